Source: an optimization exercise on an open RTL-to-GDS flow (aim: small area, a short achievable clock period and few clock cycles per item). Production flows keep margins and buffers that such runs may drop.
Only simulation tests tie the RTL to the original design; equivalence was not proved.
Runs are listed by start time; runs that overlapped did not see each other's results, and the first one shown may already differ from the original design.
Some runs may be left out. An edit can pass the tests and still lose a function that they never use.

--- flow/run.sh ---
#!/bin/bash
# synth_recipe.tcl (not shown) runs the flow's synth.tcl, then flattens the netlist and writes it again
# the make line also repeats each setting of config.mk as NAME=value (left out here)
make -C /OpenROAD-flow-scripts/flow DESIGN_CONFIG=/design/flow/config.mk WORK_HOME=/design/flow/orfs CLKGATE_MAP_FILE= SYNTH_SCRIPT=/design/flow/synth_recipe.tcl finish
--- flow/config.mk ---
export PLATFORM = sky130hd
export DESIGN_NAME = inverse_square_field_sum_core
export DESIGN_NICKNAME = inverse_square_field_sum_core
export VERILOG_FILES = /design/flow/design.v
export SDC_FILE = /design/flow/constraint.sdc
export NUM_CORES = 4
export LEC_CHECK = 0
export CAP_MARGIN = 20
export CORE_MARGIN = 2
export CORE_UTILIZATION = 40
export SLEW_MARGIN = 20
--- flow/constraint.sdc ---
create_clock -name core_clock -period 9.0 [get_ports {clk}]
set_input_delay 1.8000 -clock core_clock [delete_from_list [all_inputs] [get_ports {clk}]]
set_output_delay 1.8000 -clock core_clock [all_outputs]
set_load 0.01 [all_outputs]
--- flow/design.v ---
package isfs_pkg;
    localparam int MAX_SOURCES   = 5;
    localparam int SRC_IDX_BITS  = 3;
    localparam int COORD_BITS    = 10;
    localparam int CFG_IDX_BITS  = 3;
    localparam int CFG_DATA_BITS = 24;
    localparam int OUT_BITS      = 20;
    localparam int ACC_BITS      = 22;
    localparam int D2_BITS       = 22;
    localparam int ROOT_BITS     = 19;
    localparam int MAG_BITS      = 16;
    localparam int PROD_BITS     = 26;
    localparam int OPA_BITS      = 38;
    localparam int QUO_BITS      = 34;
    localparam int REM_BITS      = 24;
    localparam int CNT_BITS      = 6;
    localparam int DIV_STEPS     = 34;
    localparam int ROOT_STEPS    = 19;
    localparam logic [CFG_IDX_BITS-1:0] REG_SOURCE_COUNT = 3'd0;
    localparam logic [CFG_IDX_BITS-1:0] REG_SOURCE_A     = 3'd1;
    localparam logic [CFG_IDX_BITS-1:0] REG_SOURCE_E     = 3'd5;
    localparam logic [CFG_IDX_BITS-1:0] REG_STRENGTH     = 3'd6;
    localparam logic [CFG_IDX_BITS-1:0] REG_FORCE_CAP    = 3'd7;
    localparam logic [23:0] STRENGTH_RESET  = 24'd1000000;
    localparam logic [15:0] FORCE_CAP_RESET = 16'd5120;
    typedef struct packed {
        logic [COORD_BITS-1:0] point_y;
        logic [COORD_BITS-1:0] point_x;
    } isfs_in_t;
    typedef struct packed {
        logic signed [OUT_BITS-1:0] end_y;
        logic signed [OUT_BITS-1:0] end_x;
    } isfs_out_t;
    typedef enum logic {
        OP_DIV,
        OP_SQRT
    } unit_op_t;
    typedef struct packed {
        logic     start;
        unit_op_t op;
    } unit_req_t;
    typedef enum logic [3:0] {
        ST_IDLE,
        ST_SELECT,
        ST_DIST,
        ST_MAG,
        ST_MAG_WAIT,
        ST_ROOT,
        ST_ROOT_WAIT,
        ST_PROD,
        ST_COMP,
        ST_COMP_WAIT,
        ST_FINISH
    } seq_state_t;
endpackage
import isfs_pkg::*;
module isfs_unit
(
    input  logic                clk,
    input  logic                rst_n,
    input  isfs_pkg::unit_req_t           req,
    input  logic [OPA_BITS-1:0] opa,
    input  logic [D2_BITS-1:0]  opb,
    output logic                done,
    output logic [QUO_BITS-1:0] result
);
    logic                busy_reg, busy_next;
    logic                done_reg, done_next;
    isfs_pkg::unit_op_t            op_reg;
    logic [OPA_BITS-1:0] rad_reg;
    logic [REM_BITS-1:0] rem_reg;
    logic [QUO_BITS-1:0] quo_reg;
    logic [D2_BITS-1:0]  dvs_reg;
    logic [CNT_BITS-1:0] cnt_reg;
    logic [REM_BITS+1:0] shifted;
    logic [REM_BITS+1:0] trial;
    logic [REM_BITS+1:0] diff;
    logic                take;
    always_comb
    begin
        if (op_reg == OP_SQRT)
        begin
            shifted = {rem_reg, rad_reg[OPA_BITS-1 -: 2]};
            trial   = {quo_reg[REM_BITS-1:0], 2'b01};
        end
        else
        begin
            shifted = {1'b0, rem_reg, rad_reg[OPA_BITS-1]};
            trial   = {{(REM_BITS+2-D2_BITS){1'b0}}, dvs_reg};
        end
        take = (shifted >= trial);
        diff = shifted - trial;
    end
    always_comb
    begin
        busy_next = busy_reg;
        done_next = 1'b0;
        if (req.start)
        begin
            busy_next = 1'b1;
        end
        else if (busy_reg && cnt_reg == CNT_BITS'(1))
        begin
            busy_next = 1'b0;
            done_next = 1'b1;
        end
    end
    always_ff @(posedge clk or negedge rst_n)
    begin
        if (!rst_n)
        begin
            busy_reg <= 1'b0;
            done_reg <= 1'b0;
        end
        else
        begin
            busy_reg <= busy_next;
            done_reg <= done_next;
        end
    end
    always_ff @(posedge clk)
    begin
        if (req.start)
        begin
            op_reg  <= req.op;
            rad_reg <= opa;
            dvs_reg <= opb;
            rem_reg <= '0;
            quo_reg <= '0;
            cnt_reg <= (req.op == OP_SQRT) ? CNT_BITS'(ROOT_STEPS) : CNT_BITS'(DIV_STEPS);
        end
        else if (busy_reg)
        begin
            rem_reg <= take ? diff[REM_BITS-1:0] : shifted[REM_BITS-1:0];
            quo_reg <= {quo_reg[QUO_BITS-2:0], take};
            rad_reg <= (op_reg == OP_SQRT) ? {rad_reg[OPA_BITS-3:0], 2'b00}
                                           : {rad_reg[OPA_BITS-2:0], 1'b0};
            cnt_reg <= cnt_reg - CNT_BITS'(1);
        end
    end
    assign done   = done_reg;
    assign result = quo_reg;
endmodule
import isfs_pkg::*;
module inverse_square_field_sum_core
(
    input  logic                     clk,
    input  logic                     rst_n,
    input  logic                     in_valid,
    output logic                     in_stall,
    input  isfs_pkg::isfs_in_t                 in_data,
    output logic                     out_valid,
    input  logic                     out_stall,
    output isfs_pkg::isfs_out_t                out_data,
    input  logic                     cfg_we,
    input  logic [CFG_IDX_BITS-1:0]  cfg_index,
    input  logic [CFG_DATA_BITS-1:0] cfg_data
);
    isfs_pkg::seq_state_t state_reg, state_next;
    logic [2:0]                   count_reg;
    logic [2*COORD_BITS-1:0]      src_reg [MAX_SOURCES];
    logic [23:0]                  strength_reg;
    logic [MAG_BITS-1:0]          cap_reg;
    logic [COORD_BITS-1:0]        px_reg, py_reg;
    logic [SRC_IDX_BITS-1:0]      idx_reg, lim_reg;
    logic signed [COORD_BITS:0]   dx_reg, dy_reg;
    logic [D2_BITS-1:0]           d2_reg;
    logic [MAG_BITS-1:0]          mag_reg;
    logic [ROOT_BITS-1:0]         root_reg;
    logic [PROD_BITS-1:0]         prod_reg;
    logic                         axis_reg;
    logic signed [ACC_BITS-1:0]   sumx_reg, sumy_reg;
    logic                         out_valid_reg;
    isfs_pkg::isfs_out_t                    out_data_reg;
    isfs_pkg::unit_req_t                    req;
    logic [OPA_BITS-1:0]          opa;
    logic [D2_BITS-1:0]           opb;
    logic                         unit_done;
    logic [QUO_BITS-1:0]          unit_result;
    logic                         in_take;
    logic                         out_free;
    logic [2*COORD_BITS-1:0]      src;
    logic signed [COORD_BITS:0]   dsel;
    logic [COORD_BITS-1:0]        dabs;
    logic signed [ACC_BITS-1:0]   comp;
    logic signed [OUT_BITS-1:0]   satx, saty;
    isfs_unit u_unit (
        .clk    (clk),
        .rst_n  (rst_n),
        .req    (req),
        .opa    (opa),
        .opb    (opb),
        .done   (unit_done),
        .result (unit_result)
    );
    assign in_take  = in_valid && (state_reg == ST_IDLE);
    assign out_free = !out_valid_reg || !out_stall;
    assign src      = src_reg[idx_reg];
    assign dsel     = axis_reg ? dy_reg : dx_reg;
    always_comb
    begin
        logic signed [COORD_BITS:0] neg;
        neg  = -dsel;
        dabs = dsel[COORD_BITS] ? neg[COORD_BITS-1:0] : dsel[COORD_BITS-1:0];
    end
    always_comb
    begin
        logic signed [ACC_BITS-1:0] q;
        q    = $signed({{(ACC_BITS-MAG_BITS-1){1'b0}}, unit_result[MAG_BITS:0]});
        comp = dsel[COORD_BITS] ? -q : q;
    end
    always_comb
    begin
        if (!sumx_reg[ACC_BITS-1] && (|sumx_reg[ACC_BITS-2:OUT_BITS-1]))
            satx = {1'b0, {(OUT_BITS-1){1'b1}}};
        else if (sumx_reg[ACC_BITS-1] && !(&sumx_reg[ACC_BITS-2:OUT_BITS-1]))
            satx = {1'b1, {(OUT_BITS-1){1'b0}}};
        else
            satx = sumx_reg[OUT_BITS-1:0];
        if (!sumy_reg[ACC_BITS-1] && (|sumy_reg[ACC_BITS-2:OUT_BITS-1]))
            saty = {1'b0, {(OUT_BITS-1){1'b1}}};
        else if (sumy_reg[ACC_BITS-1] && !(&sumy_reg[ACC_BITS-2:OUT_BITS-1]))
            saty = {1'b1, {(OUT_BITS-1){1'b0}}};
        else
            saty = sumy_reg[OUT_BITS-1:0];
    end
    always_comb
    begin
        state_next = state_reg;
        case (state_reg)
            ST_IDLE:
                if (in_take)
                    state_next = ST_SELECT;
            ST_SELECT:
                state_next = (idx_reg == lim_reg) ? ST_FINISH : ST_DIST;
            ST_DIST:
                state_next = ST_MAG;
            ST_MAG:
                state_next = (d2_reg == '0) ? ST_SELECT : ST_MAG_WAIT;
            ST_MAG_WAIT:
                if (unit_done)
                    state_next = ST_ROOT;
            ST_ROOT:
                state_next = ST_ROOT_WAIT;
            ST_ROOT_WAIT:
                if (unit_done)
                    state_next = ST_PROD;
            ST_PROD:
                state_next = ST_COMP;
            ST_COMP:
                state_next = ST_COMP_WAIT;
            ST_COMP_WAIT:
                if (unit_done)
                    state_next = axis_reg ? ST_SELECT : ST_PROD;
            ST_FINISH:
                if (out_free)
                    state_next = ST_IDLE;
            default:
                state_next = ST_IDLE;
        endcase
    end
    always_comb
    begin
        req.start = 1'b0;
        req.op    = OP_DIV;
        opa       = {2'b00, strength_reg, 8'h00, 4'h0};
        opb       = d2_reg;
        case (state_reg)
            ST_MAG:
                req.start = (d2_reg != '0);
            ST_ROOT:
            begin
                req.start = 1'b1;
                req.op    = OP_SQRT;
                opa       = {d2_reg, 16'h0000};
            end
            ST_COMP:
            begin
                req.start = 1'b1;
                opa       = {prod_reg, 8'h00, 4'h0};
                opb       = {{(D2_BITS-ROOT_BITS){1'b0}}, root_reg};
            end
            default:
                req.start = 1'b0;
        endcase
    end
    assign in_stall  = (state_reg != ST_IDLE);
    assign out_valid = out_valid_reg;
    assign out_data  = out_data_reg;
    always_ff @(posedge clk or negedge rst_n)
    begin
        if (!rst_n)
        begin
            state_reg     <= ST_IDLE;
            out_valid_reg <= 1'b0;
            count_reg     <= '0;
            strength_reg  <= STRENGTH_RESET;
            cap_reg       <= FORCE_CAP_RESET;
            for (int i = 0; i < MAX_SOURCES; i++)
                src_reg[i] <= '0;
        end
        else
        begin
            state_reg <= state_next;
            if (state_reg == ST_FINISH && out_free)
                out_valid_reg <= 1'b1;
            else if (!out_stall)
                out_valid_reg <= 1'b0;
            if (cfg_we)
            begin
                if (cfg_index == REG_SOURCE_COUNT)
                    count_reg <= cfg_data[2:0];
                else if (cfg_index == REG_STRENGTH)
                    strength_reg <= cfg_data;
                else if (cfg_index == REG_FORCE_CAP)
                    cap_reg <= cfg_data[MAG_BITS-1:0];
                else if (cfg_index >= REG_SOURCE_A && cfg_index <= REG_SOURCE_E)
                    src_reg[cfg_index - REG_SOURCE_A] <= cfg_data[2*COORD_BITS-1:0];
            end
        end
    end
    always_ff @(posedge clk)
    begin
        case (state_reg)
            ST_IDLE:
                if (in_take)
                begin
                    px_reg   <= in_data.point_x;
                    py_reg   <= in_data.point_y;
                    sumx_reg <= $signed({{(ACC_BITS-COORD_BITS-8){1'b0}}, in_data.point_x, 8'h00});
                    sumy_reg <= $signed({{(ACC_BITS-COORD_BITS-8){1'b0}}, in_data.point_y, 8'h00});
                    idx_reg  <= '0;
                    lim_reg  <= (count_reg > 3'(MAX_SOURCES)) ? SRC_IDX_BITS'(MAX_SOURCES)
                                                              : count_reg;
                end
            ST_SELECT:
            begin
                dx_reg <= $signed({1'b0, src[COORD_BITS-1:0]}) - $signed({1'b0, px_reg});
                dy_reg <= $signed({1'b0, src[2*COORD_BITS-1:COORD_BITS]})
                        - $signed({1'b0, py_reg});
            end
            ST_DIST:
                d2_reg <= unsigned'(D2_BITS'(dx_reg) * D2_BITS'(dx_reg))
                        + unsigned'(D2_BITS'(dy_reg) * D2_BITS'(dy_reg));
            ST_MAG:
                if (d2_reg == '0)
                    idx_reg <= idx_reg + SRC_IDX_BITS'(1);
            ST_MAG_WAIT:
                if (unit_done)
                    mag_reg <= (unit_result > QUO_BITS'(cap_reg)) ? cap_reg
                                                                  : unit_result[MAG_BITS-1:0];
            ST_ROOT_WAIT:
                if (unit_done)
                begin
                    root_reg <= unit_result[ROOT_BITS-1:0];
                    axis_reg <= 1'b0;
                end
            ST_PROD:
                prod_reg <= PROD_BITS'(mag_reg) * PROD_BITS'(dabs);
            ST_COMP_WAIT:
                if (unit_done)
                begin
                    if (axis_reg)
                    begin
                        sumy_reg <= sumy_reg + comp;
                        idx_reg  <= idx_reg + SRC_IDX_BITS'(1);
                    end
                    else
                    begin
                        sumx_reg <= sumx_reg + comp;
                    end
                    axis_reg <= !axis_reg;
                end
            ST_FINISH:
                if (out_free)
                begin
                    out_data_reg.end_x <= satx;
                    out_data_reg.end_y <= saty;
                end
            default:
                idx_reg <= idx_reg;
        endcase
    end
endmodule
==> run notes, run 1 <==
- Status: no timing/DRC/antenna violations
- Final setup fails: 0
- Sequential share of the synthesized area: 0.341
- M1 WL: ~42000 um
- Clock Path Buffers: 3
- Total global-route track usage: 0.199
- Die area: 98200 sq um
- CORE AREA: 94900 sq um
- Hold crit path type: reg2reg
- F_max: about 0.13 GHz
- CTS tree: done
- DRT antenna net count: 0
- Setup bufs post-CTS: 0
- GPL Wtd Cong: 0.863
- Routed WL: between 90000 and 100000 um
- Yosys warning count: 3
- Ranking of synthesized cells by area: edfxtp_1 (21%), fa_1 (18%), dfrtp_1 (9.2%), ha_1 (8.6%), mux2_2 (6.0%)
- Met2 wire length: approximately 45000 um
- Nets: roughly 4300
- Clk root buf: clkbuf_16
- DPL Wire Length: 74100 um
- Delay of the slowest cell on the worst path: between 600 and 700 ps
- Top post-synthesis cells by count: inv_1 (509), fa_1 (350), edfxtp_1 (271), ha_1 (262), nor2_1 (261)
- Syn avg cell area: around 11 sq um
- Final Max Tran Viols: 0
- DRC viols: 0
- Max-cap violations: 0
- Initial DRC Count: ~1600
- Yosys top cell by area: edfxtp_1
- Clk slew on worst S/H paths: about 60 ps
- Critical path's most frequent cell: fa_1
- Post-synth ARST share: 0.313
- WL/cell: roughly 19 um
- Number of port buffers: 93
- Worst-Margin Slew: between 1000 and 1500 ps
- Worst-path cell chain: buf_4 > nand2_1 > inv_1 > fa_1 > inv_1 > fa_1 > inv_1 > fa_1 > fa_1 > inv_1 > fa_1 > inv_1 > fa_1 > fa_1 > ha_1 > o21a_1 > o21ai_0 > o31ai_1 > o41ai_1 > o2111ai_1 > a21oi_1 > xnor2_1
- Min cycle time layout: ~7600 ps
- Metal3 WL: between 6000 and 7000 um
- Grt ovf: 0
- Crit path capture type: flip-flop
- Chip width: about 310 um
- Top cell type's share of synthesized area: 0.213
- RSZ-0062 raised after global routing: false
- Max reg flops: 100
- Die height: 313 um
- Post-synth top flop: edfxtp_1
- First-pass GRT wire length: 152000 um
- Initial Utilization: 0.403
- Period Utilization, post-route: 0.847
- Area grow syn2layout: 11.2%
- Mapped Area: 38300 sq um
- Worst path arrival time: 7950 ps
- H-Tree Depth: 2
- Crit-path max FO: 15
- Vias/cell: about 5.2
- Drt pass-1 iters: 5
- Synth Instances: ~3600
- Startpoint class of the critical path: flip-flop
- Initial antenna violation count: 6
- Worst path bufs/invs: 6
- Most frequent cell after synthesis: inv_1
- Share of cells above drive strength 1: 0.107
- Delay-heaviest family, CP: adder cells
- Syn nets: between 4000 and 5000
- # hold bufs at CTS: 0
- Post-CTS sizing: 0
- Vias in the first global route: 26800
- Kind of critical path: reg2reg
- Final Hold Viols: 0
- Yosys cell types: 80
- Worst Path Required: slightly above 9000 ps
- # rows: roughly 110
- Vias: between 20000 and 30000
- Total Neg Setup Slack: 0 ps
- IO Count: 94
- Worst path slowest cell: o41ai_1
- Number of synthesized flops with an enable pin: 271
- Pin count of the biggest net entering global routing: between 90 and 100
- Num CTS Buffers: 54
- Worst-case clock skew: approximately 90 ps
- Top layer in use: met5
- CTS Sinks: 479
- Synth Register Bits: 479
- Slew headroom: 0.249
- Worst skew pair latency: about 660 ps
-- area by class of cell --
class	count	area (sq um)
timing repair buffer	156	1430
antenna	2	5.00
fill	8981	52300
clock buffer	68	1460
clock inverter	30	348
tap	1265	1580
sequential	479	13100
multi-input combinational	2482	22800
inverter	511	1920
-- stage by stage --
stage	instance area, sq um	setup WS [ps]	util	hold slack [ps]	instances
2_1_floorplan	38300	2200	-	432	3624
6_report	42600	1370	0.449	471	4993
4_1_cts	42500	1110	0.448	467	4989
3_3_place_gp	40700	1320	0.429	460	4891
3_5_place_dp	40700	1160	0.429	465	4891
5_1_grt	42600	860	0.449	504	4991
-- final timing paths --
kind / startpoint / end / depth (start not counted) / slack [ps]
max: dy_reg[10]$_DFFE_PP_ / d2_reg[20]$_DFFE_PP_ / 22 / 1370
min: u_unit.rem_reg[21]$_SDFFE_PP0P_ / u_unit.rem_reg[21]$_SDFFE_PP0P_ / 2 / 470
max reg2reg: dy_reg[10]$_DFFE_PP_ / d2_reg[20]$_DFFE_PP_ / 22 / 1370
min reg2reg: u_unit.rem_reg[21]$_SDFFE_PP0P_ / u_unit.rem_reg[21]$_SDFFE_PP0P_ / 2 / 470
max in group asynchronous: rst_n / u_unit.busy_reg$_DFFE_PN0P_ / 2 / 6310
min in group asynchronous: rst_n / src_reg[1][18]$_DFFE_PN0P_ / 1 / 1220
-- layer usage --
metal	vias to the layer above	global-route usage
met4	6	0.0532
met1	13000	0.268
li1	12300	-
met3	120	0.0451
met5	-	0
met2	592	0.324
-- logic make-up after synthesis --
| group | share of synthesized area |
|---|---|
| buffers and inverters | 0.0659 |
| flip-flops | 0.341 |
| multiplexers | 0.0882 |
| AND/OR/NAND/NOR | 0.108 |
| XOR/XNOR | 0.0348 |
| AO/OA/AOI/OAI | 0.0930 |
| adder cells (fa/ha/maj) | 0.269 |
-- cells in the final DEF, fill, tap and decap left out, types with 58 or more instances in the layout --
master | netlist | final
a21oi_1 | 117 | 116
and2_1 | 144 | 143
buf_4 | 0 | 61
clkdlybuf4s50_1 | 0 | 92
dfrtp_1 | 141 | 140
dfxtp_1 | 58 | 58
edfxtp_1 | 271 | 271
fa_1 | 350 | 350
ha_1 | 262 | 262
inv_1 | 509 | 509
mux2_2 | 203 | 203
mux2i_1 | 109 | 109
nand2_1 | 242 | 242
nor2_1 | 261 | 259
o21ai_0 | 107 | 107
xnor2_1 | 97 | 97
-- worst reg2reg max path: stages (launching register included) --
cell and delay (ps):
edfxtp_1 580, buf_4 280, nand2_1 100, inv_1 480
fa_1 510, inv_1 90, fa_1 410, inv_1 80
fa_1 450, fa_1 510, inv_1 70, fa_1 530
inv_1 60, fa_1 500, fa_1 510, ha_1 340
o21a_1 130, o21ai_0 370, o31ai_1 180, o41ai_1 630
o2111ai_1 230, a21oi_1 210, xnor2_1 80
Testbench counts, summed over its fixed seeds: cycles 641,182, items 960.
Power of run 1 is not shown: the default activity estimate is doubtful for this run.
==> inputs of run 2 (changes only) <==
==> flow/design.v (replaced) <==
package isfs_pkg;
    localparam int MAX_SOURCES   = 5;
    localparam int COORD_BITS    = 10;
    localparam int CFG_IDX_BITS  = 3;
    localparam int CFG_DATA_BITS = 24;
    localparam int OUT_BITS      = 20;
    localparam int SUM_BITS      = 21;    
    localparam int D2_BITS       = 21;
    localparam int ROOT_BITS     = 19;
    localparam int MAG_BITS      = 16;
    localparam int PROD_BITS     = 26;
    localparam int SLOT          = 17;    
    localparam logic [CFG_IDX_BITS-1:0] REG_SOURCE_COUNT = 3'd0;
    localparam logic [CFG_IDX_BITS-1:0] REG_SOURCE_A     = 3'd1;
    localparam logic [CFG_IDX_BITS-1:0] REG_SOURCE_E     = 3'd5;
    localparam logic [CFG_IDX_BITS-1:0] REG_STRENGTH     = 3'd6;
    localparam logic [CFG_IDX_BITS-1:0] REG_FORCE_CAP    = 3'd7;
    localparam logic [23:0] STRENGTH_RESET  = 24'd1000000;
    localparam logic [15:0] FORCE_CAP_RESET = 16'd5120;
    typedef struct packed {
        logic [COORD_BITS-1:0] point_y;
        logic [COORD_BITS-1:0] point_x;
    } isfs_in_t;
    typedef struct packed {
        logic signed [OUT_BITS-1:0] end_y;
        logic signed [OUT_BITS-1:0] end_x;
    } isfs_out_t;
endpackage
module isfs_unit
(
    input  logic        clk,
    input  logic        aload,       
    input  logic        xload,       
    input  logic        yload,       
    input  logic [20:0] d2_in,
    input  logic        ovf_in,
    input  logic [3:0]  sr_in,       
    input  logic [2:0]  sq_in,       
    input  logic [23:0] strength,
    input  logic [25:0] prod,        
    input  logic [18:0] r_in,
    input  logic        sgx_in,
    input  logic        sgy_in,
    input  logic        skip_in,
    output logic [15:0] mq,
    output logic        ovf,
    output logic [18:0] root,
    output logic [15:0] xq,
    output logic [15:0] yq,
    output logic        sgx,
    output logic        sgy,
    output logic        skx,
    output logic        sky
);
    logic [20:0] d2;
    logic [20:0] m_r;
    logic [15:0] m_q;
    logic [19:0] s_r;
    logic [18:0] s_q;
    logic [15:0] rad;
    logic [18:0] r;
    logic [18:0] x_r, y_r;
    logic [15:0] x_q, y_q;
    logic        sgy_l, sky_l;
    logic [21:0] m_t, m_d;
    logic        m_take;
    logic [21:0] s_t, s_d;
    logic        s_take;
    always_comb
    begin
        m_t    = {m_r, m_q[15]};
        m_d    = m_t - {1'b0, d2};
        m_take = (m_t >= {1'b0, d2});
        s_t    = {s_r, rad[15:14]};
        s_d    = s_t - {2'b00, s_q[17:0], 2'b01};
        s_take = (s_t >= {2'b00, s_q[17:0], 2'b01});
    end
    always_ff @(posedge clk)
    begin
        if (aload)
        begin
            d2  <= d2_in;
            ovf <= ovf_in;
            m_r <= {5'd0, strength[23:8]};
            m_q <= {strength[7:0], 8'h00};
            s_r <= {16'd0, sr_in};
            s_q <= {16'd0, sq_in};
            rad <= d2_in[15:0];
        end
        else
        begin
            m_r <= m_take ? m_d[20:0] : m_t[20:0];
            m_q <= {m_q[14:0], m_take};
            s_r <= s_take ? s_d[19:0] : s_t[19:0];
            s_q <= {s_q[17:0], s_take};
            rad <= {rad[13:0], 2'b00};
        end
    end
    logic [19:0] x_t, x_d, y_t, y_d;
    logic        x_take, y_take;
    always_comb
    begin
        x_t    = {x_r, x_q[15]};
        x_d    = x_t - {1'b0, r};
        x_take = (x_t >= {1'b0, r});
        y_t    = {y_r, y_q[15]};
        y_d    = y_t - {1'b0, r};
        y_take = (y_t >= {1'b0, r});
    end
    always_ff @(posedge clk)
    begin
        if (xload)
        begin
            r     <= r_in;
            x_r   <= {1'b0, prod[25:8]};
            x_q   <= {prod[7:0], 8'h00};
            sgx   <= sgx_in;
            sgy_l <= sgy_in;
            skx   <= skip_in;
            sky_l <= skip_in;
        end
        else
        begin
            x_r <= x_take ? x_d[18:0] : x_t[18:0];
            x_q <= {x_q[14:0], x_take};
        end
        if (yload)
        begin
            y_r <= {1'b0, prod[25:8]};
            y_q <= {prod[7:0], 8'h00};
            sgy <= sgy_l;
            sky <= sky_l;
        end
        else
        begin
            y_r <= y_take ? y_d[18:0] : y_t[18:0];
            y_q <= {y_q[14:0], y_take};
        end
    end
    assign mq   = m_q;
    assign root = s_q;
    assign xq   = x_q;
    assign yq   = y_q;
endmodule
import isfs_pkg::*;
module inverse_square_field_sum_core
(
    input  logic                     clk,
    input  logic                     rst_n,
    input  logic                     in_valid,
    output logic                     in_stall,
    input  isfs_pkg::isfs_in_t                 in_data,
    output logic                     out_valid,
    input  logic                     out_stall,
    output isfs_pkg::isfs_out_t                out_data,
    input  logic                     cfg_we,
    input  logic [CFG_IDX_BITS-1:0]  cfg_index,
    input  logic [CFG_DATA_BITS-1:0] cfg_data
);
    localparam int NL = MAX_SOURCES;
    logic [2:0]                   count_reg;
    logic [2*COORD_BITS-1:0]      src_reg [NL];
    logic [23:0]                  strength_reg;
    logic [MAG_BITS-1:0]          cap_reg;
    logic [4:0]                   c_reg;
    logic                         va, vb, vc;      
    logic                         ha, hb, hc;      
    logic                         blocked;
    logic                         reinj;
    logic                         acc_en;
    logic                         out_valid_reg;
    logic [2*COORD_BITS-1:0]      pa, pb, pc;      
    logic [COORD_BITS-1:0]        dxa, dya;
    logic [D2_BITS-1:0]           d2c;
    logic [MAG_BITS-1:0]          magc;
    logic [ROOT_BITS-1:0]         rc;
    logic [COORD_BITS-1:0]        dxb, dyb;
    logic                         sgxb, sgyb, skipb;
    logic [PROD_BITS-1:0]         prod;
    logic signed [SUM_BITS-1:0]   sumx, sumy;
    logic [15:0]                  l_mq   [NL];
    logic                         l_ovf  [NL];
    logic [18:0]                  l_root [NL];
    logic [15:0]                  l_xq   [NL];
    logic [15:0]                  l_yq   [NL];
    logic                         l_sgx  [NL];
    logic                         l_sgy  [NL];
    logic                         l_skx  [NL];
    logic                         l_sky  [NL];
    logic                         ovfc;
    logic [3:0]                   sr3;
    logic [2:0]                   sq3;
    logic                         empty;
    logic                         adv;
    logic                         take;
    logic                         deliver;
    logic [2:0]                   cnt_eff;
    assign cnt_eff  = (count_reg > 3'd5) ? 3'd5 : count_reg;
    assign empty    = !va && !vb && !vc && !blocked;
    assign in_stall = !(((c_reg == 5'(SLOT-1)) && !blocked && !reinj) || empty);
    assign take     = in_valid && !in_stall;
    assign adv      = (c_reg == 5'(SLOT-1)) || (empty && in_valid);
    assign deliver  = vc && !out_valid_reg && (!blocked || hc);
    for (genvar j = 0; j < NL; j++)
    begin : g_lane
        isfs_unit u_lane (
            .clk      (clk),
            .aload    (c_reg == 5'(2*j+2)),
            .xload    (c_reg == 5'(2*j+4)),
            .yload    (c_reg == 5'(2*j+5)),
            .d2_in    (d2c),
            .ovf_in   (ovfc),
            .sr_in    (sr3),
            .sq_in    (sq3),
            .strength (strength_reg),
            .prod     (prod),
            .r_in     (rc),
            .sgx_in   (sgxb),
            .sgy_in   (sgyb),
            .skip_in  (skipb),
            .mq       (l_mq[j]),
            .ovf      (l_ovf[j]),
            .root     (l_root[j]),
            .xq       (l_xq[j]),
            .yq       (l_yq[j]),
            .sgx      (l_sgx[j]),
            .sgy      (l_sgy[j]),
            .skx      (l_skx[j]),
            .sky      (l_sky[j])
        );
    end
    logic [2:0]                   jf, jb, jacc;
    logic [2*COORD_BITS-1:0]      srcf, srcb;
    assign jf   = c_reg[3:1];
    assign jb   = c_reg[3:1] - 3'd1;
    assign jacc = c_reg[3:1] - 3'd2;
    always_comb
    begin
        srcf = src_reg[0];
        srcb = src_reg[0];
        for (int i = 1; i < NL; i++)
        begin
            if (jf == 3'(i)) srcf = src_reg[i];
            if (jb == 3'(i)) srcb = src_reg[i];
        end
    end
    always_comb
    begin
        logic [5:0] t;
        logic [4:0] tr;
        logic [3:0] r;
        logic [2:0] q;
        ovfc = ({5'd0, strength_reg[23:8]} >= d2c);
        r = '0;
        q = '0;
        for (int k = 2; k >= 0; k--)
        begin
            t  = {r, (k == 2) ? {1'b0, d2c[20]} : d2c[16+2*k +: 2]};
            tr = {q, 2'b01};
            if (t >= {1'b0, tr})
            begin
                r = 4'(t - {1'b0, tr});
                q = {q[1:0], 1'b1};
            end
            else
            begin
                r = t[3:0];
                q = {q[1:0], 1'b0};
            end
        end
        sr3 = r;
        sq3 = q;
    end
    logic [15:0] mq_sel;
    logic        ovf_sel;
    logic [18:0] root_sel;
    always_comb
    begin
        mq_sel   = l_mq[0];
        ovf_sel  = l_ovf[0];
        root_sel = l_root[0];
        for (int i = 1; i < NL; i++)
            if (jb == 3'(i))
            begin
                mq_sel   = l_mq[i];
                ovf_sel  = l_ovf[i];
                root_sel = l_root[i];
            end
    end
    always_ff @(posedge clk)
    begin
        logic signed [COORD_BITS:0] ex, ey;
        ex  = $signed({1'b0, srcf[COORD_BITS-1:0]}) - $signed({1'b0, pa[COORD_BITS-1:0]});
        ey  = $signed({1'b0, srcf[2*COORD_BITS-1:COORD_BITS]})
            - $signed({1'b0, pa[2*COORD_BITS-1:COORD_BITS]});
        dxa <= ex[COORD_BITS] ? COORD_BITS'(-ex) : ex[COORD_BITS-1:0];
        dya <= ey[COORD_BITS] ? COORD_BITS'(-ey) : ey[COORD_BITS-1:0];
        d2c <= D2_BITS'(D2_BITS'(dxa) * D2_BITS'(dxa)) + D2_BITS'(D2_BITS'(dya) * D2_BITS'(dya));
        ex  = $signed({1'b0, srcb[COORD_BITS-1:0]}) - $signed({1'b0, pb[COORD_BITS-1:0]});
        ey  = $signed({1'b0, srcb[2*COORD_BITS-1:COORD_BITS]})
            - $signed({1'b0, pb[2*COORD_BITS-1:COORD_BITS]});
        dxb   <= ex[COORD_BITS] ? COORD_BITS'(-ex) : ex[COORD_BITS-1:0];
        dyb   <= ey[COORD_BITS] ? COORD_BITS'(-ey) : ey[COORD_BITS-1:0];
        sgxb  <= ex[COORD_BITS];
        sgyb  <= ey[COORD_BITS];
        skipb <= (ex == '0) && (ey == '0);
        if (!c_reg[0])
        begin
            magc <= (ovf_sel || (mq_sel > cap_reg)) ? cap_reg : mq_sel;
            rc   <= root_sel;
        end
        prod  <= PROD_BITS'(magc) * PROD_BITS'(c_reg[0] ? dxb : dyb);
    end
    logic [15:0] xq_sel, yq_sel;
    logic        sgx_sel, sgy_sel, skx_sel, sky_sel;
    logic        con_x, con_y;
    logic        en_x, en_y;
    logic signed [SUM_BITS-1:0] base_x, base_y, add_x, add_y;
    always_comb
    begin
        xq_sel  = l_xq[0];
        yq_sel  = l_yq[0];
        sgx_sel = l_sgx[0];
        sgy_sel = l_sgy[0];
        skx_sel = l_skx[0];
        sky_sel = l_sky[0];
        for (int i = 1; i < NL; i++)
            if (jacc == 3'(i))
            begin
                xq_sel  = l_xq[i];
                yq_sel  = l_yq[i];
                sgx_sel = l_sgx[i];
                sgy_sel = l_sgy[i];
                skx_sel = l_skx[i];
                sky_sel = l_sky[i];
            end
        con_x  = !skx_sel && (jacc < cnt_eff);
        con_y  = !sky_sel && (jacc < cnt_eff);
        en_x   = !c_reg[0] && (c_reg >= 5'd4) && (c_reg <= 5'd12)
               && ((c_reg == 5'd4) ? deliver : acc_en);
        en_y   = c_reg[0] && (c_reg >= 5'd5) && (c_reg <= 5'd13) && acc_en;
        base_x = (c_reg == 5'd4) ? $signed({3'b000, pc[COORD_BITS-1:0], 8'h00}) : sumx;
        base_y = (c_reg == 5'd5) ? $signed({3'b000, pc[2*COORD_BITS-1:COORD_BITS], 8'h00})
                                 : sumy;
        add_x  = con_x ? (sgx_sel ? -$signed({5'd0, xq_sel}) : $signed({5'd0, xq_sel})) : '0;
        add_y  = con_y ? (sgy_sel ? -$signed({5'd0, yq_sel}) : $signed({5'd0, yq_sel})) : '0;
    end
    always_ff @(posedge clk)
    begin
        if (en_x) sumx <= base_x + add_x;
        if (en_y) sumy <= base_y + add_y;
    end
    always_comb
    begin
        out_data.end_x = (!sumx[SUM_BITS-1] && sumx[OUT_BITS-1]) ? {1'b0, {(OUT_BITS-1){1'b1}}}
                                                                 : sumx[OUT_BITS-1:0];
        out_data.end_y = (!sumy[SUM_BITS-1] && sumy[OUT_BITS-1]) ? {1'b0, {(OUT_BITS-1){1'b1}}}
                                                                 : sumy[OUT_BITS-1:0];
    end
    assign out_valid = out_valid_reg;
    always_ff @(posedge clk)
    begin
        if (adv)
        begin
            pc <= pb;
            pb <= pa;
            if (reinj)
                pa <= pc;
            else if (take)
                pa <= in_data;
        end
    end
    always_ff @(posedge clk or negedge rst_n)
    begin
        if (!rst_n)
        begin
            c_reg         <= '0;
            va            <= 1'b0;
            vb            <= 1'b0;
            vc            <= 1'b0;
            ha            <= 1'b0;
            hb            <= 1'b0;
            hc            <= 1'b0;
            blocked       <= 1'b0;
            reinj         <= 1'b0;
            acc_en        <= 1'b0;
            out_valid_reg <= 1'b0;
            count_reg     <= '0;
            strength_reg  <= STRENGTH_RESET;
            cap_reg       <= FORCE_CAP_RESET;
            for (int i = 0; i < NL; i++)
                src_reg[i] <= '0;
        end
        else
        begin
            c_reg <= adv ? 5'd0 : c_reg + 5'd1;
            if (c_reg == 5'd4)
            begin
                acc_en <= deliver;
                if (vc && !deliver)
                begin
                    reinj <= 1'b1;
                    if (!blocked)
                    begin
                        blocked <= 1'b1;
                        hc      <= 1'b1;
                    end
                end
                if (deliver && hc)
                    blocked <= 1'b0;
            end
            if (adv)
            begin
                vc    <= vb;
                hc    <= hb;
                vb    <= va;
                hb    <= ha;
                va    <= reinj || take;
                ha    <= reinj && hc;
                reinj <= 1'b0;
            end
            if (c_reg == 5'd13 && acc_en)
                out_valid_reg <= 1'b1;
            else if (!out_stall)
                out_valid_reg <= 1'b0;
            if (cfg_we)
            begin
                if (cfg_index == REG_SOURCE_COUNT)
                    count_reg <= cfg_data[2:0];
                else if (cfg_index == REG_STRENGTH)
                    strength_reg <= cfg_data;
                else if (cfg_index == REG_FORCE_CAP)
                    cap_reg <= cfg_data[MAG_BITS-1:0];
                else
                    src_reg[cfg_index - REG_SOURCE_A] <= cfg_data[2*COORD_BITS-1:0];
            end
        end
    end
endmodule
==> run notes, run 2 <==
- GPL Wtd Cong: ~0.89
- Total global-route track usage: 0.215
- Worst-Margin Slew: approximately 1100 ps
- Worst r2r dst: prod[23]$_DFF_P_
- Grt ovf: 0
- Clock Path Buffers: 3
- Initial antenna violation count: 17
- Top post-synthesis cells by count: nand2_1 (1015), nor2_1 (901), dfxtp_1 (900), inv_1 (879), a21oi_1 (689)
- Post-synth ARST share: 0.111
- Worst path arrival time: 7970 ps
- CORE AREA: approximately 220000 sq um
- Clk slew on worst S/H paths: about 70 ps
- Status: no timing/DRC/antenna violations
- Place WS: between 1500 and 2000 ps
- Startpoint class of the critical path: flip-flop
- Area grow syn2layout: 10.7%
- R2r worst-path depth: 22
- Initial Utilization: 0.401
- DPL Wire Length: roughly 180000 um
- Most frequent cell after synthesis: nand2_1
- Worst r2r src: c_reg[0]$_DFF_PN0_
- Worst Path Required: just under 10000 ps
- Number of port buffers: just over 90
- Max-cap violations: 0
- IO Count: 94
- DRT antenna net count: 0
- Routed WL: roughly 250000 um
- Slew headroom: 0.248
- CTS Sinks: ~1400
- Syn avg cell area: approximately 9.1 sq um
- Initial DRC Count: approximately 4700
- Vias in the first global route: between 60000 and 70000
- Vias: about 68000
- Drt pass-1 iters: 6
- Crit path capture type: flip-flop
- Period Utilization, post-route: 0.805
- Yosys warning count: 13
- DRC viols: 0
- Pin count of the biggest net entering global routing: 151
- Mapped Area: 88000 sq um
- WHS Endpoint: g_lane[3].u_lane.rad[5]$_DFF_P_
- Clk root buf: clkbuf_16
- Commonest cells after routing, fill and taps aside: nand2_1 (1006), dfxtp_1 (900), nor2_1 (897)
- H-Tree Depth: 4
- Top cell type's share of synthesized area: 0.205
- Share of cells above drive strength 1: 0.0728
- RSZ-0062 raised after global routing: false
- Total Neg Setup Slack: 0 ps
- Hold crit path type: reg2reg
- Vias/cell: approximately 5.4
- Min cycle time layout: between 7000 and 8000 ps
- Sequential share of the synthesized area: 0.375
- Die height: about 470 um
- Nets: 10600
- Num CTS Buffers: ~160
- Post-CTS sizing: 0
- Commonest non-fill, non-tap cell in the layout: nand2_1
- Design area: between 90000 and 100000 sq um
- Synth Register Bits: roughly 1400
- Kind of critical path: reg2reg
- Min-delay src: g_lane[3].u_lane.rad[3]$_DFF_P_
- Setup bufs post-CTS: 0
- Chip width: 473 um
- Synth Instances: 9650
- Post-synth top flop: dfxtp_1
- Final Hold Viols: 0
- # rows: 172
- # hold bufs at CTS: 0
- Worst-case clock skew: 40.3 ps
- First-pass GRT wire length: approximately 380000 um
- R2R setup slack: 1760 ps
- Syn nets: ~11000
- WL/cell: between 15 and 20 um
- Final setup fails: 0
- Final core utilization: 0.444
- Yosys cell types: 91
- Worst skew pair latency: between 800 and 900 ps
- WHS Path Cells: 2
- Crit-path max FO: 18
- Die area: approximately 220000 sq um
- Area after DPL: roughly 90000 sq um
- F_max: 0.138 GHz
- Final worst slack: 1760 ps
- Yosys top cell by area: dfxtp_1
- Final Max Tran Viols: 0
- Ranking of synthesized cells by area: dfxtp_1 (20%), edfxtp_1 (13%), ha_1 (9.7%), fa_1 (5.9%), nand2_1 (4.3%)
- Number of synthesized flops with an enable pin: about 370
- CTS tree: done
==> run 2: through the flow <==
step | std cells | hold slack, ps
2_1_floorplan | 9650 | 400
3_3_place_gp | 12300 | 405
3_5_place_dp | 12300 | 405
4_1_cts | 12600 | 413
5_1_grt | 12600 | 424
6_report | 12600 | 415
==> run 2: logic make-up (layout without fill, tap and decap cells) <==
group | Yosys count | count (layout) | synth area share
AND/OR/NAND/NOR | 2956 | 2956 | 0.153
AO/OA/AOI/OAI | 2008 | 2008 | 0.142
flip-flops | 1425 | 1425 | 0.375
buffers and inverters | 1280 | 1368 | 0.0558
adder cells (fa/ha/maj) | 941 | 941 | 0.156
multiplexers | 614 | 614 | 0.0754
XOR/XNOR | 426 | 426 | 0.0424
other | 0 | 1 | 0
==> run 2: how the worst max path moves through the flow <==
stage	startpoint	to	slack [ps]	cells after the start
after floorplan	c_reg[0]$_DFF_PN0_	prod[23]$_DFF_P_	2330	25
after global placement	c_reg[0]$_DFF_PN0_	prod[23]$_DFF_P_	1920	22
after detailed placement	c_reg[0]$_DFF_PN0_	prod[23]$_DFF_P_	1810	22
after CTS	c_reg[0]$_DFF_PN0_	prod[23]$_DFF_P_	1780	22
after global routing	c_reg[0]$_DFF_PN0_	prod[23]$_DFF_P_	1220	22
final	c_reg[0]$_DFF_PN0_	prod[23]$_DFF_P_	1760	22
==> run 2: per-layer routing <==
metal	GRT usage	part of all wire	vias up
met5	0	0.00026	-
met4	0.0693	0.032	10
met3	0.0265	0.052	414
met2	0.356	0.47	1658
li1	-	-	33100
met1	0.291	0.45	33000
==> run 2: worst max-delay path: stages, from the launching register on <==
cell	delay, ps
dfrtp_1	750
mux2_2	500
nand2_1	130
fa_1	560
inv_1	60
fa_1	530
inv_1	60
fa_1	530
inv_1	60
fa_1	530
inv_1	60
fa_1	530
inv_1	40
ha_1	370
and3_1	250
a221oi_1	340
o21ai_0	170
a2111oi_0	730
nor3_1	190
nor3_1	350
o21bai_1	100
a21oi_1	180
xnor2_1	130
==> run 2: cell type report <==
class | count | area, sq um
antenna | 1 | 2.50
clock buffer | 224 | 4620
clock inverter | 73 | 832
fill | 21000 | 122000
inverter | 886 | 3340
multi-input combinational | 6945 | 50400
sequential | 1425 | 33000
tap | 2871 | 3590
timing repair buffer | 185 | 1660
Testbench counts for the RTL of run 2, summed over its fixed seeds: cycles 17,376, items 960.
Power of run 2 is left out: the tool's default activity adds up to more than one toggle a clock period on the data nets, which glitch-free logic cannot reach.
==> inputs of run 3 (changes only) <==
==> flow/design.v (replaced) <==
package isfs_pkg;
    localparam int MAX_SOURCES   = 5;
    localparam int COORD_BITS    = 10;
    localparam int CFG_IDX_BITS  = 3;
    localparam int CFG_DATA_BITS = 24;
    localparam int OUT_BITS      = 20;
    localparam int SUM_BITS      = 21;    
    localparam int D2_BITS       = 21;
    localparam int ROOT_BITS     = 19;
    localparam int MAG_BITS      = 16;
    localparam int PROD_BITS     = 26;
    localparam int SLOT          = 16;    
    localparam logic [CFG_IDX_BITS-1:0] REG_SOURCE_COUNT = 3'd0;
    localparam logic [CFG_IDX_BITS-1:0] REG_SOURCE_A     = 3'd1;
    localparam logic [CFG_IDX_BITS-1:0] REG_SOURCE_E     = 3'd5;
    localparam logic [CFG_IDX_BITS-1:0] REG_STRENGTH     = 3'd6;
    localparam logic [CFG_IDX_BITS-1:0] REG_FORCE_CAP    = 3'd7;
    localparam logic [23:0] STRENGTH_RESET  = 24'd1000000;
    localparam logic [15:0] FORCE_CAP_RESET = 16'd5120;
    typedef struct packed {
        logic [COORD_BITS-1:0] point_y;
        logic [COORD_BITS-1:0] point_x;
    } isfs_in_t;
    typedef struct packed {
        logic signed [OUT_BITS-1:0] end_y;
        logic signed [OUT_BITS-1:0] end_x;
    } isfs_out_t;
endpackage
module isfs_unit
(
    input  logic        clk,
    input  logic        aload,       
    input  logic        xload,       
    input  logic        yload,       
    input  logic [20:0] d2_in,
    input  logic        ovf_in,
    input  logic [4:0]  sr_in,       
    input  logic [3:0]  sq_in,       
    input  logic [20:0] mr_in,       
    input  logic        mb_in,       
    input  logic [6:0]  mt_in,       
    input  logic [18:0] br_in,       
    input  logic [15:0] bq_in,       
    input  logic [18:0] r_in,
    input  logic        sgx_in,
    input  logic        sgy_in,
    input  logic        skip_in,
    output logic [15:0] mq,
    output logic        ovf,
    output logic [18:0] root,
    output logic [15:0] xq,
    output logic [15:0] yq,
    output logic        sgx,
    output logic        sgy,
    output logic        skx,
    output logic        sky
);
    logic [20:0] d2;
    logic [20:0] m_r;
    logic [15:0] m_q;
    logic [19:0] s_r;
    logic [18:0] s_q;
    logic [13:0] rad;
    logic [18:0] r;
    logic [18:0] x_r, y_r;
    logic [15:0] x_q, y_q;
    logic        sgy_l, sky_l;
    logic [21:0] m_t, s_t;
    logic [22:0] m_d, s_d;
    logic        m_take, s_take;
    always_comb
    begin
        m_t    = {m_r, m_q[15]};
        m_take = !m_d[22];
        s_t    = {s_r, rad[13:12]};
        s_take = !s_d[22];
    end
    always_ff @(posedge clk)
    begin
        if (aload)
        begin
            d2  <= d2_in;
            ovf <= ovf_in;
            m_r <= mr_in;
            m_q <= {mt_in, 8'h00, mb_in};
            s_r <= {15'd0, sr_in};
            s_q <= {15'd0, sq_in};
            rad <= d2_in[13:0];
        end
        else
        begin
            m_r <= m_take ? m_d[20:0] : m_t[20:0];
            m_q <= {m_q[14:0], m_take};
            s_r <= s_take ? s_d[19:0] : s_t[19:0];
            s_q <= {s_q[17:0], s_take};
            rad <= {rad[11:0], 2'b00};
        end
    end
    isfs_sub #(.N(22)) u_ms (.t(m_t), .d({1'b0, d2}), .diff(m_d[21:0]), .borrow(m_d[22]));
    isfs_sub #(.N(22)) u_ss (.t(s_t), .d({2'b00, s_q[17:0], 2'b01}), .diff(s_d[21:0]), .borrow(s_d[22]));
    logic [19:0] x_t, y_t;
    logic [20:0] x_d, y_d;
    logic        x_take, y_take;
    always_comb
    begin
        x_t    = {x_r, x_q[15]};
        x_take = !x_d[20];
        y_t    = {y_r, y_q[15]};
        y_take = !y_d[20];
    end
    isfs_sub #(.N(20)) u_xs (.t(x_t), .d({1'b0, r}), .diff(x_d[19:0]), .borrow(x_d[20]));
    isfs_sub #(.N(20)) u_ys (.t(y_t), .d({1'b0, r}), .diff(y_d[19:0]), .borrow(y_d[20]));
    always_ff @(posedge clk)
    begin
        if (xload)
        begin
            r     <= r_in;
            x_r   <= br_in;
            x_q   <= bq_in;
            sgx   <= sgx_in;
            sgy_l <= sgy_in;
            skx   <= skip_in;
            sky_l <= skip_in;
        end
        else
        begin
            x_r <= x_take ? x_d[18:0] : x_t[18:0];
            x_q <= {x_q[14:0], x_take};
        end
        if (yload)
        begin
            y_r <= br_in;
            y_q <= bq_in;
            sgy <= sgy_l;
            sky <= sky_l;
        end
        else
        begin
            y_r <= y_take ? y_d[18:0] : y_t[18:0];
            y_q <= {y_q[14:0], y_take};
        end
    end
    assign mq   = m_q;
    assign root = s_q;
    assign xq   = x_q;
    assign yq   = y_q;
endmodule
module isfs_sub #(parameter int N = 22)
(
    input  logic [N-1:0] t,
    input  logic [N-1:0] d,
    output logic [N-1:0] diff,
    output logic         borrow
);
    always_comb
    begin
        logic [N-1:0] g, p, hp;
        hp = ~(t ^ d);
        g  = ~t & d;
        p  = hp;
        for (int l = 1; l < N; l = l * 2)
            for (int i = 2 * l - 1; i < N; i = i + 2 * l)
            begin
                g[i] = g[i] | (p[i] & g[i-l]);
                p[i] = p[i] & p[i-l];
            end
        for (int l = 16; l >= 1; l = l / 2)
            for (int i = 3 * l - 1; i < N; i = i + 2 * l)
            begin
                g[i] = g[i] | (p[i] & g[i-l]);
                p[i] = p[i] & p[i-l];
            end
        diff   = ~hp ^ {g[N-2:0], 1'b0};
        borrow = g[N-1];
    end
endmodule
module isfs_mul_csa
(
    input  logic [15:0] m,
    input  logic [9:0]  u,
    input  logic        s,
    output logic [25:0] vs,
    output logic [25:0] vc
);
    logic w1, w2, w3, w4, w5, w6, w7, w8, w9, w10, w11, w12, w13, w14, w15, w16, w17, w18, w19, w20, w21, w22, w23, w24, w25, w26, w27, w28, w29, w30, w31, w32, w33, w34, w35, w36, w37, w38, w39, w40, w41, w42, w43, w44, w45, w46, w47, w48, w49, w50, w51, w52, w53, w54, w55, w56, w57, w58, w59, w60, w61, w62, w63, w64, w65, w66, w67, w68, w69, w70, w71, w72, w73, w74, w75, w76, w77, w78, w79, w80, w81, w82, w83, w84, w85, w86, w87, w88, w89, w90, w91, w92, w93, w94, w95, w96, w97, w98, w99, w100, w101, w102, w103, w104, w105, w106, w107, w108, w109, w110, w111, w112, w113, w114, w115, w116, w117, w118, w119, w120, w121, w122, w123, w124, w125, w126, w127, w128, w129, w130, w131, w132, w133, w134, w135, w136, w137, w138, w139, w140, w141, w142, w143, w144, w145, w146, w147, w148, w149, w150, w151, w152, w153, w154, w155, w156, w157, w158, w159, w160, w161, w162, w163, w164, w165, w166, w167, w168, w169, w170, w171, w172, w173, w174, w175, w176, w177, w178, w179, w180, w181, w182, w183, w184, w185, w186, w187, w188, w189, w190, w191, w192, w193, w194, w195, w196, w197, w198, w199, w200, w201, w202, w203, w204, w205, w206, w207, w208, w209, w210, w211, w212, w213, w214, w215, w216, w217, w218, w219, w220, w221, w222, w223, w224, w225, w226, w227, w228, w229, w230, w231, w232, w233, w234, w235, w236, w237, w238, w239, w240, w241, w242, w243, w244, w245, w246, w247, w248, w249, w250, w251, w252, w253, w254, w255, w256, w257, w258, w259, w260, w261, w262, w263, w264, w265, w266, w267, w268, w269, w270;
    assign w1 = (u[0] & m[8]) ^ (u[1] & m[7]);
    assign w2 = (u[0] & m[8]) & (u[1] & m[7]);
    assign w3 = (u[0] & m[9]) ^ (u[1] & m[8]) ^ (u[2] & m[7]);
    assign w4 = ((u[0] & m[9]) & (u[1] & m[8])) | ((u[0] & m[9]) & (u[2] & m[7])) | ((u[1] & m[8]) & (u[2] & m[7]));
    assign w5 = (u[3] & m[6]) ^ (u[4] & m[5]);
    assign w6 = (u[3] & m[6]) & (u[4] & m[5]);
    assign w7 = (u[0] & m[10]) ^ (u[1] & m[9]) ^ (u[2] & m[8]);
    assign w8 = ((u[0] & m[10]) & (u[1] & m[9])) | ((u[0] & m[10]) & (u[2] & m[8])) | ((u[1] & m[9]) & (u[2] & m[8]));
    assign w9 = (u[3] & m[7]) ^ (u[4] & m[6]) ^ (u[5] & m[5]);
    assign w10 = ((u[3] & m[7]) & (u[4] & m[6])) | ((u[3] & m[7]) & (u[5] & m[5])) | ((u[4] & m[6]) & (u[5] & m[5]));
    assign w11 = (u[0] & m[11]) ^ (u[1] & m[10]) ^ (u[2] & m[9]);
    assign w12 = ((u[0] & m[11]) & (u[1] & m[10])) | ((u[0] & m[11]) & (u[2] & m[9])) | ((u[1] & m[10]) & (u[2] & m[9]));
    assign w13 = (u[3] & m[8]) ^ (u[4] & m[7]) ^ (u[5] & m[6]);
    assign w14 = ((u[3] & m[8]) & (u[4] & m[7])) | ((u[3] & m[8]) & (u[5] & m[6])) | ((u[4] & m[7]) & (u[5] & m[6]));
    assign w15 = (u[0] & m[12]) ^ (u[1] & m[11]) ^ (u[2] & m[10]);
    assign w16 = ((u[0] & m[12]) & (u[1] & m[11])) | ((u[0] & m[12]) & (u[2] & m[10])) | ((u[1] & m[11]) & (u[2] & m[10]));
    assign w17 = (u[3] & m[9]) ^ (u[4] & m[8]) ^ (u[5] & m[7]);
    assign w18 = ((u[3] & m[9]) & (u[4] & m[8])) | ((u[3] & m[9]) & (u[5] & m[7])) | ((u[4] & m[8]) & (u[5] & m[7]));
    assign w19 = (u[0] & m[13]) ^ (u[1] & m[12]) ^ (u[2] & m[11]);
    assign w20 = ((u[0] & m[13]) & (u[1] & m[12])) | ((u[0] & m[13]) & (u[2] & m[11])) | ((u[1] & m[12]) & (u[2] & m[11]));
    assign w21 = (u[3] & m[10]) ^ (u[4] & m[9]) ^ (u[5] & m[8]);
    assign w22 = ((u[3] & m[10]) & (u[4] & m[9])) | ((u[3] & m[10]) & (u[5] & m[8])) | ((u[4] & m[9]) & (u[5] & m[8]));
    assign w23 = (u[0] & m[14]) ^ (u[1] & m[13]) ^ (u[2] & m[12]);
    assign w24 = ((u[0] & m[14]) & (u[1] & m[13])) | ((u[0] & m[14]) & (u[2] & m[12])) | ((u[1] & m[13]) & (u[2] & m[12]));
    assign w25 = (u[3] & m[11]) ^ (u[4] & m[10]) ^ (u[5] & m[9]);
    assign w26 = ((u[3] & m[11]) & (u[4] & m[10])) | ((u[3] & m[11]) & (u[5] & m[9])) | ((u[4] & m[10]) & (u[5] & m[9]));
    assign w27 = (u[0] & m[15]) ^ (u[1] & m[14]) ^ (u[2] & m[13]);
    assign w28 = ((u[0] & m[15]) & (u[1] & m[14])) | ((u[0] & m[15]) & (u[2] & m[13])) | ((u[1] & m[14]) & (u[2] & m[13]));
    assign w29 = (u[3] & m[12]) ^ (u[4] & m[11]) ^ (u[5] & m[10]);
    assign w30 = ((u[3] & m[12]) & (u[4] & m[11])) | ((u[3] & m[12]) & (u[5] & m[10])) | ((u[4] & m[11]) & (u[5] & m[10]));
    assign w31 = (u[1] & m[15]) ^ (u[2] & m[14]) ^ (u[3] & m[13]);
    assign w32 = ((u[1] & m[15]) & (u[2] & m[14])) | ((u[1] & m[15]) & (u[3] & m[13])) | ((u[2] & m[14]) & (u[3] & m[13]));
    assign w33 = (u[0] & m[5]) ^ (u[1] & m[4]);
    assign w34 = (u[0] & m[5]) & (u[1] & m[4]);
    assign w35 = (u[0] & m[6]) ^ (u[1] & m[5]) ^ (u[2] & m[4]);
    assign w36 = ((u[0] & m[6]) & (u[1] & m[5])) | ((u[0] & m[6]) & (u[2] & m[4])) | ((u[1] & m[5]) & (u[2] & m[4]));
    assign w37 = (u[3] & m[3]) ^ (u[4] & m[2]);
    assign w38 = (u[3] & m[3]) & (u[4] & m[2]);
    assign w39 = (u[0] & m[7]) ^ (u[1] & m[6]) ^ (u[2] & m[5]);
    assign w40 = ((u[0] & m[7]) & (u[1] & m[6])) | ((u[0] & m[7]) & (u[2] & m[5])) | ((u[1] & m[6]) & (u[2] & m[5]));
    assign w41 = (u[3] & m[4]) ^ (u[4] & m[3]) ^ (u[5] & m[2]);
    assign w42 = ((u[3] & m[4]) & (u[4] & m[3])) | ((u[3] & m[4]) & (u[5] & m[2])) | ((u[4] & m[3]) & (u[5] & m[2]));
    assign w43 = (u[6] & m[1]) ^ (u[7] & m[0]);
    assign w44 = (u[6] & m[1]) & (u[7] & m[0]);
    assign w45 = (u[2] & m[6]) ^ (u[3] & m[5]) ^ (u[4] & m[4]);
    assign w46 = ((u[2] & m[6]) & (u[3] & m[5])) | ((u[2] & m[6]) & (u[4] & m[4])) | ((u[3] & m[5]) & (u[4] & m[4]));
    assign w47 = (u[5] & m[3]) ^ (u[6] & m[2]) ^ (u[7] & m[1]);
    assign w48 = ((u[5] & m[3]) & (u[6] & m[2])) | ((u[5] & m[3]) & (u[7] & m[1])) | ((u[6] & m[2]) & (u[7] & m[1]));
    assign w49 = (u[8] & m[0]) ^ (s & m[8]) ^ w1;
    assign w50 = ((u[8] & m[0]) & (s & m[8])) | ((u[8] & m[0]) & w1) | ((s & m[8]) & w1);
    assign w51 = (u[5] & m[4]) ^ (u[6] & m[3]) ^ (u[7] & m[2]);
    assign w52 = ((u[5] & m[4]) & (u[6] & m[3])) | ((u[5] & m[4]) & (u[7] & m[2])) | ((u[6] & m[3]) & (u[7] & m[2]));
    assign w53 = (u[8] & m[1]) ^ (u[9] & m[0]) ^ (s & m[9]);
    assign w54 = ((u[8] & m[1]) & (u[9] & m[0])) | ((u[8] & m[1]) & (s & m[9])) | ((u[9] & m[0]) & (s & m[9]));
    assign w55 = w2 ^ w3 ^ w5;
    assign w56 = (w2 & w3) | (w2 & w5) | (w3 & w5);
    assign w57 = (u[6] & m[4]) ^ (u[7] & m[3]) ^ (u[8] & m[2]);
    assign w58 = ((u[6] & m[4]) & (u[7] & m[3])) | ((u[6] & m[4]) & (u[8] & m[2])) | ((u[7] & m[3]) & (u[8] & m[2]));
    assign w59 = (u[9] & m[1]) ^ (s & m[10]) ^ w4;
    assign w60 = ((u[9] & m[1]) & (s & m[10])) | ((u[9] & m[1]) & w4) | ((s & m[10]) & w4);
    assign w61 = w6 ^ w7 ^ w9;
    assign w62 = (w6 & w7) | (w6 & w9) | (w7 & w9);
    assign w63 = (u[6] & m[5]) ^ (u[7] & m[4]) ^ (u[8] & m[3]);
    assign w64 = ((u[6] & m[5]) & (u[7] & m[4])) | ((u[6] & m[5]) & (u[8] & m[3])) | ((u[7] & m[4]) & (u[8] & m[3]));
    assign w65 = (u[9] & m[2]) ^ (s & m[11]) ^ w8;
    assign w66 = ((u[9] & m[2]) & (s & m[11])) | ((u[9] & m[2]) & w8) | ((s & m[11]) & w8);
    assign w67 = w10 ^ w11 ^ w13;
    assign w68 = (w10 & w11) | (w10 & w13) | (w11 & w13);
    assign w69 = (u[6] & m[6]) ^ (u[7] & m[5]) ^ (u[8] & m[4]);
    assign w70 = ((u[6] & m[6]) & (u[7] & m[5])) | ((u[6] & m[6]) & (u[8] & m[4])) | ((u[7] & m[5]) & (u[8] & m[4]));
    assign w71 = (u[9] & m[3]) ^ (s & m[12]) ^ w12;
    assign w72 = ((u[9] & m[3]) & (s & m[12])) | ((u[9] & m[3]) & w12) | ((s & m[12]) & w12);
    assign w73 = w14 ^ w15 ^ w17;
    assign w74 = (w14 & w15) | (w14 & w17) | (w15 & w17);
    assign w75 = (u[6] & m[7]) ^ (u[7] & m[6]) ^ (u[8] & m[5]);
    assign w76 = ((u[6] & m[7]) & (u[7] & m[6])) | ((u[6] & m[7]) & (u[8] & m[5])) | ((u[7] & m[6]) & (u[8] & m[5]));
    assign w77 = (u[9] & m[4]) ^ (s & m[13]) ^ w16;
    assign w78 = ((u[9] & m[4]) & (s & m[13])) | ((u[9] & m[4]) & w16) | ((s & m[13]) & w16);
    assign w79 = w18 ^ w19 ^ w21;
    assign w80 = (w18 & w19) | (w18 & w21) | (w19 & w21);
    assign w81 = (u[6] & m[8]) ^ (u[7] & m[7]) ^ (u[8] & m[6]);
    assign w82 = ((u[6] & m[8]) & (u[7] & m[7])) | ((u[6] & m[8]) & (u[8] & m[6])) | ((u[7] & m[7]) & (u[8] & m[6]));
    assign w83 = (u[9] & m[5]) ^ (s & m[14]) ^ w20;
    assign w84 = ((u[9] & m[5]) & (s & m[14])) | ((u[9] & m[5]) & w20) | ((s & m[14]) & w20);
    assign w85 = w22 ^ w23 ^ w25;
    assign w86 = (w22 & w23) | (w22 & w25) | (w23 & w25);
    assign w87 = (u[6] & m[9]) ^ (u[7] & m[8]) ^ (u[8] & m[7]);
    assign w88 = ((u[6] & m[9]) & (u[7] & m[8])) | ((u[6] & m[9]) & (u[8] & m[7])) | ((u[7] & m[8]) & (u[8] & m[7]));
    assign w89 = (u[9] & m[6]) ^ (s & m[15]) ^ w24;
    assign w90 = ((u[9] & m[6]) & (s & m[15])) | ((u[9] & m[6]) & w24) | ((s & m[15]) & w24);
    assign w91 = w26 ^ w27 ^ w29;
    assign w92 = (w26 & w27) | (w26 & w29) | (w27 & w29);
    assign w93 = (u[4] & m[12]) ^ (u[5] & m[11]) ^ (u[6] & m[10]);
    assign w94 = ((u[4] & m[12]) & (u[5] & m[11])) | ((u[4] & m[12]) & (u[6] & m[10])) | ((u[5] & m[11]) & (u[6] & m[10]));
    assign w95 = (u[7] & m[9]) ^ (u[8] & m[8]) ^ (u[9] & m[7]);
    assign w96 = ((u[7] & m[9]) & (u[8] & m[8])) | ((u[7] & m[9]) & (u[9] & m[7])) | ((u[8] & m[8]) & (u[9] & m[7]));
    assign w97 = w28 ^ w30 ^ w31;
    assign w98 = (w28 & w30) | (w28 & w31) | (w30 & w31);
    assign w99 = (u[2] & m[15]) ^ (u[3] & m[14]) ^ (u[4] & m[13]);
    assign w100 = ((u[2] & m[15]) & (u[3] & m[14])) | ((u[2] & m[15]) & (u[4] & m[13])) | ((u[3] & m[14]) & (u[4] & m[13]));
    assign w101 = (u[5] & m[12]) ^ (u[6] & m[11]) ^ (u[7] & m[10]);
    assign w102 = ((u[5] & m[12]) & (u[6] & m[11])) | ((u[5] & m[12]) & (u[7] & m[10])) | ((u[6] & m[11]) & (u[7] & m[10]));
    assign w103 = (u[8] & m[9]) ^ (u[9] & m[8]) ^ w32;
    assign w104 = ((u[8] & m[9]) & (u[9] & m[8])) | ((u[8] & m[9]) & w32) | ((u[9] & m[8]) & w32);
    assign w105 = (u[3] & m[15]) ^ (u[4] & m[14]) ^ (u[5] & m[13]);
    assign w106 = ((u[3] & m[15]) & (u[4] & m[14])) | ((u[3] & m[15]) & (u[5] & m[13])) | ((u[4] & m[14]) & (u[5] & m[13]));
    assign w107 = (u[6] & m[12]) ^ (u[7] & m[11]) ^ (u[8] & m[10]);
    assign w108 = ((u[6] & m[12]) & (u[7] & m[11])) | ((u[6] & m[12]) & (u[8] & m[10])) | ((u[7] & m[11]) & (u[8] & m[10]));
    assign w109 = (u[4] & m[15]) ^ (u[5] & m[14]) ^ (u[6] & m[13]);
    assign w110 = ((u[4] & m[15]) & (u[5] & m[14])) | ((u[4] & m[15]) & (u[6] & m[13])) | ((u[5] & m[14]) & (u[6] & m[13]));
    assign w111 = (u[0] & m[3]) ^ (u[1] & m[2]);
    assign w112 = (u[0] & m[3]) & (u[1] & m[2]);
    assign w113 = (u[0] & m[4]) ^ (u[1] & m[3]) ^ (u[2] & m[2]);
    assign w114 = ((u[0] & m[4]) & (u[1] & m[3])) | ((u[0] & m[4]) & (u[2] & m[2])) | ((u[1] & m[3]) & (u[2] & m[2]));
    assign w115 = (u[3] & m[1]) ^ (u[4] & m[0]);
    assign w116 = (u[3] & m[1]) & (u[4] & m[0]);
    assign w117 = (u[2] & m[3]) ^ (u[3] & m[2]) ^ (u[4] & m[1]);
    assign w118 = ((u[2] & m[3]) & (u[3] & m[2])) | ((u[2] & m[3]) & (u[4] & m[1])) | ((u[3] & m[2]) & (u[4] & m[1]));
    assign w119 = (u[5] & m[0]) ^ (s & m[5]) ^ w33;
    assign w120 = ((u[5] & m[0]) & (s & m[5])) | ((u[5] & m[0]) & w33) | ((s & m[5]) & w33);
    assign w121 = (u[5] & m[1]) ^ (u[6] & m[0]) ^ (s & m[6]);
    assign w122 = ((u[5] & m[1]) & (u[6] & m[0])) | ((u[5] & m[1]) & (s & m[6])) | ((u[6] & m[0]) & (s & m[6]));
    assign w123 = w34 ^ w35 ^ w37;
    assign w124 = (w34 & w35) | (w34 & w37) | (w35 & w37);
    assign w125 = (s & m[7]) ^ w36 ^ w38;
    assign w126 = ((s & m[7]) & w36) | ((s & m[7]) & w38) | (w36 & w38);
    assign w127 = w39 ^ w41 ^ w43;
    assign w128 = (w39 & w41) | (w39 & w43) | (w41 & w43);
    assign w129 = w40 ^ w42 ^ w44;
    assign w130 = (w40 & w42) | (w40 & w44) | (w42 & w44);
    assign w131 = w45 ^ w47 ^ w49;
    assign w132 = (w45 & w47) | (w45 & w49) | (w47 & w49);
    assign w133 = w46 ^ w48 ^ w50;
    assign w134 = (w46 & w48) | (w46 & w50) | (w48 & w50);
    assign w135 = w51 ^ w53 ^ w55;
    assign w136 = (w51 & w53) | (w51 & w55) | (w53 & w55);
    assign w137 = w52 ^ w54 ^ w56;
    assign w138 = (w52 & w54) | (w52 & w56) | (w54 & w56);
    assign w139 = w57 ^ w59 ^ w61;
    assign w140 = (w57 & w59) | (w57 & w61) | (w59 & w61);
    assign w141 = w58 ^ w60 ^ w62;
    assign w142 = (w58 & w60) | (w58 & w62) | (w60 & w62);
    assign w143 = w63 ^ w65 ^ w67;
    assign w144 = (w63 & w65) | (w63 & w67) | (w65 & w67);
    assign w145 = w64 ^ w66 ^ w68;
    assign w146 = (w64 & w66) | (w64 & w68) | (w66 & w68);
    assign w147 = w69 ^ w71 ^ w73;
    assign w148 = (w69 & w71) | (w69 & w73) | (w71 & w73);
    assign w149 = w70 ^ w72 ^ w74;
    assign w150 = (w70 & w72) | (w70 & w74) | (w72 & w74);
    assign w151 = w75 ^ w77 ^ w79;
    assign w152 = (w75 & w77) | (w75 & w79) | (w77 & w79);
    assign w153 = w76 ^ w78 ^ w80;
    assign w154 = (w76 & w78) | (w76 & w80) | (w78 & w80);
    assign w155 = w81 ^ w83 ^ w85;
    assign w156 = (w81 & w83) | (w81 & w85) | (w83 & w85);
    assign w157 = w82 ^ w84 ^ w86;
    assign w158 = (w82 & w84) | (w82 & w86) | (w84 & w86);
    assign w159 = w87 ^ w89 ^ w91;
    assign w160 = (w87 & w89) | (w87 & w91) | (w89 & w91);
    assign w161 = w88 ^ w90 ^ w92;
    assign w162 = (w88 & w90) | (w88 & w92) | (w90 & w92);
    assign w163 = w93 ^ w95 ^ w97;
    assign w164 = (w93 & w95) | (w93 & w97) | (w95 & w97);
    assign w165 = w94 ^ w96 ^ w98;
    assign w166 = (w94 & w96) | (w94 & w98) | (w96 & w98);
    assign w167 = w99 ^ w101 ^ w103;
    assign w168 = (w99 & w101) | (w99 & w103) | (w101 & w103);
    assign w169 = (u[9] & m[9]) ^ w100 ^ w102;
    assign w170 = ((u[9] & m[9]) & w100) | ((u[9] & m[9]) & w102) | (w100 & w102);
    assign w171 = w104 ^ w105 ^ w107;
    assign w172 = (w104 & w105) | (w104 & w107) | (w105 & w107);
    assign w173 = (u[7] & m[12]) ^ (u[8] & m[11]) ^ (u[9] & m[10]);
    assign w174 = ((u[7] & m[12]) & (u[8] & m[11])) | ((u[7] & m[12]) & (u[9] & m[10])) | ((u[8] & m[11]) & (u[9] & m[10]));
    assign w175 = w106 ^ w108 ^ w109;
    assign w176 = (w106 & w108) | (w106 & w109) | (w108 & w109);
    assign w177 = (u[5] & m[15]) ^ (u[6] & m[14]) ^ (u[7] & m[13]);
    assign w178 = ((u[5] & m[15]) & (u[6] & m[14])) | ((u[5] & m[15]) & (u[7] & m[13])) | ((u[6] & m[14]) & (u[7] & m[13]));
    assign w179 = (u[8] & m[12]) ^ (u[9] & m[11]) ^ w110;
    assign w180 = ((u[8] & m[12]) & (u[9] & m[11])) | ((u[8] & m[12]) & w110) | ((u[9] & m[11]) & w110);
    assign w181 = (u[6] & m[15]) ^ (u[7] & m[14]) ^ (u[8] & m[13]);
    assign w182 = ((u[6] & m[15]) & (u[7] & m[14])) | ((u[6] & m[15]) & (u[8] & m[13])) | ((u[7] & m[14]) & (u[8] & m[13]));
    assign w183 = (u[0] & m[2]) ^ (u[1] & m[1]);
    assign w184 = (u[0] & m[2]) & (u[1] & m[1]);
    assign w185 = (u[2] & m[1]) ^ (u[3] & m[0]) ^ (s & m[3]);
    assign w186 = ((u[2] & m[1]) & (u[3] & m[0])) | ((u[2] & m[1]) & (s & m[3])) | ((u[3] & m[0]) & (s & m[3]));
    assign w187 = (s & m[4]) ^ w112 ^ w113;
    assign w188 = ((s & m[4]) & w112) | ((s & m[4]) & w113) | (w112 & w113);
    assign w189 = w114 ^ w116 ^ w117;
    assign w190 = (w114 & w116) | (w114 & w117) | (w116 & w117);
    assign w191 = w118 ^ w120 ^ w121;
    assign w192 = (w118 & w120) | (w118 & w121) | (w120 & w121);
    assign w193 = w122 ^ w124 ^ w125;
    assign w194 = (w122 & w124) | (w122 & w125) | (w124 & w125);
    assign w195 = w126 ^ w128 ^ w129;
    assign w196 = (w126 & w128) | (w126 & w129) | (w128 & w129);
    assign w197 = w130 ^ w132 ^ w133;
    assign w198 = (w130 & w132) | (w130 & w133) | (w132 & w133);
    assign w199 = w134 ^ w136 ^ w137;
    assign w200 = (w134 & w136) | (w134 & w137) | (w136 & w137);
    assign w201 = w138 ^ w140 ^ w141;
    assign w202 = (w138 & w140) | (w138 & w141) | (w140 & w141);
    assign w203 = w142 ^ w144 ^ w145;
    assign w204 = (w142 & w144) | (w142 & w145) | (w144 & w145);
    assign w205 = w146 ^ w148 ^ w149;
    assign w206 = (w146 & w148) | (w146 & w149) | (w148 & w149);
    assign w207 = w150 ^ w152 ^ w153;
    assign w208 = (w150 & w152) | (w150 & w153) | (w152 & w153);
    assign w209 = w154 ^ w156 ^ w157;
    assign w210 = (w154 & w156) | (w154 & w157) | (w156 & w157);
    assign w211 = w158 ^ w160 ^ w161;
    assign w212 = (w158 & w160) | (w158 & w161) | (w160 & w161);
    assign w213 = w162 ^ w164 ^ w165;
    assign w214 = (w162 & w164) | (w162 & w165) | (w164 & w165);
    assign w215 = w166 ^ w168 ^ w169;
    assign w216 = (w166 & w168) | (w166 & w169) | (w168 & w169);
    assign w217 = w170 ^ w172 ^ w173;
    assign w218 = (w170 & w172) | (w170 & w173) | (w172 & w173);
    assign w219 = w174 ^ w176 ^ w177;
    assign w220 = (w174 & w176) | (w174 & w177) | (w176 & w177);
    assign w221 = (u[9] & m[12]) ^ w178 ^ w180;
    assign w222 = ((u[9] & m[12]) & w178) | ((u[9] & m[12]) & w180) | (w178 & w180);
    assign w223 = (u[7] & m[15]) ^ (u[8] & m[14]) ^ (u[9] & m[13]);
    assign w224 = ((u[7] & m[15]) & (u[8] & m[14])) | ((u[7] & m[15]) & (u[9] & m[13])) | ((u[8] & m[14]) & (u[9] & m[13]));
    assign w225 = (u[0] & m[1]) ^ (u[1] & m[0]);
    assign w226 = (u[0] & m[1]) & (u[1] & m[0]);
    assign w227 = (u[2] & m[0]) ^ (s & m[2]) ^ w183;
    assign w228 = ((u[2] & m[0]) & (s & m[2])) | ((u[2] & m[0]) & w183) | ((s & m[2]) & w183);
    assign w229 = w111 ^ w184 ^ w185;
    assign w230 = (w111 & w184) | (w111 & w185) | (w184 & w185);
    assign w231 = w115 ^ w186 ^ w187;
    assign w232 = (w115 & w186) | (w115 & w187) | (w186 & w187);
    assign w233 = w119 ^ w188 ^ w189;
    assign w234 = (w119 & w188) | (w119 & w189) | (w188 & w189);
    assign w235 = w123 ^ w190 ^ w191;
    assign w236 = (w123 & w190) | (w123 & w191) | (w190 & w191);
    assign w237 = w127 ^ w192 ^ w193;
    assign w238 = (w127 & w192) | (w127 & w193) | (w192 & w193);
    assign w239 = w131 ^ w194 ^ w195;
    assign w240 = (w131 & w194) | (w131 & w195) | (w194 & w195);
    assign w241 = w135 ^ w196 ^ w197;
    assign w242 = (w135 & w196) | (w135 & w197) | (w196 & w197);
    assign w243 = w139 ^ w198 ^ w199;
    assign w244 = (w139 & w198) | (w139 & w199) | (w198 & w199);
    assign w245 = w143 ^ w200 ^ w201;
    assign w246 = (w143 & w200) | (w143 & w201) | (w200 & w201);
    assign w247 = w147 ^ w202 ^ w203;
    assign w248 = (w147 & w202) | (w147 & w203) | (w202 & w203);
    assign w249 = w151 ^ w204 ^ w205;
    assign w250 = (w151 & w204) | (w151 & w205) | (w204 & w205);
    assign w251 = w155 ^ w206 ^ w207;
    assign w252 = (w155 & w206) | (w155 & w207) | (w206 & w207);
    assign w253 = w159 ^ w208 ^ w209;
    assign w254 = (w159 & w208) | (w159 & w209) | (w208 & w209);
    assign w255 = w163 ^ w210 ^ w211;
    assign w256 = (w163 & w210) | (w163 & w211) | (w210 & w211);
    assign w257 = w167 ^ w212 ^ w213;
    assign w258 = (w167 & w212) | (w167 & w213) | (w212 & w213);
    assign w259 = w171 ^ w214 ^ w215;
    assign w260 = (w171 & w214) | (w171 & w215) | (w214 & w215);
    assign w261 = w175 ^ w216 ^ w217;
    assign w262 = (w175 & w216) | (w175 & w217) | (w216 & w217);
    assign w263 = w179 ^ w218 ^ w219;
    assign w264 = (w179 & w218) | (w179 & w219) | (w218 & w219);
    assign w265 = w181 ^ w220 ^ w221;
    assign w266 = (w181 & w220) | (w181 & w221) | (w220 & w221);
    assign w267 = w182 ^ w222 ^ w223;
    assign w268 = (w182 & w222) | (w182 & w223) | (w222 & w223);
    assign w269 = (u[8] & m[15]) ^ (u[9] & m[14]) ^ w224;
    assign w270 = ((u[8] & m[15]) & (u[9] & m[14])) | ((u[8] & m[15]) & w224) | ((u[9] & m[14]) & w224);
    assign vs[0] = (u[0] & m[0]);
    assign vc[0] = (s & m[0]);
    assign vs[1] = (s & m[1]);
    assign vc[1] = w225;
    assign vs[2] = w226;
    assign vc[2] = w227;
    assign vs[3] = w228;
    assign vc[3] = w229;
    assign vs[4] = w230;
    assign vc[4] = w231;
    assign vs[5] = w232;
    assign vc[5] = w233;
    assign vs[6] = w234;
    assign vc[6] = w235;
    assign vs[7] = w236;
    assign vc[7] = w237;
    assign vs[8] = w238;
    assign vc[8] = w239;
    assign vs[9] = w240;
    assign vc[9] = w241;
    assign vs[10] = w242;
    assign vc[10] = w243;
    assign vs[11] = w244;
    assign vc[11] = w245;
    assign vs[12] = w246;
    assign vc[12] = w247;
    assign vs[13] = w248;
    assign vc[13] = w249;
    assign vs[14] = w250;
    assign vc[14] = w251;
    assign vs[15] = w252;
    assign vc[15] = w253;
    assign vs[16] = w254;
    assign vc[16] = w255;
    assign vs[17] = w256;
    assign vc[17] = w257;
    assign vs[18] = w258;
    assign vc[18] = w259;
    assign vs[19] = w260;
    assign vc[19] = w261;
    assign vs[20] = w262;
    assign vc[20] = w263;
    assign vs[21] = w264;
    assign vc[21] = w265;
    assign vs[22] = w266;
    assign vc[22] = w267;
    assign vs[23] = w268;
    assign vc[23] = w269;
    assign vs[24] = (u[9] & m[15]);
    assign vc[24] = w270;
    assign vs[25] = 1'b0;
    assign vc[25] = 1'b0;
endmodule
module isfs_sq_csa
(
    input  logic [9:0]  ux,
    input  logic        sx,
    input  logic [9:0]  uy,
    input  logic        sy,
    output logic [20:0] vs,
    output logic [20:0] vc
);
    logic w1, w2, w3, w4, w5, w6, w7, w8, w9, w10, w11, w12, w13, w14, w15, w16, w17, w18, w19, w20, w21, w22, w23, w24, w25, w26, w27, w28, w29, w30, w31, w32, w33, w34, w35, w36, w37, w38, w39, w40, w41, w42, w43, w44, w45, w46, w47, w48, w49, w50, w51, w52, w53, w54, w55, w56, w57, w58, w59, w60, w61, w62, w63, w64, w65, w66, w67, w68, w69, w70, w71, w72, w73, w74, w75, w76, w77, w78, w79, w80, w81, w82, w83, w84, w85, w86, w87, w88, w89, w90, w91, w92, w93, w94, w95, w96, w97, w98, w99, w100, w101, w102, w103, w104, w105, w106, w107, w108, w109, w110, w111, w112, w113, w114, w115, w116, w117, w118, w119, w120, w121, w122, w123, w124, w125, w126, w127, w128, w129, w130, w131, w132, w133, w134, w135, w136, w137, w138, w139, w140, w141, w142, w143, w144, w145, w146, w147, w148, w149, w150, w151, w152, w153, w154, w155, w156, w157, w158, w159, w160, w161, w162, w163, w164, w165, w166, w167, w168, w169, w170, w171, w172, w173, w174, w175, w176, w177, w178, w179, w180, w181, w182, w183, w184, w185, w186, w187, w188, w189, w190, w191, w192, w193, w194, w195, w196, w197, w198, w199, w200, w201, w202, w203, w204, w205, w206, w207, w208, w209, w210, w211, w212, w213, w214, w215, w216, w217, w218, w219, w220, w221, w222;
    assign w1 = (ux[0] & ux[9]) ^ (ux[1] & ux[8]);
    assign w2 = (ux[0] & ux[9]) & (ux[1] & ux[8]);
    assign w3 = (ux[0] & ux[5]) ^ (ux[1] & ux[4]);
    assign w4 = (ux[0] & ux[5]) & (ux[1] & ux[4]);
    assign w5 = (ux[0] & ux[7]) ^ (ux[1] & ux[6]) ^ (ux[2] & ux[5]);
    assign w6 = ((ux[0] & ux[7]) & (ux[1] & ux[6])) | ((ux[0] & ux[7]) & (ux[2] & ux[5])) | ((ux[1] & ux[6]) & (ux[2] & ux[5]));
    assign w7 = (ux[3] & ux[4]) ^ ux[4];
    assign w8 = (ux[3] & ux[4]) & ux[4];
    assign w9 = (ux[0] & ux[8]) ^ (ux[1] & ux[7]) ^ (ux[2] & ux[6]);
    assign w10 = ((ux[0] & ux[8]) & (ux[1] & ux[7])) | ((ux[0] & ux[8]) & (ux[2] & ux[6])) | ((ux[1] & ux[7]) & (ux[2] & ux[6]));
    assign w11 = (ux[3] & ux[5]) ^ (sx & ux[8]);
    assign w12 = (ux[3] & ux[5]) & (sx & ux[8]);
    assign w13 = (ux[2] & ux[7]) ^ (ux[3] & ux[6]) ^ (ux[4] & ux[5]);
    assign w14 = ((ux[2] & ux[7]) & (ux[3] & ux[6])) | ((ux[2] & ux[7]) & (ux[4] & ux[5])) | ((ux[3] & ux[6]) & (ux[4] & ux[5]));
    assign w15 = ux[5] ^ (sx & ux[9]) ^ (uy[0] & uy[9]);
    assign w16 = (ux[5] & (sx & ux[9])) | (ux[5] & (uy[0] & uy[9])) | ((sx & ux[9]) & (uy[0] & uy[9]));
    assign w17 = (uy[1] & uy[8]) ^ (uy[2] & uy[7]) ^ (uy[3] & uy[6]);
    assign w18 = ((uy[1] & uy[8]) & (uy[2] & uy[7])) | ((uy[1] & uy[8]) & (uy[3] & uy[6])) | ((uy[2] & uy[7]) & (uy[3] & uy[6]));
    assign w19 = (ux[1] & ux[9]) ^ (ux[2] & ux[8]) ^ (ux[3] & ux[7]);
    assign w20 = ((ux[1] & ux[9]) & (ux[2] & ux[8])) | ((ux[1] & ux[9]) & (ux[3] & ux[7])) | ((ux[2] & ux[8]) & (ux[3] & ux[7]));
    assign w21 = (ux[4] & ux[6]) ^ (uy[1] & uy[9]);
    assign w22 = (ux[4] & ux[6]) & (uy[1] & uy[9]);
    assign w23 = (ux[2] & ux[9]) ^ (ux[3] & ux[8]) ^ (ux[4] & ux[7]);
    assign w24 = ((ux[2] & ux[9]) & (ux[3] & ux[8])) | ((ux[2] & ux[9]) & (ux[4] & ux[7])) | ((ux[3] & ux[8]) & (ux[4] & ux[7]));
    assign w25 = (ux[5] & ux[6]) ^ ux[6];
    assign w26 = (ux[5] & ux[6]) & ux[6];
    assign w27 = (ux[0] & ux[3]) ^ (ux[1] & ux[2]) ^ ux[2];
    assign w28 = ((ux[0] & ux[3]) & (ux[1] & ux[2])) | ((ux[0] & ux[3]) & ux[2]) | ((ux[1] & ux[2]) & ux[2]);
    assign w29 = (ux[0] & ux[4]) ^ (ux[1] & ux[3]);
    assign w30 = (ux[0] & ux[4]) & (ux[1] & ux[3]);
    assign w31 = (ux[2] & ux[3]) ^ ux[3] ^ (sx & ux[5]);
    assign w32 = ((ux[2] & ux[3]) & ux[3]) | ((ux[2] & ux[3]) & (sx & ux[5])) | (ux[3] & (sx & ux[5]));
    assign w33 = (uy[0] & uy[5]) ^ (uy[1] & uy[4]) ^ (uy[2] & uy[3]);
    assign w34 = ((uy[0] & uy[5]) & (uy[1] & uy[4])) | ((uy[0] & uy[5]) & (uy[2] & uy[3])) | ((uy[1] & uy[4]) & (uy[2] & uy[3]));
    assign w35 = (ux[0] & ux[6]) ^ (ux[1] & ux[5]) ^ (ux[2] & ux[4]);
    assign w36 = ((ux[0] & ux[6]) & (ux[1] & ux[5])) | ((ux[0] & ux[6]) & (ux[2] & ux[4])) | ((ux[1] & ux[5]) & (ux[2] & ux[4]));
    assign w37 = (sx & ux[6]) ^ (uy[0] & uy[6]) ^ (uy[1] & uy[5]);
    assign w38 = ((sx & ux[6]) & (uy[0] & uy[6])) | ((sx & ux[6]) & (uy[1] & uy[5])) | ((uy[0] & uy[6]) & (uy[1] & uy[5]));
    assign w39 = (uy[2] & uy[4]) ^ (sy & uy[6]);
    assign w40 = (uy[2] & uy[4]) & (sy & uy[6]);
    assign w41 = (sx & ux[7]) ^ (uy[0] & uy[7]) ^ (uy[1] & uy[6]);
    assign w42 = ((sx & ux[7]) & (uy[0] & uy[7])) | ((sx & ux[7]) & (uy[1] & uy[6])) | ((uy[0] & uy[7]) & (uy[1] & uy[6]));
    assign w43 = (uy[2] & uy[5]) ^ (uy[3] & uy[4]) ^ uy[4];
    assign w44 = ((uy[2] & uy[5]) & (uy[3] & uy[4])) | ((uy[2] & uy[5]) & uy[4]) | ((uy[3] & uy[4]) & uy[4]);
    assign w45 = (sy & uy[7]) ^ w5 ^ w7;
    assign w46 = ((sy & uy[7]) & w5) | ((sy & uy[7]) & w7) | (w5 & w7);
    assign w47 = (uy[0] & uy[8]) ^ (uy[1] & uy[7]) ^ (uy[2] & uy[6]);
    assign w48 = ((uy[0] & uy[8]) & (uy[1] & uy[7])) | ((uy[0] & uy[8]) & (uy[2] & uy[6])) | ((uy[1] & uy[7]) & (uy[2] & uy[6]));
    assign w49 = (uy[3] & uy[5]) ^ (sy & uy[8]) ^ w6;
    assign w50 = ((uy[3] & uy[5]) & (sy & uy[8])) | ((uy[3] & uy[5]) & w6) | ((sy & uy[8]) & w6);
    assign w51 = w8 ^ w9 ^ w11;
    assign w52 = (w8 & w9) | (w8 & w11) | (w9 & w11);
    assign w53 = (uy[4] & uy[5]) ^ uy[5] ^ (sy & uy[9]);
    assign w54 = ((uy[4] & uy[5]) & uy[5]) | ((uy[4] & uy[5]) & (sy & uy[9])) | (uy[5] & (sy & uy[9]));
    assign w55 = w1 ^ w10 ^ w12;
    assign w56 = (w1 & w10) | (w1 & w12) | (w10 & w12);
    assign w57 = w13 ^ w15 ^ w17;
    assign w58 = (w13 & w15) | (w13 & w17) | (w15 & w17);
    assign w59 = (uy[2] & uy[8]) ^ (uy[3] & uy[7]) ^ (uy[4] & uy[6]);
    assign w60 = ((uy[2] & uy[8]) & (uy[3] & uy[7])) | ((uy[2] & uy[8]) & (uy[4] & uy[6])) | ((uy[3] & uy[7]) & (uy[4] & uy[6]));
    assign w61 = w2 ^ w14 ^ w16;
    assign w62 = (w2 & w14) | (w2 & w16) | (w14 & w16);
    assign w63 = w18 ^ w19 ^ w21;
    assign w64 = (w18 & w19) | (w18 & w21) | (w19 & w21);
    assign w65 = (uy[2] & uy[9]) ^ (uy[3] & uy[8]) ^ (uy[4] & uy[7]);
    assign w66 = ((uy[2] & uy[9]) & (uy[3] & uy[8])) | ((uy[2] & uy[9]) & (uy[4] & uy[7])) | ((uy[3] & uy[8]) & (uy[4] & uy[7]));
    assign w67 = (uy[5] & uy[6]) ^ uy[6] ^ w20;
    assign w68 = ((uy[5] & uy[6]) & uy[6]) | ((uy[5] & uy[6]) & w20) | (uy[6] & w20);
    assign w69 = w22 ^ w23 ^ w25;
    assign w70 = (w22 & w23) | (w22 & w25) | (w23 & w25);
    assign w71 = (ux[3] & ux[9]) ^ (ux[4] & ux[8]) ^ (ux[5] & ux[7]);
    assign w72 = ((ux[3] & ux[9]) & (ux[4] & ux[8])) | ((ux[3] & ux[9]) & (ux[5] & ux[7])) | ((ux[4] & ux[8]) & (ux[5] & ux[7]));
    assign w73 = (uy[3] & uy[9]) ^ (uy[4] & uy[8]) ^ (uy[5] & uy[7]);
    assign w74 = ((uy[3] & uy[9]) & (uy[4] & uy[8])) | ((uy[3] & uy[9]) & (uy[5] & uy[7])) | ((uy[4] & uy[8]) & (uy[5] & uy[7]));
    assign w75 = w24 ^ w26;
    assign w76 = w24 & w26;
    assign w77 = (ux[4] & ux[9]) ^ (ux[5] & ux[8]) ^ (ux[6] & ux[7]);
    assign w78 = ((ux[4] & ux[9]) & (ux[5] & ux[8])) | ((ux[4] & ux[9]) & (ux[6] & ux[7])) | ((ux[5] & ux[8]) & (ux[6] & ux[7]));
    assign w79 = ux[7] ^ (uy[4] & uy[9]) ^ (uy[5] & uy[8]);
    assign w80 = (ux[7] & (uy[4] & uy[9])) | (ux[7] & (uy[5] & uy[8])) | ((uy[4] & uy[9]) & (uy[5] & uy[8]));
    assign w81 = (uy[6] & uy[7]) ^ uy[7];
    assign w82 = (uy[6] & uy[7]) & uy[7];
    assign w83 = (ux[5] & ux[9]) ^ (ux[6] & ux[8]);
    assign w84 = (ux[5] & ux[9]) & (ux[6] & ux[8]);
    assign w85 = (ux[6] & ux[9]) ^ (ux[7] & ux[8]);
    assign w86 = (ux[6] & ux[9]) & (ux[7] & ux[8]);
    assign w87 = (ux[0] & ux[1]) ^ ux[1] ^ (sx & ux[1]);
    assign w88 = ((ux[0] & ux[1]) & ux[1]) | ((ux[0] & ux[1]) & (sx & ux[1])) | (ux[1] & (sx & ux[1]));
    assign w89 = (ux[0] & ux[2]) ^ (sx & ux[2]);
    assign w90 = (ux[0] & ux[2]) & (sx & ux[2]);
    assign w91 = (sx & ux[3]) ^ (uy[0] & uy[3]) ^ (uy[1] & uy[2]);
    assign w92 = ((sx & ux[3]) & (uy[0] & uy[3])) | ((sx & ux[3]) & (uy[1] & uy[2])) | ((uy[0] & uy[3]) & (uy[1] & uy[2]));
    assign w93 = uy[2] ^ (sy & uy[3]);
    assign w94 = uy[2] & (sy & uy[3]);
    assign w95 = (sx & ux[4]) ^ (uy[0] & uy[4]) ^ (uy[1] & uy[3]);
    assign w96 = ((sx & ux[4]) & (uy[0] & uy[4])) | ((sx & ux[4]) & (uy[1] & uy[3])) | ((uy[0] & uy[4]) & (uy[1] & uy[3]));
    assign w97 = (sy & uy[4]) ^ w28 ^ w29;
    assign w98 = ((sy & uy[4]) & w28) | ((sy & uy[4]) & w29) | (w28 & w29);
    assign w99 = uy[3] ^ (sy & uy[5]) ^ w3;
    assign w100 = (uy[3] & (sy & uy[5])) | (uy[3] & w3) | ((sy & uy[5]) & w3);
    assign w101 = w30 ^ w31 ^ w33;
    assign w102 = (w30 & w31) | (w30 & w33) | (w31 & w33);
    assign w103 = w4 ^ w32 ^ w34;
    assign w104 = (w4 & w32) | (w4 & w34) | (w32 & w34);
    assign w105 = w35 ^ w37 ^ w39;
    assign w106 = (w35 & w37) | (w35 & w39) | (w37 & w39);
    assign w107 = w36 ^ w38 ^ w40;
    assign w108 = (w36 & w38) | (w36 & w40) | (w38 & w40);
    assign w109 = w41 ^ w43 ^ w45;
    assign w110 = (w41 & w43) | (w41 & w45) | (w43 & w45);
    assign w111 = w42 ^ w44 ^ w46;
    assign w112 = (w42 & w44) | (w42 & w46) | (w44 & w46);
    assign w113 = w47 ^ w49 ^ w51;
    assign w114 = (w47 & w49) | (w47 & w51) | (w49 & w51);
    assign w115 = w48 ^ w50 ^ w52;
    assign w116 = (w48 & w50) | (w48 & w52) | (w50 & w52);
    assign w117 = w53 ^ w55 ^ w57;
    assign w118 = (w53 & w55) | (w53 & w57) | (w55 & w57);
    assign w119 = w54 ^ w56 ^ w58;
    assign w120 = (w54 & w56) | (w54 & w58) | (w56 & w58);
    assign w121 = w59 ^ w61 ^ w63;
    assign w122 = (w59 & w61) | (w59 & w63) | (w61 & w63);
    assign w123 = w60 ^ w62 ^ w64;
    assign w124 = (w60 & w62) | (w60 & w64) | (w62 & w64);
    assign w125 = w65 ^ w67 ^ w69;
    assign w126 = (w65 & w67) | (w65 & w69) | (w67 & w69);
    assign w127 = w66 ^ w68 ^ w70;
    assign w128 = (w66 & w68) | (w66 & w70) | (w68 & w70);
    assign w129 = w71 ^ w73 ^ w75;
    assign w130 = (w71 & w73) | (w71 & w75) | (w73 & w75);
    assign w131 = w72 ^ w74 ^ w76;
    assign w132 = (w72 & w74) | (w72 & w76) | (w74 & w76);
    assign w133 = w77 ^ w79 ^ w81;
    assign w134 = (w77 & w79) | (w77 & w81) | (w79 & w81);
    assign w135 = (uy[5] & uy[9]) ^ (uy[6] & uy[8]) ^ w78;
    assign w136 = ((uy[5] & uy[9]) & (uy[6] & uy[8])) | ((uy[5] & uy[9]) & w78) | ((uy[6] & uy[8]) & w78);
    assign w137 = w80 ^ w82 ^ w83;
    assign w138 = (w80 & w82) | (w80 & w83) | (w82 & w83);
    assign w139 = ux[8] ^ (uy[6] & uy[9]) ^ (uy[7] & uy[8]);
    assign w140 = (ux[8] & (uy[6] & uy[9])) | (ux[8] & (uy[7] & uy[8])) | ((uy[6] & uy[9]) & (uy[7] & uy[8]));
    assign w141 = uy[8] ^ w84 ^ w85;
    assign w142 = (uy[8] & w84) | (uy[8] & w85) | (w84 & w85);
    assign w143 = (ux[7] & ux[9]) ^ (uy[7] & uy[9]);
    assign w144 = (ux[7] & ux[9]) & (uy[7] & uy[9]);
    assign w145 = (ux[8] & ux[9]) ^ ux[9];
    assign w146 = (ux[8] & ux[9]) & ux[9];
    assign w147 = ux[0] ^ sx;
    assign w148 = ux[0] & sx;
    assign w149 = (uy[0] & uy[1]) ^ uy[1];
    assign w150 = (uy[0] & uy[1]) & uy[1];
    assign w151 = (uy[0] & uy[2]) ^ (sy & uy[2]) ^ w88;
    assign w152 = ((uy[0] & uy[2]) & (sy & uy[2])) | ((uy[0] & uy[2]) & w88) | ((sy & uy[2]) & w88);
    assign w153 = w27 ^ w90 ^ w91;
    assign w154 = (w27 & w90) | (w27 & w91) | (w90 & w91);
    assign w155 = w92 ^ w94 ^ w95;
    assign w156 = (w92 & w94) | (w92 & w95) | (w94 & w95);
    assign w157 = w96 ^ w98 ^ w99;
    assign w158 = (w96 & w98) | (w96 & w99) | (w98 & w99);
    assign w159 = w100 ^ w102 ^ w103;
    assign w160 = (w100 & w102) | (w100 & w103) | (w102 & w103);
    assign w161 = w104 ^ w106 ^ w107;
    assign w162 = (w104 & w106) | (w104 & w107) | (w106 & w107);
    assign w163 = w108 ^ w110 ^ w111;
    assign w164 = (w108 & w110) | (w108 & w111) | (w110 & w111);
    assign w165 = w112 ^ w114 ^ w115;
    assign w166 = (w112 & w114) | (w112 & w115) | (w114 & w115);
    assign w167 = w116 ^ w118 ^ w119;
    assign w168 = (w116 & w118) | (w116 & w119) | (w118 & w119);
    assign w169 = w120 ^ w122 ^ w123;
    assign w170 = (w120 & w122) | (w120 & w123) | (w122 & w123);
    assign w171 = w124 ^ w126 ^ w127;
    assign w172 = (w124 & w126) | (w124 & w127) | (w126 & w127);
    assign w173 = w128 ^ w130 ^ w131;
    assign w174 = (w128 & w130) | (w128 & w131) | (w130 & w131);
    assign w175 = w132 ^ w134 ^ w135;
    assign w176 = (w132 & w134) | (w132 & w135) | (w134 & w135);
    assign w177 = w136 ^ w138 ^ w139;
    assign w178 = (w136 & w138) | (w136 & w139) | (w138 & w139);
    assign w179 = w86 ^ w140 ^ w142;
    assign w180 = (w86 & w140) | (w86 & w142) | (w140 & w142);
    assign w181 = (uy[8] & uy[9]) ^ uy[9] ^ w144;
    assign w182 = ((uy[8] & uy[9]) & uy[9]) | ((uy[8] & uy[9]) & w144) | (uy[9] & w144);
    assign w183 = uy[0] ^ sy;
    assign w184 = uy[0] & sy;
    assign w185 = (sx & ux[0]) ^ (sy & uy[0]) ^ w148;
    assign w186 = ((sx & ux[0]) & (sy & uy[0])) | ((sx & ux[0]) & w148) | ((sy & uy[0]) & w148);
    assign w187 = (sy & uy[1]) ^ w87 ^ w149;
    assign w188 = ((sy & uy[1]) & w87) | ((sy & uy[1]) & w149) | (w87 & w149);
    assign w189 = w89 ^ w150 ^ w151;
    assign w190 = (w89 & w150) | (w89 & w151) | (w150 & w151);
    assign w191 = w93 ^ w152 ^ w153;
    assign w192 = (w93 & w152) | (w93 & w153) | (w152 & w153);
    assign w193 = w97 ^ w154 ^ w155;
    assign w194 = (w97 & w154) | (w97 & w155) | (w154 & w155);
    assign w195 = w101 ^ w156 ^ w157;
    assign w196 = (w101 & w156) | (w101 & w157) | (w156 & w157);
    assign w197 = w105 ^ w158 ^ w159;
    assign w198 = (w105 & w158) | (w105 & w159) | (w158 & w159);
    assign w199 = w109 ^ w160 ^ w161;
    assign w200 = (w109 & w160) | (w109 & w161) | (w160 & w161);
    assign w201 = w113 ^ w162 ^ w163;
    assign w202 = (w113 & w162) | (w113 & w163) | (w162 & w163);
    assign w203 = w117 ^ w164 ^ w165;
    assign w204 = (w117 & w164) | (w117 & w165) | (w164 & w165);
    assign w205 = w121 ^ w166 ^ w167;
    assign w206 = (w121 & w166) | (w121 & w167) | (w166 & w167);
    assign w207 = w125 ^ w168 ^ w169;
    assign w208 = (w125 & w168) | (w125 & w169) | (w168 & w169);
    assign w209 = w129 ^ w170 ^ w171;
    assign w210 = (w129 & w170) | (w129 & w171) | (w170 & w171);
    assign w211 = w133 ^ w172 ^ w173;
    assign w212 = (w133 & w172) | (w133 & w173) | (w172 & w173);
    assign w213 = w137 ^ w174 ^ w175;
    assign w214 = (w137 & w174) | (w137 & w175) | (w174 & w175);
    assign w215 = w141 ^ w176 ^ w177;
    assign w216 = (w141 & w176) | (w141 & w177) | (w176 & w177);
    assign w217 = w143 ^ w178 ^ w179;
    assign w218 = (w143 & w178) | (w143 & w179) | (w178 & w179);
    assign w219 = w145 ^ w180 ^ w181;
    assign w220 = (w145 & w180) | (w145 & w181) | (w180 & w181);
    assign w221 = w146 ^ w182;
    assign w222 = w146 & w182;
    assign vs[0] = w147;
    assign vc[0] = w183;
    assign vs[1] = w184;
    assign vc[1] = w185;
    assign vs[2] = w186;
    assign vc[2] = w187;
    assign vs[3] = w188;
    assign vc[3] = w189;
    assign vs[4] = w190;
    assign vc[4] = w191;
    assign vs[5] = w192;
    assign vc[5] = w193;
    assign vs[6] = w194;
    assign vc[6] = w195;
    assign vs[7] = w196;
    assign vc[7] = w197;
    assign vs[8] = w198;
    assign vc[8] = w199;
    assign vs[9] = w200;
    assign vc[9] = w201;
    assign vs[10] = w202;
    assign vc[10] = w203;
    assign vs[11] = w204;
    assign vc[11] = w205;
    assign vs[12] = w206;
    assign vc[12] = w207;
    assign vs[13] = w208;
    assign vc[13] = w209;
    assign vs[14] = w210;
    assign vc[14] = w211;
    assign vs[15] = w212;
    assign vc[15] = w213;
    assign vs[16] = w214;
    assign vc[16] = w215;
    assign vs[17] = w216;
    assign vc[17] = w217;
    assign vs[18] = w218;
    assign vc[18] = w219;
    assign vs[19] = w220;
    assign vc[19] = w221;
    assign vs[20] = w222;
    assign vc[20] = 1'b0;
endmodule
import isfs_pkg::*;
module inverse_square_field_sum_core
(
    input  logic                     clk,
    input  logic                     rst_n,
    input  logic                     in_valid,
    output logic                     in_stall,
    input  isfs_pkg::isfs_in_t                 in_data,
    output logic                     out_valid,
    input  logic                     out_stall,
    output isfs_pkg::isfs_out_t                out_data,
    input  logic                     cfg_we,
    input  logic [CFG_IDX_BITS-1:0]  cfg_index,
    input  logic [CFG_DATA_BITS-1:0] cfg_data
);
    localparam int NL = MAX_SOURCES;
    logic [2:0]                   count_reg;
    logic [2*COORD_BITS-1:0]      src_reg [NL];
    logic [23:0]                  strength_reg;
    logic [MAG_BITS-1:0]          cap_reg;
    logic [SLOT-1:0]              ring;
    logic                         par;             
    logic                         xadd, yadd;      
    logic                         va, vb, vc;      
    logic                         ha, hb, hc;      
    logic                         blocked;
    logic                         reinj;
    logic                         acc_en;
    logic                         ready;
    logic                         out_valid_reg;
    logic [2*COORD_BITS-1:0]      pa, pb, pc;      
    logic [COORD_BITS-1:0]        uxa, uya;        
    logic                         sxa, sya;
    logic [D2_BITS-1:0]           d2s, d2k;        
    logic [D2_BITS-1:0]           d2c;
    logic [MAG_BITS-1:0]          magc;
    logic [ROOT_BITS-1:0]         rc, rb;
    logic [COORD_BITS-1:0]        um;
    logic                         sm, zm;
    logic                         sgx_h, zx_h, sgy_h, sk_h;
    logic [PROD_BITS-1:0]         ps, pk;          
    logic [PROD_BITS-1:0]         prod;
    logic [15:0]                  aq;
    logic                         as, ac;
    logic signed [SUM_BITS-1:0]   sumx, sumy;
    logic [15:0]                  l_mq   [NL];
    logic                         l_ovf  [NL];
    logic [18:0]                  l_root [NL];
    logic [15:0]                  l_xq   [NL];
    logic [15:0]                  l_yq   [NL];
    logic                         l_sgx  [NL];
    logic                         l_sgy  [NL];
    logic                         l_skx  [NL];
    logic                         l_sky  [NL];
    logic                         ovfc;
    logic [4:0]                   sr4;
    logic [3:0]                   sq4;
    logic [20:0]                  mr1;
    logic                         mb1;
    logic [18:0]                  br1;
    logic [15:0]                  bq1;
    logic                         empty;
    logic                         adv;
    logic                         take;
    logic                         deliver;
    logic [2:0]                   cnt_eff;
    logic [NL-1:0]                lact;
    assign cnt_eff = (count_reg > 3'd5) ? 3'd5 : count_reg;
    always_comb
        for (int i = 0; i < NL; i++)
            lact[i] = (3'(i) < cnt_eff);
    assign empty    = !va && !vb && !vc && !blocked;
    assign take     = in_valid && ready;
    assign adv      = ring[SLOT-1] || take;
    assign deliver  = vc && !out_valid_reg && (!blocked || hc);
    assign in_stall = !ready;
    for (genvar j = 0; j < NL; j++)
    begin : g_lane
        isfs_unit u_lane (
            .clk      (clk),
            .aload    (ring[2*j+3]),
            .xload    (ring[2*j+6]),
            .yload    (ring[2*j+7]),
            .d2_in    (d2c),
            .ovf_in   (ovfc),
            .sr_in    (sr4),
            .sq_in    (sq4),
            .mr_in    (mr1),
            .mb_in    (mb1),
            .mt_in    (strength_reg[6:0]),
            .br_in    (br1),
            .bq_in    (bq1),
            .r_in     (rb),
            .sgx_in   (sgx_h),
            .sgy_in   (sgy_h),
            .skip_in  (sk_h),
            .mq       (l_mq[j]),
            .ovf      (l_ovf[j]),
            .root     (l_root[j]),
            .xq       (l_xq[j]),
            .yq       (l_yq[j]),
            .sgx      (l_sgx[j]),
            .sgy      (l_sgy[j]),
            .skx      (l_skx[j]),
            .sky      (l_sky[j])
        );
    end
    logic [2*COORD_BITS-1:0]      srcf, srcb;
    logic [15:0]                  mq_sel;
    logic                         ovf_sel;
    logic [18:0]                  root_sel;
    logic [15:0]                  q_sel;
    logic                         s_sel, k_sel;
    always_comb
    begin
        srcf     = '0;
        srcb     = '0;
        mq_sel   = '0;
        ovf_sel  = 1'b0;
        root_sel = '0;
        q_sel    = '0;
        s_sel    = 1'b0;
        k_sel    = 1'b0;
        for (int i = 0; i < NL; i++)
        begin
            if (ring[2*i])
                srcf = srcf | src_reg[i];
            if (ring[2*i+3] || ring[2*i+4])
                srcb = srcb | src_reg[i];
            if (ring[2*i+3])
            begin
                mq_sel   = mq_sel | l_mq[i];
                ovf_sel  = ovf_sel | l_ovf[i];
                root_sel = root_sel | l_root[i];
            end
            if (ring[2*i+6])
            begin
                q_sel = q_sel | l_xq[i];
                s_sel = s_sel | l_sgx[i];
                k_sel = k_sel | (lact[i] && !l_skx[i]);
            end
            if (ring[(2*i+7) % SLOT])
            begin
                q_sel = q_sel | l_yq[i];
                s_sel = s_sel | l_sgy[i];
                k_sel = k_sel | (lact[i] && !l_sky[i]);
            end
        end
    end
    logic [D2_BITS-1:0] d2s_n, d2k_n;
    isfs_sq_csa u_sq (.ux(uxa), .sx(sxa), .uy(uya), .sy(sya), .vs(d2s_n), .vc(d2k_n));
    always_comb
    begin
        logic [6:0] t;
        logic [5:0] tr;
        logic [4:0] r;
        logic [3:0] q;
        logic [21:0] md;
        ovfc = ({5'd0, strength_reg[23:8]} >= d2c);
        md   = {5'd0, strength_reg[23:7]} - {1'b0, d2c};
        mb1  = !md[21];
        mr1  = mb1 ? md[20:0] : {4'd0, strength_reg[23:7]};
        r = '0;
        q = '0;
        for (int k = 3; k >= 0; k--)
        begin
            t  = {r, (k == 3) ? {1'b0, d2c[20]} : d2c[14+2*k +: 2]};
            tr = {q, 2'b01};
            if (t >= {1'b0, tr})
            begin
                r = 5'(t - {1'b0, tr});
                q = {q[2:0], 1'b1};
            end
            else
            begin
                r = t[4:0];
                q = {q[2:0], 1'b0};
            end
        end
        sr4 = r;
        sq4 = q;
    end
    logic [PROD_BITS-1:0] ps_n, pk_n;
    isfs_mul_csa u_mul (.m(magc), .u(um), .s(sm), .vs(ps_n), .vc(pk_n));
    always_comb
    begin
        logic [19:0] bd;
        logic [18:0] bt;
        bt   = prod[25:7];
        bd   = {1'b0, bt} - {1'b0, rb};
        br1  = bd[19] ? bt : bd[18:0];
        bq1  = {prod[6:0], 8'h00, !bd[19]};
    end
    always_ff @(posedge clk)
    begin
        logic signed [COORD_BITS:0] ex, ey, em;
        ex  = $signed({1'b0, srcf[COORD_BITS-1:0]}) - $signed({1'b0, pa[COORD_BITS-1:0]});
        ey  = $signed({1'b0, srcf[2*COORD_BITS-1:COORD_BITS]})
            - $signed({1'b0, pa[2*COORD_BITS-1:COORD_BITS]});
        uxa <= ex[COORD_BITS-1:0] ^ {COORD_BITS{ex[COORD_BITS]}};
        sxa <= ex[COORD_BITS];
        uya <= ey[COORD_BITS-1:0] ^ {COORD_BITS{ey[COORD_BITS]}};
        sya <= ey[COORD_BITS];
        d2s <= d2s_n;
        d2k <= d2k_n;
        d2c <= d2s + d2k;
        if (par)
        begin
            magc <= (ovf_sel || (mq_sel > cap_reg)) ? cap_reg : mq_sel;
            rc   <= root_sel;
            rb   <= rc;
            sgy_h <= sm;
            sk_h  <= zx_h && zm;
        end
        else
        begin
            sgx_h <= sm;
            zx_h  <= zm;
        end
        em = par ? $signed({1'b0, srcb[COORD_BITS-1:0]}) - $signed({1'b0, pb[COORD_BITS-1:0]})
                 : $signed({1'b0, srcb[2*COORD_BITS-1:COORD_BITS]})
                 - $signed({1'b0, pb[2*COORD_BITS-1:COORD_BITS]});
        um <= em[COORD_BITS-1:0] ^ {COORD_BITS{em[COORD_BITS]}};
        sm <= em[COORD_BITS];
        zm <= (em == '0);
        ps   <= ps_n;
        pk   <= pk_n;
        prod <= ps + pk;
        aq <= q_sel;
        as <= s_sel;
        ac <= k_sel;
    end
    logic                         en_x, en_y;
    logic signed [SUM_BITS-1:0]   sum_x, sum_y;
    always_comb
    begin
        logic signed [SUM_BITS-1:0] base_x, base_y, add;
        en_x   = ring[7] ? deliver : (acc_en && xadd);
        en_y   = acc_en && yadd;
        base_x = ring[7] ? $signed({3'b000, pc[COORD_BITS-1:0], 8'h00}) : sumx;
        base_y = ring[8] ? $signed({3'b000, pc[2*COORD_BITS-1:COORD_BITS], 8'h00}) : sumy;
        add    = ac ? $signed({5'd0, aq} ^ {SUM_BITS{as}}) : '0;
        sum_x  = base_x + add + SUM_BITS'(ac && as);
        sum_y  = base_y + add + SUM_BITS'(ac && as);
        if (ring[15] && !sum_x[SUM_BITS-1] && sum_x[OUT_BITS-1])
            sum_x = SUM_BITS'({1'b0, {(OUT_BITS-1){1'b1}}});
        if (ring[0] && !sum_y[SUM_BITS-1] && sum_y[OUT_BITS-1])
            sum_y = SUM_BITS'({1'b0, {(OUT_BITS-1){1'b1}}});
    end
    always_ff @(posedge clk)
    begin
        if (en_x) sumx <= sum_x;
        if (en_y) sumy <= sum_y;
    end
    assign out_data.end_x = sumx[OUT_BITS-1:0];
    assign out_data.end_y = sumy[OUT_BITS-1:0];
    assign out_valid      = out_valid_reg;
    always_ff @(posedge clk)
    begin
        if (adv)
        begin
            pc <= pb;
            pb <= pa;
            if (reinj)
                pa <= pc;
            else if (take)
                pa <= in_data;
        end
    end
    logic [SLOT-1:0] ring_n;
    logic            va_n, vb_n, vc_n, ha_n, hb_n, hc_n;
    logic            blocked_n, reinj_n, acc_en_n, ready_n;
    always_comb
    begin
        ring_n    = adv ? SLOT'(1) : {ring[SLOT-2:0], ring[SLOT-1]};
        va_n      = va;
        vb_n      = vb;
        vc_n      = vc;
        ha_n      = ha;
        hb_n      = hb;
        hc_n      = hc;
        blocked_n = blocked;
        reinj_n   = reinj;
        acc_en_n  = acc_en;
        if (ring[0])
            acc_en_n = 1'b0;
        if (ring[7])
        begin
            acc_en_n = deliver;
            if (vc && !deliver)
            begin
                reinj_n = 1'b1;
                if (!blocked)
                begin
                    blocked_n = 1'b1;
                    hc_n      = 1'b1;
                end
            end
            if (deliver && hc)
                blocked_n = 1'b0;
        end
        if (adv)
        begin
            vc_n    = vb;
            hc_n    = hb;
            vb_n    = va;
            hb_n    = ha;
            va_n    = reinj || take;
            ha_n    = reinj && hc;
            reinj_n = 1'b0;
        end
        ready_n = (ring_n[SLOT-1] && !blocked_n && !reinj_n)
               || (!va_n && !vb_n && !vc_n && !blocked_n);
    end
    always_ff @(posedge clk or negedge rst_n)
    begin
        if (!rst_n)
        begin
            ring          <= SLOT'(1);
            par           <= 1'b0;
            xadd          <= 1'b0;
            yadd          <= 1'b0;
            va            <= 1'b0;
            vb            <= 1'b0;
            vc            <= 1'b0;
            ha            <= 1'b0;
            hb            <= 1'b0;
            hc            <= 1'b0;
            blocked       <= 1'b0;
            reinj         <= 1'b0;
            acc_en        <= 1'b0;
            ready         <= 1'b1;
            out_valid_reg <= 1'b0;
            count_reg     <= '0;
            strength_reg  <= STRENGTH_RESET;
            cap_reg       <= FORCE_CAP_RESET;
            for (int i = 0; i < NL; i++)
                src_reg[i] <= '0;
        end
        else
        begin
            ring    <= ring_n;
            par     <= |(ring_n & 16'hAAAA);
            xadd    <= ring_n[9] || ring_n[11] || ring_n[13] || ring_n[15];
            yadd    <= ring_n[8] || ring_n[10] || ring_n[12] || ring_n[14] || ring_n[0];
            va      <= va_n;
            vb      <= vb_n;
            vc      <= vc_n;
            ha      <= ha_n;
            hb      <= hb_n;
            hc      <= hc_n;
            blocked <= blocked_n;
            reinj   <= reinj_n;
            acc_en  <= acc_en_n;
            ready   <= ready_n;
            if (ring[0] && acc_en)
                out_valid_reg <= 1'b1;
            else if (!out_stall)
                out_valid_reg <= 1'b0;
            if (cfg_we)
            begin
                if (cfg_index == REG_SOURCE_COUNT)
                    count_reg <= cfg_data[2:0];
                else if (cfg_index == REG_STRENGTH)
                    strength_reg <= cfg_data;
                else if (cfg_index == REG_FORCE_CAP)
                    cap_reg <= cfg_data[MAG_BITS-1:0];
                else
                    src_reg[cfg_index - REG_SOURCE_A] <= cfg_data[2*COORD_BITS-1:0];
            end
        end
    end
endmodule
--- a/flow/config.mk
+++ b/flow/config.mk
@@ -9,3 +9,4 @@
 export CORE_MARGIN = 2
-export CORE_UTILIZATION = 40
+export CORE_UTILIZATION = 50
+export SETUP_SLACK_MARGIN = 5
 export SLEW_MARGIN = 20
==> run notes, run 3 <==
- Status: no timing/DRC/antenna violations
- Top post-synthesis cells by count: dfxtp_1 (989), inv_1 (828), ha_1 (606), nor2_1 (497)
- Startpoint class of the critical path: flip-flop
- Worst-Margin Slew: approximately 1100 ps
- Most frequent cell after synthesis: dfxtp_1
- Sequential share of the synthesized area: 0.409
- Fillers: ~15000
- Area of the multi-input gates: approximately 48000 sq um
- F_max: between 0.2 and 0.3 GHz
- Worst Path Required: approximately 10000 ps
- Syn avg cell area: 10.4 sq um
- Routed WL: between 200000 and 250000 um
- Hold crit path type: reg2reg
- Final core utilization: 0.564
- GPL Wtd Cong: roughly 0.86
- Post-synth top flop: dfxtp_1
- Commonest non-fill, non-tap cell in the layout: dfxtp_1
- Yosys cell types: 92
- Die height: about 420 um
- # rows: ~150
- Total global-route track usage: 0.257
- Min cycle time layout: about 3900 ps
- Initial Utilization: 0.504
- Yosys warning count: 15
- Number of port buffers: 93
- Synth Register Bits: approximately 1600
- Worst-path cell chain: inv_1 > ha_1 > inv_1 > fa_1 > nor2b_1 > o31a_1 > o41a_1 > o31ai_1 > o21a_1 > o211ai_1 > nand3_1 > a21oi_2 > buf_4 > nand2_1 > o221ai_1
- Worst skew pair latency: about 830 ps
- Kind of critical path: reg2reg
- Die area: roughly 180000 sq um
- Vias/cell: between 5 and 6
- Slew headroom: 0.274
- CTS tree: done
- Met2 wire length: 109000 um
- Worst-case clock skew: 29.7 ps
- Crit-path max FO: 22
- Clk slew on worst S/H paths: about 60 ps
- Share of cells above drive strength 1: 0.123
- Place WS: between 3000 and 4000 ps
- Area grow syn2layout: 12.0%
- Worst r2r src: g_lane[4].u_lane.m_q[15]$_DFF_P_
- Nets: around 9500
- Critical path's most frequent cell: inv_1
- Clk root buf: clkbuf_16
- Post-synth ARST share: 0.111
- Final Hold Viols: 0
- Num CTS Buffers: 170
- Mapped Area: just under 90000 sq um
- DPL Wire Length: 158000 um
- Crit path capture type: flip-flop
- Initial DRC Count: between 4000 and 5000
- H-Tree Depth: 4
- DRT antenna net count: 0
- Drt pass-1 iters: 8
- Syn nets: between 9000 and 10000
- Synth Instances: between 8000 and 9000
- Clock Path Buffers: 3
- DRC viols: 0
- Delay of the slowest cell on the worst path: 460 ps
- Chip width: 423 um
- Sequential cell area: 35900 sq um
- Design area: between 90000 and 100000 sq um
- CORE AREA: 174000 sq um
- Max-cap violations: 0
- Worst path slowest cell: nand2_1
- Yosys top cell by area: dfxtp_1
- Metal3 WL: 12700 um
- Total Neg Setup Slack: 0 ps
- Final Max Tran Viols: 0
- RSZ-0062 raised after global routing: false
- Top cell type's share of synthesized area: 0.226
- First-pass GRT wire length: 361000 um
- Vias in the first global route: a little over 60000
- CTS Sinks: around 1600
- Ranking of synthesized cells by area: dfxtp_1 (23%), edfxtp_1 (13%), fa_1 (9.3%), ha_1 (8.7%), mux2_2 (5.0%)
- Area after DPL: a little over 90000 sq um
- Final worst slack: a little over 5000 ps
- Final setup fails: 0
- Initial antenna violation count: 10
- Commonest cells after routing, fill and taps aside: dfxtp_1 (982), inv_1 (824), ha_1 (601)
- Number of synthesized flops with an enable pin: 390
- Grt ovf: 0
- WL/cell: 21.3 um
- Period Utilization, post-route: 0.431
- Pin count of the biggest net entering global routing: about 150
- Min-delay src: rc[6]$_DFFE_PP_
- Critical Path Source: g_lane[4].u_lane.m_q[15]$_DFF_P_
- Top layer in use: met5
- IO Count: 94
- M1 WL: 104000 um
- Vias: ~62000
- Worst path arrival time: between 4000 and 5000 ps
-- run 3: cell types whose count changed in the layout (fill, tap and decap cells not counted), sizes merged, moves of 109 or more --
cell	delta
nor2	-405
a22oi	+113
nand2	-639
o21ai	-240
mux2	+155
fa	+145
a21oi	-285
mux2i	-182
xnor2	-109
nor2b	+162
-- run 3: cell families after synthesis --
logic type / synth area share
compound gates: 0.137
xor+xnor: 0.0346
fa+ha+maj: 0.179
buf+inv: 0.0560
flops: 0.409
mux: 0.0709
simple gates: 0.113
-- run 3: final timing paths --
check,to,slack (ps),cells past startpoint
hold / removal,rb[6]$_DFFE_PP_,420,0
setup / recovery,g_lane[4].u_lane.m_r[2]$_DFF_P_,5120,15
hold reg to reg,rb[6]$_DFFE_PP_,420,0
max in group asynchronous,strength_reg[22]$_DFFE_PN0P_,6430,2
min in group asynchronous,src_reg[4][2]$_DFFE_PN0P_,1090,1
setup reg to reg,g_lane[4].u_lane.m_r[2]$_DFF_P_,5120,15
-- run 3: repair_timing --
action / CTS / global route
setup endpoints to repair: 369 / 338
setup buffers: 65 / 19
resized for setup: 110 / 102
pin swaps: 14 / 33
hold buffers: 0 / 0
cloned: 4 / 6
-- run 3: layout make-up --
cell class                      instances  share of cell area
Sequential cell                      1552               0.366
Tap cell                             2325              0.0296
Timing Repair Buffer                  262              0.0262
Multi-Input combinational cell       5597               0.487
Antenna cell                            1           0.0000255
Clock buffer                          246              0.0506
Inverter                              835              0.0320
Clock inverter                         74             0.00906
-- run 3: per-layer routing --
| metal | global-route usage | up-vias |
|---|---|---|
| met3 | 0.0356 | 375 |
| met2 | 0.422 | 1670 |
| li1 | - | 29400 |
| met4 | 0.0852 | 4 |
| met1 | 0.351 | 30700 |
| met5 | 0 | - |
-- run 3: worst max-delay path, delay by kind of cell (launching register included) --
family	cells	cell delay, ps
AO/OA/AOI/OAI	7	1680
adder cells (fa/ha/maj)	2	530
buffers and inverters	3	440
AND/OR/NAND/NOR	3	800
flip-flops	1	310
-- run 3: stage by stage --
stage | cells | hold WS [ps]
global placement | 10500 | 402
floorplan | 8390 | 400
CTS | 10900 | 419
detailed placement | 10500 | 406
global route | 10900 | 426
finish | 10900 | 416
Testbench counts for the RTL of run 3, summed over its fixed seeds: cycles 16,480, items 960.
Power of run 3 is not shown: the default activity estimate is doubtful for this run.
==> inputs of run 4 (changes only) <==
--- a/flow/design.v
+++ b/flow/design.v
@@ -176,2 +176,31 @@
 endmodule
+module isfs_add #(parameter int N = 21)
+(
+    input  logic [N-1:0] a,
+    input  logic [N-1:0] b,
+    input  logic         ci,
+    output logic [N-1:0] s
+);
+    always_comb
+    begin
+        logic [N-1:0] g, p, h;
+        h = a ^ b;
+        g = a & b;
+        p = h;
+        g[0] = g[0] | (p[0] & ci);
+        for (int l = 1; l < N; l = l * 2)
+            for (int i = 2 * l - 1; i < N; i = i + 2 * l)
+            begin
+                g[i] = g[i] | (p[i] & g[i-l]);
+                p[i] = p[i] & p[i-l];
+            end
+        for (int l = 16; l >= 1; l = l / 2)
+            for (int i = 3 * l - 1; i < N; i = i + 2 * l)
+            begin
+                g[i] = g[i] | (p[i] & g[i-l]);
+                p[i] = p[i] & p[i-l];
+            end
+        s = h ^ {g[N-2:0], ci};
+    end
+endmodule
 module isfs_mul_csa
@@ -934,2 +963,6 @@
     isfs_sq_csa u_sq (.ux(uxa), .sx(sxa), .uy(uya), .sy(sya), .vs(d2s_n), .vc(d2k_n));
+    logic [20:0] md, od;
+    logic        mbw, obw;
+    isfs_sub #(.N(21)) u_md (.t({4'd0, strength_reg[23:7]}), .d(d2c), .diff(md), .borrow(mbw));
+    isfs_sub #(.N(21)) u_od (.t({5'd0, strength_reg[23:8]}), .d(d2c), .diff(od), .borrow(obw));
     always_comb
@@ -940,7 +973,5 @@
         logic [3:0] q;
-        logic [21:0] md;
-        ovfc = ({5'd0, strength_reg[23:8]} >= d2c);
-        md   = {5'd0, strength_reg[23:7]} - {1'b0, d2c};
-        mb1  = !md[21];
-        mr1  = mb1 ? md[20:0] : {4'd0, strength_reg[23:7]};
+        ovfc = !obw;
+        mb1  = !mbw;
+        mr1  = mb1 ? md : {4'd0, strength_reg[23:7]};
         r = '0;
@@ -967,11 +998,11 @@
     isfs_mul_csa u_mul (.m(magc), .u(um), .s(sm), .vs(ps_n), .vc(pk_n));
-    always_comb
-    begin
-        logic [19:0] bd;
-        logic [18:0] bt;
-        bt   = prod[25:7];
-        bd   = {1'b0, bt} - {1'b0, rb};
-        br1  = bd[19] ? bt : bd[18:0];
-        bq1  = {prod[6:0], 8'h00, !bd[19]};
-    end
+    logic [18:0] bd;
+    logic        bbw;
+    isfs_sub #(.N(19)) u_bd (.t(prod[25:7]), .d(rb), .diff(bd), .borrow(bbw));
+    assign br1 = bbw ? prod[25:7] : bd;
+    assign bq1 = {prod[6:0], 8'h00, !bbw};
+    logic [D2_BITS-1:0]   d2_n;
+    logic [PROD_BITS-1:0] prod_n;
+    isfs_add #(.N(D2_BITS))   u_d2a (.a(d2s), .b(d2k), .ci(1'b0), .s(d2_n));
+    isfs_add #(.N(PROD_BITS)) u_pa  (.a(ps), .b(pk), .ci(1'b0), .s(prod_n));
     always_ff @(posedge clk)
@@ -988,3 +1019,3 @@
         d2k <= d2k_n;
-        d2c <= d2s + d2k;
+        d2c <= d2_n;
         if (par)
@@ -1010,3 +1041,3 @@
         pk   <= pk_n;
-        prod <= ps + pk;
+        prod <= prod_n;
         aq <= q_sel;
@@ -1015,23 +1046,20 @@
     end
-    logic                         en_x, en_y;
-    logic signed [SUM_BITS-1:0]   sum_x, sum_y;
-    always_comb
-    begin
-        logic signed [SUM_BITS-1:0] base_x, base_y, add;
-        en_x   = ring[7] ? deliver : (acc_en && xadd);
-        en_y   = acc_en && yadd;
-        base_x = ring[7] ? $signed({3'b000, pc[COORD_BITS-1:0], 8'h00}) : sumx;
-        base_y = ring[8] ? $signed({3'b000, pc[2*COORD_BITS-1:COORD_BITS], 8'h00}) : sumy;
-        add    = ac ? $signed({5'd0, aq} ^ {SUM_BITS{as}}) : '0;
-        sum_x  = base_x + add + SUM_BITS'(ac && as);
-        sum_y  = base_y + add + SUM_BITS'(ac && as);
-        if (ring[15] && !sum_x[SUM_BITS-1] && sum_x[OUT_BITS-1])
-            sum_x = SUM_BITS'({1'b0, {(OUT_BITS-1){1'b1}}});
-        if (ring[0] && !sum_y[SUM_BITS-1] && sum_y[OUT_BITS-1])
-            sum_y = SUM_BITS'({1'b0, {(OUT_BITS-1){1'b1}}});
-    end
+    logic signed [SUM_BITS-1:0]   addv, sum_a;
+    assign addv = ac ? $signed({5'd0, aq} ^ {SUM_BITS{as}}) : '0;
+    isfs_add #(.N(SUM_BITS)) u_acc (.a(par ? sumx : sumy), .b(addv), .ci(ac && as), .s(sum_a));
     always_ff @(posedge clk)
     begin
-        if (en_x) sumx <= sum_x;
-        if (en_y) sumy <= sum_y;
+        if (ring[6] && deliver)
+        begin
+            sumx <= $signed({3'b000, pc[COORD_BITS-1:0], 8'h00});
+            sumy <= $signed({3'b000, pc[2*COORD_BITS-1:COORD_BITS], 8'h00});
+        end
+        if (acc_en && xadd)
+            sumx <= sum_a;
+        if (acc_en && yadd)
+            sumy <= sum_a;
+        if (acc_en && ring[0] && !sumx[SUM_BITS-1] && sumx[OUT_BITS-1])
+            sumx <= SUM_BITS'({1'b0, {(OUT_BITS-1){1'b1}}});
+        if (acc_en && ring[1] && !sumy[SUM_BITS-1] && sumy[OUT_BITS-1])
+            sumy <= SUM_BITS'({1'b0, {(OUT_BITS-1){1'b1}}});
     end
@@ -1067,5 +1095,5 @@
         acc_en_n  = acc_en;
-        if (ring[0])
+        if (ring[1])
             acc_en_n = 1'b0;
-        if (ring[7])
+        if (ring[6])
         begin
@@ -1126,3 +1154,3 @@
             par     <= |(ring_n & 16'hAAAA);
-            xadd    <= ring_n[9] || ring_n[11] || ring_n[13] || ring_n[15];
+            xadd    <= ring_n[7] || ring_n[9] || ring_n[11] || ring_n[13] || ring_n[15];
             yadd    <= ring_n[8] || ring_n[10] || ring_n[12] || ring_n[14] || ring_n[0];
@@ -1138,3 +1166,3 @@
             ready   <= ready_n;
-            if (ring[0] && acc_en)
+            if (ring[1] && acc_en)
                 out_valid_reg <= 1'b1;
--- a/flow/config.mk
+++ b/flow/config.mk
@@ -9,3 +9,3 @@
 export CORE_MARGIN = 2
-export CORE_UTILIZATION = 50
+export CORE_UTILIZATION = 60
 export SETUP_SLACK_MARGIN = 5
==> run notes, run 4 <==
- CORE AREA: around 140000 sq um
- Pin count of the biggest net entering global routing: roughly 140
- Post-synth top flop: dfxtp_1
- Kind of critical path: reg2reg
- Num CTS Buffers: 167
- Crit-path max FO: 6
- Yosys warning count: 19
- Die area: 146000 sq um
- Max-cap violations: 0
- Nets: between 9000 and 10000
- Routed WL: 210000 um
- Clk slew on worst S/H paths: 60 ps
- Worst path slowest cell: fa_4
- F_max: around 0.25 GHz
- CTS tree: done
- Final Max Tran Viols: 0
- Post-synth ARST share: 0.111
- CTS Sinks: about 1600
- Die height: 383 um
- Crit path capture type: flip-flop
- Yosys cell types: 97
- Number of port buffers: just over 90
- Vias/cell: 5.81
- Vias: around 59000
- Ranking of synthesized cells by area: dfxtp_1 (24%), edfxtp_1 (12%), fa_1 (10%), ha_1 (8.4%), mux2_2 (5.9%)
- Chip width: ~380 um
- Worst-case clock skew: 30.1 ps
- Grt ovf: 0
- First-pass GRT wire length: about 330000 um
- Syn nets: between 9000 and 10000
- Most frequent cell after synthesis: dfxtp_1
- GPL Wtd Cong: between 0.8 and 0.9
- H-Tree Depth: 4
- Hold crit path type: reg2reg
- Total Neg Setup Slack: 0 ps
- Share of cells above drive strength 1: 0.134
- Top cell type's share of synthesized area: 0.240
- Worst Path Required: ~9700 ps
- Worst-Margin Slew: about 1100 ps
- Number of synthesized flops with an enable pin: 348
- # rows: 138
- Slew headroom: 0.273
- Commonest non-fill, non-tap cell in the layout: dfxtp_1
- DRC viols: 0
- Worst path arrival time: around 4600 ps
- Status: no timing/DRC/antenna violations
- DPL Wire Length: 146000 um
- Period Utilization, post-route: 0.436
- Min cycle time layout: about 3900 ps
- Final core utilization: 0.677
- Initial antenna violation count: 2
- RSZ-0062 raised after global routing: true
- Worst skew pair latency: a little over 800 ps
- Clock Path Buffers: 3
- Total global-route track usage: 0.286
- Top post-synthesis cells by count: dfxtp_1 (1031), inv_1 (869), ha_1 (581), nand2_1 (487), mux2_2 (451)
- Vias in the first global route: 59900
- Mapped Area: 86100 sq um
- Initial DRC Count: between 4000 and 5000
- Startpoint class of the critical path: flip-flop
- Yosys top cell by area: dfxtp_1
- Drt pass-1 iters: 10
- Syn avg cell area: 10.6 sq um
- Worst-path cell chain: ha_2 > inv_2 > fa_2 > nor2b_2 > o21ai_2 > a21boi_2 > o211a_1 > o211ai_1 > buf_4 > a31oi_4 > nand3_2 > nand2_2 > a31o_4 > fa_4 > buf_16 > a21oi_4 > buf_6 > nor2_4 > a311o_1
- Delay of the slowest cell on the worst path: between 500 and 600 ps
- Synth Register Bits: about 1600
- Final setup fails: 0
- Sequential share of the synthesized area: 0.412
- Area grow syn2layout: 11.6%
- DRT antenna net count: 0
- Initial Utilization: 0.606
- Commonest cells after routing, fill and taps aside: dfxtp_1 (1021), inv_1 (860), ha_1 (577)
- WL/cell: approximately 21 um
- IO Count: 94
- Synth Instances: 8081
- Clk root buf: clkbuf_16
- R2R setup slack: slightly above 5000 ps
- Final Hold Viols: 0
-- run 4: through the flow --
stage | setup slack, ps | instances | area (sq um) | hold slack, ps
floorplan | 5010 | 8081 | 86100 | 400
global placement | 3660 | 9724 | 88400 | 401
detailed placement | 3470 | 9724 | 88400 | 405
CTS | 4920 | 10100 | 95200 | 416
global route | 4930 | 10100 | 96100 | 423
finish | 5070 | 10100 | 96100 | 413
-- run 4: area by class of cell --
class | instances | area (sq um)
timing repair buffer | 264 | 2830
fill | 11100 | 45900
timing repair inverter | 1 | 5.00
multi-input combinational | 5246 | 46400
antenna | 3 | 7.51
sequential | 1552 | 35500
inverter | 873 | 3300
clock inverter | 73 | 885
clock buffer | 242 | 4720
tap | 1890 | 2360
-- run 4: routing by layer --
metal  vias to the layer above  global-route usage  part of all wire
met5                         -                   0                 0
met4                         0              0.0966             0.032
met3                       356              0.0345             0.043
met2                      1318               0.481              0.48
met1                     29100               0.385              0.45
li1                      28100                   -                 -
-- run 4: kinds of logic after synthesis --
kind of cell,count (synthesis),synth area share
adders and majority gates,1031,0.189
xor gates and xnor gates,313,0.0319
AOI/OAI and AO/OA,1469,0.125
muxes,588,0.0752
DFF,1552,0.412
buffers and inverters,1286,0.0585
and+or+nand+nor,1842,0.109
-- run 4: worst max-delay path, delay by kind of cell (launching register included) --
kind | cells | cell delay [ps]
buf+inv | 4 | 600
fa+ha+maj | 3 | 970
flops | 1 | 410
simple gates | 4 | 250
compound gates | 8 | 1560
-- run 4: timing repair --
action,in CTS,in global routing
pin swaps,18,40
resized for setup,130,80
hold buffers,0,0
endpoints found under the setup margin,377,373
gates cloned,6,3
setup buffers,43,46
-- run 4: worst paths after layout --
path | depth (start not counted) | start | endpoint
min | 0 | g_lane[3].u_lane.sgy_l$_DFFE_PP_ | g_lane[3].u_lane.sgy$_DFFE_PP_
max | 19 | rb[0]$_DFFE_PP_ | g_lane[0].u_lane.x_r[5]$_DFF_P_
min reg2reg | 0 | g_lane[3].u_lane.sgy_l$_DFFE_PP_ | g_lane[3].u_lane.sgy$_DFFE_PP_
max in group asynchronous | 2 | rst_n | ring[7]$_DFF_PN0_
max reg2reg | 19 | rb[0]$_DFFE_PP_ | g_lane[0].u_lane.x_r[5]$_DFF_P_
min in group asynchronous | 1 | rst_n | acc_en$_DFFE_PN0P_
Testbench counts for the RTL of run 4, summed over its fixed seeds: cycles 16,512, items 960.
Power of run 4 is not shown: the default activity estimate is doubtful for this run.
==> inputs of run 5 (changes only) <==
--- a/flow/design.v
+++ b/flow/design.v
@@ -11,3 +11,3 @@
     localparam int PROD_BITS     = 26;
-    localparam int SLOT          = 16;    
+    localparam int SLOT          = 15;    
     localparam logic [CFG_IDX_BITS-1:0] REG_SOURCE_COUNT = 3'd0;
@@ -36,7 +36,6 @@
     input  logic        ovf_in,
-    input  logic [4:0]  sr_in,       
-    input  logic [3:0]  sq_in,       
+    input  logic [5:0]  sr_in,       
+    input  logic [4:0]  sq_in,       
     input  logic [20:0] mr_in,       
-    input  logic        mb_in,       
-    input  logic [6:0]  mt_in,       
+    input  logic [15:0] mq_in,       
     input  logic [18:0] br_in,       
@@ -62,3 +61,3 @@
     logic [18:0] s_q;
-    logic [13:0] rad;
+    logic [11:0] rad;
     logic [18:0] r;
@@ -74,3 +73,3 @@
         m_take = !m_d[22];
-        s_t    = {s_r, rad[13:12]};
+        s_t    = {s_r, rad[11:10]};
         s_take = !s_d[22];
@@ -84,6 +83,6 @@
             m_r <= mr_in;
-            m_q <= {mt_in, 8'h00, mb_in};
-            s_r <= {15'd0, sr_in};
-            s_q <= {15'd0, sq_in};
-            rad <= d2_in[13:0];
+            m_q <= mq_in;
+            s_r <= {14'd0, sr_in};
+            s_q <= {14'd0, sq_in};
+            rad <= d2_in[11:0];
         end
@@ -95,3 +94,3 @@
             s_q <= {s_q[17:0], s_take};
-            rad <= {rad[11:0], 2'b00};
+            rad <= {rad[9:0], 2'b00};
         end
@@ -833,3 +832,7 @@
     logic [SLOT-1:0]              ring;
-    logic                         par;             
+    logic                         b0c;             
+    logic                         sxc;             
+    logic                         syc;             
+    logic                         sx2c;            
+    logic                         xld;             
     logic                         xadd, yadd;      
@@ -846,10 +849,17 @@
     logic [D2_BITS-1:0]           d2s, d2k;        
-    logic [D2_BITS-1:0]           d2c;
+    logic [D2_BITS-1:0]           d2c, d2c2;
+    logic [16:0]                  mr1;
+    logic                         mb1, ovf2;
+    logic [3:0]                   sr3;
+    logic [2:0]                   sq3;
     logic [MAG_BITS-1:0]          magc;
-    logic [ROOT_BITS-1:0]         rc, rb;
+    logic [ROOT_BITS-1:0]         rc, rb, rb2;
     logic [COORD_BITS-1:0]        um;
     logic                         sm, zm;
-    logic                         sgx_h, zx_h, sgy_h, sk_h;
+    logic                         sgx_h, sgx_h2, zx_h, sgy_h, sk_h;
     logic [PROD_BITS-1:0]         ps, pk;          
     logic [PROD_BITS-1:0]         prod;
+    logic [18:0]                  br1;
+    logic                         bb1;
+    logic [6:0]                   bt1;
     logic [15:0]                  aq;
@@ -866,9 +876,8 @@
     logic                         l_sky  [NL];
-    logic                         ovfc;
-    logic [4:0]                   sr4;
-    logic [3:0]                   sq4;
-    logic [20:0]                  mr1;
-    logic                         mb1;
-    logic [18:0]                  br1;
-    logic [15:0]                  bq1;
+    logic [5:0]                   sr5;
+    logic [4:0]                   sq5;
+    logic [20:0]                  mr2;
+    logic [15:0]                  mq2;
+    logic [18:0]                  br2;
+    logic [15:0]                  bq2;
     logic                         empty;
@@ -892,16 +901,15 @@
             .clk      (clk),
-            .aload    (ring[2*j+3]),
-            .xload    (ring[2*j+6]),
-            .yload    (ring[2*j+7]),
-            .d2_in    (d2c),
-            .ovf_in   (ovfc),
-            .sr_in    (sr4),
-            .sq_in    (sq4),
-            .mr_in    (mr1),
-            .mb_in    (mb1),
-            .mt_in    (strength_reg[6:0]),
-            .br_in    (br1),
-            .bq_in    (bq1),
+            .aload    (ring[2*j+4]),
+            .xload    (ring[(2*j+8) % SLOT]),
+            .yload    (ring[(2*j+9) % SLOT]),
+            .d2_in    (d2c2),
+            .ovf_in   (ovf2),
+            .sr_in    (sr5),
+            .sq_in    (sq5),
+            .mr_in    (mr2),
+            .mq_in    (mq2),
+            .br_in    (br2),
+            .bq_in    (bq2),
             .r_in     (rb),
-            .sgx_in   (sgx_h),
+            .sgx_in   (sgx_h2),
             .sgy_in   (sgy_h),
@@ -939,5 +947,5 @@
                 srcf = srcf | src_reg[i];
-            if (ring[2*i+3] || ring[2*i+4])
+            if (ring[2*i+4] || ring[2*i+5])
                 srcb = srcb | src_reg[i];
-            if (ring[2*i+3])
+            if (ring[2*i+4])
             begin
@@ -947,3 +955,3 @@
             end
-            if (ring[2*i+6])
+            if (ring[(2*i+8) % SLOT])
             begin
@@ -953,3 +961,3 @@
             end
-            if (ring[(2*i+7) % SLOT])
+            if (ring[(2*i+9) % SLOT])
             begin
@@ -961,22 +969,46 @@
     end
-    logic [D2_BITS-1:0] d2s_n, d2k_n;
+    logic [D2_BITS-1:0] d2s_n, d2k_n, d2_n;
     isfs_sq_csa u_sq (.ux(uxa), .sx(sxa), .uy(uya), .sy(sya), .vs(d2s_n), .vc(d2k_n));
-    logic [20:0] md, od;
-    logic        mbw, obw;
-    isfs_sub #(.N(21)) u_md (.t({4'd0, strength_reg[23:7]}), .d(d2c), .diff(md), .borrow(mbw));
-    isfs_sub #(.N(21)) u_od (.t({5'd0, strength_reg[23:8]}), .d(d2c), .diff(od), .borrow(obw));
+    isfs_add #(.N(D2_BITS)) u_d2a (.a(d2s), .b(d2k), .ci(1'b0), .s(d2_n));
+    logic [20:0] md1, od;
+    logic        mbw1, obw;
+    isfs_sub #(.N(21)) u_md1 (.t({4'd0, strength_reg[23:7]}), .d(d2c), .diff(md1), .borrow(mbw1));
+    isfs_sub #(.N(21)) u_od  (.t({5'd0, strength_reg[23:8]}), .d(d2c), .diff(od), .borrow(obw));
+    logic [20:0] md2;
+    logic        mbw2;
+    isfs_sub #(.N(21)) u_md2 (.t({3'd0, mr1, strength_reg[6]}), .d(d2c2), .diff(md2), .borrow(mbw2));
+    assign mr2 = mbw2 ? {3'd0, mr1, strength_reg[6]} : md2;
+    assign mq2 = {strength_reg[5:0], 8'h00, mb1, !mbw2};
+    logic [3:0] sr3_n;
+    logic [2:0] sq3_n;
     always_comb
     begin
-        logic [6:0] t;
-        logic [5:0] tr;
-        logic [4:0] r;
-        logic [3:0] q;
-        ovfc = !obw;
-        mb1  = !mbw;
-        mr1  = mb1 ? md : {4'd0, strength_reg[23:7]};
+        logic [7:0] t;
+        logic [6:0] tr;
+        logic [5:0] r;
+        logic [4:0] q;
         r = '0;
         q = '0;
-        for (int k = 3; k >= 0; k--)
+        for (int k = 4; k >= 2; k--)
+        begin
+            t  = {r, (k == 4) ? {1'b0, d2c[20]} : d2c[12+2*k +: 2]};
+            tr = {q, 2'b01};
+            if (t >= {1'b0, tr})
+            begin
+                r = 6'(t - {1'b0, tr});
+                q = {q[3:0], 1'b1};
+            end
+            else
+            begin
+                r = t[5:0];
+                q = {q[3:0], 1'b0};
+            end
+        end
+        sr3_n = r[3:0];
+        sq3_n = q[2:0];
+        r = {2'b00, sr3};
+        q = {2'b00, sq3};
+        for (int k = 1; k >= 0; k--)
         begin
-            t  = {r, (k == 3) ? {1'b0, d2c[20]} : d2c[14+2*k +: 2]};
+            t  = {r, d2c2[12+2*k +: 2]};
             tr = {q, 2'b01};
@@ -984,4 +1016,4 @@
             begin
-                r = 5'(t - {1'b0, tr});
-                q = {q[2:0], 1'b1};
+                r = 6'(t - {1'b0, tr});
+                q = {q[3:0], 1'b1};
             end
@@ -989,20 +1021,21 @@
             begin
-                r = t[4:0];
-                q = {q[2:0], 1'b0};
+                r = t[5:0];
+                q = {q[3:0], 1'b0};
             end
         end
-        sr4 = r;
-        sq4 = q;
+        sr5 = r;
+        sq5 = q;
     end
-    logic [PROD_BITS-1:0] ps_n, pk_n;
+    logic [PROD_BITS-1:0] ps_n, pk_n, prod_n;
     isfs_mul_csa u_mul (.m(magc), .u(um), .s(sm), .vs(ps_n), .vc(pk_n));
-    logic [18:0] bd;
-    logic        bbw;
-    isfs_sub #(.N(19)) u_bd (.t(prod[25:7]), .d(rb), .diff(bd), .borrow(bbw));
-    assign br1 = bbw ? prod[25:7] : bd;
-    assign bq1 = {prod[6:0], 8'h00, !bbw};
-    logic [D2_BITS-1:0]   d2_n;
-    logic [PROD_BITS-1:0] prod_n;
-    isfs_add #(.N(D2_BITS))   u_d2a (.a(d2s), .b(d2k), .ci(1'b0), .s(d2_n));
-    isfs_add #(.N(PROD_BITS)) u_pa  (.a(ps), .b(pk), .ci(1'b0), .s(prod_n));
+    isfs_add #(.N(PROD_BITS)) u_pa (.a(ps), .b(pk), .ci(1'b0), .s(prod_n));
+    logic [18:0] bd1, rdiv;
+    logic        bbw1;
+    isfs_sub #(.N(19)) u_bd1 (.t(prod[25:7]), .d(rb), .diff(bd1), .borrow(bbw1));
+    logic [19:0] bd2;
+    logic        bbw2;
+    assign rdiv = xld ? rb : rb2;
+    isfs_sub #(.N(20)) u_bd2 (.t({br1, bt1[6]}), .d({1'b0, rdiv}), .diff(bd2), .borrow(bbw2));
+    assign br2 = bbw2 ? {br1[17:0], bt1[6]} : bd2[18:0];
+    assign bq2 = {bt1[5:0], 8'h00, bb1, !bbw2};
     always_ff @(posedge clk)
@@ -1013,10 +1046,16 @@
             - $signed({1'b0, pa[2*COORD_BITS-1:COORD_BITS]});
-        uxa <= ex[COORD_BITS-1:0] ^ {COORD_BITS{ex[COORD_BITS]}};
-        sxa <= ex[COORD_BITS];
-        uya <= ey[COORD_BITS-1:0] ^ {COORD_BITS{ey[COORD_BITS]}};
-        sya <= ey[COORD_BITS];
-        d2s <= d2s_n;
-        d2k <= d2k_n;
-        d2c <= d2_n;
-        if (par)
+        uxa  <= ex[COORD_BITS-1:0] ^ {COORD_BITS{ex[COORD_BITS]}};
+        sxa  <= ex[COORD_BITS];
+        uya  <= ey[COORD_BITS-1:0] ^ {COORD_BITS{ey[COORD_BITS]}};
+        sya  <= ey[COORD_BITS];
+        d2s  <= d2s_n;
+        d2k  <= d2k_n;
+        d2c  <= d2_n;
+        d2c2 <= d2c;
+        mr1  <= mbw1 ? strength_reg[23:7] : md1[16:0];
+        mb1  <= !mbw1;
+        ovf2 <= !obw;
+        sr3  <= sr3_n;
+        sq3  <= sq3_n;
+        if (b0c)
         begin
@@ -1024,7 +1063,4 @@
             rc   <= root_sel;
-            rb   <= rc;
-            sgy_h <= sm;
-            sk_h  <= zx_h && zm;
         end
-        else
+        if (sxc)
         begin
@@ -1033,8 +1069,18 @@
         end
-        em = par ? $signed({1'b0, srcb[COORD_BITS-1:0]}) - $signed({1'b0, pb[COORD_BITS-1:0]})
+        if (syc)
+        begin
+            rb    <= rc;
+            sgy_h <= sm;
+            sk_h  <= zx_h && zm;
+        end
+        if (sx2c)
+            sgx_h2 <= sgx_h;
+        if (xld)
+            rb2 <= rb;
+        em = b0c ? $signed({1'b0, srcb[COORD_BITS-1:0]}) - $signed({1'b0, pb[COORD_BITS-1:0]})
                  : $signed({1'b0, srcb[2*COORD_BITS-1:COORD_BITS]})
                  - $signed({1'b0, pb[2*COORD_BITS-1:COORD_BITS]});
-        um <= em[COORD_BITS-1:0] ^ {COORD_BITS{em[COORD_BITS]}};
-        sm <= em[COORD_BITS];
-        zm <= (em == '0);
+        um   <= em[COORD_BITS-1:0] ^ {COORD_BITS{em[COORD_BITS]}};
+        sm   <= em[COORD_BITS];
+        zm   <= (em == '0);
         ps   <= ps_n;
@@ -1042,2 +1088,5 @@
         prod <= prod_n;
+        br1  <= bbw1 ? prod[25:7] : bd1;
+        bb1  <= !bbw1;
+        bt1  <= prod[6:0];
         aq <= q_sel;
@@ -1048,6 +1097,6 @@
     assign addv = ac ? $signed({5'd0, aq} ^ {SUM_BITS{as}}) : '0;
-    isfs_add #(.N(SUM_BITS)) u_acc (.a(par ? sumx : sumy), .b(addv), .ci(ac && as), .s(sum_a));
+    isfs_add #(.N(SUM_BITS)) u_acc (.a(xadd ? sumx : sumy), .b(addv), .ci(ac && as), .s(sum_a));
     always_ff @(posedge clk)
     begin
-        if (ring[6] && deliver)
+        if (ring[8] && deliver)
         begin
@@ -1060,5 +1109,5 @@
             sumy <= sum_a;
-        if (acc_en && ring[0] && !sumx[SUM_BITS-1] && sumx[OUT_BITS-1])
+        if (acc_en && ring[3] && !sumx[SUM_BITS-1] && sumx[OUT_BITS-1])
             sumx <= SUM_BITS'({1'b0, {(OUT_BITS-1){1'b1}}});
-        if (acc_en && ring[1] && !sumy[SUM_BITS-1] && sumy[OUT_BITS-1])
+        if (acc_en && ring[4] && !sumy[SUM_BITS-1] && sumy[OUT_BITS-1])
             sumy <= SUM_BITS'({1'b0, {(OUT_BITS-1){1'b1}}});
@@ -1095,5 +1144,5 @@
         acc_en_n  = acc_en;
-        if (ring[1])
+        if (ring[4])
             acc_en_n = 1'b0;
-        if (ring[6])
+        if (ring[8])
         begin
@@ -1130,3 +1179,7 @@
             ring          <= SLOT'(1);
-            par           <= 1'b0;
+            b0c           <= 1'b0;
+            sxc           <= 1'b0;
+            syc           <= 1'b0;
+            sx2c          <= 1'b0;
+            xld           <= 1'b0;
             xadd          <= 1'b0;
@@ -1153,5 +1206,9 @@
             ring    <= ring_n;
-            par     <= |(ring_n & 16'hAAAA);
-            xadd    <= ring_n[7] || ring_n[9] || ring_n[11] || ring_n[13] || ring_n[15];
-            yadd    <= ring_n[8] || ring_n[10] || ring_n[12] || ring_n[14] || ring_n[0];
+            b0c     <= ring_n[4] || ring_n[6] || ring_n[8] || ring_n[10] || ring_n[12];
+            sxc     <= ring_n[5] || ring_n[7] || ring_n[9] || ring_n[11] || ring_n[13];
+            syc     <= ring_n[6] || ring_n[8] || ring_n[10] || ring_n[12] || ring_n[14];
+            sx2c    <= ring_n[7] || ring_n[9] || ring_n[11] || ring_n[13] || ring_n[0];
+            xld     <= ring_n[8] || ring_n[10] || ring_n[12] || ring_n[14] || ring_n[1];
+            xadd    <= ring_n[9] || ring_n[11] || ring_n[13] || ring_n[0] || ring_n[2];
+            yadd    <= ring_n[10] || ring_n[12] || ring_n[14] || ring_n[1] || ring_n[3];
             va      <= va_n;
@@ -1166,3 +1223,3 @@
             ready   <= ready_n;
-            if (ring[1] && acc_en)
+            if (ring[4] && acc_en)
                 out_valid_reg <= 1'b1;
--- a/flow/config.mk
+++ b/flow/config.mk
@@ -9,3 +9,3 @@
 export CORE_MARGIN = 2
-export CORE_UTILIZATION = 60
+export CORE_UTILIZATION = 50
 export SETUP_SLACK_MARGIN = 5
==> run notes, run 5 <==
- Syn avg cell area: around 10 sq um
- Max-cap violations: 0
- Post-synth ARST share: 0.107
- Critical Path Source: xld$_DFF_PN0_
- Num CTS Buffers: approximately 180
- Syn nets: 9981
- Worst r2r dst: g_lane[3].u_lane.y_r[16]$_DFF_P_
- Delay-heaviest family, CP: compound AO/OA/AOI/OAI gates
- Commonest cells after routing, fill and taps aside: dfxtp_1 (1100), inv_1 (888), ha_1 (615)
- Sequential cell area: approximately 37000 sq um
- IO Count: between 90 and 100
- Initial antenna violation count: 11
- Place WS: 3610 ps
- Min cycle time layout: slightly above 4000 ps
- WHS Endpoint: bt1[2]$_DFF_P_
- Delay of the slowest cell on the worst path: around 520 ps
- Die area: 187000 sq um
- Chip width: roughly 430 um
- CTS Sinks: between 1500 and 2000
- Commonest non-fill, non-tap cell in the layout: dfxtp_1
- # hold bufs at CTS: 0
- Drt pass-1 iters: 9
- Yosys top cell by area: dfxtp_1
- Top cell type's share of synthesized area: 0.242
- Clock Path Buffers: 3
- Area of the multi-input gates: slightly above 50000 sq um
- Final worst slack: just under 5000 ps
- Crit-path max FO: 7
- Final setup fails: 0
- F_max: between 0.2 and 0.25 GHz
- R2R setup slack: around 4900 ps
- First-pass GRT wire length: 380000 um
- Worst-path cell chain: mux2_4 > ha_4 > inv_2 > fa_2 > nor2b_2 > o31a_1 > a21oi_2 > a21o_1 > inv_2 > a211o_1 > fa_2 > nor3b_4 > a221oi_4 > nand2_4 > buf_4 > a221oi_2
- H-Tree Depth: 4
- RSZ-0062 raised after global routing: true
- # rows: roughly 160
- Worst skew pair latency: just over 800 ps
- Post-synthesis xor/xnor area fraction: 0.0320
- Mux share of post-synthesis cell area: 0.0765
- Area grow syn2layout: 12.5%
- Period Utilization, post-route: 0.461
- Mapped Area: just over 90000 sq um
- Worst Path Required: 9740 ps
- R2r worst-path depth: 16
- Worst path slowest cell: dfrtp_4
- Synth Instances: slightly below 9000
- Clk root buf: clkbuf_16
- Synth Register Bits: approximately 1600
- Number of synthesized flops with an enable pin: roughly 350
- Routed WL: about 250000 um
- Die height: around 430 um
- GPL Wtd Cong: roughly 0.90
- Yosys warning count: 19
- Total Neg Setup Slack: 0 ps
- Post-synth top flop: dfxtp_1
- Vias in the first global route: ~65000
- DP Cell Count: roughly 11000
- Grt ovf: 0
- Final Max Tran Viols: 0
- Min-delay src: prod[2]$_DFF_P_
- CORE AREA: approximately 180000 sq um
- Worst path arrival time: around 4900 ps
- Most frequent cell after synthesis: dfxtp_1
- Design area: between 100000 and 150000 sq um
- Crit path capture type: flip-flop
- Ranking of synthesized cells by area: dfxtp_1 (24%), edfxtp_1 (11%), fa_1 (10%), ha_1 (8.4%), mux2_2 (5.1%)
- Fin cells: 11500
- Startpoint class of the critical path: flip-flop
- Vias/cell: ~5.7
- Fillers: about 16000
- Vias: roughly 65000
- Compound-Gate Fraction of Synth Area: 0.129
- DPL Wire Length: ~170000 um
- DRT antenna net count: 0
- Worst path bufs/invs: 3
- Area after DPL: ~95000 sq um
- Worst r2r src: xld$_DFF_PN0_
- Worst-Margin Slew: between 1000 and 1500 ps
- Main combinational cell family by area after synthesis: adder cells
- Final Hold Viols: 0
- Worst-case clock skew: 31.3 ps
- Share of cells above drive strength 1: 0.130
- Status: no timing/DRC/antenna violations
- Nets: 9986
- Total global-route track usage: 0.261
- Sequential share of the synthesized area: 0.404
- Pin count of the biggest net entering global routing: ~140
- DRC viols: 0
- CTS tree: done
- Clk slew on worst S/H paths: 60 ps
- Yosys cell types: 96
- Initial DRC Count: between 4000 and 5000
- Number of port buffers: just over 90
- Post-synthesis simple-gate area fraction: 0.114
- Hold crit path type: reg2reg
- Initial Utilization: 0.503
- WL/cell: ~22 um
- Adder-cell share of the synthesized area: 0.186
- Kind of critical path: reg2reg
- Top post-synthesis cells by count: dfxtp_1 (1113), inv_1 (898), ha_1 (621), fa_1 (467), a21oi_1 (463)
- Slew headroom: 0.0996
- WHS Path Cells: 0
run 5: kinds of logic after synthesis:
| kind of cell | count (synthesis) |
|---|---|
| adder cells (fa/ha/maj) | 1088 |
| flip-flops | 1638 |
| multiplexers | 649 |
| buffers and inverters | 1362 |
| AO/OA/AOI/OAI | 1708 |
| AND/OR/NAND/NOR | 2060 |
| XOR/XNOR | 336 |
run 5: area by class of cell:
class / instances / share of cell area
Inverter: 903 / 0.0329
Sequential cell: 1638 / 0.360
Clock inverter: 80 / 0.0104
Tap cell: 2464 / 0.0298
Antenna cell: 3 / 0.0000725
Timing Repair inverter: 1 / 0.0000725
Timing Repair Buffer: 280 / 0.0276
Multi-Input combinational cell: 5843 / 0.489
Clock buffer: 258 / 0.0501
run 5: timing repair:
action                                  in CTS  in global routing
gates resized for setup                    129                214
setup buffers                               30                 64
pin swaps                                   11                 42
gates cloned                                 2                  7
endpoints found under the setup margin     437                368
run 5: how the worst max path moves through the flow:
stage | end | slack, ps | depth (start not counted)
after floorplan | uxa[0]$_DFF_P_ | 5010 | 18
after global placement | um[9]$_DFF_P_ | 3590 | 15
after detailed placement | um[3]$_DFF_P_ | 3610 | 15
after CTS | g_lane[3].u_lane.x_r[16]$_DFF_P_ | 4860 | 16
after global routing | g_lane[3].u_lane.x_r[16]$_DFF_P_ | 4680 | 16
final | g_lane[3].u_lane.y_r[16]$_DFF_P_ | 4850 | 16
run 5: routing by layer:
metal	wire (um)	global-route usage	share of wire	up-vias
met1	114000	0.368	0.46	32300
met4	7630	0.0846	0.031	10
met3	14500	0.0378	0.058	396
met2	112000	0.411	0.45	1774
li1	-	-	-	30800
met5	64	0	0.00026	-
run 5: per-stage QoR:
step                      hold WS (ps)   util
final                              323  0.566
after global routing               329  0.566
after CTS                          325  0.557
after detailed placement           313  0.518
after global placement             312  0.518
after floorplan                    310      -
Testbench counts for the RTL of run 5, summed over its fixed seeds: cycles 15,584, items 960.
Power of run 5 is not shown: the default activity estimate is doubtful for this run.
==> inputs of run 6 (changes only) <==
--- a/flow/design.v
+++ b/flow/design.v
@@ -11,3 +11,3 @@
     localparam int PROD_BITS     = 26;
-    localparam int SLOT          = 15;    
+    localparam int SLOT          = 16;    
     localparam logic [CFG_IDX_BITS-1:0] REG_SOURCE_COUNT = 3'd0;
@@ -28,5 +28,6 @@
 endpackage
-module isfs_unit
+module isfs_unit #(parameter int A0 = 0, parameter int SL = 16)
 (
     input  logic        clk,
+    input  logic [SL-1:0] ring,      
     input  logic        aload,       
@@ -36,6 +37,7 @@
     input  logic        ovf_in,
-    input  logic [5:0]  sr_in,       
-    input  logic [4:0]  sq_in,       
+    input  logic [4:0]  sr_in,       
+    input  logic [3:0]  sq_in,       
     input  logic [20:0] mr_in,       
-    input  logic [15:0] mq_in,       
+    input  logic        mb_in,       
+    input  logic [6:0]  mt_in,       
     input  logic [18:0] br_in,       
@@ -61,3 +63,2 @@
     logic [18:0] s_q;
-    logic [11:0] rad;
     logic [18:0] r;
@@ -66,2 +67,10 @@
     logic        sgy_l, sky_l;
+    logic [1:0] pair;
+    always_comb
+    begin
+        pair = 2'b00;
+        for (int k = 0; k < 7; k++)
+            if (ring[(A0 + 1 + k) % SL])
+                pair = pair | d2[13-2*k -: 2];
+    end
     logic [21:0] m_t, s_t;
@@ -73,3 +82,3 @@
         m_take = !m_d[22];
-        s_t    = {s_r, rad[11:10]};
+        s_t    = {s_r, pair};
         s_take = !s_d[22];
@@ -83,6 +92,5 @@
             m_r <= mr_in;
-            m_q <= mq_in;
-            s_r <= {14'd0, sr_in};
-            s_q <= {14'd0, sq_in};
-            rad <= d2_in[11:0];
+            m_q <= {mt_in, 8'h00, mb_in};
+            s_r <= {15'd0, sr_in};
+            s_q <= {15'd0, sq_in};
         end
@@ -94,3 +102,2 @@
             s_q <= {s_q[17:0], s_take};
-            rad <= {rad[9:0], 2'b00};
         end
@@ -832,7 +839,3 @@
     logic [SLOT-1:0]              ring;
-    logic                         b0c;             
-    logic                         sxc;             
-    logic                         syc;             
-    logic                         sx2c;            
-    logic                         xld;             
+    logic                         par;             
     logic                         xadd, yadd;      
@@ -849,17 +852,10 @@
     logic [D2_BITS-1:0]           d2s, d2k;        
-    logic [D2_BITS-1:0]           d2c, d2c2;
-    logic [16:0]                  mr1;
-    logic                         mb1, ovf2;
-    logic [3:0]                   sr3;
-    logic [2:0]                   sq3;
+    logic [D2_BITS-1:0]           d2c;
     logic [MAG_BITS-1:0]          magc;
-    logic [ROOT_BITS-1:0]         rc, rb, rb2;
+    logic [ROOT_BITS-1:0]         rc, rb;
     logic [COORD_BITS-1:0]        um;
     logic                         sm, zm;
-    logic                         sgx_h, sgx_h2, zx_h, sgy_h, sk_h;
+    logic                         sgx_h, zx_h, sgy_h, sk_h;
     logic [PROD_BITS-1:0]         ps, pk;          
     logic [PROD_BITS-1:0]         prod;
-    logic [18:0]                  br1;
-    logic                         bb1;
-    logic [6:0]                   bt1;
     logic [15:0]                  aq;
@@ -876,8 +872,9 @@
     logic                         l_sky  [NL];
-    logic [5:0]                   sr5;
-    logic [4:0]                   sq5;
-    logic [20:0]                  mr2;
-    logic [15:0]                  mq2;
-    logic [18:0]                  br2;
-    logic [15:0]                  bq2;
+    logic                         ovfc;
+    logic [4:0]                   sr4;
+    logic [3:0]                   sq4;
+    logic [20:0]                  mr1;
+    logic                         mb1;
+    logic [18:0]                  br1;
+    logic [15:0]                  bq1;
     logic                         empty;
@@ -899,17 +896,19 @@
     begin : g_lane
-        isfs_unit u_lane (
+        isfs_unit #(.A0(2*j+3), .SL(SLOT)) u_lane (
             .clk      (clk),
-            .aload    (ring[2*j+4]),
-            .xload    (ring[(2*j+8) % SLOT]),
-            .yload    (ring[(2*j+9) % SLOT]),
-            .d2_in    (d2c2),
-            .ovf_in   (ovf2),
-            .sr_in    (sr5),
-            .sq_in    (sq5),
-            .mr_in    (mr2),
-            .mq_in    (mq2),
-            .br_in    (br2),
-            .bq_in    (bq2),
+            .ring     (ring),
+            .aload    (ring[2*j+3]),
+            .xload    (ring[2*j+6]),
+            .yload    (ring[2*j+7]),
+            .d2_in    (d2c),
+            .ovf_in   (ovfc),
+            .sr_in    (sr4),
+            .sq_in    (sq4),
+            .mr_in    (mr1),
+            .mb_in    (mb1),
+            .mt_in    (strength_reg[6:0]),
+            .br_in    (br1),
+            .bq_in    (bq1),
             .r_in     (rb),
-            .sgx_in   (sgx_h2),
+            .sgx_in   (sgx_h),
             .sgy_in   (sgy_h),
@@ -947,5 +946,5 @@
                 srcf = srcf | src_reg[i];
-            if (ring[2*i+4] || ring[2*i+5])
+            if (ring[2*i+3] || ring[2*i+4])
                 srcb = srcb | src_reg[i];
-            if (ring[2*i+4])
+            if (ring[2*i+3])
             begin
@@ -955,3 +954,3 @@
             end
-            if (ring[(2*i+8) % SLOT])
+            if (ring[2*i+6])
             begin
@@ -961,3 +960,3 @@
             end
-            if (ring[(2*i+9) % SLOT])
+            if (ring[(2*i+7) % SLOT])
             begin
@@ -969,27 +968,22 @@
     end
-    logic [D2_BITS-1:0] d2s_n, d2k_n, d2_n;
+    logic [D2_BITS-1:0] d2s_n, d2k_n;
     isfs_sq_csa u_sq (.ux(uxa), .sx(sxa), .uy(uya), .sy(sya), .vs(d2s_n), .vc(d2k_n));
-    isfs_add #(.N(D2_BITS)) u_d2a (.a(d2s), .b(d2k), .ci(1'b0), .s(d2_n));
-    logic [20:0] md1, od;
-    logic        mbw1, obw;
-    isfs_sub #(.N(21)) u_md1 (.t({4'd0, strength_reg[23:7]}), .d(d2c), .diff(md1), .borrow(mbw1));
-    isfs_sub #(.N(21)) u_od  (.t({5'd0, strength_reg[23:8]}), .d(d2c), .diff(od), .borrow(obw));
-    logic [20:0] md2;
-    logic        mbw2;
-    isfs_sub #(.N(21)) u_md2 (.t({3'd0, mr1, strength_reg[6]}), .d(d2c2), .diff(md2), .borrow(mbw2));
-    assign mr2 = mbw2 ? {3'd0, mr1, strength_reg[6]} : md2;
-    assign mq2 = {strength_reg[5:0], 8'h00, mb1, !mbw2};
-    logic [3:0] sr3_n;
-    logic [2:0] sq3_n;
+    logic [20:0] md, od;
+    logic        mbw, obw;
+    isfs_sub #(.N(21)) u_md (.t({4'd0, strength_reg[23:7]}), .d(d2c), .diff(md), .borrow(mbw));
+    isfs_sub #(.N(21)) u_od (.t({5'd0, strength_reg[23:8]}), .d(d2c), .diff(od), .borrow(obw));
     always_comb
     begin
-        logic [7:0] t;
-        logic [6:0] tr;
-        logic [5:0] r;
-        logic [4:0] q;
+        logic [6:0] t;
+        logic [5:0] tr;
+        logic [4:0] r;
+        logic [3:0] q;
+        ovfc = !obw;
+        mb1  = !mbw;
+        mr1  = mb1 ? md : {4'd0, strength_reg[23:7]};
         r = '0;
         q = '0;
-        for (int k = 4; k >= 2; k--)
+        for (int k = 3; k >= 0; k--)
         begin
-            t  = {r, (k == 4) ? {1'b0, d2c[20]} : d2c[12+2*k +: 2]};
+            t  = {r, (k == 3) ? {1'b0, d2c[20]} : d2c[14+2*k +: 2]};
             tr = {q, 2'b01};
@@ -997,4 +991,4 @@
             begin
-                r = 6'(t - {1'b0, tr});
-                q = {q[3:0], 1'b1};
+                r = 5'(t - {1'b0, tr});
+                q = {q[2:0], 1'b1};
             end
@@ -1002,40 +996,20 @@
             begin
-                r = t[5:0];
-                q = {q[3:0], 1'b0};
+                r = t[4:0];
+                q = {q[2:0], 1'b0};
             end
         end
-        sr3_n = r[3:0];
-        sq3_n = q[2:0];
-        r = {2'b00, sr3};
-        q = {2'b00, sq3};
-        for (int k = 1; k >= 0; k--)
-        begin
-            t  = {r, d2c2[12+2*k +: 2]};
-            tr = {q, 2'b01};
-            if (t >= {1'b0, tr})
-            begin
-                r = 6'(t - {1'b0, tr});
-                q = {q[3:0], 1'b1};
-            end
-            else
-            begin
-                r = t[5:0];
-                q = {q[3:0], 1'b0};
-            end
-        end
-        sr5 = r;
-        sq5 = q;
+        sr4 = r;
+        sq4 = q;
     end
-    logic [PROD_BITS-1:0] ps_n, pk_n, prod_n;
+    logic [PROD_BITS-1:0] ps_n, pk_n;
     isfs_mul_csa u_mul (.m(magc), .u(um), .s(sm), .vs(ps_n), .vc(pk_n));
-    isfs_add #(.N(PROD_BITS)) u_pa (.a(ps), .b(pk), .ci(1'b0), .s(prod_n));
-    logic [18:0] bd1, rdiv;
-    logic        bbw1;
-    isfs_sub #(.N(19)) u_bd1 (.t(prod[25:7]), .d(rb), .diff(bd1), .borrow(bbw1));
-    logic [19:0] bd2;
-    logic        bbw2;
-    assign rdiv = xld ? rb : rb2;
-    isfs_sub #(.N(20)) u_bd2 (.t({br1, bt1[6]}), .d({1'b0, rdiv}), .diff(bd2), .borrow(bbw2));
-    assign br2 = bbw2 ? {br1[17:0], bt1[6]} : bd2[18:0];
-    assign bq2 = {bt1[5:0], 8'h00, bb1, !bbw2};
+    logic [18:0] bd;
+    logic        bbw;
+    isfs_sub #(.N(19)) u_bd (.t(prod[25:7]), .d(rb), .diff(bd), .borrow(bbw));
+    assign br1 = bbw ? prod[25:7] : bd;
+    assign bq1 = {prod[6:0], 8'h00, !bbw};
+    logic [D2_BITS-1:0]   d2_n;
+    logic [PROD_BITS-1:0] prod_n;
+    isfs_add #(.N(D2_BITS))   u_d2a (.a(d2s), .b(d2k), .ci(1'b0), .s(d2_n));
+    isfs_add #(.N(PROD_BITS)) u_pa  (.a(ps), .b(pk), .ci(1'b0), .s(prod_n));
     always_ff @(posedge clk)
@@ -1046,16 +1020,10 @@
             - $signed({1'b0, pa[2*COORD_BITS-1:COORD_BITS]});
-        uxa  <= ex[COORD_BITS-1:0] ^ {COORD_BITS{ex[COORD_BITS]}};
-        sxa  <= ex[COORD_BITS];
-        uya  <= ey[COORD_BITS-1:0] ^ {COORD_BITS{ey[COORD_BITS]}};
-        sya  <= ey[COORD_BITS];
-        d2s  <= d2s_n;
-        d2k  <= d2k_n;
-        d2c  <= d2_n;
-        d2c2 <= d2c;
-        mr1  <= mbw1 ? strength_reg[23:7] : md1[16:0];
-        mb1  <= !mbw1;
-        ovf2 <= !obw;
-        sr3  <= sr3_n;
-        sq3  <= sq3_n;
-        if (b0c)
+        uxa <= ex[COORD_BITS-1:0] ^ {COORD_BITS{ex[COORD_BITS]}};
+        sxa <= ex[COORD_BITS];
+        uya <= ey[COORD_BITS-1:0] ^ {COORD_BITS{ey[COORD_BITS]}};
+        sya <= ey[COORD_BITS];
+        d2s <= d2s_n;
+        d2k <= d2k_n;
+        d2c <= d2_n;
+        if (par)
         begin
@@ -1063,4 +1031,7 @@
             rc   <= root_sel;
+            rb   <= rc;
+            sgy_h <= sm;
+            sk_h  <= zx_h && zm;
         end
-        if (sxc)
+        else
         begin
@@ -1069,18 +1040,8 @@
         end
-        if (syc)
-        begin
-            rb    <= rc;
-            sgy_h <= sm;
-            sk_h  <= zx_h && zm;
-        end
-        if (sx2c)
-            sgx_h2 <= sgx_h;
-        if (xld)
-            rb2 <= rb;
-        em = b0c ? $signed({1'b0, srcb[COORD_BITS-1:0]}) - $signed({1'b0, pb[COORD_BITS-1:0]})
+        em = par ? $signed({1'b0, srcb[COORD_BITS-1:0]}) - $signed({1'b0, pb[COORD_BITS-1:0]})
                  : $signed({1'b0, srcb[2*COORD_BITS-1:COORD_BITS]})
                  - $signed({1'b0, pb[2*COORD_BITS-1:COORD_BITS]});
-        um   <= em[COORD_BITS-1:0] ^ {COORD_BITS{em[COORD_BITS]}};
-        sm   <= em[COORD_BITS];
-        zm   <= (em == '0);
+        um <= em[COORD_BITS-1:0] ^ {COORD_BITS{em[COORD_BITS]}};
+        sm <= em[COORD_BITS];
+        zm <= (em == '0);
         ps   <= ps_n;
@@ -1088,5 +1049,2 @@
         prod <= prod_n;
-        br1  <= bbw1 ? prod[25:7] : bd1;
-        bb1  <= !bbw1;
-        bt1  <= prod[6:0];
         aq <= q_sel;
@@ -1097,6 +1055,6 @@
     assign addv = ac ? $signed({5'd0, aq} ^ {SUM_BITS{as}}) : '0;
-    isfs_add #(.N(SUM_BITS)) u_acc (.a(xadd ? sumx : sumy), .b(addv), .ci(ac && as), .s(sum_a));
+    isfs_add #(.N(SUM_BITS)) u_acc (.a(par ? sumx : sumy), .b(addv), .ci(ac && as), .s(sum_a));
     always_ff @(posedge clk)
     begin
-        if (ring[8] && deliver)
+        if (ring[6] && deliver)
         begin
@@ -1109,5 +1067,5 @@
             sumy <= sum_a;
-        if (acc_en && ring[3] && !sumx[SUM_BITS-1] && sumx[OUT_BITS-1])
+        if (acc_en && ring[0] && !sumx[SUM_BITS-1] && sumx[OUT_BITS-1])
             sumx <= SUM_BITS'({1'b0, {(OUT_BITS-1){1'b1}}});
-        if (acc_en && ring[4] && !sumy[SUM_BITS-1] && sumy[OUT_BITS-1])
+        if (acc_en && ring[1] && !sumy[SUM_BITS-1] && sumy[OUT_BITS-1])
             sumy <= SUM_BITS'({1'b0, {(OUT_BITS-1){1'b1}}});
@@ -1144,5 +1102,5 @@
         acc_en_n  = acc_en;
-        if (ring[4])
+        if (ring[1])
             acc_en_n = 1'b0;
-        if (ring[8])
+        if (ring[6])
         begin
@@ -1179,7 +1137,3 @@
             ring          <= SLOT'(1);
-            b0c           <= 1'b0;
-            sxc           <= 1'b0;
-            syc           <= 1'b0;
-            sx2c          <= 1'b0;
-            xld           <= 1'b0;
+            par           <= 1'b0;
             xadd          <= 1'b0;
@@ -1206,9 +1160,5 @@
             ring    <= ring_n;
-            b0c     <= ring_n[4] || ring_n[6] || ring_n[8] || ring_n[10] || ring_n[12];
-            sxc     <= ring_n[5] || ring_n[7] || ring_n[9] || ring_n[11] || ring_n[13];
-            syc     <= ring_n[6] || ring_n[8] || ring_n[10] || ring_n[12] || ring_n[14];
-            sx2c    <= ring_n[7] || ring_n[9] || ring_n[11] || ring_n[13] || ring_n[0];
-            xld     <= ring_n[8] || ring_n[10] || ring_n[12] || ring_n[14] || ring_n[1];
-            xadd    <= ring_n[9] || ring_n[11] || ring_n[13] || ring_n[0] || ring_n[2];
-            yadd    <= ring_n[10] || ring_n[12] || ring_n[14] || ring_n[1] || ring_n[3];
+            par     <= |(ring_n & 16'hAAAA);
+            xadd    <= ring_n[7] || ring_n[9] || ring_n[11] || ring_n[13] || ring_n[15];
+            yadd    <= ring_n[8] || ring_n[10] || ring_n[12] || ring_n[14] || ring_n[0];
             va      <= va_n;
@@ -1223,3 +1173,3 @@
             ready   <= ready_n;
-            if (ring[4] && acc_en)
+            if (ring[1] && acc_en)
                 out_valid_reg <= 1'b1;
--- a/flow/config.mk
+++ b/flow/config.mk
@@ -9,3 +9,3 @@
 export CORE_MARGIN = 2
-export CORE_UTILIZATION = 50
+export CORE_UTILIZATION = 60
 export SETUP_SLACK_MARGIN = 5
==> run notes, run 6 <==
- Status: no timing/DRC/antenna violations
- Share of cells above drive strength 1: 0.136
- Sequential share of the synthesized area: 0.407
- Crit-path max FO: 5
- Die height: approximately 380 um
- Kind of critical path: reg2reg
- Period Utilization, post-route: 0.436
- Slew headroom: 0.304
- Total Neg Setup Slack: 0 ps
- Delay of the slowest cell on the worst path: 770 ps
- Clk root buf: clkbuf_16
- CTS Sinks: around 1500
- Worst-case clock skew: around 32 ps
- Number of synthesized flops with an enable pin: between 300 and 400
- Main combinational cell family by area after synthesis: adder cells
- Worst path bufs/invs: 4
- Top cell type's share of synthesized area: 0.230
- Chip width: 377 um
- Worst path slowest cell: fa_4
- Final Max Tran Viols: 0
- Area grow syn2layout: 12.6%
- Worst-path cell chain: ha_2 > inv_2 > fa_2 > inv_2 > a21o_1 > a21o_1 > a21o_1 > o31a_1 > a31oi_4 > o21ai_2 > a21boi_2 > o21ai_2 > fa_4 > nor2_4 > a21oi_4 > buf_6 > buf_8 > nand2_2 > o31ai_2 > a31oi_1
- Pin count of the biggest net entering global routing: roughly 100
- Worst Path Required: slightly below 10000 ps
- CTS tree: done
- Die area: 142000 sq um
- GPL Wtd Cong: between 0.8 and 0.9
- Initial antenna violation count: 2
- Vias in the first global route: about 57000
- Delay-heaviest family, CP: compound AO/OA/AOI/OAI gates
- Top post-synthesis cells by count: dfxtp_1 (961), inv_1 (808), ha_1 (581), fa_1 (450), nand2_1 (417)
- Fillers: about 11000
- Final Hold Viols: 0
- Area after DPL: 85800 sq um
- Max-cap violations: 0
- Design area: 94000 sq um
- Yosys top cell by area: dfxtp_1
- DRC viols: 0
- Grt ovf: 0
- Total global-route track usage: 0.295
- DRT antenna net count: 0
- RSZ-0062 raised after global routing: true
- Vias/cell: between 5 and 6
- Most frequent cell after synthesis: dfxtp_1
- Worst-Margin Slew: around 1000 ps
- Worst path arrival time: 4580 ps
- DP Cell Count: 9321
- Mapped Area: around 84000 sq um
- Hold crit path type: reg2reg
- WL/cell: ~22 um
- Routed WL: between 200000 and 250000 um
- IO Count: 94
- Clk slew on worst S/H paths: 60 ps
- F_max: about 0.25 GHz
- Mux share of post-synthesis cell area: 0.0967
- Min cycle time layout: about 3900 ps
- # hold bufs at CTS: 0
- Worst skew pair latency: between 700 and 800 ps
- Synth Register Bits: 1482
- First-pass GRT wire length: roughly 330000 um
- Adder-cell share of the synthesized area: 0.195
- Yosys warning count: 23
- CORE AREA: around 140000 sq um
- Critical path's most frequent cell: a21o_1
- Post-synthesis simple-gate area fraction: 0.0992
- Number of port buffers: 93
- Compound-Gate Fraction of Synth Area: 0.112
- Synth Instances: between 7000 and 8000
- Clock Path Buffers: 3
- # rows: about 140
- Final setup fails: 0
- Post-synth ARST share: 0.117
- Nets: 8909
- Hold_ws: around 410 ps
- Post-synthesis xor/xnor area fraction: 0.0332
- Initial Utilization: 0.606
- Crit path capture type: flip-flop
- Vias: 57000
- Initial DRC Count: roughly 4400
- Syn avg cell area: around 11 sq um
- Num CTS Buffers: between 150 and 200
- R2R setup slack: approximately 5000 ps
- Fin cells: between 9000 and 10000
- DPL Wire Length: between 100000 and 150000 um
- Post-synth top flop: dfxtp_1
- Drt pass-1 iters: 8
- Startpoint class of the critical path: flip-flop
- Syn nets: about 8800
- Commonest cells after routing, fill and taps aside: dfxtp_1 (958), inv_1 (797), ha_1 (574)
- H-Tree Depth: 4
- Yosys cell types: 87
- Commonest non-fill, non-tap cell in the layout: dfxtp_1
- Ranking of synthesized cells by area: dfxtp_1 (23%), edfxtp_1 (13%), fa_1 (11%), ha_1 (8.7%), mux2_2 (5.4%)
==> run 6: changes by cell type after synthesis, moves of 68 or more <==
cell,change
a21oi_1,-210
dfxtp_1,-152
nor2_1,-152
mux2i_1,+122
nor3_1,-100
inv_1,-90
a2111oi_0,-69
xor2_1,-68
==> run 6: layout make-up <==
| type | count | area (sq um) | area share |
|---|---|---|---|
| multi-input cells | 5073 | 45800 | 0.488 |
| flip-flops and latches | 1482 | 34100 | 0.362 |
| well taps | 1794 | 2240 | 0.0239 |
| repair buffers | 295 | 3120 | 0.0332 |
| clock buffers | 231 | 4720 | 0.0502 |
| inverters | 813 | 3080 | 0.0327 |
| diodes | 1 | 2.50 | 0.0000266 |
| clock inverters | 73 | 940 | 0.00999 |
==> run 6: kinds of logic (layout without fill, tap and decap cells) <==
| kind of cell | after synthesis | after routing |
|---|---|---|
| simple gates | 1636 | 1640 |
| mux | 756 | 756 |
| other cells | 0 | 1 |
| compound gates | 1326 | 1329 |
| buf+inv | 1192 | 1412 |
| flops | 1482 | 1482 |
| xor+xnor | 317 | 317 |
| fa+ha+maj | 1031 | 1031 |
==> run 6: per-stage QoR <==
stage | utilization | setup slack, ps
floorplan | - | 5000
global placement | 0.622 | 3800
detailed placement | 0.622 | 3670
CTS | 0.674 | 5000
global route | 0.682 | 4910
finish | 0.682 | 5070
==> run 6: metal layers <==
metal  vias up  global-route usage  share of wire
met4         2               0.102          0.035
met2      1593               0.462           0.45
li1      27000                   -              -
met1     28000               0.414           0.46
met5         -                   0       0.000061
met3       340              0.0499          0.062
==> run 6: timing repair <==
item | 4_1_cts | 5_1_grt
gates resized for setup | 145 | 106
setup buffers | 58 | 60
cloned | 7 | 9
endpoints found under the setup margin | 464 | 422
pin swaps | 23 | 48
endpoints found under the hold margin | 0 | 0
==> run 6: final timing paths <==
kind / from / depth (start not counted) / end
max: rb[0]$_DFFE_PP_ / 20 / g_lane[4].u_lane.y_r[18]$_DFF_P_
min: g_lane[0].u_lane.sgy_l$_DFFE_PP_ / 0 / g_lane[0].u_lane.sgy$_DFFE_PP_
max reg2reg: rb[0]$_DFFE_PP_ / 20 / g_lane[4].u_lane.y_r[18]$_DFF_P_
min reg2reg: g_lane[0].u_lane.sgy_l$_DFFE_PP_ / 0 / g_lane[0].u_lane.sgy$_DFFE_PP_
max in group asynchronous: rst_n / 2 / strength_reg[11]$_DFFE_PN0P_
min in group asynchronous: rst_n / 1 / out_valid_reg$_DFFE_PN0P_
Testbench counts for the RTL of run 6, summed over its fixed seeds: cycles 16,512, items 960.
Power of run 6 is not shown: the default activity estimate is doubtful for this run.
==> inputs of run 7 (changes only) <==
--- a/flow/config.mk
+++ b/flow/config.mk
@@ -7,2 +7,3 @@
 export LEC_CHECK = 0
+export ABC_AREA = 1
 export CAP_MARGIN = 20
==> run notes, run 7 <==
- H-Tree Depth: 4
- Kind of critical path: reg2out
- Commonest cells after routing, fill and taps aside: nand2_1 (2420), inv_1 (1573), dfxtp_1 (959)
- Top post-synthesis cells by count: nand2_1 (2431), inv_1 (1585), dfxtp_1 (961), ha_1 (581), nand3_1 (548)
- Worst skew pair latency: 820 ps
- Crit path capture type: output port
- IO Count: 94
- Hold crit path type: reg2reg
- Mux share of post-synthesis cell area: 0.000238
- Min cycle time layout: between 4000 and 5000 ps
- Vias: approximately 67000
- # rows: 137
- Crit-path max FO: 3
- Status: no timing/DRC/antenna violations
- Delay-heaviest family, CP: buffers and inverters
- Worst r2r dst: g_lane[3].u_lane.s_r[19]$_SDFF_PP0_
- Post-synthesis xor/xnor area fraction: 0.0281
- Share of cells above drive strength 1: 0.0572
- First-pass GRT wire length: between 300000 and 400000 um
- Die height: 378 um
- Adder-cell share of the synthesized area: 0.194
- Grt ovf: 0
- Delay of the slowest cell on the worst path: about 760 ps
- Worst-case clock skew: 33.4 ps
- Worst Path Required: 7200 ps
- DRT antenna net count: 0
- DRC viols: 0
- Critical Path Source: sumx[0]$_SDFFE_PP1P_
- Number of synthesized flops with an enable pin: between 300 and 400
- Yosys warning count: 23
- CTS Sinks: ~1500
- Syn avg cell area: between 8 and 9 sq um
- Ranking of synthesized cells by area: dfxtp_1 (23%), edfxtp_1 (12%), nand2_1 (11%), fa_1 (11%), ha_1 (8.6%)
- Vias in the first global route: approximately 65000
- GPL Wtd Cong: approximately 0.93
- Pin count of the biggest net entering global routing: 112
- Worst path slowest cell: clkdlybuf4s50_1
- Number of port buffers: between 90 and 100
- Worst r2r src: ring[11]$_DFF_PN0_
- Initial DRC Count: 5477
- R2r worst-path depth: 15
- Nets: about 11000
- Syn nets: ~11000
- Initial antenna violation count: 19
- Final setup fails: 0
- DPL Wire Length: ~180000 um
- Slew headroom: 0.201
- CTS tree: done
- Post-synth top flop: dfxtp_1
- Yosys cell types: 59
- R2R setup slack: ~5100 ps
- Synth Instances: ~9900
- Total global-route track usage: 0.352
- Die area: 143000 sq um
- Worst path arrival time: around 2200 ps
- Hold_ws: ~420 ps
- Max-cap violations: 0
- Main combinational cell family by area after synthesis: adder cells
- Worst path depth: 1
- CORE AREA: about 140000 sq um
- Area grow syn2layout: 10.1%
- Most frequent cell after synthesis: nand2_1
- Clk slew on worst S/H paths: ~60 ps
- Worst-Margin Slew: between 1000 and 1500 ps
- Top cell type's share of synthesized area: 0.229
- Clk root buf: clkbuf_16
- Sequential share of the synthesized area: 0.405
- Final core utilization: 0.665
- Chip width: 378 um
- Crit path capture: out_data[0]
- DP Cell Count: 11500
- Commonest non-fill, non-tap cell in the layout: nand2_1
- Compound-Gate Fraction of Synth Area: 0.107
- Yosys top cell by area: dfxtp_1
- Clock Path Buffers: 3
- Period Utilization, post-route: 0.446
- RSZ-0062 raised after global routing: true
- Vias/cell: roughly 5.6
- Post-synth ARST share: 0.117
- Startpoint class of the critical path: flip-flop
- Drt pass-1 iters: 6
- Num CTS Buffers: around 160
- Mapped Area: about 84000 sq um
- Fin cells: about 12000
- Final Hold Viols: 0
- Worst-path cell chain: clkdlybuf4s50_1
- Routed WL: approximately 250000 um
- Worst path bufs/invs: 1
- Synth Register Bits: around 1500
- WL/cell: about 21 um
- Final Max Tran Viols: 0
- Initial Utilization: 0.604
- F_max: roughly 0.25 GHz
- Post-synthesis simple-gate area fraction: 0.171
- Total Neg Setup Slack: 0 ps
run 7: changes by cell type after synthesis, moves of 177 or more:
cell and delta:
nand2_1 +2014, inv_1 +777, nand3_1 +453, mux2_2 -402
mux2i_1 -350, o21ai_1 +342, and2_1 -265, nor2b_1 -265
o21ai_0 +222, xnor2_1 -177
run 7: logic make-up (layout without fill, tap and decap cells):
kind of cell | count (synthesis) | after routing
adder cells (fa/ha/maj) | 1031 | 1031
multiplexers | 2 | 2
other | 0 | 5
flip-flops | 1482 | 1482
buffers and inverters | 2054 | 2126
AO/OA/AOI/OAI | 1555 | 1555
XOR/XNOR | 270 | 270
AND/OR/NAND/NOR | 3519 | 3519
run 7: repair_timing:
item / CTS / global route
pin swaps: 0 / 6
gates resized for setup: 81 / 44
cloned: 1 / 2
setup endpoints to repair: 286 / 221
setup buffers: 13 / 24
hold buffers: 0 / 0
run 7: layout make-up:
| type | count | area [sq um] |
|---|---|---|
| diodes | 5 | 12.5 |
| clock buffers | 227 | 4600 |
| clock inverters | 76 | 840 |
| fillers | 11700 | 46600 |
| inverters | 1605 | 6080 |
| multi-input cells | 6377 | 42400 |
| flip-flops and latches | 1482 | 34100 |
| well taps | 1876 | 2350 |
| repair buffers | 217 | 2180 |
| repair inverters | 1 | 7.51 |
run 7: metrics by stage:
step           setup WS (ps)  instance area (sq um)
6_report                4990                  92600
2_1_floorplan           5030                  84100
5_1_grt                 4950                  92600
3_5_place_dp            3990                  86100
3_3_place_gp            4030                  86100
4_1_cts                 5000                  92000
run 7: worst min path at each step:
stage | from | endpoint | cells past startpoint
2_1_floorplan | g_lane[0].u_lane.sgy_l$_DFFE_PP_ | g_lane[0].u_lane.sgy$_DFFE_PP_ | 0
3_3_place_gp | g_lane[2].u_lane.sgy_l$_DFFE_PP_ | g_lane[2].u_lane.sgy$_DFFE_PP_ | 0
3_5_place_dp | rc[12]$_DFFE_PP_ | rb[12]$_DFFE_PP_ | 0
4_1_cts | rc[16]$_DFFE_PP_ | rb[16]$_DFFE_PP_ | 0
5_1_grt | rc[16]$_DFFE_PP_ | rb[16]$_DFFE_PP_ | 0
6_report | g_lane[3].u_lane.m_q[7]$_SDFF_PP0_ | g_lane[3].u_lane.m_q[8]$_SDFF_PP0_ | 2
run 7: routing by layer:
metal	GRT usage	share of wire	vias up
met5	0	0.00033	-
met4	0.190	0.058	12
met3	0.0565	0.072	627
met2	0.569	0.46	2407
met1	0.452	0.41	31900
li1	-	-	31600
Power of run 7 is not shown: the default activity estimate is doubtful for this run.
==> inputs of run 8 (changes only) <==
--- a/flow/config.mk
+++ b/flow/config.mk
@@ -10,3 +10,3 @@
 export CORE_MARGIN = 2
-export CORE_UTILIZATION = 60
+export CORE_UTILIZATION = 65
 export SETUP_SLACK_MARGIN = 5
==> run notes, run 8 <==
- Die height: around 360 um
- Worst path slowest cell: dfrtp_4
- Worst path bufs/invs: 1
- Place WS: just over 4000 ps
- Grt ovf: 0
- Worst-case clock skew: roughly 25 ps
- Total Neg Setup Slack: 0 ps
- Syn nets: roughly 11000
- DRT antenna net count: 0
- Final Max Tran Viols: 0
- WL/cell: roughly 21 um
- Period Utilization, post-route: 0.434
- F_max: 0.256 GHz
- Ranking of synthesized cells by area: dfxtp_1 (23%), edfxtp_1 (12%), nand2_1 (11%), fa_1 (11%), ha_1 (8.6%)
- Clk root buf: clkbuf_16
- Crit path capture type: flip-flop
- Top post-synthesis cells by count: nand2_1 (2431), inv_1 (1585), dfxtp_1 (961), ha_1 (581), nand3_1 (548)
- Syn avg cell area: about 8.5 sq um
- Post-synth top flop: dfxtp_1
- Nets: 10900
- CORE AREA: 128000 sq um
- Commonest cells after routing, fill and taps aside: nand2_1 (2417), inv_1 (1574), dfxtp_1 (960)
- Post-synth ARST share: 0.117
- CTS tree: done
- Delay-heaviest family, CP: simple AND/OR/NAND/NOR gates
- Number of port buffers: between 90 and 100
- Clk slew on worst S/H paths: approximately 60 ps
- Startpoint class of the critical path: flip-flop
- DPL Wire Length: between 150000 and 200000 um
- Status: no timing/DRC/antenna violations
- Top cell type's share of synthesized area: 0.229
- Critical Path Source: ring[6]$_DFF_PN0_
- Worst skew pair latency: a little over 800 ps
- Worst path arrival time: 4650 ps
- Initial DRC Count: a little over 6000
- Min cycle time layout: 3910 ps
- Num CTS Buffers: 158
- GPL Wtd Cong: about 0.94
- CTS Sinks: 1482
- Fin cells: approximately 12000
- Chip width: 364 um
- DRC viols: 0
- Commonest non-fill, non-tap cell in the layout: nand2_1
- Vias: 66900
- R2r worst-path depth: 15
- Delay of the slowest cell on the worst path: around 660 ps
- Area of the multi-input gates: approximately 42000 sq um
- Slew headroom: 0.269
- First-pass GRT wire length: approximately 370000 um
- Final Hold Viols: 0
- Fillers: 9973
- Vias/cell: 5.72
- Yosys warning count: 23
- IO Count: between 90 and 100
- Sequential share of the synthesized area: 0.405
- Worst-Margin Slew: approximately 1100 ps
- Yosys cell types: 59
- Initial antenna violation count: 9
- Min-delay src: rc[15]$_DFFE_PP_
- H-Tree Depth: 4
- Critical path's most frequent cell: nand2_1
- Clock Path Buffers: 3
- Kind of critical path: reg2reg
- Drt pass-1 iters: 6
- Initial Utilization: 0.657
- Most frequent cell after synthesis: nand2_1
- Crit-path max FO: 26
- RSZ-0062 raised after global routing: true
- Die area: 132000 sq um
- Area after DPL: approximately 86000 sq um
- Synth Register Bits: 1482
- Hold crit path type: reg2reg
- Area grow syn2layout: 9.68%
- Sequential cell area: between 30000 and 40000 sq um
- Worst-path cell chain: nor2_1 > clkinvlp_4 > a221oi_1 > o221ai_1 > ha_1 > nand2_1 > o21ai_0 > nand4_1 > nand2_1 > nand2_1 > nand3_1 > nand2_1 > nor2_1 > nand3_1 > nor2_1
- R2R setup slack: approximately 5100 ps
- WHS Endpoint: rb[15]$_DFFE_PP_
- Share of cells above drive strength 1: 0.0564
- Max-cap violations: 0
- Synth Instances: around 9900
- Mapped Area: 84000 sq um
- Final setup fails: 0
- Number of synthesized flops with an enable pin: around 350
- Pin count of the biggest net entering global routing: between 90 and 100
- Routed WL: between 200000 and 250000 um
- Worst Path Required: between 9000 and 10000 ps
- Yosys top cell by area: dfxtp_1
- # rows: roughly 130
- DP Cell Count: between 10000 and 15000
- Worst r2r src: ring[6]$_DFF_PN0_
- Worst r2r dst: zm$_DFF_P_
- WHS Path Cells: 0
- Total global-route track usage: 0.370
- Vias in the first global route: 65800
- Design area: between 90000 and 100000 sq um
- Final worst slack: 5090 ps
run 8: cell counts after synthesis:
No cell type changed its count.
run 8: worst max path at each step:
stage | slack (ps) | to | depth (start not counted)
2_1_floorplan | 5030 | sumx[14]$_SDFFE_PP1P_ | 22
3_3_place_gp | 4230 | g_lane[0].u_lane.s_r[15]$_SDFF_PP0_ | 18
3_5_place_dp | 4090 | g_lane[0].u_lane.s_r[17]$_SDFF_PP0_ | 18
4_1_cts | 4990 | g_lane[1].u_lane.y_r[15]$_DFF_P_ | 19
5_1_grt | 4860 | zm$_DFF_P_ | 14
6_report | 5090 | zm$_DFF_P_ | 15
run 8: area by class of cell:
cell class	instances	area share
Inverter	1605	0.0660
Multi-Input combinational cell	6377	0.460
Timing Repair inverter	2	0.000136
Timing Repair Buffer	210	0.0225
Clock inverter	74	0.00922
Clock buffer	221	0.0487
Tap cell	1729	0.0235
Antenna cell	4	0.000109
Sequential cell	1482	0.370
run 8: what timing repair did:
action | 4_1_cts | 5_1_grt
gates cloned | 0 | 3
pin swaps | 2 | 2
resized for setup | 71 | 54
hold buffers | 0 | 0
endpoints found under the setup margin | 260 | 298
setup buffers | 8 | 18
run 8: stage by stage:
step | hold WS (ps) | util
final | 416 | 0.720
after detailed placement | 405 | 0.672
after global routing | 418 | 0.720
after global placement | 400 | 0.672
after CTS | 417 | 0.716
after floorplan | 400 | -
run 8: cells by family after synthesis:
| logic type | share of synthesized area |
|---|---|
| DFF | 0.405 |
| adders and majority gates | 0.194 |
| buffers and inverters | 0.0948 |
| muxes | 0.000238 |
| xor gates and xnor gates | 0.0281 |
| and+or+nand+nor | 0.171 |
| AOI/OAI and AO/OA | 0.107 |
run 8: metal layers:
layer  track usage  vias up  routed length (um)
met5             0        -                  12
met4         0.202        2               15600
met3        0.0576      714               18900
met2         0.610     2764              113000
met1         0.469    31800               95500
li1              -    31600                   -
Power of run 8 is not shown: the default activity estimate is doubtful for this run.
==> inputs of run 9 (changes only) <==
--- a/flow/config.mk
+++ b/flow/config.mk
@@ -11,2 +11,4 @@
 export CORE_UTILIZATION = 65
+export CTS_CLUSTER_DIAMETER = 70
+export CTS_CLUSTER_SIZE = 16
 export SETUP_SLACK_MARGIN = 5
==> run notes, run 9 <==
- Status: no timing/DRC/antenna violations
- Top post-synthesis cells by count: nand2_1 (2431), inv_1 (1585), dfxtp_1 (961), ha_1 (581), nand3_1 (548)
- Yosys warning count: 23
- # hold bufs at CTS: 0
- Syn nets: roughly 11000
- Nets: 10900
- Final Hold Viols: 0
- Chip width: 364 um
- Period Utilization, post-route: 0.432
- Worst path slowest cell: dfrtp_4
- Initial Utilization: 0.657
- Syn avg cell area: 8.48 sq um
- Post-synth top flop: dfxtp_1
- Total global-route track usage: 0.367
- Vias in the first global route: around 65000
- Routed WL: between 200000 and 250000 um
- Pin count of the biggest net entering global routing: between 90 and 100
- Synth Instances: around 9900
- First-pass GRT wire length: around 370000 um
- Crit-path max FO: 26
- Top cell type's share of synthesized area: 0.229
- Final Max Tran Viols: 0
- CTS Sinks: 1482
- Num CTS Buffers: roughly 110
- DRT antenna net count: 0
- Delay-heaviest family, CP: simple AND/OR/NAND/NOR gates
- Drt pass-1 iters: 8
- Slew headroom: 0.252
- Vias: ~67000
- Worst Path Required: 9710 ps
- Post-synth ARST share: 0.117
- Clock Path Buffers: 3
- Commonest cells after routing, fill and taps aside: nand2_1 (2418), inv_1 (1574), dfxtp_1 (959)
- Worst path arrival time: 4600 ps
- Area of the multi-input gates: about 42000 sq um
- Synth Register Bits: around 1500
- Die height: 364 um
- Number of synthesized flops with an enable pin: between 300 and 400
- Share of cells above drive strength 1: 0.0476
- F_max: between 0.2 and 0.3 GHz
- Clk slew on worst S/H paths: ~70 ps
- Kind of critical path: reg2reg
- Yosys top cell by area: dfxtp_1
- Mapped Area: around 84000 sq um
- Hold crit path type: reg2reg
- # rows: around 130
- WL/cell: 20.9 um
- CTS tree: done
- Startpoint class of the critical path: flip-flop
- Most frequent cell after synthesis: nand2_1
- Fillers: between 10000 and 15000
- CORE AREA: between 100000 and 150000 sq um
- Clk root buf: clkbuf_16
- Initial DRC Count: between 5000 and 6000
- DPL Wire Length: 176000 um
- Vias/cell: 5.74
- Yosys cell types: about 60
- Grt ovf: 0
- Max-cap violations: 0
- Worst path bufs/invs: 1
- Ranking of synthesized cells by area: dfxtp_1 (23%), edfxtp_1 (12%), nand2_1 (11%), fa_1 (11%), ha_1 (8.6%)
- Critical path's most frequent cell: nand2_1
- Worst skew pair latency: 780 ps
- Die area: about 130000 sq um
- Worst-path cell chain: nor2_1 > clkinvlp_4 > a221oi_1 > o221ai_1 > ha_1 > nand2_1 > o21ai_0 > nand4_1 > nand2_1 > nand2_1 > nand3_1 > nand2_1 > nor2_1 > nand3_1 > nor2_1
- DRC viols: 0
- R2R setup slack: 5110 ps
- Number of port buffers: between 90 and 100
- Min cycle time layout: ~3900 ps
- Delay of the slowest cell on the worst path: ~660 ps
- Total Neg Setup Slack: 0 ps
- GPL Wtd Cong: ~0.94
- Sequential share of the synthesized area: 0.405
- Initial antenna violation count: 11
- H-Tree Depth: 3
- Worst-Margin Slew: 1120 ps
- Area grow syn2layout: 7.70%
- RSZ-0062 raised after global routing: true
- Final setup fails: 0
- Crit path capture type: flip-flop
- Sequential cell area: about 34000 sq um
- Worst-case clock skew: ~36 ps
- Commonest non-fill, non-tap cell in the layout: nand2_1
- IO Count: 94
==> run 9: cell counts after synthesis <==
Identical to the previous run, type by type.
==> run 9: cell families (layout without fill, tap and decap cells) <==
| group | count (synthesis) | in the layout | synth area share |
|---|---|---|---|
| AND/OR/NAND/NOR | 3519 | 3519 | 0.171 |
| buffers and inverters | 2054 | 2031 | 0.0948 |
| AO/OA/AOI/OAI | 1555 | 1555 | 0.107 |
| flip-flops | 1482 | 1482 | 0.405 |
| adder cells (fa/ha/maj) | 1031 | 1031 | 0.194 |
| XOR/XNOR | 270 | 270 | 0.0281 |
| multiplexers | 2 | 2 | 0.000238 |
| other | 0 | 5 | 0 |
==> run 9: final cells by class <==
class | count | area share
diodes | 5 | 0.000138
clock inverters | 30 | 0.00386
repair inverters | 1 | 0.0000829
well taps | 1729 | 0.0239
multi-input cells | 6377 | 0.469
repair buffers | 217 | 0.0242
clock buffers | 178 | 0.0355
inverters | 1605 | 0.0672
flip-flops and latches | 1482 | 0.377
==> run 9: layer usage <==
metal,vias up,part of all wire,track usage,wire [um]
met5,-,0.00011,0,27
met4,4,0.064,0.201,15400
met3,690,0.075,0.0525,18200
met2,2714,0.46,0.604,113000
met1,31800,0.40,0.470,96300
li1,31500,-,-,-
==> run 9: final timing paths <==
check / startpoint / end / depth (start not counted)
hold reg to reg: rc[1]$_DFFE_PP_ / rb[1]$_DFFE_PP_ / 0
setup reg to reg: ring[6]$_DFF_PN0_ / zm$_DFF_P_ / 15
max in group asynchronous: rst_n / ring[10]$_DFF_PN0_ / 2
hold / removal: rc[1]$_DFFE_PP_ / rb[1]$_DFFE_PP_ / 0
setup / recovery: ring[6]$_DFF_PN0_ / zm$_DFF_P_ / 15
min in group asynchronous: rst_n / strength_reg[4]$_DFFE_PN0P_ / 1
==> run 9: timing repair <==
action                                  CTS  global route
resized for setup                        71            54
setup buffers                             6            27
cloned                                    0             2
endpoints found under the setup margin  247           316
endpoints found under the hold margin     0             0
pin swaps                                 2             6
==> run 9: metrics by stage <==
stage           util  worst slack (ps)  hold slack, ps  area, sq um  std cells
2_1_floorplan      -              5030             400        84100       9913
3_5_place_dp   0.672              4090             405        86000      11400
6_report       0.707              5110             408        90500      11600
3_3_place_gp   0.672              4230             400        86000      11400
5_1_grt        0.707              4860             425        90500      11600
4_1_cts        0.702              4970             412        89900      11600
Power of run 9 is not shown: the default activity estimate is doubtful for this run.
==> inputs of run 10 (changes only) <==
--- a/flow/config.mk
+++ b/flow/config.mk
@@ -10,3 +10,3 @@
 export CORE_MARGIN = 2
-export CORE_UTILIZATION = 65
+export CORE_UTILIZATION = 60
 export CTS_CLUSTER_DIAMETER = 70
==> run notes, run 10 <==
- Status: no timing/DRC/antenna violations
- DRT antenna net count: 0
- # rows: 137
- Clk root buf: clkbuf_16
- Mux share of post-synthesis cell area: 0.000238
- Top post-synthesis cells by count: nand2_1 (2431), inv_1 (1585), dfxtp_1 (961), ha_1 (581), nand3_1 (548)
- CTS tree: done
- Initial antenna violation count: 14
- Startpoint class of the critical path: flip-flop
- IO Count: between 90 and 100
- Share of cells above drive strength 1: 0.0497
- Post-synth top flop: dfxtp_1
- Yosys cell types: 59
- Adder-cell share of the synthesized area: 0.194
- Compound-Gate Fraction of Synth Area: 0.107
- Initial Utilization: 0.604
- Worst skew pair latency: just under 800 ps
- Top cell type's share of synthesized area: 0.229
- Commonest non-fill, non-tap cell in the layout: nand2_1
- WL/cell: between 20 and 25 um
- Grt ovf: 0
- Crit path capture type: output port
- Post-synthesis simple-gate area fraction: 0.171
- Initial DRC Count: 5433
- Final Max Tran Viols: 0
- Period Utilization, post-route: 0.438
- DP Cell Count: 11500
- Yosys top cell by area: dfxtp_1
- Chip width: about 380 um
- Routed WL: ~250000 um
- Num CTS Buffers: approximately 120
- Post-synthesis xor/xnor area fraction: 0.0281
- Die height: approximately 380 um
- Design area: ~91000 sq um
- Worst Path Required: 7200 ps
- Worst path bufs/invs: 1
- Synth Register Bits: ~1500
- Critical Path Source: sumx[0]$_SDFFE_PP1P_
- Min cycle time layout: ~3900 ps
- Main combinational cell family by area after synthesis: adder cells
- DPL Wire Length: ~180000 um
- Delay-heaviest family, CP: buffers and inverters
- Final Hold Viols: 0
- Slew headroom: 0.186
- Worst-case clock skew: roughly 34 ps
- Clock Path Buffers: 3
- Drt pass-1 iters: 9
- Die area: ~140000 sq um
- GPL Wtd Cong: roughly 0.93
- Ranking of synthesized cells by area: dfxtp_1 (23%), edfxtp_1 (12%), nand2_1 (11%), fa_1 (11%), ha_1 (8.6%)
- Worst-Margin Slew: roughly 1200 ps
- CTS Sinks: between 1000 and 1500
- Clk slew on worst S/H paths: around 80 ps
- Syn avg cell area: between 8 and 9 sq um
- Synth Instances: around 9900
- CORE AREA: between 100000 and 150000 sq um
- Total global-route track usage: 0.349
- H-Tree Depth: 3
- F_max: 0.253 GHz
- First-pass GRT wire length: approximately 380000 um
- Sequential share of the synthesized area: 0.405
- Worst path slowest cell: clkdlybuf4s50_1
- RSZ-0062 raised after global routing: true
- Most frequent cell after synthesis: nand2_1
- Crit-path max FO: 3
- Vias/cell: ~5.6
- Kind of critical path: reg2out
- Worst r2r src: ring[10]$_DFF_PN0_
- Worst-path cell chain: clkdlybuf4s50_1
- Total Neg Setup Slack: 0 ps
- Commonest cells after routing, fill and taps aside: nand2_1 (2420), inv_1 (1573), dfxtp_1 (960)
- Delay of the slowest cell on the worst path: between 700 and 800 ps
- Fin cells: between 10000 and 15000
- Vias in the first global route: ~65000
- Post-synth ARST share: 0.117
- Nets: approximately 11000
- Hold crit path type: reg2reg
- Area grow syn2layout: 8.31%
- Area after DPL: between 80000 and 90000 sq um
- Fillers: ~12000
- Vias: ~66000
- DRC viols: 0
- Final setup fails: 0
- Max-cap violations: 0
- Worst path arrival time: about 2200 ps
- Number of synthesized flops with an enable pin: about 350
- Mapped Area: around 84000 sq um
- Min-delay src: g_lane[2].u_lane.sgy_l$_DFFE_PP_
- Pin count of the biggest net entering global routing: roughly 110
- Syn nets: roughly 11000
- Yosys warning count: 23
- Number of port buffers: 93
==> run 10: cell types whose count changed in the layout (fill, tap and decap cells not counted), sizes merged <==
cell	change
buf	+7
clkbuf	+5
clkinvlp	+4
diode	-3
inv	+3
bufinv	+2
clkinv	-2
==> run 10: metal layers <==
metal  GRT usage  vias up  routed length (um)
met5           0        -                  63
met4       0.178       10               14800
met3      0.0474      593               17400
met2       0.571     2327              116000
met1       0.456    31700              103000
li1            -    31500                   -
==> run 10: through the flow <==
| step | worst slack [ps] | util | hold WS, ps |
|---|---|---|---|
| floorplan | 5030 | - | 400 |
| global placement | 4030 | 0.619 | 402 |
| finish | 5050 | 0.654 | 411 |
| global route | 4990 | 0.654 | 430 |
| detailed placement | 3990 | 0.619 | 405 |
| CTS | 5000 | 0.650 | 406 |
==> run 10: timing repair <==
| item | CTS | global route |
|---|---|---|
| gates cloned | 1 | 2 |
| setup endpoints to repair | 286 | 228 |
| gates resized for setup | 82 | 43 |
| hold buffers | 0 | 0 |
| pin swaps | 0 | 8 |
| setup buffers | 15 | 30 |
==> run 10: cell families (layout without fill, tap and decap cells) <==
logic type / Yosys count / in the layout
XOR/XNOR: 270 / 270
multiplexers: 2 / 2
flip-flops: 1482 / 1482
other: 0 / 2
buffers and inverters: 2054 / 2050
AO/OA/AOI/OAI: 1555 / 1555
AND/OR/NAND/NOR: 3519 / 3519
adder cells (fa/ha/maj): 1031 / 1031
==> run 10: layout make-up <==
cell class	count	area [sq um]	area share
Antenna cell	2	5.00	0.0000550
Timing Repair Buffer	225	2280	0.0251
Clock inverter	37	404	0.00444
Sequential cell	1482	34100	0.374
Inverter	1605	6080	0.0668
Clock buffer	182	3430	0.0377
Tap cell	1876	2350	0.0258
Timing Repair inverter	1	7.51	0.0000825
Multi-Input combinational cell	6377	42400	0.466
==> run 10: path summary, 6_finish.rpt <==
check | endpoint | slack [ps] | cells after the start
worst max-delay path | out_data[0] | 5050 | 1
worst min-delay path | g_lane[2].u_lane.sgy$_DFFE_PP_ | 410 | 0
worst max register to register | g_lane[3].u_lane.s_r[5]$_SDFF_PP0_ | 5160 | 15
worst min register to register | g_lane[2].u_lane.sgy$_DFFE_PP_ | 410 | 0
max in group asynchronous | src_reg[0][13]$_DFFE_PN0P_ | 6760 | 2
min in group asynchronous | strength_reg[3]$_DFFE_PN0P_ | 920 | 1
Power of run 10 is not shown: the default activity estimate is doubtful for this run.
==> inputs of run 11 (changes only) <==
--- a/flow/config.mk
+++ b/flow/config.mk
@@ -10,5 +10,5 @@
 export CORE_MARGIN = 2
-export CORE_UTILIZATION = 60
-export CTS_CLUSTER_DIAMETER = 70
-export CTS_CLUSTER_SIZE = 16
+export CORE_UTILIZATION = 65
+export CTS_CLUSTER_DIAMETER = 80
+export CTS_CLUSTER_SIZE = 20
 export SETUP_SLACK_MARGIN = 5
==> run notes, run 11 <==
- Num CTS Buffers: 89
- DRT antenna net count: 0
- Ranking of synthesized cells by area: dfxtp_1 (23%), edfxtp_1 (12%), nand2_1 (11%), fa_1 (11%), ha_1 (8.6%)
- Worst-case clock skew: ~56 ps
- Crit-path max FO: 19
- Place WS: 4090 ps
- Grt ovf: 0
- Yosys warning count: 23
- CTS tree: done
- IO Count: 94
- Compound-Gate Fraction of Synth Area: 0.107
- Total global-route track usage: 0.364
- Main combinational cell family by area after synthesis: adder cells
- Area grow syn2layout: 6.70%
- Startpoint class of the critical path: flip-flop
- Pin count of the biggest net entering global routing: slightly above 90
- Worst-Margin Slew: roughly 1100 ps
- GPL Wtd Cong: around 0.94
- Vias in the first global route: 64700
- Syn nets: between 10000 and 15000
- Adder-cell share of the synthesized area: 0.194
- Die height: between 300 and 400 um
- Initial DRC Count: just over 6000
- # rows: 131
- DPL Wire Length: around 180000 um
- Worst Path Required: just under 10000 ps
- Top cell type's share of synthesized area: 0.229
- Fillers: between 10000 and 15000
- Clock Path Buffers: 3
- Crit path capture type: flip-flop
- Design area: around 90000 sq um
- Initial antenna violation count: 7
- Chip width: 364 um
- Mux share of post-synthesis cell area: 0.000238
- Post-synthesis simple-gate area fraction: 0.171
- Final setup fails: 0
- Worst skew pair latency: around 750 ps
- Hold_ws: between 400 and 500 ps
- F_max: between 0.2 and 0.3 GHz
- Nets: around 11000
- Min cycle time layout: a little under 4000 ps
- Mapped Area: between 80000 and 90000 sq um
- Vias: ~66000
- H-Tree Depth: 3
- Drt pass-1 iters: 7
- Yosys cell types: ~60
- Area after DPL: 86000 sq um
- Top post-synthesis cells by count: nand2_1 (2431), inv_1 (1585), dfxtp_1 (961), ha_1 (581), nand3_1 (548)
- Synth Register Bits: between 1000 and 1500
- Vias/cell: about 5.7
- Delay of the slowest cell on the worst path: approximately 960 ps
- Routed WL: around 240000 um
- Worst path arrival time: between 4000 and 5000 ps
- Yosys top cell by area: dfxtp_1
- Initial Utilization: 0.657
- Commonest cells after routing, fill and taps aside: nand2_1 (2418), inv_1 (1574), dfxtp_1 (960)
- Total Neg Setup Slack: 0 ps
- Number of port buffers: between 90 and 100
- RSZ-0062 raised after global routing: true
- Clk slew on worst S/H paths: ~90 ps
- Final Hold Viols: 0
- Status: no timing/DRC/antenna violations
- Worst-path cell chain: nor2_2 > inv_1 > a221oi_1 > ha_1 > fa_1 > inv_1 > nand3_1 > nand2_1 > o21ai_1 > nand3_1 > nor2_1 > nand2_1 > nor2_1 > nand3_1 > nor2_1
- CORE AREA: 128000 sq um
- Post-synthesis xor/xnor area fraction: 0.0281
- Commonest non-fill, non-tap cell in the layout: nand2_1
- Slew headroom: 0.261
- DRC viols: 0
- WL/cell: about 21 um
- Period Utilization, post-route: 0.437
- CTS Sinks: 1482
- Final Max Tran Viols: 0
- Sequential share of the synthesized area: 0.405
- First-pass GRT wire length: about 370000 um
- Final worst slack: ~5100 ps
- Worst path slowest cell: nor2_2
- Post-synth ARST share: 0.117
- Hold crit path type: reg2reg
- Number of synthesized flops with an enable pin: 348
- Synth Instances: 9913
- Max-cap violations: 0
- Post-synth top flop: dfxtp_1
- Clk root buf: clkbuf_16
- Syn avg cell area: roughly 8.5 sq um
- Share of cells above drive strength 1: 0.0438
- Die area: 132000 sq um
- Most frequent cell after synthesis: nand2_1
- Kind of critical path: reg2reg
run 11: cell types whose count changed in the layout (fill, tap and decap cells not counted), sizes merged, moves of 2 or more:
| cell | change |
|---|---|
| buf | -9 |
| clkbuf | -38 |
| clkinv | -6 |
| clkinvlp | -3 |
| diode | +2 |
| inv | -9 |
run 11: cells by family after synthesis:
group | after synthesis
DFF | 1482
and+or+nand+nor | 3519
AOI/OAI and AO/OA | 1555
xor gates and xnor gates | 270
buffers and inverters | 2054
adders and majority gates | 1031
muxes | 2
run 11: timing repair:
item / in CTS / in global routing
setup buffers: 8 / 24
setup endpoints to repair: 253 / 253
cloned: 0 / 3
hold buffers: 0 / 0
pin swaps: 2 / 6
gates resized for setup: 73 / 53
run 11: layout make-up:
type / instances / area (sq um) / area share
Tap cell: 1729 / 2160 / 0.0241
Antenna cell: 4 / 10.0 / 0.000112
Clock buffer: 144 / 2560 / 0.0285
Multi-Input combinational cell: 6377 / 42400 / 0.473
Sequential cell: 1482 / 34100 / 0.380
Clock inverter: 17 / 201 / 0.00225
Timing Repair Buffer: 216 / 2140 / 0.0238
Timing Repair inverter: 2 / 12.5 / 0.000140
Inverter: 1605 / 6080 / 0.0678
run 11: final timing paths:
kind | slack [ps] | start | to | cells past startpoint
min | 420 | rc[1]$_DFFE_PP_ | rb[1]$_DFFE_PP_ | 0
max reg2reg | 5070 | ring[4]$_DFF_PN0_ | zm$_DFF_P_ | 15
max in group asynchronous | 6300 | rst_n | ring[10]$_DFF_PN0_ | 2
min in group asynchronous | 1120 | rst_n | strength_reg[4]$_DFFE_PN0P_ | 1
max | 5070 | ring[4]$_DFF_PN0_ | zm$_DFF_P_ | 15
min reg2reg | 420 | rc[1]$_DFFE_PP_ | rb[1]$_DFFE_PP_ | 0
run 11: critical path: cells and delay by family, from the launching register on:
family | cells | cell delay [ps]
simple gates | 9 | 1680
compound gates | 2 | 730
flops | 1 | 660
fa+ha+maj | 2 | 570
buf+inv | 2 | 240
run 11: layer usage:
| metal | GRT usage | vias up | share of wire | wire (um) |
|---|---|---|---|---|
| li1 | - | 31400 | - | - |
| met1 | 0.471 | 31700 | 0.40 | 96500 |
| met2 | 0.604 | 2511 | 0.47 | 112000 |
| met3 | 0.0437 | 586 | 0.072 | 17300 |
| met4 | 0.189 | 0 | 0.059 | 14100 |
| met5 | 0 | - | 0 | 0 |
run 11: stage by stage:
step / cells / utilization
3_3_place_gp: 11400 / 0.672
3_5_place_dp: 11400 / 0.672
4_1_cts: 11500 / 0.696
5_1_grt: 11600 / 0.700
2_1_floorplan: 9913 / -
6_report: 11600 / 0.700
Power of run 11 is not shown: the default activity estimate is doubtful for this run.

-- re-timing with driven ports --
The flow's constraints put no driver on any port. The routed layouts listed below were extracted and timed again, unchanged, in two steps.
Step 1 (the two cells are an assumption about what drives the block):
set clk [get_ports {clk}]
set_driving_cell -lib_cell sky130_fd_sc_hd__clkbuf_16 $clk
set_driving_cell -lib_cell sky130_fd_sc_hd__buf_2 [delete_from_list [all_inputs] $clk]
Step 2 adds t to the input delays and takes it off the output delays; t is the mean of the earliest and latest rising clock arrival at the registers after step 1. Input paths then give back, and output paths get back, about the clock's delay inside the block.
Slacks: ideal / step 1 / step 2; pairs: ideal / step 1.
run | t, ns | setup slack, ns | hold slack, ns | slew at the worst register clock pin (ns) | pins driven straight from the clock port
run 1 | 0.672 | 1.373 / 1.373 / 1.373 | 0.471 / 0.471 / 0.471 | 0.07 / 0.07 | 1
run 2 | 0.897 | 1.755 / 1.755 / 1.755 | 0.415 / 0.415 / 0.415 | 0.07 / 0.07 | 1
run 3 | 0.909 | 5.118 / 5.118 / 4.752 | 0.416 / 0.416 / 0.416 | 0.07 / 0.07 | 1
run 4 | 0.892 | 5.074 / 5.074 / 4.422 | 0.413 / 0.413 / 0.413 | 0.06 / 0.06 | 1
run 5 | 0.909 | 4.852 / 4.852 / 4.680 | 0.323 / 0.323 / 0.323 | 0.07 / 0.07 | 1
run 6 | 0.858 | 5.072 / 5.072 / 4.777 | 0.413 / 0.413 / 0.413 | 0.07 / 0.07 | 1
run 7 | 0.881 | 4.987 / 4.906 / 4.396 | 0.415 / 0.415 / 0.415 | 0.06 / 0.06 | 1
run 8 | 0.885 | 5.091 / 5.091 / 4.578 | 0.416 / 0.416 / 0.416 | 0.07 / 0.07 | 1
run 9 | 0.845 | 5.111 / 5.111 / 4.553 | 0.408 / 0.408 / 0.408 | 0.08 / 0.08 | 1
run 10 | 0.831 | 5.055 / 4.974 / 4.407 | 0.411 / 0.411 / 0.411 | 0.08 / 0.08 | 1
run 11 | 0.802 | 5.071 / 5.071 / 4.538 | 0.418 / 0.418 / 0.418 | 0.09 / 0.09 | 1
After both steps setup and hold are still met in every run listed. For run 4, which loses most, drivers alone change the setup slack by 0.000 ns; drivers and shift together by -0.652 ns.
